Context: an optimization exercise on an open-source flow, tuned for a short achievable clock period and few clock cycles per item. The choices shown serve that exercise and are no tape-out recipe. At most, simulation tests tie the RTL to the original design; equivalence was not proved. The runs stand in the order in which they began. Some may have run side by side, so a run need not build on the results above it, and the first need not be the original design. Some runs may be left out. An edit can pass the tests and still lose a function that they never use. Only the layout flow was run in runs 4 to 6, 10 to 15, 18 and 20; the RTL was not checked for function there. The clock port is modelled as an ideal driver; clocking choices that lean on that would not hold on a real chip. Power and IR drop assume default switching activity.

File: flow/config.mk
export PLATFORM = sky130hd
export DESIGN_NAME = rx_capture_burst_writer
export DESIGN_NICKNAME = rx_capture_burst_writer
export VERILOG_FILES = /design/flow/design.v
export SDC_FILE = /design/flow/constraint.sdc
export NUM_CORES = 4
export LEC_CHECK = 0
export CAP_MARGIN = 20
export CORE_MARGIN = 2
export CORE_UTILIZATION = 40
export SLEW_MARGIN = 20
File: flow/constraint.sdc
create_clock -name core_clock -period 5.5 [get_ports {clk_clk}]
set_input_delay 1.1000 -clock core_clock [delete_from_list [all_inputs] [get_ports {clk_clk}]]
set_output_delay 1.1000 -clock core_clock [all_outputs]
set_load 0.01 [all_outputs]
File: flow/design.v
package rx_cap_pkg;
  typedef enum logic [1:0] {
    IDLE,
    ARM,
    BURST,
    FLUSH
  } state_t;
  localparam int CNT_W = 16;
  function automatic logic [CNT_W-1:0] sat_inc(
    input logic [CNT_W-1:0] v
  );
    sat_inc = (&v) ? v : v + 1'b1;
  endfunction
endpackage
module rx_cap_fifo #(
  parameter int DEPTH = 16,
  parameter int WIDTH = 32
) (
  input  logic             clk,
  input  logic             rst_n,
  input  logic             push,
  input  logic [WIDTH-1:0] wdata,
  input  logic             pop,
  output logic [WIDTH-1:0] rdata
);
  localparam int AW = $clog2(DEPTH);
  logic [WIDTH-1:0] mem [DEPTH];
  logic [AW-1:0]    wp;
  logic [AW-1:0]    rp;
  assign rdata = mem[rp];
  always_ff @(posedge clk) begin
    mem[wp] <= wdata;
  end
  always_ff @(posedge clk or negedge rst_n) begin
    if (!rst_n) begin
      wp <= '0;
      rp <= '0;
    end else begin
      if (push) wp <= wp + 1'b1;
      if (pop)  rp <= rp + 1'b1;
    end
  end
endmodule
module rx_capture_burst_writer #(
  parameter int SAMPLE_W   = 16,
  parameter int CHANNELS   = 2,
  parameter int ADDR_W     = 32,
  parameter int BURST_LEN  = 8,
  parameter int FIFO_DEPTH = 16,
  localparam int DATA_W    = SAMPLE_W * CHANNELS,
  localparam int BC_W      = $clog2(BURST_LEN) + 1
) (
  input  logic              clk_clk,
  input  logic              reset_reset_n,
  input  logic              start,
  input  logic              stop,
  input  logic [ADDR_W-1:0] cfg_base,
  input  logic [ADDR_W-1:0] cfg_words,
  input  logic              in_valid,
  output logic              in_ready,
  input  logic [DATA_W-1:0] in_data,
  output logic [ADDR_W-1:0] avm_address,
  output logic              avm_write,
  output logic [DATA_W-1:0] avm_writedata,
  output logic [BC_W-1:0]   avm_burstcount,
  input  logic              avm_waitrequest,
  output logic              busy,
  output logic [ADDR_W-1:0] wr_ptr,
  output logic [rx_cap_pkg::CNT_W-1:0]  wrap_count,
  output logic              overflow,
  output logic [rx_cap_pkg::CNT_W-1:0]  drop_count
);
  localparam int FW  = $clog2(FIFO_DEPTH) + 1;
  localparam int BSH = $clog2(DATA_W / 8);
  localparam int WA  = ADDR_W - BSH;
  logic              enabled;      
  logic              stop_pend;    
  logic [FW-1:0]     fill;         
  logic [FW-1:0]     unas;         
  logic [BC_W-1:0]   beats_left;   
  logic              cur_last;     
  logic [ADDR_W-1:0] base_q;
  logic [ADDR_W-1:0] words_q;
  logic [ADDR_W-1:0] rem;          
  logic              rem_one;      
  logic [WA-1:0]     waddr;        
  logic [DATA_W-1:0] head;
  logic              start_ev;
  logic              push;
  logic              beat;
  logic              slot;
  logic              have8;
  logic              issue;
  logic              load;
  logic              next_write;
  logic              done;
  logic [BC_W-1:0]   len;
  logic [WA-1:0]     waddr_next;
  assign overflow   = 1'b0;
  assign drop_count = '0;
  assign start_ev   = start & ~busy;
  assign push       = in_valid & in_ready;
  assign beat       = avm_write & ~avm_waitrequest;
  assign slot       = ~avm_write | (beat & cur_last);
  assign have8      = (unas >= FW'(BURST_LEN));
  assign issue      = slot & (have8 | (stop_pend & (unas != '0)));
  assign len        = have8 ? BC_W'(BURST_LEN) : BC_W'(unas);
  assign load       = issue | (beat & ~cur_last);
  assign next_write = issue | (avm_write & ~(beat & cur_last));
  assign done       = stop_pend & (unas == '0) & slot;
  assign waddr_next = rem_one ? base_q[ADDR_W-1:BSH] : waddr + 1'b1;
  rx_cap_fifo #(
    .DEPTH (FIFO_DEPTH),
    .WIDTH (DATA_W)
  ) u_fifo (
    .clk   (clk_clk),
    .rst_n (reset_reset_n),
    .push  (push),
    .wdata (in_data),
    .pop   (load),
    .rdata (head)
  );
  always_ff @(posedge clk_clk or negedge reset_reset_n) begin
    if (!reset_reset_n) begin
      busy           <= 1'b0;
      enabled        <= 1'b0;
      in_ready       <= 1'b0;
      stop_pend      <= 1'b0;
      fill           <= '0;
      unas           <= '0;
      beats_left     <= '0;
      cur_last       <= 1'b0;
      avm_write      <= 1'b0;
      avm_writedata  <= '0;
      avm_address    <= '0;
      avm_burstcount <= '0;
    end else begin
      busy      <= start_ev | (busy & ~done);
      enabled   <= start_ev | (enabled & ~stop);
      in_ready  <= start_ev |
                   (enabled & ~stop & (fill <= FW'(FIFO_DEPTH - 3)));
      stop_pend <= (stop_pend | (stop & busy)) & ~done;
      fill      <= fill + FW'(push) - FW'(load);
      unas      <= unas + FW'(push) - (issue ? FW'(len) : '0);
      avm_write <= next_write;
      if (!next_write)  avm_writedata <= '0;
      else if (load)    avm_writedata <= head;
      if (issue) begin
        avm_burstcount <= len;
        avm_address    <= {(beat ? waddr_next : waddr), base_q[BSH-1:0]};
        beats_left     <= len;
        cur_last       <= (len == BC_W'(1));
      end else if (beat) begin
        beats_left     <= beats_left - 1'b1;
        cur_last       <= (beats_left == BC_W'(2));
      end
    end
  end
  always_ff @(posedge clk_clk) begin
    if (!busy) begin
      base_q  <= cfg_base;
      words_q <= cfg_words;
      rem     <= cfg_words;
      rem_one <= (cfg_words == ADDR_W'(1));
      waddr   <= cfg_base[ADDR_W-1:BSH];
    end else if (beat) begin
      waddr <= waddr_next;
      if (rem_one) begin
        rem     <= words_q;
        rem_one <= (words_q == ADDR_W'(1));
      end else begin
        rem     <= rem - 1'b1;
        rem_one <= (rem == ADDR_W'(2));
      end
    end
  end
  always_ff @(posedge clk_clk or negedge reset_reset_n) begin
    if (!reset_reset_n) begin
      wr_ptr     <= '0;
      wrap_count <= '0;
    end else if (start_ev) begin
      wr_ptr     <= '0;
      wrap_count <= '0;
    end else if (beat) begin
      if (rem_one) begin
        wr_ptr     <= '0;
        wrap_count <= rx_cap_pkg::sat_inc(wrap_count);
      end else begin
        wr_ptr <= wr_ptr + 1'b1;
      end
    end
  end
endmodule
File: flow/run.sh
#!/bin/bash
# synth_recipe.tcl (not shown) runs the flow's synth.tcl, then flattens the netlist and writes it again
# the make line also repeats each setting of config.mk as NAME=value (left out here)
make -C /OpenROAD-flow-scripts/flow DESIGN_CONFIG=/design/flow/config.mk WORK_HOME=/design/flow/orfs CLKGATE_MAP_FILE= SYNTH_SCRIPT=/design/flow/synth_recipe.tcl finish
==> results of run 1 <==
[routing by layer]
layer	GRT usage, %	up-vias	routed length (µm)
li1	-	8403	-
met4	5.08	4	1510
met2	33.1	650	40700
met3	2.92	113	4640
met5	0	-	21
met1	26.3	9942	34500
[flip-flops by register name (all words and copies together), names as in the netlist]
register	count
enabled	1
rem_one	1
busy	1
wrap_count	16
wr_ptr	32
u_fifo.mem	512
u_fifo.wp	4
base_q	32
waddr	30
words_q	32
stop_pend	1
fill	5
u_fifo.rp	4
avm_address	32
unas	5
beats_left	4
avm_writedata	32
avm_write	1
cur_last	1
in_ready	1
rem	32
avm_burstcount	4
[report_power, final]
part	total (mW)	switching, mW	internal, mW
logic	5.51	2.69	2.81
clock network	5.79	2.36	3.42
registers	8.72	0.982	7.74
[cell families after synthesis]
group / synth area share, %
flops: 69.0
mux: 12.7
other cells: 0.0115
buf+inv: 2.07
fa+ha+maj: 1.24
simple gates: 7.37
xor+xnor: 1.42
compound gates: 6.19
[Yosys cell counts (all sizes together), types with 13 or more instances]
library cell / instances
nand3: 46
mux2: 34
o21ai: 66
o31ai: 18
ha: 29
edfxtp: 609
o22ai: 13
a22o: 33
inv: 32
or3: 23
a21o: 15
and3: 15
or4: 14
a22oi: 14
xor2: 20
nor3: 31
nand2: 139
nand4: 27
and2: 22
a21oi: 43
xnor2: 33
dfrtp: 144
nor4: 33
mux2i: 14
buf: 45
dfxtp: 30
clkbuf: 79
nor2: 84
mux4: 160
[final cells by class]
class / count / share of cell area (%)
Clock buffer: 117 / 6.12
Clock inverter: 40 / 1.25
Inverter: 33 / 0.325
Multi-Input combinational cell: 1068 / 24.5
Sequential cell: 783 / 57.9
Tap cell: 1060 / 3.41
Timing Repair Buffer: 264 / 6.55
[final timing paths]
kind | startpoint | slack [ns] | end
max in group asynchronous | reset_reset_n | 3.84 | wrap_count[13]
min in group asynchronous | reset_reset_n | 0.46 | avm_address[19]
setup / recovery | busy | 2.06 | busy
hold / removal | base_q[0] | 0.44 | avm_address[0]
setup reg to reg | rem[10] | 2.41 | rem[31]
hold reg to reg | base_q[0] | 0.44 | avm_address[0]
[critical path, cell delays in order (launching register included)]
cell	delay [ns]
dfrtp_2	0.71
buf_4	0.39
clkdlybuf4s50_1	0.60
==> results.txt, run 1 <==
* Global-route wire length before repair at roughly 120 mm
* Die width at 289 µm
* Clock latency on the worst-skew pair at 0.64 ns
* Detailed Place HPWL at 47.0 mm
* Max VDD drop at 0.412 mV
* Placed insts at 3208
* Sequential cell area at ~23000 µm²
* # clock sinks at 783
* Via density at about 5.7
* Unique cell type count in the Yosys netlist at between 80 and 90
* Final WS setup at 2.06 ns
* Via count at 19100
* Synth area leader: edfxtp_1
* Core area at 80500 µm²
* Setup TNS Final at 0 ns
* Most common cell after layout, fill and taps aside: edfxtp_1
* CTS Hold Bufs at 0
* Finished Cell Area at 38900 µm²
* Fmax at 291 MHz
* Final Cycle Share at 62.5%
* Detailed Route WL at 81.5 mm
* Post-CTS setup buffers at 0
* Slew headroom at 36.1%
* CTS tree: done
* Fin. max-slew vios at 0
* Status: complete, no violations
* Hold_ws at 0.443 ns
* Gr ovfl total at 0
* # H-tree levels at 3
* Antenna-violating nets left at 0
* Avg WL per Cell at 24.2 µm
* Fillers at 6803
* Clk slew on worst S/H paths at 0.06 ns
* Full die area at 83800 µm²
* Antenna cell count at 0
* Hold WC Path Type: register to register
* Post-synth ARST share at 18.4%
* Post-place instance area at 36000 µm²
* Post-synthesis sequential area ratio at 69.0%
* WS Path Type: register to primary output
* Synth warn at 2
* CP Capture Type: primary output
* Final period demand of the worst path at 3.44 ns
* Largest net degree at the start of global routing at 64
* Mapped Cells at 1992
* Max-cap viol count at 0
* Starting Density at 40.4%
* Number of enable flip-flop cells after synthesis at 609
* Clock skew at 0.0209 ns
* Transition time of the tightest slew-check pin at roughly 0.96 ns
* Fin nets at 2367
* PortBufs at 220
* Power Total at 20.0 mW
* Avg Cell Area, Syn at 16.4 µm²
* Tot GR Track Use at 19.5%
* Finished Layout Cells at 3365
* CTS Buffer Depth at 3
* Crit path max fanout at 22
* Worst Setup Start Kind: register
* Inserted Clock Buffers at 84
* Leakage at 13.4 nW
* Root buf cell: clkbuf_16
* RSZ-0062 raised after global routing: false
* Top_reg_cell synth: edfxtp_1
* Fin util at 48.3%
* Yosys top cell area share at 56.1%
* Final hold violation count at 0
* Area added between synthesis and finish at 19.4%
* Worst slack at placement at 1.67 ns
* Area occupied by multi-input gates at 9520 µm²
* Cell Area, Synth at roughly 33000 µm²
* Worst EP arrival at about 2.3 ns
* DRC at 0
* #FFs+latches synth at 783
* Min-Delay Path Depth at 2
* 1st-iter DRT viols at ~1700
* Setup-failing EPs final at 0
* Reg2reg path depth at 5
* Routability cong. at 0.816
* FP Rows at 104
* Die Y at 289 µm
* Fraction of layout cells with a size suffix above 1 at 17.9%
* Most frequent cells in the layout: 609 x edfxtp_1, 219 x clkdlybuf4s50_1, 160 x mux4_2
* CTS resizes at 0
* Vias in the first global route at 19600
* DR pass1 iterations at 5
* Synth area leaders: edfxtp_1 56%, dfrtp_1 11%, mux4_2 11%
* Initial antenna violation count at 2
* Pwr dens at 515 nW/µm²
* Worst Path Required at 4.40 ns
* Io pins at 238
Testbench counts, summed over its fixed seeds: cycles 19,975, samples 19,015.
==> run 2, diff against run 1 <==
--- a/flow/config.mk
+++ b/flow/config.mk
@@ -7,2 +7,3 @@
 export LEC_CHECK = 0
+export ABC_CLOCK_PERIOD_IN_PS = 2000
 export CAP_MARGIN = 20
@@ -10,2 +11,4 @@
 export CORE_UTILIZATION = 40
+export SETUP_SLACK_MARGIN = 3.6
 export SLEW_MARGIN = 20
+export TNS_END_PERCENT = 100
==> run 2 against run 1 <==
Compared with the run above: non-clock buffer count up 347; sequential power is 0.6% lower; final area increased by 14%; utilization rose by 6.9 points; flip-flop and latch count unchanged; clock power is 3% lower; total power is 13% higher; first-iteration DRC count rose by 12%; clock-buffer cell count up 5; critical endpoint is now unas[4]; highest routed layer unchanged.
==> results.txt, run 2 <==
* Final hold violation count at 0 (unchanged)
* Cell-internal power at 15.5 mW (+11%)
* Count leader, synth: edfxtp_1
* Hold Startpoint: fill[4]
* Fmax at 406 MHz (+40%)
* Crit-path cells: o31ai_4, and2_4, nand2b_4, buf_12, nor2_4, ha_4, inv_2, ha_4, fa_2, a21o_1, a21oi_2, xnor2_1
* Transition time of the tightest slew-check pin at 0.916 ns (-0.0423 ns)
* Finished Cell Area at 44500 µm² (+14%)
* Avg Cell Area, Syn at 16.4 µm² (unchanged)
* Top cells by count, synth: 609 x edfxtp_1, 160 x mux4_2, 144 x dfrtp_1, 139 x nand2_1, 84 x nor2_1
* Status: complete, no violations
* CTS Buffer Depth at 3 (unchanged)
* WP buf/inv at 2 (unchanged)
* Seq pwr share at 38.2% (-5.4 points)
* Endpoint of the worst hold path: in_ready
* Slowest stage cell on the critical path: dfrtp_2
* Starting Density at 40.4% (unchanged)
* Global-route wire length before repair at 136 mm (+11%)
* Io pins at 238 (unchanged)
* Via density at 5.72 (+0.76%)
* CTS tree: done
* Synth warn at 2 (unchanged)
* Largest net degree at the start of global routing at 81 (+27%)
* PortBufs at 220 (unchanged)
* Die width at 289 µm (unchanged)
* Via count at 21300 (+11%)
* R2R Path End: unas[4]
* Synth area leader: edfxtp_1
* DR pass1 iterations at 5 (unchanged)
* Most frequent cells in the layout: 609 x edfxtp_1, 243 x buf_4, 160 x mux4_2
* RSZ-0062 raised after global routing: true
* Mapped Cells at 1992 (unchanged)
* Pwr dens at 510 nW/µm² (-0.84%)
* CP Capture Type: register
* Worst Setup Start Kind: register
* Detailed Place HPWL at 47.8 mm (+1.8%)
* R2r startpoint: unas[0]
* Reg2reg path depth at 12 (+7)
* Comb power frac at 37.0% (+9.5 points)
* Final WS setup at 3.04 ns (+0.978 ns)
* # clock sinks at 783 (unchanged)
* Hold WC Path Type: register to register
* Die Y at 289 µm (unchanged)
* #FFs+latches synth at 783 (unchanged)
* Post-synth ARST share at 18.4% (unchanged)
* Gr ovfl total at 0 (unchanged)
* Worst EP arrival at 2.99 ns (+0.65 ns)
* Detailed Route WL at 96.6 mm (+19%)
* Inserted Clock Buffers at 85 (+1.2%)
* Clock latency on the worst-skew pair at 0.65 ns (about the same)
* Avg WL per Cell at 26.0 µm (+7.3%)
* Root buf cell: clkbuf_16
* Yosys top cell area share at 56.1% (unchanged)
* Post-place instance area at 36700 µm² (+1.9%)
* Leakage at 16.3 nW (+22%)
* Cell Area, Synth at 32600 µm² (unchanged)
* Initial antenna violation count at 6 (+4)
* Critical Path Max Stage Delay at 0.42 ns (-0.29 ns)
* Fin. max-slew vios at 0 (unchanged)
* Slew headroom at 38.9% (+2.8 points)
* Vias in the first global route at 21000 (+7.3%)
* CP delay by family, top: adder cells
* Full die area at 83800 µm² (unchanged)
* FP Rows at 104 (unchanged)
* Core area at 80500 µm² (unchanged)
* Clock skew at 0.0449 ns (+0.0240 ns)
* Setup-failing EPs final at 0 (unchanged)
* Area added between synthesis and finish at 36.5%
* Fin nets at 2719 (+15%)
* R2R setup slack at 3.04 ns (+0.63 ns)
* Worst Path Required at 6.03 ns (+1.63 ns)
* Crit path max fanout at 2 (-91%)
* Clk slew on worst S/H paths at 0.06 ns (about the same)
* Most used cell, CP: ha_4
* DRC at 0 (unchanged)
* Synth area leaders: edfxtp_1 56%, dfrtp_1 11%, mux4_2 11%
* Sw power at 7.22 mW (+20%)
* Final Cycle Share at 44.8% (-18 points)
* CTS Hold Bufs at 0 (unchanged)
* Most common cell after layout, fill and taps aside: edfxtp_1
* # H-tree levels at 3 (unchanged)
* Worst slack at placement at 1.54 ns (-0.139 ns)
* Routability cong. at 0.808 (-1.0%)
* Number of enable flip-flop cells after synthesis at 609 (unchanged)
* Fraction of layout cells with a size suffix above 1 at 41.9% (+24 points)
* Max reg flops at 512 (unchanged)
* Min-Delay Path Depth at 1 (-1)
* Max-cap viol count at 0 (unchanged)
* Reg with most FFs: u_fifo.mem
* Post-synthesis sequential area ratio at 69.0% (unchanged)
* Switch share at 31.8% (+1.6 points)
* WS Path Type: register to register
* Clock power share at 24.8% (-4.1 points)
* Tot GR Track Use at 22.1% (+2.6 points)
* Setup TNS Final at 0 ns (unchanged)
* Fin util at 55.2% (+6.9 points)
* Top_reg_cell synth: edfxtp_1
* Final period demand of the worst path at 2.46 ns (-0.978 ns)
* Antenna-violating nets left at 0 (unchanged)
* Max VDD drop at 0.316 mV (-23%)
* Unique cell type count in the Yosys netlist at 84 (unchanged)
* 1st-iter DRT viols at 1933 (+12%)
[run 2: cell counts after synthesis]
No cell type changed its count.
[run 2: power groups by stage]
| stage | registers [mW] | logic [mW] | clock network [mW] |
|---|---|---|---|
| 6_report | 8.67 | 8.39 | 5.63 |
| 5_1_grt | 8.78 | 8.94 | 5.96 |
| 4_1_cts | 8.64 | 7.68 | 5.74 |
| 3_5_place_dp | 8.86 | 5.83 | 0 |
| 3_3_place_gp | 8.81 | 5.74 | 0 |
| 2_1_floorplan | 8.50 | 4.18 | 0 |
[run 2: worst max path at each step]
stage                    startpoint      end  slack (ns)  depth (start not counted)
global placement    avm_waitrequest  unas[4]        1.56                         13
floorplan           avm_waitrequest  fill[4]        2.55                         13
finish                      unas[0]  unas[4]        3.04                         12
detailed placement  avm_waitrequest  unas[4]        1.54                         13
CTS                            busy     busy        3.08                          1
global route                unas[0]  unas[4]        2.94                         12
[run 2: area by class of cell]
| cell class | instances | area [µm²] |
|---|---|---|
| Inverter | 33 | 158 |
| Clock buffer | 122 | 2350 |
| Sequential cell | 783 | 22600 |
| Timing Repair Buffer | 611 | 6440 |
| Clock inverter | 36 | 405 |
| Tap cell | 1060 | 1330 |
| Fill cell | 6245 | 36100 |
| Antenna cell | 3 | 7.51 |
| Multi-Input combinational cell | 1072 | 11200 |
[run 2: repair_timing]
action	4_1_cts	5_1_grt
pin swaps	88	115
resized for setup	818	179
cloned	31	6
setup buffers	206	115
endpoints found under the setup margin	638	521
[run 2: cells by family (layout without fill, tap and decap cells)]
family | after synthesis | count (layout) | share of synthesized area, %
flip-flops | 783 | 783 | 69.0
AND/OR/NAND/NOR | 472 | 476 | 7.37
AO/OA/AOI/OAI | 287 | 287 | 6.19
multiplexers | 208 | 208 | 12.7
buffers and inverters | 157 | 802 | 2.07
XOR/XNOR | 53 | 53 | 1.42
adder cells (fa/ha/maj) | 31 | 31 | 1.24
other | 1 | 20 | 0.0115
[run 2: through the flow]
step	std cells	hold slack (ns)	power (mW)
floorplan	2008	0.415	12.7
global route	3718	0.467	23.7
finish	3720	0.449	22.7
CTS	3596	0.456	22.1
detailed placement	3201	0.448	14.7
global placement	3201	0.459	14.5
[run 2: metal layers]
layer	GRT usage (%)	wire length [µm]
met1	29.0	37700
met2	37.3	48400
met3	3.84	7490
met4	7.46	2930
met5	0	53
==> run 3, diff against run 2 <==
--- a/flow/config.mk
+++ b/flow/config.mk
@@ -11,3 +11,3 @@
 export CORE_UTILIZATION = 40
-export SETUP_SLACK_MARGIN = 3.6
+export SETUP_SLACK_MARGIN = 3.2
 export SLEW_MARGIN = 20
==> run 3 against run 2 <==
Compared with the run above: still clean on timing, DRC and antenna; utilization shrank 4.2 points; cell count shrank 4.5%; clock-buffer cell count shrank 7; sequential power is essentially flat; total power shrank 6.7%; worst hold slack lost 0.0043 ns.
==> results.txt, run 3 <==
* Top_reg_cell synth: edfxtp_1
* Setup-failing EPs final at 0 (unchanged)
* Final period demand of the worst path at 2.51 ns (+0.0486 ns)
* Initial antenna violation count at 4 (-2)
* Post-synthesis sequential area ratio at 69.0% (unchanged)
* Status: complete, no violations
* Via count at 20000 (-6.2%)
* Count leader, synth: edfxtp_1
* DRC at 0 (unchanged)
* Detailed Place HPWL at 46.1 mm (-3.6%)
* Clock latency on the worst-skew pair at 0.65 ns (about the same)
* Finished Layout Cells at 3551 (-4.5%)
* Crit path max fanout at 2 (unchanged)
* Placed insts at 3205 (+0.12%)
* Top cells by count, synth: 609 x edfxtp_1, 160 x mux4_2, 144 x dfrtp_1, 139 x nand2_1, 84 x nor2_1
* Leakage at 14.8 nW (-9.0%)
* Fin. max-slew vios at 0 (unchanged)
* Setup TNS Final at 0 ns (unchanged)
* # clock sinks at 783 (unchanged)
* Cell Area, Synth at 32600 µm² (unchanged)
* Max-cap viol count at 0 (unchanged)
* Most common cell after layout, fill and taps aside: edfxtp_1
* Fraction of layout cells with a size suffix above 1 at 32.5% (-9.4 points)
* Fmax at 398 MHz (-1.9%)
* Routability cong. at 0.830 (+2.7%)
* Worst Setup Start Kind: register
* CTS tree: done
* Area occupied by multi-input gates at 10100 µm² (-10%)
* Root buf cell: clkbuf_16
* Power Total at 21.2 mW (-6.7%)
* 1st-iter DRT viols at 1698 (-12%)
* Inserted Clock Buffers at 86 (+1.2%)
* Hold_ws at 0.445 ns (-0.00432 ns)
* Antenna-violating nets left at 0 (unchanged)
* RSZ-0062 raised after global routing: true
* Vias in the first global route at 20200 (-4.2%)
* Die width at 289 µm (unchanged)
* Final Cycle Share at 45.6% (+0.88 points)
* Detailed Route WL at 87.3 mm (-9.7%)
* Clk slew on worst S/H paths at 0.06 ns (about the same)
* Clock skew at 0.0464 ns (+0.00145 ns)
* # H-tree levels at 3 (unchanged)
* Starting Density at 40.4% (unchanged)
* Unique cell type count in the Yosys netlist at 84 (unchanged)
* Global-route wire length before repair at 127 mm (-6.6%)
* #FFs+latches synth at 783 (unchanged)
* Pwr dens at 516 nW/µm² (+1.0%)
* CTS Buffer Depth at 3 (unchanged)
* Transition time of the tightest slew-check pin at 0.894 ns (-0.0222 ns)
* Reg with most FFs: u_fifo.mem
* Mapped Cells at 1992 (unchanged)
* CP Capture Type: primary output
* Io pins at 238 (unchanged)
* CTS Hold Bufs at 0 (unchanged)
* Slew headroom at 40.4% (+1.5 points)
* Most frequent cells in the layout: 609 x edfxtp_1, 188 x buf_4, 160 x mux4_2
* DR pass1 iterations at 5 (unchanged)
* Tot GR Track Use at 20.4% (-1.7 points)
* Final hold violation count at 0 (unchanged)
* Post-synth ARST share at 18.4% (unchanged)
* Avg Cell Area, Syn at 16.4 µm² (unchanged)
* FP Rows at 104 (unchanged)
* Sequential cell area at 22500 µm² (about the same)
* Fillers at 6636 (+6.3%)
* Via density at 5.62 (-1.8%)
* Die Y at 289 µm (unchanged)
* Max reg flops at 512 (unchanged)
* Synth area leaders: edfxtp_1 56%, dfrtp_1 11%, mux4_2 11%
* Synth warn at 2 (unchanged)
* Worst EP arrival at 1.41 ns (-1.58 ns)
* Full die area at 83800 µm² (unchanged)
* Area added between synthesis and finish at 26.1%
* Core area at 80500 µm² (unchanged)
* Hold WC Path Type: register to register
* Max VDD drop at 0.295 mV (-6.6%)
* WS Path Type: register to primary output
* Yosys top cell area share at 56.1% (unchanged)
* Gr ovfl total at 0 (unchanged)
* Number of enable flip-flop cells after synthesis at 609 (unchanged)
* Worst Path Required at 4.40 ns (-1.63 ns)
* Synth area leader: edfxtp_1
* Largest net degree at the start of global routing at 73 (-9.9%)
* Fin nets at 2549 (-6.3%)
* PortBufs at 220 (unchanged)
* Avg WL per Cell at 24.6 µm (-5.4%)
[run 3: changes by cell type in the layout (fill, tap and decap cells not counted), moves of 23 or more]
cell	before	now
o21ai_1	35	4
buf_4	243	188
buf_6	134	68
o21ai_0	25	62
buf_16	29	3
buf_12	36	13
[run 3: cells by family after synthesis]
kind of cell    Yosys count  share of synthesized area [%]
simple gates            472                           7.37
buf+inv                 157                           2.07
flops                   783                           69.0
xor+xnor                 53                           1.42
mux                     208                           12.7
compound gates          287                           6.19
fa+ha+maj                31                           1.24
other cells               1                         0.0115
[run 3: routing by layer]
layer	track usage [%]	part of all wire, %
met3	3.54	6.1
met1	26.7	41
met5	0	0.044
met2	35.1	50
met4	5.64	2.3
[run 3: metrics by stage]
stage	setup WS [ns]	util, %	cell area [µm²]
after floorplan	2.55	-	33000
after global placement	1.52	45.0	36200
after detailed placement	1.51	45.0	36200
after CTS	2.95	50.0	40300
after global routing	2.92	51.0	41100
final	2.99	51.0	41100
[run 3: critical path, stage by stage, from the launching register on]
cell     delay (ns)
dfrtp_4        0.52
buf_12         0.15
buf_6          0.11
[run 3: area by class of cell]
cell class                      count  share of cell area [%]
Sequential cell                   783                    54.9
Multi-Input combinational cell   1072                    24.6
Timing Repair Buffer              440                    9.81
Clock buffer                      115                    5.85
Tap cell                         1060                    3.23
Clock inverter                     46                    1.36
Inverter                           33                   0.326
Antenna cell                        2                  0.0122
[run 3: power by group]
group	leakage, nW	internal (mW)	switching, mW	total, mW
clock network	1.45	3.53	2.41	5.93
logic	5.78	3.42	3.19	6.61
registers	7.60	7.76	0.884	8.64
total	14.8	14.7	6.48	21.2
[run 3: path summary, 6_finish.rpt]
| path | depth (start not counted) | slack, ns | from | endpoint |
|---|---|---|---|---|
| worst max-delay path | 2 | 2.99 | busy | busy |
| worst min-delay path | 2 | 0.45 | base_q[0] | avm_address[0] |
| worst max register to register | 12 | 3.00 | unas[2] | unas[4] |
| worst min register to register | 2 | 0.45 | base_q[0] | avm_address[0] |
| max in group asynchronous | 2 | 3.71 | reset_reset_n | wr_ptr[2] |
| min in group asynchronous | 1 | 0.54 | reset_reset_n | avm_writedata[4] |
[run 3: what timing repair did]
item,in CTS,in global routing
gates resized for setup,619,74
pin swaps,8,30
setup buffers,114,59
setup endpoints to repair,357,166
gates cloned,8,2
==> run 4, diff against run 3 <==
==> flow/design.v (replaced) <==
package rx_cap_pkg;
  typedef enum logic [1:0] {
    IDLE,
    ARM,
    BURST,
    FLUSH
  } state_t;
  localparam int CNT_W = 16;
  function automatic logic [CNT_W-1:0] sat_inc(
    input logic [CNT_W-1:0] v
  );
    sat_inc = (&v) ? v : v + 1'b1;
  endfunction
endpackage
module rx_cap_fifo #(
  parameter int DEPTH = 10,
  parameter int WIDTH = 32
) (
  input  logic             clk,
  input  logic             rst_n,
  input  logic             push,
  input  logic [WIDTH-1:0] wdata,
  input  logic             pop,
  output logic [WIDTH-1:0] rdata
);
  logic [WIDTH-1:0] mem [DEPTH];
  logic [DEPTH-1:0] wp;
  logic [DEPTH-1:0] rp;
  always_ff @(posedge clk) begin
    for (int i = 0; i < DEPTH; i++)
      if (wp[i]) mem[i] <= wdata;
  end
  always_comb begin
    rdata = '0;
    for (int i = 0; i < DEPTH; i++)
      rdata = rdata | (mem[i] & {WIDTH{rp[i]}});
  end
  always_ff @(posedge clk or negedge rst_n) begin
    if (!rst_n) begin
      wp <= DEPTH'(1);
      rp <= DEPTH'(1);
    end else begin
      if (push) wp <= {wp[DEPTH-2:0], wp[DEPTH-1]};
      if (pop)  rp <= {rp[DEPTH-2:0], rp[DEPTH-1]};
    end
  end
endmodule
module rx_capture_burst_writer #(
  parameter int SAMPLE_W   = 16,
  parameter int CHANNELS   = 2,
  parameter int ADDR_W     = 32,
  parameter int BURST_LEN  = 8,
  parameter int FIFO_DEPTH = 9,
  localparam int DATA_W    = SAMPLE_W * CHANNELS,
  localparam int BC_W      = $clog2(BURST_LEN) + 1
) (
  input  logic              clk_clk,
  input  logic              reset_reset_n,
  input  logic              start,
  input  logic              stop,
  input  logic [ADDR_W-1:0] cfg_base,
  input  logic [ADDR_W-1:0] cfg_words,
  input  logic              in_valid,
  output logic              in_ready,
  input  logic [DATA_W-1:0] in_data,
  output logic [ADDR_W-1:0] avm_address,
  output logic              avm_write,
  output logic [DATA_W-1:0] avm_writedata,
  output logic [BC_W-1:0]   avm_burstcount,
  input  logic              avm_waitrequest,
  output logic              busy,
  output logic [ADDR_W-1:0] wr_ptr,
  output logic [rx_cap_pkg::CNT_W-1:0]  wrap_count,
  output logic              overflow,
  output logic [rx_cap_pkg::CNT_W-1:0]  drop_count
);
  localparam int BSH = $clog2(DATA_W / 8);
  localparam int WA  = ADDR_W - BSH;
  localparam int LW  = $clog2(BURST_LEN);
  logic              idle;         
  logic              enabled;      
  logic              stop_pend;    
  logic [FIFO_DEPTH-1:0] fill;     
  logic              grp;          
  logic [LW-1:0]     part;         
  logic [BC_W-1:0]   beats_left;   
  logic              cur_last;     
  logic [WA-1:0]     base_w;       
  logic [BSH-1:0]    base_lo;      
  logic [ADDR_W-1:0] words_q;
  logic [ADDR_W-1:0] words_m2;     
  logic              words_one;    
  logic              wrap_nx;      
  logic [WA-1:0]     waddr;        
  logic [DATA_W-1:0] head;
  logic              start_ev;
  logic              push;
  logic              beat;
  logic              slot;
  logic              carry;
  logic              full;
  logic              issue;
  logic              load;
  logic              next_write;
  logic              done;
  logic [BC_W-1:0]   len;
  logic [WA-1:0]     waddr_next;
  logic              fill_ok;
  assign overflow   = 1'b0;
  assign drop_count = '0;
  assign start_ev   = start & idle;
  assign push       = in_valid & in_ready;
  assign beat       = avm_write & ~avm_waitrequest;
  assign slot       = ~avm_write | (beat & cur_last);
  assign carry      = push & (&part);
  assign full       = grp | carry;
  assign issue      = slot & (full | (stop_pend & (part != '0)));
  assign len        = full ? BC_W'(BURST_LEN) : BC_W'(part);
  assign load       = issue | (beat & ~cur_last);
  assign next_write = issue | (avm_write & ~(beat & cur_last));
  assign done       = stop_pend & ~grp & (part == '0) & slot;
  assign waddr_next = wrap_nx ? base_w : waddr + 1'b1;
  always_comb begin
    if (push & ~load)      fill_ok = ~fill[FIFO_DEPTH-3];
    else if (~push & load) fill_ok = 1'b1;
    else                   fill_ok = ~fill[FIFO_DEPTH-2];
  end
  rx_cap_fifo #(
    .DEPTH (FIFO_DEPTH),
    .WIDTH (DATA_W)
  ) u_fifo (
    .clk   (clk_clk),
    .rst_n (reset_reset_n),
    .push  (push),
    .wdata (in_data),
    .pop   (load),
    .rdata (head)
  );
  always_ff @(posedge clk_clk or negedge reset_reset_n) begin
    if (!reset_reset_n) begin
      busy       <= 1'b0;
      idle       <= 1'b1;
      enabled    <= 1'b0;
      in_ready   <= 1'b0;
      stop_pend  <= 1'b0;
      fill       <= '0;
      grp        <= 1'b0;
      part       <= '0;
      beats_left <= '0;
      cur_last   <= 1'b0;
      avm_write  <= 1'b0;
    end else begin
      busy      <= start_ev | (busy & ~done);
      idle      <= ~start_ev & (idle | done);
      enabled   <= start_ev | (enabled & ~stop);
      in_ready  <= start_ev | (enabled & ~stop & fill_ok);
      stop_pend <= (stop_pend | (stop & ~idle)) & ~done;
      if (push & ~load)      fill <= {fill[FIFO_DEPTH-2:0], 1'b1};
      else if (~push & load) fill <= {1'b0, fill[FIFO_DEPTH-1:1]};
      grp       <= full & ~slot;
      if (issue & ~full)  part <= '0;
      else if (push)      part <= part + 1'b1;
      if (issue) begin
        beats_left <= len;
        cur_last   <= (len == BC_W'(1));
      end else if (beat) begin
        beats_left <= beats_left - 1'b1;
        cur_last   <= (beats_left == BC_W'(2));
      end
      avm_write <= next_write;
    end
  end
  always_ff @(posedge clk_clk or negedge reset_reset_n) begin
    if (!reset_reset_n) begin
      avm_writedata <= '0;
    end else if (!next_write) begin
      avm_writedata <= '0;
    end else if (load) begin
      avm_writedata <= head;
    end
  end
  always_ff @(posedge clk_clk) begin
    if (issue) begin
      avm_burstcount <= len;
      avm_address    <= {(beat ? waddr_next : waddr), base_lo};
    end
  end
  always_ff @(posedge clk_clk) begin
    words_m2 <= words_q - ADDR_W'(2);
    if (idle) begin
      base_w    <= cfg_base[ADDR_W-1:BSH];
      base_lo   <= cfg_base[BSH-1:0];
      words_q   <= cfg_words;
      words_one <= (cfg_words == ADDR_W'(1));
      wrap_nx   <= (cfg_words == ADDR_W'(1));
      waddr     <= cfg_base[ADDR_W-1:BSH];
    end else if (beat) begin
      waddr   <= waddr_next;
      wrap_nx <= wrap_nx ? words_one : (wr_ptr == words_m2);
    end
  end
  always_ff @(posedge clk_clk or negedge reset_reset_n) begin
    if (!reset_reset_n) begin
      wr_ptr     <= '0;
      wrap_count <= '0;
    end else if (start_ev) begin
      wr_ptr     <= '0;
      wrap_count <= '0;
    end else if (beat) begin
      if (wrap_nx) begin
        wr_ptr     <= '0;
        wrap_count <= rx_cap_pkg::sat_inc(wrap_count);
      end else begin
        wr_ptr <= wr_ptr + 1'b1;
      end
    end
  end
endmodule
--- a/flow/config.mk
+++ b/flow/config.mk
@@ -11,3 +11,3 @@
 export CORE_UTILIZATION = 40
-export SETUP_SLACK_MARGIN = 3.2
+export SETUP_SLACK_MARGIN = 3.6
 export SLEW_MARGIN = 20
==> run 4 against run 3 <==
Compared with the run above: wire length is 24% lower; largest power group unchanged; clock-buffer cell count is 32 lower; clock skew is 0.0084 ns lower; non-clock buffer count is 22 higher; sequential power is 34% lower; highest routed layer unchanged; register-to-register slack better by 0.32 ns; die area is 29% lower; via count is 18% lower; critical path depth is 1 lower; first-iteration DRC count is 4.5% lower; still clean on timing, DRC and antenna; utilization is 4.6 points higher; sequential share of layout area is 3.5 points lower.
==> results.txt, run 4 <==
* Status: complete, no violations
* Clock latency on the worst-skew pair at 0.64 ns (about the same)
* CP delay by family, top: flip-flops
* Cell Area, Synth at 22900 µm² (-30%)
* Post-synth ARST share at 21.3% (+2.9 points)
* Final hold violation count at 0 (unchanged)
* Leakage at 11.7 nW (-21%)
* Clock skew at 0.0380 ns (-0.00835 ns)
* Initial antenna violation count at 5 (+1)
* Power Total at 13.7 mW (-36%)
* Antenna-violating nets left at 0 (unchanged)
* Count leader, synth: edfxtp_1
* Detailed Place HPWL at 34.7 mm (-25%)
* Die width at 243 µm (-16%)
* Via count at 16300 (-18%)
* Hold WC Path Type: register to register
* Fillers at 4510 (-32%)
* Top cells by count, synth: 390 x edfxtp_1, 129 x nand2_1, 119 x dfrtp_1, 93 x nor2_1, 81 x clkbuf_1
* Antenna cell count at 0 (-2)
* Most frequent cells in the layout: 390 x edfxtp_1, 178 x buf_4, 108 x nand2_1
* PortBufs at 220 (unchanged)
* Post-synthesis sequential area ratio at 69.9% (+0.91 points)
* RSZ-0062 raised after global routing: true
* CTS tree: done
* Yosys top cell area share at 51.2% (-5.0 points)
* Sw power at 4.15 mW (-36%)
* Transition time of the tightest slew-check pin at 0.966 ns (+0.0718 ns)
* #FFs+latches synth at 574 (-27%)
* DR pass1 iterations at 6 (+1)
* Die Y at 243 µm (-16%)
* Switch share at 30.3% (-0.26 points)
* Worst slack at placement at 1.71 ns (+0.197 ns)
* Finished Layout Cells at 2924 (-18%)
* Core area at 56500 µm² (-30%)
* Number of enable flip-flop cells after synthesis at 390 (-36%)
* Slew headroom at 35.6% (-4.8 points)
* Min-Delay Path Depth at 0 (-2)
* Vias in the first global route at 16200 (-20%)
* Avg Cell Area, Syn at 13.6 µm² (-17%)
* Pwr dens at 435 nW/µm² (-16%)
* Routability cong. at 0.829 (about the same)
* CTS Buffer Depth at 3 (unchanged)
* Io pins at 238 (unchanged)
* Clk slew on worst S/H paths at 0.06 ns (about the same)
* Final Cycle Share at 42.6% (-3.1 points)
* Reg2reg path depth at 8 (-4)
* Mapped Cells at 1684 (-15%)
* DRC at 0 (unchanged)
* Cell-internal power at 9.51 mW (-35%)
* Global-route wire length before repair at 98.8 mm (-22%)
* FP Rows at 87 (-16%)
* Fmax at 427 MHz (+7.3%)
* Clock power share at 30.2% (+2.2 points)
* Slowest stage cell on the critical path: edfxtp_1
* Starting Density at 40.5% (+0.064 points)
* Worst EP arrival at 1.24 ns (-0.17 ns)
* Max reg flops at 288 (-44%)
* CP Depth at 1 (-1)
* Fraction of layout cells with a size suffix above 1 at 35.6% (+3.1 points)
* Max VDD drop at 0.267 mV (-9.4%)
* Setup TNS Final at 0 ns (unchanged)
* Fin. max-slew vios at 0 (unchanged)
* Fin nets at 2230 (-13%)
* Crit-path cells: buf_6
* Full die area at 59200 µm² (-29%)
* Finished Cell Area at 31400 µm² (-24%)
* Synth warn at 3 (+1)
* Root buf cell: clkbuf_16
* Fin util at 55.6% (+4.6 points)
* Placed insts at 2582 (-19%)
* Hold_ws at 0.348 ns (-0.0973 ns)
* Setup-failing EPs final at 0 (unchanged)
* Gr ovfl total at 0 (unchanged)
* Tot GR Track Use at 21.8% (+1.4 points)
* 1st-iter DRT viols at 1622 (-4.5%)
* Synth area leaders: edfxtp_1 51%, dfrtp_1 13%, dfxtp_1 5.4%
* # clock sinks at 574 (-27%)
* Worst Setup Start Kind: register
* Via density at 5.59 (-0.58%)
* Area added between synthesis and finish at 37.3%
* Top_reg_cell synth: edfxtp_1
* WS Path Type: register to primary output
* Largest net degree at the start of global routing at 86 (+18%)
* Reg with most FFs: u_fifo.mem
* Avg WL per Cell at 22.8 µm (-7.2%)
* Max-cap viol count at 0 (unchanged)
* Detailed Route WL at 66.7 mm (-24%)
* Crit path max fanout at 1 (-1)
* WP buf/inv at 1 (-1)
* Most common cell after layout, fill and taps aside: edfxtp_1
* Final period demand of the worst path at 2.34 ns (-0.170 ns)
* Inserted Clock Buffers at 59 (-31%)
* Post-place instance area at 26200 µm² (-28%)
* Unique cell type count in the Yosys netlist at 72 (-14%)
* Synth area leader: edfxtp_1
* Worst Path Required at 4.40 ns (about the same)
* CTS Hold Bufs at 0 (unchanged)
* CP Capture Type: primary output
* Comb power frac at 28.1% (-3.1 points)
* # H-tree levels at 2 (-1)
* Seq pwr share at 41.7% (+0.9 points)
* Critical Path Max Stage Delay at 0.47 ns (-0.05 ns)
* Final WS setup at 3.16 ns (+0.170 ns)
-- run 4: final cells by class --
| cell class | count | area (µm²) | area share [%] |
|---|---|---|---|
| inverters | 27 | 125 | 0.398 |
| repair buffers | 462 | 4440 | 14.1 |
| well taps | 756 | 946 | 3.01 |
| multi-input cells | 993 | 7730 | 24.6 |
| clock inverters | 29 | 398 | 1.27 |
| flip-flops and latches | 574 | 16100 | 51.4 |
| clock buffers | 83 | 1640 | 5.23 |
-- run 4: final timing paths --
check	startpoint	end	slack, ns
min reg2reg	words_q[0]	words_m2[0]	0.35
min	words_q[0]	words_m2[0]	0.35
max reg2reg	wr_ptr[13]	wr_ptr[21]	3.32
min in group asynchronous	reset_reset_n	beats_left[1]	0.54
max	avm_burstcount[3]	avm_burstcount[3]	3.16
max in group asynchronous	reset_reset_n	u_fifo.rp[3]	3.78
-- run 4: cells by family after synthesis --
| group | Yosys count | share of synthesized area (%) |
|---|---|---|
| compound gates | 331 | 10.2 |
| xor+xnor | 88 | 3.37 |
| fa+ha+maj | 11 | 0.601 |
| buf+inv | 138 | 2.56 |
| flops | 574 | 69.9 |
| mux | 55 | 2.61 |
| other cells | 1 | 0.0164 |
| simple gates | 486 | 10.7 |
-- run 4: routing by layer --
metal  share of wire (%)  routed length (µm)  track usage (%)  up-vias
met5               0.085                  57                0        -
met4                 2.4                1610             6.86        8
met3                 7.3                4860             3.62      105
met2                  50               33500             37.1      659
met1                  40               26700             28.4     8233
li1                    -                   -                -     7337
-- run 4: power by group through the flow --
| stage | Combinational, mW | Sequential (mW) | Clock, mW |
|---|---|---|---|
| floorplan | 1.60 | 5.71 | 0 |
| global placement | 2.20 | 5.82 | 0 |
| detailed placement | 2.24 | 5.84 | 0 |
| CTS | 3.39 | 5.66 | 4.19 |
| global route | 4.09 | 5.74 | 4.36 |
| finish | 3.84 | 5.70 | 4.12 |
-- run 4: what timing repair did --
| action | CTS | global route |
|---|---|---|
| pin swaps | 48 | 83 |
| endpoints found under the hold margin | 0 | 0 |
| gates cloned | 15 | 3 |
| setup endpoints to repair | 360 | 277 |
| gates resized for setup | 794 | 176 |
| setup buffers | 134 | 77 |
==> run 5, diff against run 4 <==
--- a/flow/design.v
+++ b/flow/design.v
@@ -80,2 +80,6 @@
   logic              idle;         
+  logic              rdy_n;        
+  logic              wr_n;         
+  logic [ADDR_W-1:0] addr_q;       
+  logic [BC_W-1:0]   bc_q;         
   logic              enabled;      
@@ -89,3 +93,2 @@
   logic [BSH-1:0]    base_lo;      
-  logic [ADDR_W-1:0] words_q;
   logic [ADDR_W-1:0] words_m2;     
@@ -111,5 +114,5 @@
   assign start_ev   = start & idle;
-  assign push       = in_valid & in_ready;
-  assign beat       = avm_write & ~avm_waitrequest;
-  assign slot       = ~avm_write | (beat & cur_last);
+  assign push       = in_valid & ~rdy_n;
+  assign beat       = ~wr_n & ~avm_waitrequest;
+  assign slot       = wr_n | (beat & cur_last);
   assign carry      = push & (&part);
@@ -119,3 +122,3 @@
   assign load       = issue | (beat & ~cur_last);
-  assign next_write = issue | (avm_write & ~(beat & cur_last));
+  assign next_write = issue | (~wr_n & ~(beat & cur_last));
   assign done       = stop_pend & ~grp & (part == '0) & slot;
@@ -144,2 +147,4 @@
       in_ready   <= 1'b0;
+      rdy_n      <= 1'b1;
+      wr_n       <= 1'b1;
       stop_pend  <= 1'b0;
@@ -152,3 +157,3 @@
     end else begin
-      busy      <= start_ev | (busy & ~done);
+      busy      <= start_ev | (~idle & ~done);
       idle      <= ~start_ev & (idle | done);
@@ -156,2 +161,3 @@
       in_ready  <= start_ev | (enabled & ~stop & fill_ok);
+      rdy_n     <= ~start_ev & ~(enabled & ~stop & fill_ok);
       stop_pend <= (stop_pend | (stop & ~idle)) & ~done;
@@ -170,2 +176,3 @@
       avm_write <= next_write;
+      wr_n      <= ~next_write;
     end
@@ -183,8 +190,9 @@
     if (issue) begin
-      avm_burstcount <= len;
-      avm_address    <= {(beat ? waddr_next : waddr), base_lo};
-    end
+      bc_q   <= len;
+      addr_q <= {(beat ? waddr_next : waddr), base_lo};
+    end
+    avm_burstcount <= issue ? len : bc_q;
+    avm_address    <= issue ? {(beat ? waddr_next : waddr), base_lo} : addr_q;
   end
   always_ff @(posedge clk_clk) begin
-    words_m2 <= words_q - ADDR_W'(2);
     if (idle) begin
@@ -192,3 +200,3 @@
       base_lo   <= cfg_base[BSH-1:0];
-      words_q   <= cfg_words;
+      words_m2  <= cfg_words - ADDR_W'(2);
       words_one <= (cfg_words == ADDR_W'(1));
--- a/flow/config.mk
+++ b/flow/config.mk
@@ -11,2 +11,4 @@
 export CORE_UTILIZATION = 40
+export CTS_CLUSTER_DIAMETER = 80
+export CTS_CLUSTER_SIZE = 20
 export SETUP_SLACK_MARGIN = 3.6
==> run 5 against run 4 <==
Compared with the run above: still clean on timing, DRC and antenna; wire length rose by 1.8%; critical path depth rose by 6; cell count fell by 2.3%; worst hold slack improved by 0.077 ns; non-clock buffer count rose by 23; synthesized area fell by 2.5%; synthesized cell count fell by 2.1%; global-route usage rose by 1.1 points; critical path type is now input pin to register; largest cell class unchanged.
==> results.txt, run 5 <==
* Initial antenna violation count at 6 (+1)
* Fmax at 398 MHz (-6.9%)
* Detailed Route WL at 67.9 mm (+1.8%)
* Post-synthesis sequential area ratio at 69.1% (-0.87 points)
* Worst EP arrival at 2.84 ns (+1.60 ns)
* Largest net degree at the start of global routing at 52 (-40%)
* # clock sinks at 544 (-5.2%)
* #FFs+latches synth at 544 (-5.2%)
* Io pins at 238 (unchanged)
* CP Capture Point: words_m2[26]
* Gr ovfl total at 0 (unchanged)
* Setup TNS Final at 0 ns (unchanged)
* Count leader, synth: edfxtp_1
* PortBufs at 220 (unchanged)
* Fin nets at 2191 (-1.7%)
* Synth area leaders: edfxtp_1 52%, dfrtp_1 13%, dfxtp_1 2.7%
* Core area at 55100 µm² (-2.5%)
* Max reg flops at 288 (unchanged)
* Routability cong. at 0.816 (-1.6%)
* Number of enable flip-flop cells after synthesis at 390 (unchanged)
* Root buf cell: clkbuf_16
* Vias in the first global route at 15600 (-3.5%)
* Die width at 240 µm (-1.2%)
* RSZ-0062 raised after global routing: true
* Leakage at 11.3 nW (-2.9%)
* Full die area at 57700 µm² (-2.4%)
* Fin util at 55.6% (about the same)
* Top cells by count, synth: 390 x edfxtp_1, 119 x dfrtp_1, 116 x nand2_1, 107 x nor2_1, 81 x clkbuf_1
* Fraction of layout cells with a size suffix above 1 at 39.1% (+3.5 points)
* CTS tree: done
* Finished Layout Cells at 2856 (-2.3%)
* Die Y at 240 µm (-1.2%)
* Antenna-violating nets left at 0 (unchanged)
* Max-cap viol count at 0 (unchanged)
* R2R setup slack at 3.33 ns (about the same)
* Pwr dens at 383 nW/µm² (-12%)
* CTS Buffer Depth at 3 (unchanged)
* Unique cell type count in the Yosys netlist at 76 (+5.6%)
* Most common cell after layout, fill and taps aside: edfxtp_1
* Avg Cell Area, Syn at 13.5 µm² (-0.33%)
* Slew headroom at 24.4% (-11 points)
* Clock skew at 0.0274 ns (-0.0107 ns)
* Detailed Place HPWL at 36.2 mm (+4.2%)
* WS Path Type: input pin to register
* Area added between synthesis and finish at 37.2% (about the same)
* Placed insts at 2531 (-2.0%)
* CTS Hold Bufs at 0 (unchanged)
* Final WS setup at 2.99 ns (-0.174 ns)
* Status: complete, no violations
* Final Cycle Share at 45.7% (+3.2 points)
* Post-synth ARST share at 22.8% (+1.5 points)
* Setup-failing EPs final at 0 (unchanged)
* Reg with most FFs: u_fifo.mem
* Clk slew on worst S/H paths at 0.08 ns (+0.02 ns)
* DR pass1 iterations at 6 (unchanged)
* Tot GR Track Use at 22.9% (+1.1 points)
* R2R Path End: fill[0]
* CP Capture Type: register
* Starting Density at 40.5% (about the same)
* Via count at 16100 (-1.5%)
* Inserted Clock Buffers at 36 (-39%)
* Max VDD drop at 0.206 mV (-23%)
* Global-route wire length before repair at 98.9 mm (about the same)
* Synth warn at 3 (unchanged)
* Worst Setup Start Kind: input pin
* FP Rows at 86 (-1.1%)
* Clock latency on the worst-skew pair at 0.59 ns (-0.05 ns)
* Transition time of the tightest slew-check pin at 1.13 ns (+0.167 ns)
* Hold Startpoint: base_lo[1]
* Avg WL per Cell at 23.8 µm (+4.2%)
* Worst Setup SP: cfg_words[12]
* Cell Area, Synth at 22300 µm² (-2.5%)
* Crit path max fanout at 4 (+3)
* Finished Cell Area at 30600 µm² (-2.6%)
* Hold_ws at 0.425 ns (+0.0771 ns)
* Final period demand of the worst path at 2.51 ns (+0.174 ns)
* Final hold violation count at 0 (unchanged)
* Worst Path Required at 5.82 ns (+1.42 ns)
* Worst slack at placement at 1.77 ns (+0.0645 ns)
* Synth area leader: edfxtp_1
* Mapped Cells at 1648 (-2.1%)
* Most frequent cells in the layout: 390 x edfxtp_1, 183 x buf_4, 109 x buf_6
* Via density at 5.64 (+0.85%)
* Reg2reg path depth at 10 (+2)
* 1st-iter DRT viols at 1436 (-11%)
* Yosys top cell area share at 52.5% (+1.3 points)
* Power Total at 11.7 mW (-14%)
* # H-tree levels at 2 (unchanged)
* DRC at 0 (unchanged)
* Post-place instance area at 26000 µm² (-0.72%)
* Hold WC Path Type: register to register
* Top_reg_cell synth: edfxtp_1
* R2r startpoint: part[1]
* Fin. max-slew vios at 0 (unchanged)
==> run 5: cell count changes in the layout (fill, tap and decap cells not counted), sizes merged, moves of 13 or more <==
cell	previous run	this run
nand4	36	23
clkbuf	86	58
dfxtp	62	30
clkinv	20	1
buf	360	396
nand2	130	116
a211oi	2	15
nor2	93	108
==> run 5: worst min path at each step <==
stage          cells past startpoint        end  slack (ns)
2_1_floorplan                      0  addr_q[0]        0.40
5_1_grt                            0  addr_q[1]        0.44
4_1_cts                            0  addr_q[1]        0.43
6_report                           0  addr_q[1]        0.42
3_5_place_dp                       0  addr_q[1]        0.41
3_3_place_gp                       0  addr_q[1]        0.40
==> run 5: timing repair <==
item                       in CTS  in global routing
resized for setup             904                117
setup endpoints to repair     408                298
setup buffers                 187                 50
cloned                         17                  3
pin swaps                      82                 75
hold endpoints to repair        0                  0
==> run 5: critical path, stage by stage <==
cell      delay (ns)
buf_6           0.09
or4_4           0.53
nand2b_4        0.16
or4_4           0.57
buf_6           0.17
nor3_4          0.12
xor2_1          0.08
==> run 5: cells by family (layout without fill, tap and decap cells) <==
| kind of cell | count (synthesis) | count (layout) | share of synthesized area [%] |
|---|---|---|---|
| other | 1 | 19 | 0.0168 |
| buffers and inverters | 143 | 579 | 2.73 |
| AND/OR/NAND/NOR | 471 | 477 | 10.6 |
| adder cells (fa/ha/maj) | 11 | 11 | 0.616 |
| XOR/XNOR | 89 | 89 | 3.49 |
| AO/OA/AOI/OAI | 334 | 334 | 10.9 |
| flip-flops | 544 | 544 | 69.1 |
| multiplexers | 55 | 55 | 2.65 |
==> run 5: final cells by class <==
| type | count | area (µm²) |
|---|---|---|
| Fill cell | 4545 | 24500 |
| Sequential cell | 544 | 15600 |
| Multi-Input combinational cell | 983 | 8260 |
| Timing Repair Buffer | 485 | 4570 |
| Clock buffer | 56 | 1040 |
| Tap cell | 748 | 936 |
| Clock inverter | 10 | 123 |
| Inverter | 27 | 111 |
| Timing Repair inverter | 1 | 6.26 |
| Antenna cell | 2 | 5.00 |
==> run 5: power by group <==
part	total (mW)	switching (mW)	leakage (nW)	internal, mW
clock	2.83	1.47	0.559	1.36
combinational	3.58	1.89	5.41	1.69
sequential	5.33	0.390	5.38	4.94
==> run 5: routing by layer <==
layer  GRT usage [%]  vias up  routed length (µm)
met1            33.0     8131               29200
met5               0        -                  57
li1                -     7190                   -
met4            6.63        8                1860
met3            4.29      131                5240
met2            35.5      637               31600
==> run 6, diff against run 5 <==
--- a/flow/config.mk
+++ b/flow/config.mk
@@ -11,4 +11,2 @@
 export CORE_UTILIZATION = 40
-export CTS_CLUSTER_DIAMETER = 80
-export CTS_CLUSTER_SIZE = 20
 export SETUP_SLACK_MARGIN = 3.6
==> run 6 against run 5 <==
Compared with the run above: still clean; synthesized cell count stayed put; fmax is 0.11% higher; non-clock buffer count fell by 17; utilization rose by 1.3 points; total power increased by 9.5%; global-route usage about the same; combinational power increased by 3%; register-to-register slack worse by 0.06 ns; critical path type unchanged; cell count grew 0.81%; wire length is 0.50% lower.
==> results.txt, run 6 <==
* Root buf cell: clkbuf_16
* Starting Density at 40.5% (unchanged)
* Routability cong. at 0.816 (unchanged)
* Simple-Gate Fraction of Synth Area at 10.6% (unchanged)
* Setup TNS Final at 0 ns (unchanged)
* # H-tree levels at 2 (unchanged)
* Inserted Clock Buffers at 57 (+58%)
* Setup-failing EPs final at 0 (unchanged)
* # clock sinks at 544 (unchanged)
* Final period demand of the worst path at 2.51 ns (-0.00268 ns)
* Max reg flops at 288 (unchanged)
* Via count at 16100 (+0.32%)
* Unique cell type count in the Yosys netlist at 76 (unchanged)
* Vias in the first global route at 15800 (+0.78%)
* Die Y at 240 µm (unchanged)
* RSZ-0062 raised after global routing: true
* Slew headroom at 24.9% (+0.42 points)
* Detailed Route WL at 67.6 mm (-0.50%)
* Final Cycle Share at 45.7% (-0.049 points)
* Clock skew at 0.0320 ns (+0.00463 ns)
* Worst Setup Start Kind: input pin
* FP Rows at 86 (unchanged)
* Tot GR Track Use at 23.0% (+0.027 points)
* Post-synthesis compound-gate area fraction at 10.9% (unchanged)
* Main combinational cell family by area after synthesis: compound AO/OA/AOI/OAI gates
* CTS tree: done
* Reg with most FFs: u_fifo.mem
* Area occupied by multi-input gates at 8330 µm² (+0.88%)
* Area share of fa/ha/maj cells after synthesis at 0.616% (unchanged)
* CTS Buffer Depth at 3 (unchanged)
* Most frequent cells in the layout: 390 x edfxtp_1, 160 x buf_4, 105 x buf_6
* Post-synthesis mux area share at 2.65% (unchanged)
* DRC at 0 (unchanged)
* Area added between synthesis and finish at 40.5%
* Max VDD drop at 0.272 mV (+32%)
* Crit path max fanout at 4 (unchanged)
* Avg WL per Cell at 23.5 µm (-1.3%)
* DR pass1 iterations at 5 (-1)
* Detailed Place HPWL at 36.2 mm (unchanged)
* Antenna cell count at 0 (-2)
* Clock latency on the worst-skew pair at 0.64 ns (+0.05 ns)
* Mapped Cells at 1648 (unchanged)
* Avg Cell Area, Syn at 13.5 µm² (unchanged)
* Fmax at 398 MHz (+0.11%)
* Cell Area, Synth at 22300 µm² (unchanged)
* 1st-iter DRT viols at 1690 (+18%)
* Count leader, synth: edfxtp_1
* Die width at 240 µm (unchanged)
* Top_reg_cell synth: edfxtp_1
* Fin nets at 2195 (+0.18%)
* Core area at 55100 µm² (unchanged)
* Sequential cell area at 15600 µm² (-0.10%)
* Largest net degree at the start of global routing at 52 (unchanged)
* Status: complete, no violations
* CP Capture Type: register
* Yosys top cell area share at 52.5% (unchanged)
* Final WS setup at 2.99 ns (+0.00268 ns)
* Via density at 5.61 (-0.48%)
* XOR/XNOR share of the synthesized area at 3.49% (unchanged)
* Global-route wire length before repair at 99.2 mm (+0.30%)
* Pwr dens at 410 nW/µm² (+7.0%)
* Number of enable flip-flop cells after synthesis at 390 (unchanged)
* Top cells by count, synth: 390 x edfxtp_1, 119 x dfrtp_1, 116 x nand2_1, 107 x nor2_1, 81 x clkbuf_1
* Worst Path Required at 5.98 ns (+0.16 ns)
* Io pins at 238 (unchanged)
* #FFs+latches synth at 544 (unchanged)
* Transition time of the tightest slew-check pin at 1.13 ns (-0.00626 ns)
* Final hold violation count at 0 (unchanged)
* WS Path Type: input pin to register
* Fraction of layout cells with a size suffix above 1 at 39.7% (+0.62 points)
* Clk slew on worst S/H paths at 0.06 ns (-0.02 ns)
* Fillers at 4493 (-1.1%)
* Synth area leaders: edfxtp_1 52%, dfrtp_1 13%, dfxtp_1 2.7%
* Most common cell after layout, fill and taps aside: edfxtp_1
* CTS Hold Bufs at 0 (unchanged)
* Gr ovfl total at 0 (unchanged)
* Power Total at 12.9 mW (+9.5%)
* Full die area at 57700 µm² (unchanged)
* Leakage at 11.7 nW (+2.9%)
* Post-synthesis sequential area ratio at 69.1% (unchanged)
* Synth warn at 3 (unchanged)
* Post-synth ARST share at 22.8% (unchanged)
* Initial antenna violation count at 4 (-2)
* Worst slack at placement at 1.77 ns (unchanged)
* Hold WC Path Type: register to register
* PortBufs at 220 (unchanged)
* Worst EP arrival at 2.99 ns (+0.15 ns)
* Max-cap viol count at 0 (unchanged)
* Antenna-violating nets left at 0 (unchanged)
* Synth area leader: edfxtp_1
* Fin. max-slew vios at 0 (unchanged)
==> run 6: report_power, final <==
| part | internal [mW] | switching, mW | leakage, nW | total [mW] |
|---|---|---|---|---|
| registers | 4.94 | 0.379 | 5.38 | 5.32 |
| logic | 1.76 | 1.91 | 5.36 | 3.68 |
| clock network | 2.22 | 1.64 | 0.930 | 3.86 |
==> run 6: worst max-delay path: stages <==
cell	delay [ns]
buf_6	0.10
or4_4	0.53
nand2b_4	0.16
or4_4	0.58
buf_12	0.17
nor4_4	0.18
a311o_1	0.16
==> run 6: path summary, 6_finish.rpt <==
path,start,to,slack [ns],depth (start not counted)
setup reg to reg,part[0],fill[6],3.27,11
hold / removal,base_lo[1],addr_q[1],0.42,0
hold reg to reg,base_lo[1],addr_q[1],0.42,0
max in group asynchronous,reset_reset_n,u_fifo.rp[5],3.90,2
setup / recovery,cfg_words[12],wrap_nx,2.99,7
min in group asynchronous,reset_reset_n,beats_left[0],0.46,1
==> run 6: cells by family after synthesis <==
logic type,count (synthesis)
buffers and inverters,143
and+or+nand+nor,471
xor gates and xnor gates,89
AOI/OAI and AO/OA,334
DFF,544
adders and majority gates,11
muxes,55
other,1
==> run 6: area by class of cell <==
class                      instances  share of cell area (%)
tap                              748                    2.98
timing repair inverter             1                  0.0519
clock inverter                    20                   0.686
inverter                          27                   0.355
sequential                       544                    49.6
multi-input combinational        983                    26.6
timing repair buffer             468                    14.3
clock buffer                      88                    5.40
==> run 6: what timing repair did <==
item                                    4_1_cts  5_1_grt
gates resized for setup                     897      150
setup buffers                               180       40
endpoints found under the setup margin      407      310
pin swaps                                    84       75
cloned                                       17        3
hold endpoints to repair                      0        0
==> run 6: per-stage QoR <==
| stage | area, µm² | hold slack, ns | std cells | util [%] |
|---|---|---|---|---|
| 2_1_floorplan | 23600 | 0.400 | 1664 | - |
| 3_3_place_gp | 26000 | 0.403 | 2531 | 47.2 |
| 3_5_place_dp | 26000 | 0.405 | 2531 | 47.2 |
| 4_1_cts | 30300 | 0.419 | 2836 | 55.0 |
| 5_1_grt | 31400 | 0.428 | 2879 | 56.9 |
| 6_report | 31400 | 0.418 | 2879 | 56.9 |
==> run 6: layer usage <==
metal  part of all wire (%)  global-route usage (%)  vias up
li1                       -                       -     7224
met1                     44                    33.2     8186
met2                     46                    35.0      596
met3                    7.5                    4.94      134
met4                    2.8                    6.14        8
met5                  0.074                       0        -
==> run 7, diff against run 6 <==
--- a/flow/design.v
+++ b/flow/design.v
@@ -82,4 +82,4 @@
   logic              wr_n;         
-  logic [ADDR_W-1:0] addr_q;       
-  logic [BC_W-1:0]   bc_q;         
+  logic [ADDR_W-1:0] addr_n;       
+  logic [BC_W-1:0]   bc_n;         
   logic              enabled;      
@@ -93,2 +93,3 @@
   logic [BSH-1:0]    base_lo;      
+  logic [ADDR_W-1:0] words_q;
   logic [ADDR_W-1:0] words_m2;     
@@ -190,9 +191,10 @@
     if (issue) begin
-      bc_q   <= len;
-      addr_q <= {(beat ? waddr_next : waddr), base_lo};
-    end
-    avm_burstcount <= issue ? len : bc_q;
-    avm_address    <= issue ? {(beat ? waddr_next : waddr), base_lo} : addr_q;
+      bc_n   <= ~len;
+      addr_n <= ~{(beat ? waddr_next : waddr), base_lo};
+    end
+    avm_burstcount <= issue ? len : ~bc_n;
+    avm_address    <= issue ? {(beat ? waddr_next : waddr), base_lo} : ~addr_n;
   end
   always_ff @(posedge clk_clk) begin
+    words_m2 <= words_q - ADDR_W'(2);
     if (idle) begin
@@ -200,3 +202,3 @@
       base_lo   <= cfg_base[BSH-1:0];
-      words_m2  <= cfg_words - ADDR_W'(2);
+      words_q   <= cfg_words;
       words_one <= (cfg_words == ADDR_W'(1));
==> flow/flow/run.sh (new file) <==
#!/bin/bash
set -euo pipefail
export POST_CTS_TCL="$PWD/flow/drop_root.tcl"
bash standard.sh > standard_make.log 2>&1
==> flow/flow/drop_root.tcl (new file) <==
set block [ord::get_db_block]
set port_net [[$block findBTerm clk_clk] getNet]
set port_loads [$port_net getITerms]
if {[llength $port_loads] == 1} {
  set root [[lindex $port_loads 0] getInst]
  set master [[$root getMaster] getName]
  set out_net ""
  foreach it [$root getITerms] {
    if {[$it isOutputSignal]} { set out_net [$it getNet] }
  }
  if {[string match "sky130_fd_sc_hd__clkbuf_*" $master] && $out_net ne ""} {
    set sinks {}
    set all_bufs 1
    foreach it [$out_net getITerms] {
      if {[$it getInst] eq $root} { continue }
      lappend sinks $it
      if {![string match "sky130_fd_sc_hd__clkbuf_*" [[[$it getInst] getMaster] getName]]} {
        set all_bufs 0
      }
    }
    if {[llength $sinks] >= 1 && [llength $sinks] <= 4 && $all_bufs} {
      foreach it $sinks {
        $it disconnect
        $it connect $port_net
      }
      puts "drop_root: removed [$root getName], port drives [llength $sinks] buffers"
      odb::dbInst_destroy $root
      odb::dbNet_destroy $out_net
    } else {
      puts "drop_root: root [$root getName] drives [llength $sinks] sinks, kept"
    }
  }
}
==> flow/standard.sh (new file) <==
#!/bin/bash
# synth_recipe.tcl (not shown) runs the flow's synth.tcl, then flattens the netlist and writes it again
# the make line also repeats each setting of config.mk as NAME=value (left out here)
make -C /OpenROAD-flow-scripts/flow DESIGN_CONFIG=/design/flow/config.mk WORK_HOME=/design/flow/orfs CLKGATE_MAP_FILE= SYNTH_SCRIPT=/design/flow/synth_recipe.tcl "${@:-finish}"
removed: flow/run.sh
==> run 7 against run 6 <==
Compared with the run above: still clean on timing, DRC and antenna; utilization rose by 0.73 points; cell count is 6.2% higher; combinational power is 45% higher; die area up 6.4%; wire length is 8.5% higher; non-clock buffer count is 48 higher; fmax is 8.0% higher; clock power up 13%; clock-buffer cell count up 3; synthesized area is 6.5% higher.
==> results.txt, run 7 <==
* Status: complete, no violations
* Detailed Place HPWL at 36.4 mm (+0.49%)
* Hold_ws at 0.345 ns (-0.0723 ns)
* Reg with most FFs: u_fifo.mem
* Slowest stage cell on the critical path: dfrtp_1
* Core area at 58900 µm² (+6.9%)
* Pwr dens at 468 nW/µm² (+14%)
* Synth area leader: edfxtp_1
* Fmax at 430 MHz (+8.0%)
* Top cells by count, synth: 390 x edfxtp_1, 119 x dfrtp_1, 109 x nor2_1, 104 x nand2_1, 98 x dfxtp_1
* Crit path max fanout at 2 (-2)
* Clk slew on worst S/H paths at 0.06 ns (about the same)
* Global-route wire length before repair at 105 mm (+5.8%)
* Slew headroom at 32.0% (+7.1 points)
* Fraction of layout cells with a size suffix above 1 at 39.5% (-0.16 points)
* R2R Path End: avm_address[28]
* Worst EP arrival at 1.23 ns (-1.76 ns)
* Final period demand of the worst path at 2.33 ns (-0.186 ns)
* Post-synth ARST share at 20.3% (-2.5 points)
* Clock latency on the worst-skew pair at 0.61 ns (-0.03 ns)
* Avg WL per Cell at 24.0 µm (+2.2%)
* RSZ-0062 raised after global routing: true
* Post-synthesis sequential area ratio at 70.6% (+1.5 points)
* Hold Startpoint: words_q[0]
* Area added between synthesis and finish at 42.9%
* Gr ovfl total at 0 (unchanged)
* Cell Area, Synth at 23800 µm² (+6.5%)
* Max reg flops at 288 (unchanged)
* WS Path Type: register to primary output
* Transition time of the tightest slew-check pin at 1.02 ns (-0.107 ns)
* Die width at 248 µm (+3.1%)
* Reg2reg path depth at 6 (-5)
* Die Y at 248 µm (+3.1%)
* Final hold violation count at 0 (unchanged)
* Final Cycle Share at 42.3% (-3.4 points)
* Max-cap viol count at 0 (unchanged)
* Yosys top cell area share at 49.3% (-3.2 points)
* Synth area leaders: edfxtp_1 49%, dfrtp_1 13%, dfxtp_1 8.3%
* Worst slack at placement at 1.51 ns (-0.262 ns)
* R2r startpoint: waddr[0]
* Via density at 5.68 (+1.2%)
* Fin nets at 2340 (+6.6%)
* PortBufs at 220 (unchanged)
* Antenna-violating nets left at 0 (unchanged)
* Number of enable flip-flop cells after synthesis at 390 (unchanged)
* Routability cong. at 0.831 (+1.9%)
* Setup-failing EPs final at 0 (unchanged)
* Count leader, synth: edfxtp_1
* Initial antenna violation count at 7 (+3)
* FP Rows at 89 (+3.5%)
* Most frequent cells in the layout: 390 x edfxtp_1, 199 x buf_4, 114 x buf_6
* Vias in the first global route at 16600 (+5.6%)
* WP buf/inv at 1 (-1)
* Largest net degree at the start of global routing at 92 (+77%)
* CP Capture Type: primary output
* Finished Layout Cells at 3057 (+6.2%)
* Max VDD drop at 0.295 mV (+8.3%)
* Unique cell type count in the Yosys netlist at 74 (-2.6%)
* Endpoint of the worst hold path: words_m2[0]
* DRC at 0 (unchanged)
* 1st-iter DRT viols at 1631 (-3.5%)
* # clock sinks at 612 (+13%)
* CP Depth at 1 (-6)
* Full die area at 61400 µm² (+6.4%)
* R2R setup slack at 3.37 ns (+0.10 ns)
* Worst Path Required at 4.40 ns (-1.58 ns)
* Setup TNS Final at 0 ns (unchanged)
* Starting Density at 40.3% (-0.18 points)
* Detailed Route WL at 73.3 mm (+8.5%)
* Crit-path cells: buf_2
* Critical Path Max Stage Delay at 0.44 ns (-0.14 ns)
* CP delay by family, top: flip-flops
* Mapped Cells at 1726 (+4.7%)
* Leakage at 12.6 nW (+7.6%)
* Min-Delay Path Depth at 0 (unchanged)
* Fin. max-slew vios at 0 (unchanged)
* Clock skew at 0.0256 ns (-0.00636 ns)
* Worst Setup Start Kind: register
* Io pins at 238 (unchanged)
* #FFs+latches synth at 612 (+13%)
* Final WS setup at 3.17 ns (+0.186 ns)
* Most common cell after layout, fill and taps aside: edfxtp_1
* DR pass1 iterations at 5 (unchanged)
* Synth warn at 3 (unchanged)
* Tot GR Track Use at 23.0% (+0.025 points)
* Fillers at 4523 (+0.67%)
* CTS tree: done
* Top_reg_cell synth: edfxtp_1
* Placed insts at 2642 (+4.4%)
* Avg Cell Area, Syn at 13.8 µm² (+1.7%)
* Via count at 17400 (+7.5%)
* Hold WC Path Type: register to register
run 7: layer usage:
layer	wire [µm]	part of all wire, %	vias up	global-route usage (%)
li1	-	-	7683	-
met1	29800	41	8788	31.0
met2	36100	49	735	37.6
met3	5260	7.2	142	4.16
met4	2110	2.9	6	7.68
met5	33	0.045	-	0
run 7: kinds of logic (layout without fill, tap and decap cells):
logic type	count (synthesis)	count (layout)	share of synthesized area [%]
and+or+nand+nor	466	473	9.96
buffers and inverters	144	674	2.56
xor gates and xnor gates	87	87	3.21
adders and majority gates	11	11	0.579
AOI/OAI and AO/OA	348	348	10.6
muxes	57	57	2.50
other	1	22	0.0158
DFF	612	612	70.6
run 7: area by class of cell:
class	count	area [µm²]	share of cell area (%)
inverter	34	151	0.446
timing repair buffer	516	5330	15.7
multi-input combinational	993	8350	24.6
tap	773	967	2.85
sequential	612	16900	49.9
antenna	5	12.5	0.0368
timing repair inverter	4	78.8	0.232
clock inverter	29	325	0.958
clock buffer	91	1810	5.32
run 7: per-stage QoR:
stage | util, % | area [µm²] | power (mW)
floorplan | - | 24900 | 8.11
global placement | 46.5 | 27400 | 9.09
detailed placement | 46.5 | 27400 | 9.18
global route | 57.6 | 34000 | 16.5
finish | 57.6 | 34000 | 15.9
run 7: worst max path at each step:
stage	from	end	slack, ns
floorplan	in_valid	fill[7]	2.68
global placement	avm_waitrequest	u_fifo.rp[8]	1.57
detailed placement	avm_waitrequest	u_fifo.rp[6]	1.51
global route	avm_writedata[23]	avm_writedata[23]	3.15
finish	avm_writedata[24]	avm_writedata[24]	3.17
run 7: power breakdown:
| group | internal, mW | switching, mW |
|---|---|---|
| clock network | 2.52 | 1.85 |
| logic | 2.59 | 2.73 |
| registers | 5.66 | 0.537 |
| total | 10.8 | 5.12 |
Testbench counts for the RTL of run 7, summed over its fixed seeds: cycles 19,879, samples 19,015.
==> run 8, diff against run 7 <==
--- a/flow/config.mk
+++ b/flow/config.mk
@@ -11,2 +11,4 @@
 export CORE_UTILIZATION = 40
+export CTS_CLUSTER_DIAMETER = 80
+export CTS_CLUSTER_SIZE = 20
 export SETUP_SLACK_MARGIN = 3.6
==> run 8 against run 7 <==
Compared with the run above: sequential share of layout area is 0.87 points higher; global-route usage is 0.69 points lower; final area is 1.7% lower; critical path depth is 9 higher; flip-flop and latch count stayed put; clock skew is 0.0069 ns higher; first-iteration DRC count is 5.1% higher; total power is 8.5% lower; still clean on timing, DRC and antenna; largest cell class unchanged; clock-buffer cell count is 31 lower.
==> results.txt, run 8 <==
* Final period demand of the worst path at 2.33 ns (+0.00268 ns)
* Initial antenna violation count at 6 (-1)
* Max-cap viol count at 0 (unchanged)
* Cell Area, Synth at 23800 µm² (unchanged)
* # clock sinks at 612 (unchanged)
* Max VDD drop at 0.345 mV (+17%)
* Worst Path Required at 5.85 ns (+1.45 ns)
* 1st-iter DRT viols at 1714 (+5.1%)
* Vias in the first global route at 16200 (-2.6%)
* Avg WL per Cell at 24.1 µm (+0.62%)
* Io pins at 238 (unchanged)
* Clock skew at 0.0325 ns (+0.00686 ns)
* Number of enable flip-flop cells after synthesis at 390 (unchanged)
* DRC at 0 (unchanged)
* Fin. max-slew vios at 0 (unchanged)
* Clock power share at 20.7% (-6.8 points)
* Core area at 58900 µm² (unchanged)
* Post-synth ARST share at 20.3% (unchanged)
* Detailed Place HPWL at 36.4 mm (unchanged)
* Detailed Route WL at 72.7 mm (-0.90%)
* CP Capture Type: register
* Full die area at 61400 µm² (unchanged)
* Crit-path cells: buf_6, nor2b_4, a221oi_4, o22ai_4, buf_12, buf_12, buf_12, buf_12, buf_16, a211oi_2
* Critical Path Max Stage Delay at 0.33 ns (-0.11 ns)
* Most used cell, CP: buf_12
* Worst EP arrival at 2.67 ns (+1.44 ns)
* Most common cell after layout, fill and taps aside: edfxtp_1
* Fillers at 4582 (+1.3%)
* Mapped Cells at 1726 (unchanged)
* Top cells by count, synth: 390 x edfxtp_1, 119 x dfrtp_1, 109 x nor2_1, 104 x nand2_1, 98 x dfxtp_1
* WS Path Type: input pin to register
* DR pass1 iterations at 7 (+2)
* Fin nets at 2316 (-1.0%)
* Top_reg_cell synth: edfxtp_1
* Synth area leader: edfxtp_1
* Gr ovfl total at 0 (unchanged)
* Final WS setup at 3.17 ns (-0.00268 ns)
* Global-route wire length before repair at 103 mm (-2.0%)
* Final Cycle Share at 42.3% (+0.049 points)
* RSZ-0062 raised after global routing: true
* Largest net degree at the start of global routing at 92 (unchanged)
* Clock latency on the worst-skew pair at 0.42 ns (-0.19 ns)
* FP Rows at 89 (unchanged)
* Seq pwr share at 42.6% (+3.6 points)
* Die Y at 248 µm (unchanged)
* CTS tree: done
* Count leader, synth: edfxtp_1
* Crit path max fanout at 6 (+4)
* Reg with most FFs: u_fifo.mem
* Via count at 17200 (-0.78%)
* Synth area leaders: edfxtp_1 49%, dfrtp_1 13%, dfxtp_1 8.3%
* Final hold violation count at 0 (unchanged)
* Worst slack at placement at 1.51 ns (unchanged)
* Routability cong. at 0.831 (unchanged)
* Hold WC Path Type: register to register
* Max reg flops at 288 (unchanged)
* Worst Setup Start Kind: input pin
* Pwr dens at 436 nW/µm² (-6.9%)
* Leakage at 12.3 nW (-1.9%)
* Avg Cell Area, Syn at 13.8 µm² (unchanged)
* Slowest stage cell on the critical path: a221oi_4
* Via density at 5.72 (+0.74%)
* Comb power frac at 36.7% (+3.2 points)
* PortBufs at 220 (unchanged)
* Post-synthesis sequential area ratio at 70.6% (unchanged)
* Starting Density at 40.3% (unchanged)
* Die width at 248 µm (unchanged)
* Synth warn at 3 (unchanged)
* Setup TNS Final at 0 ns (unchanged)
* #FFs+latches synth at 612 (unchanged)
* Finished Layout Cells at 3011 (-1.5%)
* Fmax at 429 MHz (-0.11%)
* Sw power at 4.85 mW (-5.2%)
* Unique cell type count in the Yosys netlist at 74 (unchanged)
* Placed insts at 2642 (unchanged)
* Clk slew on worst S/H paths at 0.09 ns (+0.03 ns)
* Most frequent cells in the layout: 390 x edfxtp_1, 184 x buf_4, 135 x buf_6
* Switch share at 33.4% (+1.2 points)
* Yosys top cell area share at 49.3% (unchanged)
* Status: complete, no violations
* Antenna-violating nets left at 0 (unchanged)
* Slew headroom at 29.6% (-2.4 points)
* Cell-internal power at 9.69 mW (-10%)
* Fin util at 56.7% (-1.0 points)
* Transition time of the tightest slew-check pin at 1.06 ns (+0.0363 ns)
* Fraction of layout cells with a size suffix above 1 at 39.5% (about the same)
* Setup-failing EPs final at 0 (unchanged)
* Area added between synthesis and finish at 40.4%
* Tot GR Track Use at 22.3% (-0.69 points)
[run 8: cell types whose count changed in the layout (fill, tap and decap cells not counted), moves of 5 or more]
cell	change
dlymetal6s2s_1	+12
nor2_4	-6
or4_1	-5
buf_4	-15
inv_8	+5
clkbuf_16	-28
or4_4	+5
buf_6	+21
nor2_2	+10
o22ai_4	+5
clkinv_1	-9
clkinv_2	-9
clkdlybuf4s50_1	-15
[run 8: metrics by stage]
| step | hold slack [ns] | cell area (µm²) | total power, mW |
|---|---|---|---|
| 6_report | 0.360 | 33400 | 14.5 |
| 3_5_place_dp | 0.332 | 27400 | 9.18 |
| 3_3_place_gp | 0.327 | 27400 | 9.09 |
| 5_1_grt | 0.360 | 33400 | 15.1 |
| 2_1_floorplan | 0.323 | 24900 | 8.11 |
[run 8: layout make-up]
class	count	area (µm²)	area share, %
flip-flops and latches	612	16900	50.8
clock inverters	11	186	0.559
repair buffers	518	5420	16.2
inverters	34	151	0.454
multi-input cells	996	8610	25.8
repair inverters	3	43.8	0.131
diodes	4	10.0	0.0300
clock buffers	60	1040	3.13
well taps	773	967	2.90
[run 8: logic make-up (layout without fill, tap and decap cells)]
group / Yosys count / in the layout / synth area share (%)
xor+xnor: 87 / 87 / 3.21
other cells: 1 / 21 / 0.0158
compound gates: 348 / 348 / 10.6
simple gates: 466 / 476 / 9.96
mux: 57 / 57 / 2.50
flops: 612 / 612 / 70.6
buf+inv: 144 / 626 / 2.56
fa+ha+maj: 11 / 11 / 0.579
[run 8: final timing paths]
| check | startpoint | end | slack (ns) | depth (start not counted) |
|---|---|---|---|---|
| min in group asynchronous | reset_reset_n | wr_ptr[6] | 0.69 | 1 |
| worst max-delay path | in_valid | avm_writedata[6] | 3.17 | 10 |
| worst min-delay path | words_q[0] | words_m2[0] | 0.36 | 0 |
| worst max register to register | waddr[0] | avm_address[28] | 3.25 | 7 |
| max in group asynchronous | reset_reset_n | u_fifo.rp[0] | 3.79 | 2 |
| worst min register to register | words_q[0] | words_m2[0] | 0.36 | 0 |
[run 8: per-layer routing]
metal	track usage (%)	share of wire, %	wire [µm]
met3	3.63	7.4	5400
met4	5.67	2.9	2100
met2	36.8	49	35400
met1	30.7	41	29700
met5	0	0.048	35
[run 8: critical path, delay by kind of cell]
kind	cells	cell delay (ns)
and+or+nand+nor	1	0.13
AOI/OAI and AO/OA	3	0.66
buffers and inverters	6	0.77
[run 8: power by group through the flow]
stage	clock, mW	sequential (mW)	combinational (mW)
after floorplan	0	6.22	1.88
after global placement	0	6.26	2.83
after detailed placement	0	6.27	2.91
after global routing	3.22	6.25	5.63
final	3.02	6.19	5.33
==> run 9, diff against run 8 <==
==> flow/run.sh (new file) <==
#!/bin/bash
# synth_recipe.tcl (not shown) runs the flow's synth.tcl, then flattens the netlist and writes it again
# the make line also repeats each setting of config.mk as NAME=value (left out here)
make -C /OpenROAD-flow-scripts/flow DESIGN_CONFIG=/design/flow/config.mk WORK_HOME=/design/flow/orfs CLKGATE_MAP_FILE= SYNTH_SCRIPT=/design/flow/synth_recipe.tcl finish
--- a/flow/config.mk
+++ b/flow/config.mk
@@ -11,4 +11,2 @@
 export CORE_UTILIZATION = 40
-export CTS_CLUSTER_DIAMETER = 80
-export CTS_CLUSTER_SIZE = 20
 export SETUP_SLACK_MARGIN = 3.6
removed: flow/flow/run.sh
removed: flow/flow/drop_root.tcl
removed: flow/standard.sh
==> run 9 against run 8 <==
Compared with the run above: still clean on timing, DRC and antenna; setup slack better by 0.0027 ns; synthesized area unchanged; clock-buffer cell count up 31; worst hold slack worse by 0.015 ns; die area unchanged; combinational power about the same; register-to-register slack better by 0.12 ns; critical endpoint is now avm_writedata[24]; largest power group unchanged.
==> results.txt, run 9 <==
* Post-synthesis mux area share at 2.50% (unchanged)
* WS Path Type: register to primary output
* Status: complete, no violations
* Mapped Cells at 1726 (unchanged)
* Hold WC Path Type: register to register
* Yosys top cell area share at 49.3% (unchanged)
* Core area at 58900 µm² (unchanged)
* CP Capture Type: primary output
* Pwr dens at 468 nW/µm² (+7.4%)
* Area added between synthesis and finish at 42.9%
* Vias in the first global route at 16600 (+2.7%)
* Worst Setup Start Kind: register
* Crit-path cells: buf_2
* Synth area leader: edfxtp_1
* Die Y at 248 µm (unchanged)
* Synth area leaders: edfxtp_1 49%, dfrtp_1 13%, dfxtp_1 8.3%
* Fraction of layout cells with a size suffix above 1 at 39.5% (about the same)
* DR pass1 iterations at 5 (-2)
* Crit path max fanout at 2 (-4)
* Routability cong. at 0.831 (unchanged)
* Final Cycle Share at 42.3% (-0.049 points)
* Full die area at 61400 µm² (unchanged)
* Inserted Clock Buffers at 66
* Post-synth ARST share at 20.3% (unchanged)
* Setup-failing EPs final at 0 (unchanged)
* CTS tree: done
* Post-synthesis sequential area ratio at 70.6% (unchanged)
* Cell Area, Synth at 23800 µm² (unchanged)
* Most frequent cells in the layout: 390 x edfxtp_1, 199 x buf_4, 114 x buf_6
* Post-synthesis compound-gate area fraction at 10.6% (unchanged)
* Worst Path Required at 4.40 ns (-1.45 ns)
* Leakage at 12.6 nW (+2.0%)
* Detailed Route WL at 73.3 mm (+0.91%)
* Setup TNS Final at 0 ns (unchanged)
* DRC at 0 (unchanged)
* Gr ovfl total at 0 (unchanged)
* Worst slack at placement at 1.51 ns (unchanged)
* Root buf cell: clkbuf_16
* Antenna-violating nets left at 0 (unchanged)
* Top_reg_cell synth: edfxtp_1
* Fmax at 430 MHz (+0.12%)
* CTS Buffer Depth at 3
* Tot GR Track Use at 23.0% (+0.69 points)
* Max VDD drop at 0.295 mV (-15%)
* Fin util at 57.6% (+1.0 points)
* # clock sinks at 612 (unchanged)
* Max reg flops at 288 (unchanged)
* XOR/XNOR share of the synthesized area at 3.21% (unchanged)
* Transition time of the tightest slew-check pin at 1.02 ns (-0.0363 ns)
* Final hold violation count at 0 (unchanged)
* Simple-Gate Fraction of Synth Area at 9.96% (unchanged)
* # H-tree levels at 3
* Fin. max-slew vios at 0 (unchanged)
* Largest net degree at the start of global routing at 92 (unchanged)
* Via density at 5.68 (-0.73%)
* Hold_ws at 0.345 ns (-0.0148 ns)
* Worst EP arrival at 1.23 ns (-1.44 ns)
* Max-cap viol count at 0 (unchanged)
* Final period demand of the worst path at 2.33 ns (-0.00268 ns)
* Slew headroom at 32.0% (+2.4 points)
* Global-route wire length before repair at 105 mm (+2.1%)
* Clock skew at 0.0256 ns (-0.00686 ns)
* WP buf/inv at 1 (-5)
* Avg WL per Cell at 24.0 µm (-0.61%)
* 1st-iter DRT viols at 1631 (-4.8%)
* Fin nets at 2340 (+1.0%)
* Synth warn at 3 (unchanged)
* PortBufs at 220 (unchanged)
* Via count at 17400 (+0.78%)
* CP delay by family, top: flip-flops
* Detailed Place HPWL at 36.4 mm (unchanged)
* Clk slew on worst S/H paths at 0.06 ns (-0.03 ns)
* Die width at 248 µm (unchanged)
* Initial antenna violation count at 7 (+1)
* Area share of fa/ha/maj cells after synthesis at 0.579% (unchanged)
* Unique cell type count in the Yosys netlist at 74 (unchanged)
* Main combinational cell family by area after synthesis: compound AO/OA/AOI/OAI gates
* Starting Density at 40.3% (unchanged)
* Slowest stage cell on the critical path: dfrtp_1
* Critical Path Max Stage Delay at 0.44 ns (+0.11 ns)
* Reg with most FFs: u_fifo.mem
* Number of enable flip-flop cells after synthesis at 390 (unchanged)
* Top cells by count, synth: 390 x edfxtp_1, 119 x dfrtp_1, 109 x nor2_1, 104 x nand2_1, 98 x dfxtp_1
* Clock latency on the worst-skew pair at 0.61 ns (+0.19 ns)
* FP Rows at 89 (unchanged)
* Count leader, synth: edfxtp_1
* RSZ-0062 raised after global routing: true
* #FFs+latches synth at 612 (unchanged)
* CTS Hold Bufs at 0
* Final WS setup at 3.17 ns (+0.00268 ns)
* Io pins at 238 (unchanged)
* Avg Cell Area, Syn at 13.8 µm² (unchanged)
* Most common cell after layout, fill and taps aside: edfxtp_1
==> run 9: changes by cell type in the layout (fill, tap and decap cells not counted), moves of 6 or more <==
cell             before  now
buf_4               184  199
buf_6               135  114
clkbuf_16            40   68
clkdlybuf4s50_1      65   80
clkinv_1              0    9
clkinv_2              0    9
dlymetal6s2s_1       25   13
nor2_2               21   11
nor2_4               26   32
==> run 9: metrics by stage <==
stage / std cells / cell area (µm²) / power (mW)
after floorplan: 1742 / 24900 / 8.11
after global placement: 2642 / 27400 / 9.09
after detailed placement: 2642 / 27400 / 9.18
after CTS: 2968 / 32500 / 15.3
after global routing: 3056 / 34000 / 16.5
final: 3057 / 34000 / 15.9
==> run 9: worst paths after layout <==
| path | start | end | slack [ns] | cells after the start |
|---|---|---|---|---|
| min in group asynchronous | reset_reset_n | wr_ptr[6] | 0.51 | 1 |
| max in group asynchronous | reset_reset_n | u_fifo.rp[8] | 3.99 | 2 |
| worst min register to register | words_q[0] | words_m2[0] | 0.35 | 0 |
| worst max-delay path | avm_writedata[24] | avm_writedata[24] | 3.17 | 1 |
| worst min-delay path | words_q[0] | words_m2[0] | 0.35 | 0 |
| worst max register to register | waddr[0] | avm_address[28] | 3.37 | 6 |
==> run 9: layout make-up <==
class / instances / area, µm²
fill: 4523 / 24900
sequential: 612 / 16900
multi-input combinational: 993 / 8350
timing repair buffer: 516 / 5330
clock buffer: 91 / 1810
tap: 773 / 967
clock inverter: 29 / 325
inverter: 34 / 151
timing repair inverter: 4 / 78.8
antenna: 5 / 12.5
==> run 9: timing repair <==
| action | CTS | global route |
|---|---|---|
| pin swaps | 63 | 97 |
| gates cloned | 29 | 3 |
| resized for setup | 897 | 170 |
| setup endpoints to repair | 422 | 367 |
| setup buffers | 177 | 81 |
| hold endpoints to repair | 0 | 0 |
==> run 9: report_power, final <==
part / total, mW / internal (mW) / switching (mW) / leakage, nW
combinational: 5.32 / 2.59 / 2.73 / 5.60
clock: 4.37 / 2.52 / 1.85 / 1.04
sequential: 6.20 / 5.66 / 0.537 / 5.93
total: 15.9 / 10.8 / 5.12 / 12.6
==> run 9: cells by family (layout without fill, tap and decap cells) <==
kind of cell / count (synthesis) / after routing
fa+ha+maj: 11 / 11
compound gates: 348 / 348
mux: 57 / 57
flops: 612 / 612
other cells: 1 / 22
xor+xnor: 87 / 87
buf+inv: 144 / 674
simple gates: 466 / 473
==> run 9: metal layers <==
| metal | vias to the layer above | part of all wire (%) | track usage (%) |
|---|---|---|---|
| met3 | 142 | 7.2 | 4.16 |
| met2 | 735 | 49 | 37.6 |
| met5 | - | 0.045 | 0 |
| met4 | 6 | 2.9 | 7.68 |
| met1 | 8788 | 41 | 31.0 |
| li1 | 7683 | - | - |
==> run 10, diff against run 9 <==
--- a/flow/design.v
+++ b/flow/design.v
@@ -82,2 +82,4 @@
   logic              wr_n;         
+  logic              wr_last;      
+  logic              wr_mid;       
   logic [ADDR_W-1:0] addr_n;       
@@ -89,4 +91,6 @@
   logic [LW-1:0]     part;         
+  logic              rdy_p7;       
+  logic              sp_nz;        
+  logic              sp_done;      
   logic [BC_W-1:0]   beats_left;   
-  logic              cur_last;     
   logic [WA-1:0]     base_w;       
@@ -98,2 +102,3 @@
   logic [WA-1:0]     waddr;        
+  logic [WA-1:0]     wn;           
   logic [DATA_W-1:0] head;
@@ -103,3 +108,2 @@
   logic              slot;
-  logic              carry;
   logic              full;
@@ -109,5 +113,13 @@
   logic              done;
+  logic              fill_ok;
   logic [BC_W-1:0]   len;
-  logic [WA-1:0]     waddr_next;
-  logic              fill_ok;
+  logic              len_one;
+  logic [ADDR_W-1:0] addr_new;
+  logic              wrap_nn;      
+  logic [WA-1:0]     wn_beat;      
+  logic [WA-1:0]     wn_hold;      
+  logic [ADDR_W-1:0] ptr_inc;      
+  logic [LW-1:0]     part_next;
+  logic              cur_last_next;
+  logic              stop_pend_next;
   assign overflow   = 1'b0;
@@ -117,11 +129,15 @@
   assign beat       = ~wr_n & ~avm_waitrequest;
-  assign slot       = wr_n | (beat & cur_last);
-  assign carry      = push & (&part);
-  assign full       = grp | carry;
-  assign issue      = slot & (full | (stop_pend & (part != '0)));
+  assign slot       = wr_n | (wr_last & ~avm_waitrequest);
+  assign full       = grp | (in_valid & rdy_p7);
+  assign issue      = slot & (full | sp_nz);
+  assign load       = issue | (wr_mid & ~avm_waitrequest);
+  assign next_write = issue | wr_mid | (wr_last & avm_waitrequest);
+  assign done       = sp_done & slot;
   assign len        = full ? BC_W'(BURST_LEN) : BC_W'(part);
-  assign load       = issue | (beat & ~cur_last);
-  assign next_write = issue | (~wr_n & ~(beat & cur_last));
-  assign done       = stop_pend & ~grp & (part == '0) & slot;
-  assign waddr_next = wrap_nx ? base_w : waddr + 1'b1;
+  assign len_one    = ~grp & (part == LW'(1));
+  assign addr_new   = {(wr_n ? waddr : wn), base_lo};
+  assign wrap_nn    = wrap_nx ? words_one : (wr_ptr == words_m2);
+  assign wn_beat    = wrap_nn ? base_w : wn + 1'b1;
+  assign wn_hold    = wrap_nx ? base_w : waddr + 1'b1;
+  assign ptr_inc    = wrap_nx ? '0 : wr_ptr + 1'b1;
   always_comb begin
@@ -131,2 +147,13 @@
   end
+  always_comb begin
+    if (issue & ~full) part_next = '0;
+    else if (push)     part_next = part + 1'b1;
+    else               part_next = part;
+  end
+  always_comb begin
+    if (issue)     cur_last_next = len_one;
+    else if (beat) cur_last_next = (beats_left == BC_W'(2));
+    else           cur_last_next = wr_last;
+  end
+  assign stop_pend_next = (stop_pend | (stop & ~idle)) & ~done;
   rx_cap_fifo #(
@@ -149,3 +176,6 @@
       rdy_n      <= 1'b1;
+      avm_write  <= 1'b0;
       wr_n       <= 1'b1;
+      wr_last    <= 1'b0;
+      wr_mid     <= 1'b0;
       stop_pend  <= 1'b0;
@@ -154,5 +184,6 @@
       part       <= '0;
+      rdy_p7     <= 1'b0;
+      sp_nz      <= 1'b0;
+      sp_done    <= 1'b0;
       beats_left <= '0;
-      cur_last   <= 1'b0;
-      avm_write  <= 1'b0;
     end else begin
@@ -163,3 +194,7 @@
       rdy_n     <= ~start_ev & ~(enabled & ~stop & fill_ok);
-      stop_pend <= (stop_pend | (stop & ~idle)) & ~done;
+      avm_write <= next_write;
+      wr_n      <= ~next_write;
+      wr_last   <= next_write & cur_last_next;
+      wr_mid    <= next_write & ~cur_last_next;
+      stop_pend <= stop_pend_next;
       if (push & ~load)      fill <= {fill[FIFO_DEPTH-2:0], 1'b1};
@@ -167,13 +202,8 @@
       grp       <= full & ~slot;
-      if (issue & ~full)  part <= '0;
-      else if (push)      part <= part + 1'b1;
-      if (issue) begin
-        beats_left <= len;
-        cur_last   <= (len == BC_W'(1));
-      end else if (beat) begin
-        beats_left <= beats_left - 1'b1;
-        cur_last   <= (beats_left == BC_W'(2));
-      end
-      avm_write <= next_write;
-      wr_n      <= ~next_write;
+      part      <= part_next;
+      rdy_p7    <= (start_ev | (enabled & ~stop & fill_ok)) & (part_next == LW'(BURST_LEN - 1));
+      sp_nz     <= stop_pend_next & (part_next != '0);
+      sp_done   <= stop_pend_next & ~(full & ~slot) & (part_next == '0);
+      if (issue)     beats_left <= len;
+      else if (beat) beats_left <= beats_left - 1'b1;
     end
@@ -192,6 +222,6 @@
       bc_n   <= ~len;
-      addr_n <= ~{(beat ? waddr_next : waddr), base_lo};
+      addr_n <= ~addr_new;
     end
     avm_burstcount <= issue ? len : ~bc_n;
-    avm_address    <= issue ? {(beat ? waddr_next : waddr), base_lo} : ~addr_n;
+    avm_address    <= issue ? addr_new : ~addr_n;
   end
@@ -199,2 +229,3 @@
     words_m2 <= words_q - ADDR_W'(2);
+    wn       <= beat ? wn_beat : wn_hold;
     if (idle) begin
@@ -207,4 +238,4 @@
     end else if (beat) begin
-      waddr   <= waddr_next;
-      wrap_nx <= wrap_nx ? words_one : (wr_ptr == words_m2);
+      waddr   <= wn;
+      wrap_nx <= wrap_nn;
     end
@@ -219,8 +250,4 @@
     end else if (beat) begin
-      if (wrap_nx) begin
-        wr_ptr     <= '0;
-        wrap_count <= rx_cap_pkg::sat_inc(wrap_count);
-      end else begin
-        wr_ptr <= wr_ptr + 1'b1;
-      end
+      wr_ptr <= ptr_inc;
+      if (wrap_nx) wrap_count <= rx_cap_pkg::sat_inc(wrap_count);
     end
==> run 10 against run 9 <==
Compared with the run above: highest routed layer unchanged; cell count up 3.5%; clock skew about the same; worst hold slack better by 0.070 ns; via count down 0.54%; still clean; largest cell class unchanged.
==> results.txt, run 10 <==
* Status: complete, no violations
* Hold WC Path Type: register to register
* Fin. max-slew vios at 0 (unchanged)
* Antenna-violating nets left at 0 (unchanged)
* Die width at 257 µm (+3.6%)
* Via count at 17300 (-0.54%)
* Initial antenna violation count at 3 (-4)
* CP delay by family, top: simple AND/OR/NAND/NOR gates
* WP buf/inv at 2 (+1)
* Synth area leader: edfxtp_1
* WS Path Type: register to register
* Number of enable flip-flop cells after synthesis at 420 (+7.7%)
* Gr ovfl total at 0 (unchanged)
* Reg with most FFs: u_fifo.mem
* CTS Buffer Depth at 3 (unchanged)
* Top cells by count, synth: 420 x edfxtp_1, 138 x nor2_1, 123 x dfrtp_1, 98 x dfxtp_1, 89 x xnor2_1
* Synth area leaders: edfxtp_1 49%, dfrtp_1 12%, dfxtp_1 7.7%
* Hold_ws at 0.415 ns (+0.0697 ns)
* Worst EP arrival at 2.87 ns (+1.64 ns)
* Most used cell, CP: or4_4
* Finished Cell Area at 34800 µm² (+2.4%)
* RSZ-0062 raised after global routing: true
* Antenna cell count at 0 (-5)
* Setup-failing EPs final at 0 (unchanged)
* CP Capture Type: register
* Placed insts at 2809 (+6.3%)
* Clock power share at 27.2% (-0.3 points)
* CTS tree: done
* Inserted Clock Buffers at 70 (+6.1%)
* Avg WL per Cell at 23.2 µm (-3.4%)
* Transition time of the tightest slew-check pin at 1.09 ns (+0.0741 ns)
* Io pins at 238 (unchanged)
* Setup TNS Final at 0 ns (unchanged)
* Leakage at 13.0 nW (+3.6%)
* Die Y at 257 µm (+3.6%)
* Most common cell after layout, fill and taps aside: edfxtp_1
* Clock skew at 0.0254 ns (-0.000216 ns)
* # clock sinks at 646 (+5.6%)
* 1st-iter DRT viols at 1373 (-16%)
* Comb power frac at 31.6% (-1.9 points)
* Switch share at 31.6% (-0.58 points)
* Avg Cell Area, Syn at 14.1 µm² (+2.4%)
* PortBufs at 220 (unchanged)
* DRC at 0 (unchanged)
* Root buf cell: clkbuf_16
* Routability cong. at 0.823 (-1.0%)
* Crit path max fanout at 3 (+1)
* Final period demand of the worst path at 2.37 ns (+0.0464 ns)
* Finished Layout Cells at 3163 (+3.5%)
* FP Rows at 92 (+3.4%)
* Fraction of layout cells with a size suffix above 1 at 34.7% (-4.8 points)
* Starting Density at 40.5% (+0.17 points)
* Top_reg_cell synth: edfxtp_1
* Final hold violation count at 0 (unchanged)
* Worst Path Required at 5.99 ns (+1.59 ns)
* Detailed Place HPWL at 38.1 mm (+4.7%)
* Full die area at 65900 µm² (+7.4%)
* Global-route wire length before repair at 106 mm (+0.53%)
* Final Cycle Share at 43.1% (+0.84 points)
* R2R setup slack at 3.13 ns (-0.24 ns)
* Post-synthesis sequential area ratio at 69.6% (-1.0 points)
* Crit-path cells: or4_4, or4_4, nor3_4, buf_4, buf_6, nand3_2, xnor2_1
* Sw power at 5.39 mW (+5.4%)
* Clk slew on worst S/H paths at 0.06 ns (about the same)
* Largest net degree at the start of global routing at 74 (-20%)
* Max VDD drop at 0.297 mV (+0.68%)
* Most frequent cells in the layout: 420 x edfxtp_1, 156 x buf_4, 100 x buf_6
* Fin nets at 2374 (+1.5%)
* Slew headroom at 27.0% (-4.9 points)
* Tot GR Track Use at 21.0% (-2.0 points)
* Count leader, synth: edfxtp_1
* Worst Setup Start Kind: register
* Pwr dens at 491 nW/µm² (+4.8%)
* Detailed Route WL at 73.3 mm (about the same)
* Critical Path Max Stage Delay at 0.56 ns (+0.12 ns)
* Post-synth ARST share at 19.8% (-0.45 points)
* #FFs+latches synth at 646 (+5.6%)
* Cell Area, Synth at 25600 µm² (+7.5%)
* Post-place instance area at 29100 µm² (+6.3%)
* Seq pwr share at 41.3% (+2.3 points)
* Clock latency on the worst-skew pair at 0.61 ns (about the same)
* Via density at 5.46 (-3.9%)
* Fmax at 422 MHz (-2.0%)
* Area added between synthesis and finish at 36.0%
* Slowest stage cell on the critical path: or4_4
* Mapped Cells at 1813 (+5.0%)
* Yosys top cell area share at 49.3% (+0.071 points)
* Max-cap viol count at 0 (unchanged)
* Cell-internal power at 11.7 mW (+8.2%)
* DR pass1 iterations at 5 (unchanged)
* Vias in the first global route at 16900 (+1.5%)
* # H-tree levels at 3 (unchanged)
* Max reg flops at 288 (unchanged)
* Core area at 63100 µm² (+7.1%)
* Unique cell type count in the Yosys netlist at 76 (+2.7%)
* Synth warn at 3 (unchanged)
## run 10: cell count changes in the layout (fill, tap and decap cells not counted), sizes merged, moves of 22 or more
cell    delta
nor2      +28
edfxtp    +30
buf       -64
xnor2     +50
o21ai     -39
inv       +22
mux2      +28
mux2i     +32
## run 10: power by group through the flow
stage | combinational [mW] | clock, mW | sequential (mW)
floorplan | 2.47 | 0 | 6.99
CTS | 4.56 | 4.73 | 6.99
finish | 5.38 | 4.63 | 7.04
global route | 5.73 | 4.92 | 7.13
global placement | 3.46 | 0 | 7.09
detailed placement | 3.54 | 0 | 7.12
## run 10: routing by layer
layer | wire length, µm | GRT usage (%)
met2 | 36000 | 35.0
met5 | 35 | 0
met3 | 4500 | 3.89
met4 | 1690 | 5.51
met1 | 31100 | 28.4
## run 10: path summary, 6_finish.rpt
check	cells past startpoint	start	to
min in group asynchronous	1	reset_reset_n	wr_ptr[21]
worst max-delay path	7	words_q[14]	words_m2[31]
worst min register to register	1	addr_n[19]	avm_address[19]
max in group asynchronous	2	reset_reset_n	wr_n
worst max register to register	7	words_q[14]	words_m2[31]
worst min-delay path	1	addr_n[19]	avm_address[19]
## run 10: logic make-up (layout without fill, tap and decap cells)
group | after synthesis | count (layout) | share of synthesized area [%]
adder cells (fa/ha/maj) | 11 | 11 | 0.538
AND/OR/NAND/NOR | 452 | 456 | 8.78
AO/OA/AOI/OAI | 283 | 284 | 8.66
flip-flops | 646 | 646 | 69.6
other | 1 | 17 | 0.0147
buffers and inverters | 159 | 642 | 2.69
XOR/XNOR | 144 | 144 | 4.93
multiplexers | 117 | 117 | 4.81
## run 10: timing repair
action	in CTS	in global routing
gates cloned	14	10
resized for setup	759	163
hold buffers	0	0
pin swaps	52	75
endpoints found under the setup margin	457	318
setup buffers	134	68
## run 10: layout make-up
class / instances / area [µm²]
Fill cell: 5155 / 28300
Multi-Input combinational cell: 1029 / 8690
Clock inverter: 38 / 389
Tap cell: 846 / 1060
Inverter: 55 / 224
Sequential cell: 646 / 17900
Clock buffer: 90 / 1860
Timing Repair Buffer: 459 / 4650
## run 10: through the flow
stage                     power, mW  setup slack, ns  utilization [%]
after floorplan                9.45             2.64                -
after global placement         10.6             1.75             46.1
after detailed placement       10.7             1.67             46.1
after CTS                      16.3             3.15             52.7
after global routing           17.8             3.09             55.1
final                          17.1             3.13             55.1
==> run 11, diff against run 10 <==
==> flow/flow/run.sh (new file) <==
#!/bin/bash
set -euo pipefail
export POST_CTS_TCL="$PWD/flow/drop_root.tcl"
bash standard.sh > standard_make.log 2>&1
==> flow/flow/drop_root.tcl (new file) <==
set block [ord::get_db_block]
set port_net [[$block findBTerm clk_clk] getNet]
set port_loads [$port_net getITerms]
if {[llength $port_loads] == 1} {
  set root [[lindex $port_loads 0] getInst]
  set master [[$root getMaster] getName]
  set out_net ""
  foreach it [$root getITerms] {
    if {[$it isOutputSignal]} { set out_net [$it getNet] }
  }
  if {[string match "sky130_fd_sc_hd__clkbuf_*" $master] && $out_net ne ""} {
    set sinks {}
    set all_bufs 1
    foreach it [$out_net getITerms] {
      if {[$it getInst] eq $root} { continue }
      lappend sinks $it
      if {![string match "sky130_fd_sc_hd__clkbuf_*" [[[$it getInst] getMaster] getName]]} {
        set all_bufs 0
      }
    }
    if {[llength $sinks] >= 1 && [llength $sinks] <= 4 && $all_bufs} {
      foreach it $sinks {
        $it disconnect
        $it connect $port_net
      }
      puts "drop_root: removed [$root getName], port drives [llength $sinks] buffers"
      odb::dbInst_destroy $root
      odb::dbNet_destroy $out_net
    } else {
      puts "drop_root: root [$root getName] drives [llength $sinks] sinks, kept"
    }
  }
}
==> flow/standard.sh (new file) <==
#!/bin/bash
# synth_recipe.tcl (not shown) runs the flow's synth.tcl, then flattens the netlist and writes it again
# the make line also repeats each setting of config.mk as NAME=value (left out here)
make -C /OpenROAD-flow-scripts/flow DESIGN_CONFIG=/design/flow/config.mk WORK_HOME=/design/flow/orfs CLKGATE_MAP_FILE= SYNTH_SCRIPT=/design/flow/synth_recipe.tcl "${@:-finish}"
--- a/flow/config.mk
+++ b/flow/config.mk
@@ -11,2 +11,4 @@
 export CORE_UTILIZATION = 40
+export CTS_CLUSTER_DIAMETER = 80
+export CTS_CLUSTER_SIZE = 20
 export SETUP_SLACK_MARGIN = 3.6
removed: flow/run.sh
==> run 11 against run 10 <==
Compared with the run above: final area decreased by 2.4%; clock-buffer cell count is 27 lower; clock skew rose by 0.013 ns; non-clock buffer count is 21 higher; via count fell by 1.3%; utilization decreased by 1.3 points; total power down 9.7%; wire length shrank 0.71%; largest power group unchanged.
==> results.txt, run 11 <==
* WP buf/inv at 4 (+2)
* # clock sinks at 646 (unchanged)
* #FFs+latches synth at 646 (unchanged)
* Post-synthesis mux area share at 4.81% (unchanged)
* Starting Density at 40.5% (unchanged)
* Hold WC Path Type: register to register
* Most common cell after layout, fill and taps aside: edfxtp_1
* Mapped Cells at 1813 (unchanged)
* WS Path Type: input pin to register
* Crit path max fanout at 4 (+1)
* Synth area leader: edfxtp_1
* Antenna-violating nets left at 0 (unchanged)
* Post-synthesis sequential area ratio at 69.6% (unchanged)
* Synth area leaders: edfxtp_1 49%, dfrtp_1 12%, dfxtp_1 7.7%
* Detailed Place HPWL at 38.1 mm (unchanged)
* Die width at 257 µm (unchanged)
* Max VDD drop at 0.238 mV (-20%)
* Tot GR Track Use at 20.6% (-0.38 points)
* Crit-path cells: buf_8, a21oi_4, inv_2, o21ai_4, clkinv_4, a21o_4, inv_4, ha_4, nor3b_4, a2111oi_4, nor2_2, nor3_2
* Fillers at 5228 (+1.4%)
* CP delay by family, top: compound AO/OA/AOI/OAI gates
* Clock latency on the worst-skew pair at 0.42 ns (-0.19 ns)
* Critical Path Max Stage Delay at 0.28 ns (-0.28 ns)
* Transition time of the tightest slew-check pin at 1.11 ns (+0.0162 ns)
* Yosys top cell area share at 49.3% (unchanged)
* Antenna cell count at 0 (unchanged)
* Gr ovfl total at 0 (unchanged)
* Cell Area, Synth at 25600 µm² (unchanged)
* Detailed Route WL at 72.8 mm (-0.71%)
* Reg with most FFs: u_fifo.mem
* Final Cycle Share at 42.6% (-0.49 points)
* Avg WL per Cell at 23.3 µm (+0.34%)
* Max-cap viol count at 0 (unchanged)
* Die Y at 257 µm (unchanged)
* Final period demand of the worst path at 2.35 ns (-0.0269 ns)
* Max reg flops at 288 (unchanged)
* Fin. max-slew vios at 0 (unchanged)
* Worst EP arrival at 2.68 ns (-0.19 ns)
* Worst Setup Start Kind: input pin
* RSZ-0062 raised after global routing: true
* CP Capture Type: register
* Synth warn at 3 (unchanged)
* Simple-Gate Fraction of Synth Area at 8.78% (unchanged)
* Setup TNS Final at 0 ns (unchanged)
* Global-route wire length before repair at 104 mm (-1.0%)
* Top cells by count, synth: 420 x edfxtp_1, 138 x nor2_1, 123 x dfrtp_1, 98 x dfxtp_1, 89 x xnor2_1
* Slew headroom at 26.0% (-1.1 points)
* Main combinational cell family by area after synthesis: simple AND/OR/NAND/NOR gates
* Fin nets at 2365 (-0.38%)
* Pwr dens at 454 nW/µm² (-7.5%)
* Leakage at 12.8 nW (-1.4%)
* Worst Path Required at 5.84 ns (-0.15 ns)
* Clk slew on worst S/H paths at 0.09 ns (+0.03 ns)
* Fmax at 426 MHz (+1.1%)
* Clock skew at 0.0384 ns (+0.0130 ns)
* Core area at 63100 µm² (unchanged)
* Number of enable flip-flop cells after synthesis at 420 (unchanged)
* Largest net degree at the start of global routing at 74 (unchanged)
* Routability cong. at 0.823 (unchanged)
* Slowest stage cell on the critical path: a2111oi_4
* Post-synthesis compound-gate area fraction at 8.66% (unchanged)
* Fraction of layout cells with a size suffix above 1 at 32.7% (-2.0 points)
* Initial antenna violation count at 3 (unchanged)
* PortBufs at 220 (unchanged)
* XOR/XNOR share of the synthesized area at 4.93% (unchanged)
* Final hold violation count at 0 (unchanged)
* CTS tree: done
* Top_reg_cell synth: edfxtp_1
* Post-synth ARST share at 19.8% (unchanged)
* Io pins at 238 (unchanged)
* DR pass1 iterations at 5 (unchanged)
* FP Rows at 92 (unchanged)
* Via density at 5.44 (-0.28%)
* Avg Cell Area, Syn at 14.1 µm² (unchanged)
* 1st-iter DRT viols at 1370 (-0.22%)
* Via count at 17000 (-1.3%)
* Status: complete, no violations
* Area share of fa/ha/maj cells after synthesis at 0.538% (unchanged)
* Most frequent cells in the layout: 420 x edfxtp_1, 151 x buf_4, 121 x nor2_1
* Power Total at 15.4 mW (-9.7%)
* Setup-failing EPs final at 0 (unchanged)
* Count leader, synth: edfxtp_1
* DRC at 0 (unchanged)
* Post-place instance area at 29100 µm² (unchanged)
* Unique cell type count in the Yosys netlist at 76 (unchanged)
* Finished Cell Area at 33900 µm² (-2.4%)
* Vias in the first global route at 16700 (-1.2%)
* Full die area at 65900 µm² (unchanged)
* Area added between synthesis and finish at 32.7%
## run 11: cell counts after synthesis
Identical to the previous run, type by type.
## run 11: worst paths after layout
| kind | start | end | cells after the start | slack, ns |
|---|---|---|---|---|
| max reg2reg | words_q[14] | words_m2[31] | 7 | 3.16 |
| min in group asynchronous | reset_reset_n | wr_ptr[17] | 1 | 0.68 |
| max | in_valid | rdy_p7 | 12 | 3.15 |
| min | addr_n[21] | avm_address[21] | 1 | 0.41 |
| min reg2reg | addr_n[21] | avm_address[21] | 1 | 0.41 |
| max in group asynchronous | reset_reset_n | u_fifo.wp[0] | 2 | 3.81 |
## run 11: area by class of cell
type	instances	area [µm²]	area share (%)
sequential	646	17900	52.7
multi-input combinational	1030	8520	25.1
timing repair buffer	480	5040	14.9
clock buffer	63	1070	3.15
tap	846	1060	3.12
inverter	55	224	0.660
clock inverter	10	133	0.391
## run 11: report_power, final
group	leakage (nW)	total, mW	internal [mW]	switching, mW
Clock	0.579	3.03	1.43	1.60
Sequential	6.33	7.00	6.26	0.739
Combinational	5.91	5.37	2.71	2.66
## run 11: cell families (layout without fill, tap and decap cells)
kind of cell	Yosys count	count (layout)
AO/OA/AOI/OAI	283	284
flip-flops	646	646
AND/OR/NAND/NOR	452	457
other	1	17
XOR/XNOR	144	144
adder cells (fa/ha/maj)	11	11
buffers and inverters	159	608
multiplexers	117	117
## run 11: metal layers
metal / share of wire, % / vias up / track usage (%) / routed length [µm]
met3: 6.1 / 97 / 2.99 / 4440
met1: 42 / 8614 / 28.1 / 30500
met5: 0.048 / - / 0 / 35
met4: 2.1 / 6 / 5.07 / 1550
li1: - / 7719 / - / -
met2: 50 / 596 / 34.8 / 36300
## run 11: metrics by stage
step / utilization [%] / setup slack [ns] / hold WS, ns / instances
floorplan: - / 2.64 / 0.323 / 1829
global placement: 46.1 / 1.75 / 0.383 / 2809
detailed placement: 46.1 / 1.67 / 0.403 / 2809
global route: 53.8 / 3.07 / 0.414 / 3130
finish: 53.8 / 3.15 / 0.413 / 3130
==> run 12, diff against run 11 <==
--- a/flow/design.v
+++ b/flow/design.v
@@ -91,3 +91,3 @@
   logic [LW-1:0]     part;         
-  logic              rdy_p7;       
+  logic              p7;           
   logic              sp_nz;        
@@ -99,2 +99,3 @@
   logic [ADDR_W-1:0] words_m2;     
+  logic              m2_borrow;    
   logic              words_one;    
@@ -102,3 +103,2 @@
   logic [WA-1:0]     waddr;        
-  logic [WA-1:0]     wn;           
   logic [DATA_W-1:0] head;
@@ -117,5 +117,3 @@
   logic [ADDR_W-1:0] addr_new;
-  logic              wrap_nn;      
-  logic [WA-1:0]     wn_beat;      
-  logic [WA-1:0]     wn_hold;      
+  logic [WA-1:0]     waddr_next;   
   logic [ADDR_W-1:0] ptr_inc;      
@@ -130,3 +128,3 @@
   assign slot       = wr_n | (wr_last & ~avm_waitrequest);
-  assign full       = grp | (in_valid & rdy_p7);
+  assign full       = grp | (push & p7);
   assign issue      = slot & (full | sp_nz);
@@ -137,6 +135,4 @@
   assign len_one    = ~grp & (part == LW'(1));
-  assign addr_new   = {(wr_n ? waddr : wn), base_lo};
-  assign wrap_nn    = wrap_nx ? words_one : (wr_ptr == words_m2);
-  assign wn_beat    = wrap_nn ? base_w : wn + 1'b1;
-  assign wn_hold    = wrap_nx ? base_w : waddr + 1'b1;
+  assign waddr_next = wrap_nx ? base_w : waddr + 1'b1;
+  assign addr_new   = {(wr_n ? waddr : waddr_next), base_lo};
   assign ptr_inc    = wrap_nx ? '0 : wr_ptr + 1'b1;
@@ -152,2 +148,6 @@
   end
+  logic p6;
+  logic p7_next;
+  assign p6      = (part == LW'(BURST_LEN - 2));
+  assign p7_next = ~(issue & ~full) & (push ? p6 : p7);
   always_comb begin
@@ -184,3 +184,3 @@
       part       <= '0;
-      rdy_p7     <= 1'b0;
+      p7         <= 1'b0;
       sp_nz      <= 1'b0;
@@ -203,3 +203,3 @@
       part      <= part_next;
-      rdy_p7    <= (start_ev | (enabled & ~stop & fill_ok)) & (part_next == LW'(BURST_LEN - 1));
+      p7        <= p7_next;
       sp_nz     <= stop_pend_next & (part_next != '0);
@@ -228,4 +228,4 @@
   always_ff @(posedge clk_clk) begin
-    words_m2 <= words_q - ADDR_W'(2);
-    wn       <= beat ? wn_beat : wn_hold;
+    {m2_borrow, words_m2[ADDR_W/2-1:0]} <= {1'b0, words_q[ADDR_W/2-1:0]} - (ADDR_W/2+1)'(2);
+    words_m2[ADDR_W-1:ADDR_W/2] <= words_q[ADDR_W-1:ADDR_W/2] - (ADDR_W/2)'(m2_borrow);
     if (idle) begin
@@ -238,4 +238,4 @@
     end else if (beat) begin
-      waddr   <= wn;
-      wrap_nx <= wrap_nn;
+      waddr   <= waddr_next;
+      wrap_nx <= wrap_nx ? words_one : (wr_ptr == words_m2);
     end
==> run 12 against run 11 <==
Compared with the run above: still clean on timing, DRC and antenna; synthesized cell count up 2.5%; sequential share of layout area fell by 1.7 points; sequential power down 7.1%; largest power group unchanged.
==> results.txt, run 12 <==
* Status: complete, no violations
* CTS tree: done
* Final Cycle Share at 43.8% (+1.2 points)
* Reg with most FFs: u_fifo.mem
* Via density at 5.62 (+3.3%)
* Worst EP arrival at 2.70 ns (+0.02 ns)
* Synth area leaders: edfxtp_1 50%, dfrtp_1 12%, dfxtp_1 5.5%
* Initial antenna violation count at 1 (-2)
* Crit-path cells: buf_6, and3b_2, o32ai_4, buf_12, o21ai_4, buf_12, clkinv_4, ha_4, buf_6, mux2i_1, o21ai_1
* CP Capture Type: register
* Gr ovfl total at 0 (unchanged)
* Cell Area, Synth at 25100 µm² (-1.9%)
* Switch share at 33.6% (+1.0 points)
* Fmax at 415 MHz (-2.7%)
* Die Y at 254 µm (-0.95%)
* Global-route wire length before repair at 108 mm (+3.4%)
* RSZ-0062 raised after global routing: true
* PortBufs at 220 (unchanged)
* Fin nets at 2406 (+1.7%)
* #FFs+latches synth at 617 (-4.5%)
* Largest net degree at the start of global routing at 85 (+15%)
* Clock latency on the worst-skew pair at 0.41 ns (about the same)
* Final hold violation count at 0 (unchanged)
* Max-cap viol count at 0 (unchanged)
* Tot GR Track Use at 21.9% (+1.3 points)
* Worst Setup Start Kind: input pin
* Max reg flops at 288 (unchanged)
* Vias in the first global route at 17500 (+4.8%)
* Starting Density at 40.5% (about the same)
* Full die area at 64700 µm² (-1.9%)
* Count leader, synth: edfxtp_1
* Number of enable flip-flop cells after synthesis at 420 (unchanged)
* Synth warn at 3 (unchanged)
* Transition time of the tightest slew-check pin at 1.14 ns (+0.0266 ns)
* Die width at 254 µm (-0.95%)
* Seq pwr share at 40.9% (-4.5 points)
* Avg Cell Area, Syn at 13.5 µm² (-4.3%)
* Setup TNS Final at 0 ns (unchanged)
* Core area at 61800 µm² (-2.0%)
* Min-Delay Path Depth at 0 (-1)
* Unique cell type count in the Yosys netlist at 81 (+6.6%)
* Leakage at 12.6 nW (-1.4%)
* Antenna-violating nets left at 0 (unchanged)
* Max VDD drop at 0.310 mV (+30%)
* Detailed Place HPWL at 37.8 mm (-0.79%)
* DR pass1 iterations at 6 (+1)
* Crit path max fanout at 6 (+2)
* Most frequent cells in the layout: 420 x edfxtp_1, 163 x buf_4, 135 x buf_6
* Pwr dens at 469 nW/µm² (+3.2%)
* Critical Path Max Stage Delay at 0.31 ns (+0.03 ns)
* Clk slew on worst S/H paths at 0.08 ns (about the same)
* Hold_ws at 0.353 ns (-0.0603 ns)
* Sw power at 5.34 mW (+6.6%)
* Via count at 17800 (+4.3%)
* Yosys top cell area share at 50.3% (+0.97 points)
* Post-synthesis sequential area ratio at 68.6% (-0.95 points)
* Reg2reg path depth at 10 (+3)
* 1st-iter DRT viols at 1414 (+3.2%)
* Top_reg_cell synth: edfxtp_1
* Post-synth ARST share at 20.7% (+0.93 points)
* Most common cell after layout, fill and taps aside: edfxtp_1
* Area added between synthesis and finish at 35.4%
* Detailed Route WL at 74.4 mm (+2.2%)
* Clock power share at 19.3% (-0.4 points)
* # clock sinks at 617 (-4.5%)
* Fraction of layout cells with a size suffix above 1 at 36.2% (+3.5 points)
* Slowest stage cell on the critical path: o32ai_4
* Comb power frac at 39.8% (+4.9 points)
* Io pins at 238 (unchanged)
* WS Path Type: input pin to register
* Avg WL per Cell at 23.5 µm (+1.2%)
* Setup-failing EPs final at 0 (unchanged)
* DRC at 0 (unchanged)
* Cell-internal power at 10.6 mW (+1.7%)
* Top cells by count, synth: 420 x edfxtp_1, 128 x nor2_1, 124 x nand2_1, 123 x dfrtp_1, 89 x clkbuf_1
* Mapped Cells at 1858 (+2.5%)
* Fin. max-slew vios at 0 (unchanged)
* Slew headroom at 24.2% (-1.8 points)
* Worst Path Required at 5.79 ns (-0.05 ns)
* FP Rows at 91 (-1.1%)
* Fin util at 54.9% (+1.1 points)
* Hold WC Path Type: register to register
* Routability cong. at 0.815 (-1.0%)
* Clock skew at 0.0383 ns (-0.000134 ns)
* Final period demand of the worst path at 2.41 ns (+0.0653 ns)
* Synth area leader: edfxtp_1
==> run 12: final cells by class <==
cell class	instances	area, µm²
Clock inverter	11	169
Antenna cell	2	5.00
Inverter	35	151
Multi-Input combinational cell	1101	8830
Timing Repair Buffer	498	5360
Sequential cell	617	17300
Clock buffer	60	1080
Tap cell	837	1050
Fill cell	5035	27900
==> run 12: per-stage QoR <==
| step | cell area, µm² | power, mW | setup slack (ns) | std cells |
|---|---|---|---|---|
| after floorplan | 25700 | 8.88 | 2.68 | 1874 |
| after global placement | 28300 | 10.1 | 1.68 | 2824 |
| after detailed placement | 28300 | 10.2 | 1.66 | 2824 |
| after global routing | 33900 | 16.6 | 3.02 | 3159 |
| final | 34000 | 15.9 | 3.09 | 3161 |
==> run 12: kinds of logic after synthesis <==
| logic type | after synthesis | synth area share [%] |
|---|---|---|
| buf+inv | 161 | 2.83 |
| simple gates | 513 | 10.3 |
| fa+ha+maj | 13 | 0.649 |
| compound gates | 375 | 10.9 |
| mux | 70 | 2.88 |
| xor+xnor | 108 | 3.77 |
| other cells | 1 | 0.0150 |
| flops | 617 | 68.6 |
==> run 12: final timing paths <==
kind | startpoint | endpoint | slack (ns)
hold / removal | words_q[0] | words_m2[0] | 0.35
min in group asynchronous | reset_reset_n | wr_ptr[21] | 0.72
setup / recovery | in_valid | fill[7] | 3.09
hold reg to reg | words_q[0] | words_m2[0] | 0.35
setup reg to reg | rdy_n | fill[7] | 3.32
max in group asynchronous | reset_reset_n | u_fifo.wp[1] | 3.76
==> run 12: routing by layer <==
metal / vias up / track usage (%) / share of wire (%)
li1: 7961 / - / -
met3: 113 / 3.39 / 7.1
met2: 740 / 38.6 / 51
met1: 8954 / 28.5 / 40
met5: - / 0 / 0.016
met4: 2 / 5.21 / 2.2
==> run 12: critical path, delay by kind of cell <==
kind,cells,cell delay [ns]
buf+inv,5,0.56
compound gates,3,0.45
fa+ha+maj,1,0.18
mux,1,0.18
simple gates,1,0.21
==> run 12: power by group through the flow <==
stage                     combinational (mW)  sequential, mW  clock (mW)
after floorplan                         2.32            6.55           0
after global placement                  3.39            6.68           0
after detailed placement                3.49            6.70           0
after global routing                    6.71            6.57        3.28
final                                   6.33            6.50        3.07
==> run 13, diff against run 12 <==
--- a/flow/config.mk
+++ b/flow/config.mk
@@ -7,3 +7,3 @@
 export LEC_CHECK = 0
-export ABC_CLOCK_PERIOD_IN_PS = 2000
+export ABC_CLOCK_PERIOD_IN_PS = 1000
 export CAP_MARGIN = 20
==> run 13 against run 12 <==
Compared with the run above: largest power group unchanged; global-route usage did not move; highest routed layer unchanged; cell count did not move; utilization did not move; still clean; setup slack did not move; non-clock buffer count did not move; die area did not move; fmax did not move; first-iteration DRC count did not move; flip-flop and latch count did not move; via count did not move; sequential share of layout area did not move; critical path depth did not move.
==> results.txt, run 13 <==
* Detailed Route WL at 74.4 mm (unchanged)
* Slew headroom at 24.2% (unchanged)
* Max VDD drop at 0.310 mV (unchanged)
* Synth warn at 3 (unchanged)
* FP Rows at 91 (unchanged)
* RSZ-0062 raised after global routing: true
* DRC at 0 (unchanged)
* Pwr dens at 469 nW/µm² (unchanged)
* Gr ovfl total at 0 (unchanged)
* Worst Setup Start Kind: input pin
* Area added between synthesis and finish at 35.4% (unchanged)
* DR pass1 iterations at 6 (unchanged)
* Max-cap viol count at 0 (unchanged)
* Io pins at 238 (unchanged)
* Largest net degree at the start of global routing at 85 (unchanged)
* Transition time of the tightest slew-check pin at 1.14 ns (unchanged)
* PortBufs at 220 (unchanged)
* Via density at 5.62 (unchanged)
* Reg2reg path depth at 10 (unchanged)
* Leakage at 12.6 nW (unchanged)
* Setup-failing EPs final at 0 (unchanged)
* WP buf/inv at 5 (unchanged)
* Most frequent cells in the layout: 420 x edfxtp_1, 163 x buf_4, 135 x buf_6
* Top_reg_cell synth: edfxtp_1
* Mapped Cells at 1858 (unchanged)
* CTS tree: done
* Finished Layout Cells at 3161 (unchanged)
* Clock latency on the worst-skew pair at 0.41 ns (about the same)
* Vias in the first global route at 17500 (unchanged)
* Placed insts at 2824 (unchanged)
* Hold WC Path Type: register to register
* Fraction of layout cells with a size suffix above 1 at 36.2% (unchanged)
* Cell Area, Synth at 25100 µm² (unchanged)
* Fin. max-slew vios at 0 (unchanged)
* Starting Density at 40.5% (unchanged)
* Die width at 254 µm (unchanged)
* Final Cycle Share at 43.8% (unchanged)
* Avg Cell Area, Syn at 13.5 µm² (unchanged)
* Core area at 61800 µm² (unchanged)
* Fin util at 54.9% (unchanged)
* Unique cell type count in the Yosys netlist at 81 (unchanged)
* Avg WL per Cell at 23.5 µm (unchanged)
* Simple-Gate Fraction of Synth Area at 10.3% (unchanged)
* Sequential cell area at 17300 µm² (unchanged)
* Power Total at 15.9 mW (unchanged)
* Antenna-violating nets left at 0 (unchanged)
* 1st-iter DRT viols at 1414 (unchanged)
* Detailed Place HPWL at 37.8 mm (unchanged)
* Tot GR Track Use at 21.9% (unchanged)
* Area occupied by multi-input gates at 8830 µm² (unchanged)
* Most common cell after layout, fill and taps aside: edfxtp_1
* Fin nets at 2406 (unchanged)
* Count leader, synth: edfxtp_1
* Fillers at 5035 (unchanged)
* Global-route wire length before repair at 108 mm (unchanged)
* Final hold violation count at 0 (unchanged)
* #FFs+latches synth at 617 (unchanged)
* Critical Path Max Stage Delay at 0.31 ns (about the same)
* Setup TNS Final at 0 ns (unchanged)
* Full die area at 64700 µm² (unchanged)
* Initial antenna violation count at 1 (unchanged)
* XOR/XNOR share of the synthesized area at 3.77% (unchanged)
* WS Path Type: input pin to register
* CP delay by family, top: buffers and inverters
* Final period demand of the worst path at 2.41 ns (unchanged)
* Routability cong. at 0.815 (unchanged)
* Clk slew on worst S/H paths at 0.08 ns (about the same)
* Min-Delay Path Depth at 0 (unchanged)
* Post-synthesis sequential area ratio at 68.6% (unchanged)
* Main combinational cell family by area after synthesis: compound AO/OA/AOI/OAI gates
* R2R Path End: fill[7]
* Die Y at 254 µm (unchanged)
* Slowest stage cell on the critical path: o32ai_4
* Crit path max fanout at 6 (unchanged)
* Clock skew at 0.0383 ns (unchanged)
* Crit-path cells: buf_6, and3b_2, o32ai_4, buf_12, o21ai_4, buf_12, clkinv_4, ha_4, buf_6, mux2i_1, o21ai_1
* Number of enable flip-flop cells after synthesis at 420 (unchanged)
* Worst EP arrival at 2.70 ns (about the same)
* Synth area leader: edfxtp_1
* Post-synthesis mux area share at 2.88% (unchanged)
* # clock sinks at 617 (unchanged)
* Post-synthesis compound-gate area fraction at 10.9% (unchanged)
* Top cells by count, synth: 420 x edfxtp_1, 128 x nor2_1, 124 x nand2_1, 123 x dfrtp_1, 89 x clkbuf_1
* Hold Startpoint: words_q[0]
* Post-synth ARST share at 20.7% (unchanged)
* Max reg flops at 288 (unchanged)
* Endpoint of the worst hold path: words_m2[0]
* R2r startpoint: rdy_n
* R2R setup slack at 3.32 ns (about the same)
* Via count at 17800 (unchanged)
* Area share of fa/ha/maj cells after synthesis at 0.649% (unchanged)
* Status: complete, no violations
* Hold_ws at 0.353 ns (unchanged)
* Worst Path Required at 5.79 ns (about the same)
* Reg with most FFs: u_fifo.mem
* Fmax at 415 MHz (unchanged)
* CP Capture Type: register
* Synth area leaders: edfxtp_1 50%, dfrtp_1 12%, dfxtp_1 5.5%
* Yosys top cell area share at 50.3% (unchanged)
run 13: cell counts after synthesis:
No cell type changed its count.
run 13: worst register-to-register path, cell delays in order, from the launching register on:
cell and delay, ns:
dfstp_2 0.53, and3b_2 0.23, o32ai_4 0.31, buf_12 0.16, o21ai_4 0.06, buf_12 0.13
clkinv_4 0.04, ha_4 0.18, buf_6 0.14, mux2i_1 0.19, o21ai_1 0.08
run 13: area by class of cell:
class	instances	area share [%]
Multi-Input combinational cell	1101	26.0
Clock buffer	60	3.20
Inverter	35	0.446
Sequential cell	617	51.0
Timing Repair Buffer	498	15.8
Clock inverter	11	0.498
Antenna cell	2	0.0147
Tap cell	837	3.08
run 13: logic make-up after synthesis:
group,count (synthesis)
adders and majority gates,13
and+or+nand+nor,513
AOI/OAI and AO/OA,375
buffers and inverters,161
other,1
DFF,617
xor gates and xnor gates,108
muxes,70
run 13: stage by stage:
step | setup WS, ns | area, µm²
after floorplan | 2.68 | 25700
after global routing | 3.02 | 33900
after global placement | 1.68 | 28300
final | 3.09 | 34000
after detailed placement | 1.66 | 28300
run 13: power breakdown:
part | total, mW | switching (mW) | internal, mW
clock network | 3.07 | 1.54 | 1.54
registers | 6.50 | 0.577 | 5.92
logic | 6.33 | 3.22 | 3.11
run 13: worst max path at each step:
| stage | startpoint | endpoint | depth (start not counted) |
|---|---|---|---|
| 6_report | in_valid | fill[7] | 11 |
| 5_1_grt | in_valid | fill[7] | 11 |
| 3_5_place_dp | avm_waitrequest | in_ready | 11 |
| 3_3_place_gp | avm_waitrequest | in_ready | 11 |
| 2_1_floorplan | in_valid | fill[7] | 11 |
run 13: layer usage:
metal | track usage, % | vias to the layer above | share of wire, %
li1 | - | 7961 | -
met3 | 3.39 | 113 | 7.1
met1 | 28.5 | 8954 | 40
met2 | 38.6 | 740 | 51
met4 | 5.21 | 2 | 2.2
met5 | 0 | - | 0.016
==> run 14, diff against run 13 <==
--- a/flow/design.v
+++ b/flow/design.v
@@ -52,3 +52,3 @@
   parameter int BURST_LEN  = 8,
-  parameter int FIFO_DEPTH = 9,
+  parameter int FIFO_DEPTH = 10,
   localparam int DATA_W    = SAMPLE_W * CHANNELS,
@@ -128,3 +128,3 @@
   assign slot       = wr_n | (wr_last & ~avm_waitrequest);
-  assign full       = grp | (push & p7);
+  assign full       = grp;
   assign issue      = slot & (full | sp_nz);
@@ -152,2 +152,4 @@
   assign p7_next = ~(issue & ~full) & (push ? p6 : p7);
+  logic carry;
+  assign carry   = push & p7;
   always_comb begin
@@ -201,3 +203,3 @@
       else if (~push & load) fill <= {1'b0, fill[FIFO_DEPTH-1:1]};
-      grp       <= full & ~slot;
+      grp       <= (grp & ~slot) | carry;
       part      <= part_next;
@@ -205,3 +207,3 @@
       sp_nz     <= stop_pend_next & (part_next != '0);
-      sp_done   <= stop_pend_next & ~(full & ~slot) & (part_next == '0);
+      sp_done   <= stop_pend_next & ~((grp & ~slot) | carry) & (part_next == '0);
       if (issue)     beats_left <= len;
--- a/flow/config.mk
+++ b/flow/config.mk
@@ -7,3 +7,3 @@
 export LEC_CHECK = 0
-export ABC_CLOCK_PERIOD_IN_PS = 1000
+export ABC_CLOCK_PERIOD_IN_PS = 2000
 export CAP_MARGIN = 20
==> run 14 against run 13 <==
Compared with the run above: still clean; utilization down 2.6 points; synthesized area up 4.2%; sequential power up 2%; non-clock buffer count down 43; clock skew up 0.016 ns; first-iteration DRC count up 1.1%; total power down 12%; critical endpoint is now avm_address[31]; highest routed layer unchanged.
==> results.txt, run 14 <==
* Max reg flops at 320 (+11%)
* Switch share at 32.9% (-0.68 points)
* WS Path Type: register to register
* Pwr dens at 416 nW/µm² (-11%)
* Gr ovfl total at 0 (unchanged)
* Slew headroom at 28.7% (+4.5 points)
* Hold Startpoint: words_q[0]
* Fin nets at 2413 (+0.29%)
* Transition time of the tightest slew-check pin at 1.07 ns (-0.0675 ns)
* Avg Cell Area, Syn at 13.6 µm² (+0.95%)
* Most frequent cells in the layout: 452 x edfxtp_1, 168 x buf_4, 161 x nand2_1
* Post-place instance area at 29600 µm² (+4.5%)
* Initial antenna violation count at 4 (+3)
* Finished Layout Cells at 3186 (+0.79%)
* Unique cell type count in the Yosys netlist at 70 (-14%)
* Post-synth ARST share at 20.1% (-0.65 points)
* Final WS setup at 3.16 ns (+0.0732 ns)
* Setup-failing EPs final at 0 (unchanged)
* Mapped Cells at 1917 (+3.2%)
* Antenna-violating nets left at 0 (unchanged)
* Yosys top cell area share at 52.0% (+1.7 points)
* Crit path max fanout at 4 (-2)
* Clock latency on the worst-skew pair at 0.44 ns (+0.03 ns)
* Clock power share at 22.1% (+2.8 points)
* Status: complete, no violations
* Detailed Route WL at 75.0 mm (+0.73%)
* Fillers at 5390 (+7.1%)
* Leakage at 12.8 nW (+0.97%)
* Clock skew at 0.0539 ns (+0.0156 ns)
* 1st-iter DRT viols at 1430 (+1.1%)
* Starting Density at 40.5% (-0.043 points)
* Setup TNS Final at 0 ns (unchanged)
* Seq pwr share at 47.4% (+6.5 points)
* R2r startpoint: waddr[0]
* Worst slack at placement at 1.13 ns (-0.539 ns)
* DRC at 0 (unchanged)
* Via count at 18000 (+1.2%)
* Largest net degree at the start of global routing at 91 (+7.1%)
* CP Capture Type: register
* Placed insts at 2896 (+2.5%)
* Finished Cell Area at 33700 µm² (-0.75%)
* #FFs+latches synth at 652 (+5.7%)
* Top_reg_cell synth: edfxtp_1
* Worst Setup Start Kind: register
* Routability cong. at 0.834 (+2.3%)
* Global-route wire length before repair at 108 mm (+0.16%)
* Synth area leader: edfxtp_1
* Die width at 259 µm (+2.0%)
* Count leader, synth: edfxtp_1
* PortBufs at 220 (unchanged)
* Max VDD drop at 0.242 mV (-22%)
* Worst Path Required at 5.85 ns (+0.06 ns)
* Via density at 5.64 (+0.37%)
* Fin. max-slew vios at 0 (unchanged)
* Final Cycle Share at 42.5% (-1.3 points)
* Reg with most FFs: u_fifo.mem
* Worst Setup SP: waddr[0]
* Avg WL per Cell at 23.5 µm (about the same)
* Tot GR Track Use at 21.0% (-0.91 points)
* Detailed Place HPWL at 39.7 mm (+5.0%)
* Vias in the first global route at 17700 (+1.1%)
* Max-cap viol count at 0 (unchanged)
* Worst EP arrival at 2.69 ns (about the same)
* Synth warn at 3 (unchanged)
* RSZ-0062 raised after global routing: true
* Comb power frac at 30.5% (-9.3 points)
* Die Y at 259 µm (+2.0%)
* DR pass1 iterations at 5 (-1)
* Sw power at 4.61 mW (-14%)
* Fmax at 428 MHz (+3.1%)
* Full die area at 67300 µm² (+4.1%)
* Number of enable flip-flop cells after synthesis at 452 (+7.6%)
* Final hold violation count at 0 (unchanged)
* Top cells by count, synth: 452 x edfxtp_1, 166 x nand2_1, 126 x dfrtp_1, 111 x a22oi_1, 96 x nor2_1
* Fraction of layout cells with a size suffix above 1 at 27.3% (-9.0 points)
* # clock sinks at 652 (+5.7%)
* FP Rows at 93 (+2.2%)
* Core area at 64500 µm² (+4.3%)
* Synth area leaders: edfxtp_1 52%, dfrtp_1 12%, dfxtp_1 5.3%
* Io pins at 238 (unchanged)
* Final period demand of the worst path at 2.34 ns (-0.0732 ns)
* Fin util at 52.3% (-2.6 points)
* Most common cell after layout, fill and taps aside: edfxtp_1
* Hold WC Path Type: register to register
* Area added between synthesis and finish at 29.1%
* CTS tree: done
* Cell-internal power at 9.41 mW (-11%)
* Clk slew on worst S/H paths at 0.09 ns (about the same)
* Post-synthesis sequential area ratio at 69.9% (+1.2 points)
* Cell Area, Synth at 26100 µm² (+4.2%)
-- run 14: cell count changes in the layout (fill, tap and decap cells not counted), moves of 28 or more --
cell,change
nand4_1,+29
a211oi_2,-37
nor2_2,-28
a22o_1,+56
nand2_1,+49
buf_6,-37
nand3_1,-32
a22oi_1,+28
a222oi_1,-32
edfxtp_1,+32
-- run 14: kinds of logic (layout without fill, tap and decap cells) --
family          count (synthesis)  after routing  share of synthesized area [%]
other cells                     1             18                         0.0144
fa+ha+maj                      13             13                          0.623
xor+xnor                      120            120                           4.03
flops                         652            652                           69.9
simple gates                  506            507                           9.53
compound gates                396            398                           11.0
mux                            56             56                           2.18
buf+inv                       173            567                           2.79
-- run 14: final cells by class --
type                    count  area (µm²)  share of cell area, %
flip-flops and latches    652       18300                   54.4
multi-input cells        1111        8440                   25.0
repair buffers            455        4440                   13.2
clock buffers              63        1100                   3.26
well taps                 855        1070                   3.17
inverters                  38         174                  0.516
clock inverters            11         146                  0.434
diodes                      1        2.50                0.00743
-- run 14: worst paths after layout --
check	endpoint	slack (ns)	cells past startpoint
max in group asynchronous	rdy_n	3.77	2
setup / recovery	avm_address[31]	3.16	6
setup reg to reg	avm_address[31]	3.16	6
min in group asynchronous	wr_ptr[18]	0.70	1
hold reg to reg	words_m2[0]	0.34	0
hold / removal	words_m2[0]	0.34	0
-- run 14: routing by layer --
layer | up-vias | GRT usage [%] | wire length [µm]
li1 | 8019 | - | -
met1 | 9148 | 28.2 | 31200
met2 | 673 | 35.2 | 36300
met3 | 133 | 3.37 | 5220
met4 | 4 | 6.51 | 2210
met5 | - | 0 | 25
-- run 14: through the flow --
| step | hold WS (ns) | power (mW) |
|---|---|---|
| after floorplan | 0.323 | 8.75 |
| after detailed placement | 0.329 | 9.80 |
| after global placement | 0.325 | 9.71 |
| final | 0.343 | 14.0 |
| after global routing | 0.361 | 14.6 |
-- run 14: power groups by stage --
stage,Clock [mW],Sequential (mW),Combinational (mW)
after floorplan,0,6.70,2.05
after global placement,0,6.86,2.84
after detailed placement,0,6.89,2.91
after global routing,3.34,6.71,4.57
final,3.10,6.65,4.27
-- run 14: critical path, stage by stage, from the launching register on --
cell,delay (ns)
edfxtp_1,0.46
buf_6,0.14
nand4_1,0.14
or4_4,0.50
or4_4,0.47
or3_1,0.37
a32oi_1,0.19
==> run 15, diff against run 14 <==
--- a/flow/design.v
+++ b/flow/design.v
@@ -79,2 +79,3 @@
   localparam int LW  = $clog2(BURST_LEN);
+  localparam int LO  = 8;
   logic              idle;         
@@ -103,2 +104,7 @@
   logic [WA-1:0]     waddr;        
+  logic              wa_lo_ff;     
+  logic [WA-1:LO]    wa_hi_inc;    
+  logic [WA-1:LO]    base_hi_inc;  
+  logic              ptr_lo_ff;    
+  logic [ADDR_W-1:LO] ptr_hi_inc;  
   logic [DATA_W-1:0] head;
@@ -135,5 +141,7 @@
   assign len_one    = ~grp & (part == LW'(1));
-  assign waddr_next = wrap_nx ? base_w : waddr + 1'b1;
+  assign waddr_next = wrap_nx ? base_w
+                    : {(wa_lo_ff ? wa_hi_inc : waddr[WA-1:LO]), waddr[LO-1:0] + 1'b1};
   assign addr_new   = {(wr_n ? waddr : waddr_next), base_lo};
-  assign ptr_inc    = wrap_nx ? '0 : wr_ptr + 1'b1;
+  assign ptr_inc    = wrap_nx ? '0
+                    : {(ptr_lo_ff ? ptr_hi_inc : wr_ptr[ADDR_W-1:LO]), wr_ptr[LO-1:0] + 1'b1};
   always_comb begin
@@ -232,3 +240,7 @@
     words_m2[ADDR_W-1:ADDR_W/2] <= words_q[ADDR_W-1:ADDR_W/2] - (ADDR_W/2)'(m2_borrow);
+    base_hi_inc <= base_w[WA-1:LO] + 1'b1;
+    wa_hi_inc   <= (beat & wrap_nx) ? base_hi_inc : waddr[WA-1:LO] + 1'b1;
+    ptr_hi_inc  <= (beat & wrap_nx) ? (ADDR_W-LO)'(1) : wr_ptr[ADDR_W-1:LO] + 1'b1;
     if (idle) begin
+      wa_lo_ff  <= (&cfg_base[LO+BSH-1:BSH]);
       base_w    <= cfg_base[ADDR_W-1:BSH];
@@ -240,4 +252,5 @@
     end else if (beat) begin
-      waddr   <= waddr_next;
-      wrap_nx <= wrap_nx ? words_one : (wr_ptr == words_m2);
+      waddr    <= waddr_next;
+      wa_lo_ff <= wrap_nx ? (&base_w[LO-1:0]) : (waddr[LO-1:0] == {{(LO-1){1'b1}}, 1'b0});
+      wrap_nx  <= wrap_nx ? words_one : (wr_ptr == words_m2);
     end
@@ -248,2 +261,3 @@
       wrap_count <= '0;
+      ptr_lo_ff  <= 1'b0;
     end else if (start_ev) begin
@@ -251,4 +265,6 @@
       wrap_count <= '0;
+      ptr_lo_ff  <= 1'b0;
     end else if (beat) begin
-      wr_ptr <= ptr_inc;
+      wr_ptr    <= ptr_inc;
+      ptr_lo_ff <= ~wrap_nx & (wr_ptr[LO-1:0] == {{(LO-1){1'b1}}, 1'b0});
       if (wrap_nx) wrap_count <= rx_cap_pkg::sat_inc(wrap_count);
==> run 15 against run 14 <==
Compared with the run above: still clean on timing, DRC and antenna; first-iteration DRC count shrank 6.3%; via count grew 0.55%; final area rose by 3.8%; fmax up 3.8%; sequential power up 11%; critical endpoint is now fill[1].
==> results.txt, run 15 <==
* Via count at 18100 (+0.55%)
* Yosys top cell area share at 48.6% (-3.3 points)
* Hold WC Path Type: register to register
* Simple-Gate Fraction of Synth Area at 8.97% (-0.56 points)
* Max VDD drop at 0.283 mV (+17%)
* Post-synthesis compound-gate area fraction at 10.3% (-0.68 points)
* Tot GR Track Use at 20.1% (-0.95 points)
* 1st-iter DRT viols at 1340 (-6.3%)
* Worst Setup SP: avm_waitrequest
* Worst Path Required at 5.84 ns (about the same)
* XOR/XNOR share of the synthesized area at 4.23% (+0.20 points)
* Post-synthesis sequential area ratio at 70.3% (+0.43 points)
* Full die area at 72000 µm² (+7.0%)
* Critical Path Max Stage Delay at 0.26 ns (-0.24 ns)
* Hold Startpoint: words_q[0]
* Die Y at 268 µm (+3.4%)
* R2r startpoint: wr_last
* Worst EP arrival at 2.59 ns (-0.10 ns)
* Slew headroom at 28.2% (-0.48 points)
* Comb power frac at 27.3% (-3.2 points)
* Count leader, synth: edfxtp_1
* Die width at 268 µm (+3.4%)
* Synth area leader: edfxtp_1
* Final period demand of the worst path at 2.25 ns (-0.0846 ns)
* Clock power share at 22.9% (+0.8 points)
* Main combinational cell family by area after synthesis: compound AO/OA/AOI/OAI gates
* Crit-path cells: buf_12, nor2b_4, or2_4, o21ai_4, inv_4, a21oi_4, buf_8, ha_4, buf_8, mux2i_2, o21ai_1
* Fillers at 5912 (+9.7%)
* CTS tree: done
* Sw power at 4.58 mW (-0.72%)
* RSZ-0062 raised after global routing: true
* Slowest stage cell on the critical path: or2_4
* Cell-internal power at 10.2 mW (+8.6%)
* Routability cong. at 0.790 (-5.2%)
* Transition time of the tightest slew-check pin at 1.08 ns (+0.00720 ns)
* Worst Setup Start Kind: input pin
* Crit path max fanout at 6 (+2)
* Setup-failing EPs final at 0 (unchanged)
* Area share of fa/ha/maj cells after synthesis at 0.805% (+0.18 points)
* Fmax at 444 MHz (+3.8%)
* Final hold violation count at 0 (unchanged)
* Switch share at 30.9% (-2.0 points)
* Status: complete, no violations
* Routed length on met1 at 31.5 mm (+0.87%)
* Top Layer Used: met5
* Vias in the first global route at 17500 (-1.1%)
* Pwr dens at 423 nW/µm² (+1.7%)
* Post-synth ARST share at 18.3% (-1.8 points)
* Most common cell after layout, fill and taps aside: edfxtp_1
* Detailed Place HPWL at 40.7 mm (+2.5%)
* Core area at 68900 µm² (+7.0%)
* Largest net degree at the start of global routing at 93 (+2.2%)
* Unique cell type count in the Yosys netlist at 75 (+7.1%)
* Most used cell, CP: buf_8
* Leakage at 13.0 nW (+2.1%)
* Synth warn at 3 (unchanged)
* WS Path Type: input pin to register
* Seq pwr share at 49.9% (+2.5 points)
* Fin nets at 2491 (+3.2%)
* DR pass1 iterations at 5 (unchanged)
* Via density at 5.41 (-4.1%)
* Global-route wire length before repair at 109 mm (+0.49%)
* Clock skew at 0.0411 ns (-0.0128 ns)
* Sequential cell area at 19800 µm² (+7.9%)
* Fin util at 50.7% (-1.6 points)
* DRC at 0 (unchanged)
* Gr ovfl total at 0 (unchanged)
* Antenna-violating nets left at 0 (unchanged)
* Avg Cell Area, Syn at 13.8 µm² (+1.4%)
* Number of enable flip-flop cells after synthesis at 453 (+0.22%)
* FP Rows at 96 (+3.2%)
* PortBufs at 220 (unchanged)
* Synth area leaders: edfxtp_1 49%, dfrtp_1 11%, dfxtp_1 9.8%
* Max-cap viol count at 0 (unchanged)
* Reg with most FFs: u_fifo.mem
* CP Capture Type: register
* Final Cycle Share at 41.0% (-1.5 points)
* Top cells by count, synth: 453 x edfxtp_1, 175 x nand2_1, 137 x dfxtp_1, 127 x dfrtp_1, 107 x nor2_1
* Most frequent cells in the layout: 453 x edfxtp_1, 163 x nand2_1, 132 x buf_4
* Met2 WL post-DR at 37.6 mm (+3.7%)
* Starting Density at 40.6% (+0.060 points)
* Max reg flops at 320 (unchanged)
* Setup TNS Final at 0 ns (unchanged)
* Area occupied by multi-input gates at 8380 µm² (-0.76%)
* Clk slew on worst S/H paths at 0.08 ns (about the same)
* Io pins at 238 (unchanged)
* Detailed Route WL at 76.3 mm (+1.8%)
* Avg WL per Cell at 22.8 µm (-2.9%)
* Top_reg_cell synth: edfxtp_1
* Post-synthesis mux area share at 2.82% (+0.65 points)
* Fraction of layout cells with a size suffix above 1 at 24.3% (-2.9 points)
* Clock latency on the worst-skew pair at 0.45 ns (about the same)
* Routed length on met3 at 5.42 mm (+3.9%)
* # clock sinks at 722 (+11%)
* Fin. max-slew vios at 0 (unchanged)
* #FFs+latches synth at 722 (+11%)
* Cell Area, Synth at 28000 µm² (+7.1%)
* Mapped Cells at 2025 (+5.6%)
* Area added between synthesis and finish at 25.0%
* Initial antenna violation count at 9 (+5)
run 15: final timing paths:
path / cells past startpoint / slack (ns) / end
setup reg to reg: 10 / 3.47 / fill[1]
setup / recovery: 11 / 3.25 / fill[1]
min in group asynchronous: 1 / 0.67 / avm_writedata[16]
hold reg to reg: 0 / 0.35 / words_m2[0]
max in group asynchronous: 2 / 3.80 / idle
hold / removal: 0 / 0.35 / words_m2[0]
run 15: area by class of cell:
| class | instances | area share [%] |
|---|---|---|
| multi-input combinational | 1161 | 24.0 |
| sequential | 722 | 56.5 |
| antenna | 1 | 0.00716 |
| inverter | 41 | 0.540 |
| timing repair inverter | 1 | 0.0322 |
| tap | 931 | 3.33 |
| clock buffer | 71 | 3.38 |
| clock inverter | 10 | 0.465 |
| timing repair buffer | 401 | 11.8 |
run 15: stage by stage:
stage,worst slack (ns),std cells,hold slack (ns),area [µm²],power (mW)
global placement,1.30,3089,0.332,31200,10.4
global route,3.21,3339,0.365,35000,15.5
detailed placement,1.24,3089,0.335,31200,10.5
floorplan,2.98,2041,0.323,28400,9.35
finish,3.25,3339,0.350,35000,14.8
run 15: logic make-up after synthesis:
logic type	Yosys count
other cells	1
fa+ha+maj	18
xor+xnor	135
compound gates	404
buf+inv	164
simple gates	504
flops	722
mux	77
run 15: layer usage:
metal	global-route usage, %	vias to the layer above
met2	34.2	596
met4	5.15	14
met3	4.27	103
met1	26.2	9125
met5	0	-
li1	-	8238
run 15: power by group through the flow:
stage               Combinational (mW)  Clock [mW]  Sequential [mW]
finish                            4.04        3.38             7.38
global route                      4.36        3.66             7.48
detailed placement                2.96           0             7.50
global placement                  2.90           0             7.49
floorplan                         1.96           0             7.39
run 15: critical path, delay by kind of cell:
| kind | cells | cell delay (ns) |
|---|---|---|
| compound gates | 3 | 0.37 |
| fa+ha+maj | 1 | 0.17 |
| buf+inv | 4 | 0.43 |
| mux | 1 | 0.22 |
| simple gates | 2 | 0.30 |
==> run 16, diff against run 15 <==
--- a/flow/design.v
+++ b/flow/design.v
@@ -79,3 +79,5 @@
   localparam int LW  = $clog2(BURST_LEN);
-  localparam int LO  = 8;
+  localparam int CW  = 8;                    
+  localparam int PC  = ADDR_W / CW;          
+  localparam int AC  = (WA + CW - 1) / CW;   
   logic              idle;         
@@ -104,7 +106,14 @@
   logic [WA-1:0]     waddr;        
-  logic              wa_lo_ff;     
-  logic [WA-1:LO]    wa_hi_inc;    
-  logic [WA-1:LO]    base_hi_inc;  
-  logic              ptr_lo_ff;    
-  logic [ADDR_W-1:LO] ptr_hi_inc;  
+  logic [AC*CW-1:0] wa_pad;       
+  logic [AC*CW-1:0] wa_pad_nx;
+  logic [AC-1:0]     wa_ff;        
+  logic [AC-1:0]     base_ff;      
+  logic [AC-1:0]     wa_m1;        
+  logic [AC-1:0]     wa_inc;       
+  logic [PC-1:0]     p_ff;         
+  logic [PC-1:0]     p_m1;         
+  logic [PC-1:0]     p_inc;        
+  logic [AC-1:0]     cfg_ff;       
+  logic              wc_ff0;       
+  logic              wc_ff1;       
   logic [DATA_W-1:0] head;
@@ -141,7 +150,38 @@
   assign len_one    = ~grp & (part == LW'(1));
-  assign waddr_next = wrap_nx ? base_w
-                    : {(wa_lo_ff ? wa_hi_inc : waddr[WA-1:LO]), waddr[LO-1:0] + 1'b1};
+  always_comb begin
+    for (int k = 0; k < AC; k++) begin
+      wa_inc[k]  = (k == 0) ? 1'b1 : wa_inc[k-1] & wa_ff[k-1];
+      wa_m1[k]   = 1'b1;
+      base_ff[k] = 1'b1;
+      cfg_ff[k]  = 1'b1;
+    end
+    for (int i = 0; i < WA; i++) begin
+      wa_m1[i/CW]   = wa_m1[i/CW] & (waddr[i] == (i % CW != 0));
+      base_ff[i/CW] = base_ff[i/CW] & base_w[i];
+      cfg_ff[i/CW]  = cfg_ff[i/CW] & cfg_base[i+BSH];
+    end
+    for (int k = 0; k < PC; k++) begin
+      p_inc[k] = (k == 0) ? 1'b1 : p_inc[k-1] & p_ff[k-1];
+      p_m1[k]  = 1'b1;
+    end
+    for (int i = 0; i < ADDR_W; i++)
+      p_m1[i/CW] = p_m1[i/CW] & (wr_ptr[i] == (i % CW != 0));
+  end
+  always_comb begin
+    wa_pad     = {{(AC*CW-WA){1'b0}}, waddr};
+    wa_pad_nx  = wa_pad;
+    ptr_inc    = wr_ptr;
+    for (int k = 0; k < AC; k++)
+      if (wa_inc[k])
+        wa_pad_nx[k*CW +: CW] = wa_pad[k*CW +: CW] + 1'b1;
+    waddr_next = wa_pad_nx[WA-1:0];
+    for (int k = 0; k < PC; k++)
+      if (p_inc[k])
+        ptr_inc[k*CW +: CW] = wr_ptr[k*CW +: CW] + 1'b1;
+    if (wrap_nx) begin
+      waddr_next = base_w;
+      ptr_inc    = '0;
+    end
+  end
   assign addr_new   = {(wr_n ? waddr : waddr_next), base_lo};
-  assign ptr_inc    = wrap_nx ? '0
-                    : {(ptr_lo_ff ? ptr_hi_inc : wr_ptr[ADDR_W-1:LO]), wr_ptr[LO-1:0] + 1'b1};
   always_comb begin
@@ -240,7 +280,3 @@
     words_m2[ADDR_W-1:ADDR_W/2] <= words_q[ADDR_W-1:ADDR_W/2] - (ADDR_W/2)'(m2_borrow);
-    base_hi_inc <= base_w[WA-1:LO] + 1'b1;
-    wa_hi_inc   <= (beat & wrap_nx) ? base_hi_inc : waddr[WA-1:LO] + 1'b1;
-    ptr_hi_inc  <= (beat & wrap_nx) ? (ADDR_W-LO)'(1) : wr_ptr[ADDR_W-1:LO] + 1'b1;
     if (idle) begin
-      wa_lo_ff  <= (&cfg_base[LO+BSH-1:BSH]);
       base_w    <= cfg_base[ADDR_W-1:BSH];
@@ -251,6 +287,7 @@
       waddr     <= cfg_base[ADDR_W-1:BSH];
+      wa_ff     <= cfg_ff;
     end else if (beat) begin
-      waddr    <= waddr_next;
-      wa_lo_ff <= wrap_nx ? (&base_w[LO-1:0]) : (waddr[LO-1:0] == {{(LO-1){1'b1}}, 1'b0});
-      wrap_nx  <= wrap_nx ? words_one : (wr_ptr == words_m2);
+      waddr   <= waddr_next;
+      wa_ff   <= wrap_nx ? base_ff : ((wa_inc & wa_m1) | (~wa_inc & wa_ff));
+      wrap_nx <= wrap_nx ? words_one : (wr_ptr == words_m2);
     end
@@ -260,12 +297,23 @@
       wr_ptr     <= '0;
+      p_ff       <= '0;
       wrap_count <= '0;
-      ptr_lo_ff  <= 1'b0;
+      wc_ff0     <= 1'b0;
+      wc_ff1     <= 1'b0;
     end else if (start_ev) begin
       wr_ptr     <= '0;
+      p_ff       <= '0;
       wrap_count <= '0;
-      ptr_lo_ff  <= 1'b0;
+      wc_ff0     <= 1'b0;
+      wc_ff1     <= 1'b0;
     end else if (beat) begin
-      wr_ptr    <= ptr_inc;
-      ptr_lo_ff <= ~wrap_nx & (wr_ptr[LO-1:0] == {{(LO-1){1'b1}}, 1'b0});
-      if (wrap_nx) wrap_count <= rx_cap_pkg::sat_inc(wrap_count);
+      wr_ptr <= ptr_inc;
+      p_ff   <= wrap_nx ? '0 : ((p_inc & p_m1) | (~p_inc & p_ff));
+      if (wrap_nx && !(wc_ff0 && wc_ff1)) begin
+        wrap_count[7:0] <= wrap_count[7:0] + 1'b1;
+        wc_ff0          <= (wrap_count[7:0] == 8'hFE);
+        if (wc_ff0) begin
+          wrap_count[15:8] <= wrap_count[15:8] + 1'b1;
+          wc_ff1           <= (wrap_count[15:8] == 8'hFE);
+        end
+      end
     end
==> run 16 against run 15 <==
Compared with the run above: cell count shrank 6.0%; clock-buffer cell count shrank 6; critical path depth shrank 1; worst hold slack gained 0.0015 ns; utilization grew 1.2 points; critical endpoint is now in_ready.
==> results.txt, run 16 <==
* Critical Path Max Stage Delay at 0.20 ns (-0.06 ns)
* #FFs+latches synth at 660 (-8.6%)
* Fraction of layout cells with a size suffix above 1 at 27.9% (+3.6 points)
* Full die area at 67600 µm² (-6.1%)
* Worst slack at placement at 1.18 ns (-0.0636 ns)
* Area added between synthesis and finish at 28.1%
* Sw power at 4.79 mW (+4.8%)
* Final hold violation count at 0 (unchanged)
* Max-cap viol count at 0 (unchanged)
* Tot GR Track Use at 20.5% (+0.39 points)
* Clock latency on the worst-skew pair at 0.42 ns (-0.03 ns)
* Yosys top cell area share at 52.1% (+3.4 points)
* Avg WL per Cell at 23.7 µm (+3.8%)
* Cell-internal power at 10.1 mW (-1.4%)
* R2R Path End: wrap_nx
* Most common cell after layout, fill and taps aside: edfxtp_1
* DRC at 0 (unchanged)
* Clock power share at 21.6% (-1.3 points)
* Max reg flops at 320 (unchanged)
* CP delay by family, top: compound AO/OA/AOI/OAI gates
* Synth area leader: edfxtp_1
* Via density at 5.59 (+3.3%)
* Top_reg_cell synth: edfxtp_1
* Initial antenna violation count at 4 (-5)
* Power Total at 14.9 mW (+0.54%)
* Setup TNS Final at 0 ns (unchanged)
* Routability cong. at 0.842 (+6.6%)
* Detailed Route WL at 74.4 mm (-2.4%)
* Worst EP arrival at 2.46 ns (-0.13 ns)
* Die Y at 260 µm (-3.1%)
* Cell Area, Synth at 26200 µm² (-6.2%)
* Antenna-violating nets left at 0 (unchanged)
* Number of enable flip-flop cells after synthesis at 455 (+0.44%)
* Final period demand of the worst path at 2.16 ns (-0.0883 ns)
* Synth area leaders: edfxtp_1 52%, dfrtp_1 12%, dfxtp_1 5.3%
* Fin nets at 2380 (-4.5%)
* Vias in the first global route at 17000 (-2.9%)
* Synth warn at 3 (unchanged)
* PortBufs at 220 (unchanged)
* Placed insts at 2868 (-7.2%)
* Hold WC Path Type: register to register
* Crit-path cells: buf_12, nand2b_4, nand2_4, o21ai_4, o21a_4, buf_6, ha_4, buf_6, o311ai_4, nand2_1
* FP Rows at 93 (-3.1%)
* Reg with most FFs: u_fifo.mem
* Reg2reg path depth at 7 (-3)
* Pwr dens at 443 nW/µm² (+4.6%)
* Leakage at 12.6 nW (-3.3%)
* Fillers at 5403 (-8.6%)
* Setup-failing EPs final at 0 (unchanged)
* Gr ovfl total at 0 (unchanged)
* Post-synthesis sequential area ratio at 70.4% (about the same)
* Io pins at 238 (unchanged)
* Mapped Cells at 1872 (-7.6%)
* Largest net degree at the start of global routing at 73 (-22%)
* WP buf/inv at 3 (-1)
* Detailed Place HPWL at 39.6 mm (-2.7%)
* Clk slew on worst S/H paths at 0.08 ns (about the same)
* Avg Cell Area, Syn at 14.0 µm² (+1.5%)
* Slew headroom at 30.8% (+2.6 points)
* DR pass1 iterations at 7 (+2)
* Most frequent cells in the layout: 455 x edfxtp_1, 146 x buf_4, 133 x nand2_1
* Status: complete, no violations
* Max VDD drop at 0.262 mV (-7.3%)
* Clock skew at 0.0214 ns (-0.0198 ns)
* Fin. max-slew vios at 0 (unchanged)
* Global-route wire length before repair at 106 mm (-2.8%)
* WS Path Type: input pin to register
* Worst Setup Start Kind: input pin
* Most used cell, CP: buf_6
* CTS tree: done
* Hold Startpoint: words_q[0]
* Via count at 17600 (-2.8%)
* Fmax at 462 MHz (+4.1%)
* Post-synth ARST share at 20.6% (+2.3 points)
* Starting Density at 40.5% (about the same)
* Top cells by count, synth: 455 x edfxtp_1, 142 x nand2_1, 131 x dfrtp_1, 104 x a22oi_1, 81 x nor2_1
* Endpoint of the worst hold path: words_m2[0]
* Die width at 260 µm (-3.1%)
* 1st-iter DRT viols at 1558 (+16%)
* Switch share at 32.2% (+1.3 points)
* # clock sinks at 660 (-8.6%)
* Count leader, synth: edfxtp_1
* RSZ-0062 raised after global routing: true
* Finished Layout Cells at 3140 (-6.0%)
* Comb power frac at 32.7% (+5.4 points)
* Transition time of the tightest slew-check pin at 1.04 ns (-0.0385 ns)
* Min-Delay Path Depth at 0 (unchanged)
* Seq pwr share at 45.8% (-4.1 points)
* Final WS setup at 3.34 ns (+0.0883 ns)
* Crit path max fanout at 6 (unchanged)
* Slowest stage cell on the critical path: o311ai_4
* Worst Path Required at 5.79 ns (-0.05 ns)
* Core area at 64700 µm² (-6.2%)
* R2R setup slack at 3.48 ns (about the same)
* Unique cell type count in the Yosys netlist at 63 (-16%)
* CP Capture Type: register
* R2r startpoint: wr_ptr[31]
* Final Cycle Share at 39.4% (-1.6 points)
run 16: cell types whose count changed in the layout (fill, tap and decap cells not counted), sizes merged, moves of 11 or more:
cell | previous run | this run
nand2 | 175 | 142
dfxtp | 137 | 69
buf | 290 | 320
nor2 | 112 | 83
a22o | 89 | 66
dlymetal6s2s | 23 | 11
nand4 | 59 | 70
xnor2 | 80 | 41
o21a | 24 | 8
a221oi | 32 | 48
or3 | 6 | 22
run 16: area by class of cell:
class / count / area [µm²] / share of cell area (%)
Antenna cell: 2 / 5.00 / 0.0149
Clock buffer: 65 / 1180 / 3.51
Clock inverter: 10 / 145 / 0.432
Inverter: 43 / 208 / 0.618
Multi-Input combinational cell: 1072 / 8040 / 23.9
Sequential cell: 660 / 18600 / 55.2
Tap cell: 855 / 1070 / 3.18
Timing Repair Buffer: 431 / 4370 / 13.0
Timing Repair inverter: 2 / 46.3 / 0.138
run 16: metal layers:
layer  up-vias  routed length (µm)  global-route usage (%)
met3       103                4860                    2.51
met5         -                  23                       0
met2       642               35400                    32.9
li1       7860                   -                       -
met1      8953               32600                    29.5
met4         4                1520                    5.33
run 16: how the worst max path moves through the flow:
stage,cells after the start,slack [ns],endpoint,startpoint
global placement,9,1.26,in_ready,avm_waitrequest
finish,10,3.34,in_ready,avm_waitrequest
floorplan,11,2.98,fill[8],avm_waitrequest
detailed placement,9,1.18,in_ready,avm_waitrequest
global route,11,3.30,fill[4],avm_waitrequest
run 16: cell families (layout without fill, tap and decap cells):
logic type / after synthesis / after routing / synth area share [%]
AOI/OAI and AO/OA: 393 / 393 / 10.8
adders and majority gates: 28 / 28 / 1.34
muxes: 77 / 77 / 3.06
DFF: 660 / 660 / 70.4
other: 1 / 19 / 0.0143
and+or+nand+nor: 455 / 458 / 8.56
buffers and inverters: 159 / 551 / 2.59
xor gates and xnor gates: 99 / 99 / 3.31
run 16: metrics by stage:
stage	util (%)	instance area, µm²	hold WS [ns]
global route	52.0	33600	0.369
finish	52.0	33600	0.352
detailed placement	45.5	29500	0.334
floorplan	-	26800	0.323
global placement	45.5	29500	0.329
run 16: power groups by stage:
stage                     logic, mW  clock network (mW)  registers, mW
after global placement         3.00                   0           6.97
after global routing           5.19                3.44           6.89
final                          4.86                3.21           6.81
after floorplan                2.09                   0           6.83
after detailed placement       3.08                   0           6.99
Testbench counts for the RTL of run 16, summed over its fixed seeds: cycles 19,975, samples 19,015.
==> run 17, diff against run 16 <==
--- a/flow/design.v
+++ b/flow/design.v
@@ -97,2 +97,7 @@
   logic              sp_done;      
+  logic              is_idle;      
+  logic              is_last;      
+  logic              ld_go;        
+  logic              grp_next;
+  logic              sp_nz_next;
   logic [BC_W-1:0]   beats_left;   
@@ -144,5 +149,5 @@
   assign full       = grp;
-  assign issue      = slot & (full | sp_nz);
-  assign load       = issue | (wr_mid & ~avm_waitrequest);
-  assign next_write = issue | wr_mid | (wr_last & avm_waitrequest);
+  assign issue      = is_idle | (is_last & ~avm_waitrequest);
+  assign load       = is_idle | (ld_go & ~avm_waitrequest);
+  assign next_write = is_idle | wr_mid | (avm_waitrequest ? wr_last : is_last);
   assign done       = sp_done & slot;
@@ -208,2 +213,4 @@
   assign stop_pend_next = (stop_pend | (stop & ~idle)) & ~done;
+  assign grp_next       = (grp & ~slot) | carry;
+  assign sp_nz_next     = stop_pend_next & (part_next != '0);
   rx_cap_fifo #(
@@ -237,2 +244,5 @@
       sp_done    <= 1'b0;
+      is_idle    <= 1'b0;
+      is_last    <= 1'b0;
+      ld_go      <= 1'b0;
       beats_left <= '0;
@@ -251,7 +261,10 @@
       else if (~push & load) fill <= {1'b0, fill[FIFO_DEPTH-1:1]};
-      grp       <= (grp & ~slot) | carry;
+      grp       <= grp_next;
       part      <= part_next;
       p7        <= p7_next;
-      sp_nz     <= stop_pend_next & (part_next != '0);
-      sp_done   <= stop_pend_next & ~((grp & ~slot) | carry) & (part_next == '0);
+      sp_nz     <= sp_nz_next;
+      sp_done   <= stop_pend_next & ~grp_next & (part_next == '0);
+      is_idle   <= ~next_write & (grp_next | sp_nz_next);
+      is_last   <= next_write & cur_last_next & (grp_next | sp_nz_next);
+      ld_go     <= next_write & (~cur_last_next | grp_next | sp_nz_next);
       if (issue)     beats_left <= len;
==> run 17 against run 16 <==
Compared with the run above: worst hold slack improved by 0.019 ns; combinational power decreased by 15%; sequential power increased by 2%; non-clock buffer count decreased by 59; clock-buffer cell count unchanged; fmax increased by 3.2%; cell count increased by 1.4%; via count decreased by 0.32%; highest routed layer unchanged.
==> results.txt, run 17 <==
* Avg Cell Area, Syn at 13.4 µm² (-4.1%)
* Most frequent cells in the layout: 455 x edfxtp_1, 166 x nand2_1, 141 x nor2_1
* Worst EP arrival at 1.00 ns (-1.46 ns)
* Yosys top cell area share at 51.5% (-0.59 points)
* CP Capture Type: primary output
* Avg WL per Cell at 22.7 µm (-4.4%)
* Antenna-violating nets left at 0 (unchanged)
* Fmax at 477 MHz (+3.2%)
* # clock sinks at 662 (+0.30%)
* Synth area leader: edfxtp_1
* Pwr dens at 433 nW/µm² (-2.2%)
* CP delay by family, top: flip-flops
* Post-synth ARST share at 20.8% (+0.24 points)
* DRC at 0 (unchanged)
* Setup TNS Final at 0 ns (unchanged)
* Power Total at 14.1 mW (-5.3%)
* Cell Area, Synth at 26500 µm² (+1.1%)
* Reg2reg path depth at 6 (-1)
* Fin nets at 2416 (+1.5%)
* Fraction of layout cells with a size suffix above 1 at 22.4% (-5.6 points)
* WS Path Type: register to primary output
* Starting Density at 40.4% (-0.19 points)
* Tot GR Track Use at 19.7% (-0.74 points)
* Detailed Route WL at 72.1 mm (-3.1%)
* Crit path max fanout at 2 (-4)
* Post-place instance area at 29700 µm² (+0.76%)
* Area added between synthesis and finish at 22.7%
* Slew headroom at 30.4% (-0.39 points)
* Leakage at 12.1 nW (-4.1%)
* Gr ovfl total at 0 (unchanged)
* Worst Path Required at 4.40 ns (-1.39 ns)
* Transition time of the tightest slew-check pin at 1.04 ns (+0.00592 ns)
* Die width at 262 µm (+0.56%)
* R2r startpoint: wr_ptr[4]
* Vias in the first global route at 16800 (-1.3%)
* Reg with most FFs: u_fifo.mem
* Most common cell after layout, fill and taps aside: edfxtp_1
* Worst slack at placement at 1.41 ns (+0.229 ns)
* Detailed Place HPWL at 39.7 mm (+0.15%)
* Global-route wire length before repair at 103 mm (-2.7%)
* WP buf/inv at 1 (-2)
* Clock latency on the worst-skew pair at 0.41 ns (about the same)
* Count leader, synth: edfxtp_1
* Initial antenna violation count at 2 (-2)
* Core area at 65700 µm² (+1.6%)
* Final Cycle Share at 38.1% (-1.2 points)
* Final hold violation count at 0 (unchanged)
* Final period demand of the worst path at 2.10 ns (-0.0667 ns)
* Via count at 17500 (-0.32%)
* Synth warn at 3 (unchanged)
* Clk slew on worst S/H paths at 0.09 ns (about the same)
* FP Rows at 94 (+1.1%)
* Crit-path cells: buf_6
* Fillers at 5713 (+5.7%)
* Worst Setup Start Kind: register
* Final WS setup at 3.40 ns (+0.0667 ns)
* Number of enable flip-flop cells after synthesis at 455 (unchanged)
* Slowest stage cell on the critical path: dfrtp_2
* Clock skew at 0.0216 ns (+0.000213 ns)
* Mapped Cells at 1974 (+5.4%)
* Largest net degree at the start of global routing at 101 (+38%)
* PortBufs at 220 (unchanged)
* Unique cell type count in the Yosys netlist at 69 (+9.5%)
* R2R setup slack at 3.59 ns (+0.11 ns)
* Setup-failing EPs final at 0 (unchanged)
* Min-Delay Path Depth at 0 (unchanged)
* DR pass1 iterations at 5 (-2)
* Top cells by count, synth: 455 x edfxtp_1, 174 x nand2_1, 146 x nor2_1, 133 x dfrtp_1, 107 x o21ai_0
* CTS tree: done
* Critical Path Max Stage Delay at 0.45 ns (+0.25 ns)
* Top_reg_cell synth: edfxtp_1
* Finished Cell Area at 32500 µm² (-3.2%)
* Status: complete, no violations
* Die Y at 262 µm (+0.56%)
* Routability cong. at 0.835 (-0.91%)
* Hold Startpoint: words_q[0]
* Synth area leaders: edfxtp_1 51%, dfrtp_1 13%, dfxtp_1 5.2%
* Endpoint of the worst hold path: words_m2[0]
* Full die area at 68400 µm² (+1.1%)
* Hold WC Path Type: register to register
* Max reg flops at 320 (unchanged)
* 1st-iter DRT viols at 1395 (-10%)
* Max VDD drop at 0.298 mV (+14%)
* R2R Path End: wrap_nx
* Fin. max-slew vios at 0 (unchanged)
* Max-cap viol count at 0 (unchanged)
* RSZ-0062 raised after global routing: true
* Io pins at 238 (unchanged)
* #FFs+latches synth at 662 (+0.30%)
* Post-synthesis sequential area ratio at 69.7% (-0.60 points)
* Via density at 5.50 (-1.7%)
[run 17: cell types whose count changed after synthesis, moves of 9 or more]
cell     delta
buf_2      +11
mux2_1      -9
xnor2_1    -14
o21ai_1    -49
a22o_1     -29
nor2_1     +65
o21ai_0    +79
nand2_1    +32
xor2_1     +16
[run 17: worst max path at each step]
stage,startpoint,end,slack [ns],depth (start not counted)
after floorplan,avm_waitrequest,wa_ff[0],3.29,5
after global placement,avm_waitrequest,in_ready,1.49,7
after detailed placement,avm_waitrequest,in_ready,1.41,7
after global routing,wr_ptr[4],wr_ptr[4],3.37,1
final,wr_ptr[17],wr_ptr[17],3.40,1
[run 17: layer usage]
layer  up-vias  routed length [µm]  global-route usage [%]  share of wire, %
met3        78                4200                    2.94               5.8
li1       7987                   -                       -                 -
met4         4                1450                    5.05               2.0
met1      8911               30600                    26.9                42
met2       525               35800                    33.2                50
met5         -                  26                       0             0.036
[run 17: layout make-up]
class                           count  area [µm²]  share of cell area [%]
Sequential cell                   662       18600                    57.2
Multi-Input combinational cell   1170        7950                    24.4
Timing Repair Buffer              372        3490                    10.7
Clock buffer                       65        1090                    3.34
Tap cell                          864        1080                    3.32
Inverter                           38         219                   0.673
Clock inverter                      8        88.8                   0.273
Timing Repair inverter              3        28.8                  0.0884
Antenna cell                        1        2.50                 0.00769
[run 17: power breakdown]
part	switching [mW]	internal, mW
Sequential	0.618	6.31
Combinational	2.33	1.82
Clock	1.62	1.39
[run 17: per-stage QoR]
step	util, %	hold slack (ns)	instances
after floorplan	-	0.323	1990
after global placement	45.2	0.349	2972
after detailed placement	45.2	0.345	2972
after global routing	49.5	0.384	3182
final	49.5	0.370	3183
[run 17: logic make-up after synthesis]
| family | share of synthesized area [%] |
|---|---|
| AO/OA/AOI/OAI | 10.1 |
| other | 0.0141 |
| adder cells (fa/ha/maj) | 1.32 |
| multiplexers | 2.78 |
| buffers and inverters | 2.65 |
| flip-flops | 69.7 |
| AND/OR/NAND/NOR | 10.0 |
| XOR/XNOR | 3.33 |
Testbench counts for the RTL of run 17, summed over its fixed seeds: cycles 19,975, samples 19,015.
==> run 18, diff against run 17 <==
--- a/flow/design.v
+++ b/flow/design.v
@@ -139,2 +139,12 @@
   logic [ADDR_W-1:0] ptr_inc;      
+  logic [ADDR_W-1:0] ptr_n;
+  logic [ADDR_W-1:0] ptr;
+  logic [ADDR_W-1:0] ptr_d;
+  logic [rx_cap_pkg::CNT_W-1:0] wc_n;
+  logic [rx_cap_pkg::CNT_W-1:0] wc;
+  logic [rx_cap_pkg::CNT_W-1:0] wc_d;
+  logic [DATA_W-1:0] wd_n;
+  logic [DATA_W-1:0] wd_d;
+  assign ptr = ~ptr_n;
+  assign wc  = ~wc_n;
   logic [LW-1:0]     part_next;
@@ -172,3 +182,3 @@
     for (int i = 0; i < ADDR_W; i++)
-      p_m1[i/CW] = p_m1[i/CW] & (wr_ptr[i] == (i % CW != 0));
+      p_m1[i/CW] = p_m1[i/CW] & (ptr[i] == (i % CW != 0));
   end
@@ -177,3 +187,3 @@
     wa_pad_nx  = wa_pad;
-    ptr_inc    = wr_ptr;
+    ptr_inc    = ptr;
     for (int k = 0; k < AC; k++)
@@ -184,3 +194,3 @@
       if (p_inc[k])
-        ptr_inc[k*CW +: CW] = wr_ptr[k*CW +: CW] + 1'b1;
+        ptr_inc[k*CW +: CW] = ptr[k*CW +: CW] + 1'b1;
     if (wrap_nx) begin
@@ -273,2 +283,7 @@
   end
+  always_comb begin
+    if (!next_write) wd_d = '0;
+    else if (load)   wd_d = head;
+    else             wd_d = ~wd_n;
+  end
   always_ff @(posedge clk_clk or negedge reset_reset_n) begin
@@ -276,6 +291,6 @@
       avm_writedata <= '0;
-    end else if (!next_write) begin
-      avm_writedata <= '0;
-    end else if (load) begin
-      avm_writedata <= head;
+      wd_n          <= '1;
+    end else begin
+      avm_writedata <= wd_d;
+      wd_n          <= ~wd_d;
     end
@@ -304,3 +319,17 @@
       wa_ff   <= wrap_nx ? base_ff : ((wa_inc & wa_m1) | (~wa_inc & wa_ff));
-      wrap_nx <= wrap_nx ? words_one : (wr_ptr == words_m2);
+      wrap_nx <= wrap_nx ? words_one : (ptr == words_m2);
+    end
+  end
+  always_comb begin
+    ptr_d = ptr;
+    wc_d  = wc;
+    if (start_ev) begin
+      ptr_d = '0;
+      wc_d  = '0;
+    end else if (beat) begin
+      ptr_d = ptr_inc;
+      if (wrap_nx && !(wc_ff0 && wc_ff1)) begin
+        wc_d[7:0] = wc[7:0] + 1'b1;
+        if (wc_ff0) wc_d[15:8] = wc[15:8] + 1'b1;
+      end
     end
@@ -310,4 +339,15 @@
       wr_ptr     <= '0;
-      p_ff       <= '0;
+      ptr_n      <= '1;
       wrap_count <= '0;
+      wc_n       <= '1;
+    end else begin
+      wr_ptr     <= ptr_d;
+      ptr_n      <= ~ptr_d;
+      wrap_count <= wc_d;
+      wc_n       <= ~wc_d;
+    end
+  end
+  always_ff @(posedge clk_clk or negedge reset_reset_n) begin
+    if (!reset_reset_n) begin
+      p_ff       <= '0;
       wc_ff0     <= 1'b0;
@@ -315,5 +355,3 @@
     end else if (start_ev) begin
-      wr_ptr     <= '0;
       p_ff       <= '0;
-      wrap_count <= '0;
       wc_ff0     <= 1'b0;
@@ -321,11 +359,6 @@
     end else if (beat) begin
-      wr_ptr <= ptr_inc;
       p_ff   <= wrap_nx ? '0 : ((p_inc & p_m1) | (~p_inc & p_ff));
       if (wrap_nx && !(wc_ff0 && wc_ff1)) begin
-        wrap_count[7:0] <= wrap_count[7:0] + 1'b1;
-        wc_ff0          <= (wrap_count[7:0] == 8'hFE);
-        if (wc_ff0) begin
-          wrap_count[15:8] <= wrap_count[15:8] + 1'b1;
-          wc_ff1           <= (wrap_count[15:8] == 8'hFE);
-        end
+        wc_ff0 <= (wc[7:0] == 8'hFE);
+        if (wc_ff0) wc_ff1 <= (wc[15:8] == 8'hFE);
       end
==> run 18 against run 17 <==
Compared with the run above: via count rose by 5.8%; wire length rose by 9.0%; die area rose by 9.3%; clock-buffer cell count rose by 7; flip-flop and latch count rose by 80; first-iteration DRC count rose by 21%; total power rose by 16%; synthesized area rose by 9.5%; non-clock buffer count rose by 18; setup slack got worse by 0.056 ns; clock skew rose by 0.028 ns; critical endpoint is now wr_ptr[21].
==> results.txt, run 18 <==
* DR pass1 iterations at 5 (unchanged)
* Full die area at 74800 µm² (+9.3%)
* PortBufs at 220 (unchanged)
* Die width at 273 µm (+4.5%)
* Max VDD drop at 0.238 mV (-20%)
* Global-route wire length before repair at 107 mm (+3.8%)
* Transition time of the tightest slew-check pin at 1.10 ns (+0.0571 ns)
* Detailed Place HPWL at 40.8 mm (+2.9%)
* Reg with most FFs: u_fifo.mem
* Initial antenna violation count at 5 (+3)
* Number of enable flip-flop cells after synthesis at 455 (unchanged)
* Starting Density at 40.5% (+0.13 points)
* Core area at 71700 µm² (+9.1%)
* Antenna-violating nets left at 0 (unchanged)
* Min-Delay Path Depth at 0 (unchanged)
* Most frequent cells in the layout: 455 x edfxtp_1, 165 x nand2_1, 124 x dfrtp_1
* Routability cong. at 0.811 (-2.8%)
* Gr ovfl total at 0 (unchanged)
* R2R setup slack at 3.47 ns (-0.12 ns)
* Via count at 18500 (+5.8%)
* Post-synth ARST share at 29.4% (+8.5 points)
* Final period demand of the worst path at 2.15 ns (+0.0556 ns)
* Fmax at 464 MHz (-2.6%)
* Pwr dens at 445 nW/µm² (+2.7%)
* R2r startpoint: wr_n
* #FFs+latches synth at 742 (+12%)
* Fin util at 51.4% (+1.8 points)
* RSZ-0062 raised after global routing: true
* Clock skew at 0.0493 ns (+0.0278 ns)
* # clock sinks at 742 (+12%)
* Via density at 5.45 (-0.82%)
* Setup-failing EPs final at 0 (unchanged)
* Area added between synthesis and finish at 26.8%
* DRC at 0 (unchanged)
* Clk slew on worst S/H paths at 0.09 ns (about the same)
* FP Rows at 98 (+4.3%)
* Worst Path Required at 5.84 ns (+1.44 ns)
* Final hold violation count at 0 (unchanged)
* Endpoint of the worst hold path: words_m2[0]
* Clock latency on the worst-skew pair at 0.45 ns (+0.04 ns)
* Synth area leaders: edfxtp_1 47%, dfrtp_1 11%, dfstp_2 7.7%
* CP Capture Type: register
* Max reg flops at 320 (unchanged)
* Unique cell type count in the Yosys netlist at 63 (-8.7%)
* Largest net degree at the start of global routing at 85 (-16%)
* Status: complete, no violations
* Die Y at 273 µm (+4.5%)
* Synth warn at 3 (unchanged)
* Most common cell after layout, fill and taps aside: edfxtp_1
* Vias in the first global route at 17700 (+5.7%)
* Count leader, synth: edfxtp_1
* Avg WL per Cell at 23.2 µm (+2.3%)
* Power Total at 16.4 mW (+16%)
* Fraction of layout cells with a size suffix above 1 at 29.5% (+7.1 points)
* CTS tree: done
* Final Cycle Share at 39.2% (+1.0 points)
* Max-cap viol count at 0 (unchanged)
* R2R Path End: wr_ptr[20]
* Crit path max fanout at 5 (+3)
* Worst EP arrival at 2.49 ns (+1.49 ns)
* Top_reg_cell synth: edfxtp_1
* Io pins at 238 (unchanged)
* 1st-iter DRT viols at 1690 (+21%)
* Reg2reg path depth at 10 (+4)
* Detailed Route WL at 78.6 mm (+9.0%)
* Mapped Cells at 2061 (+4.4%)
* Leakage at 13.9 nW (+15%)
* Tot GR Track Use at 18.5% (-1.2 points)
* Post-synthesis sequential area ratio at 71.0% (+1.2 points)
* Slew headroom at 26.6% (-3.8 points)
* WS Path Type: input pin to register
* Fin. max-slew vios at 0 (unchanged)
* Cell Area, Synth at 29000 µm² (+9.5%)
* Fin nets at 2534 (+4.9%)
* Top cells by count, synth: 455 x edfxtp_1, 176 x nand2_1, 133 x dfrtp_1, 97 x a22oi_1
* Hold Startpoint: words_q[0]
* Worst Setup Start Kind: input pin
* Fillers at 5983 (+4.7%)
* Setup TNS Final at 0 ns (unchanged)
* Synth area leader: edfxtp_1
* Yosys top cell area share at 47.1% (-4.4 points)
* Avg Cell Area, Syn at 14.1 µm² (+4.8%)
* Hold WC Path Type: register to register
-- run 18: cell types whose count changed in the layout (fill, tap and decap cells not counted), moves of 29 or more --
cell	previous run	this run
dfstp_2	2	82
a211oi_2	0	29
dfrtp_2	38	1
buf_4	118	85
dfrtp_1	92	124
a211o_1	0	32
nor2_1	141	55
buf_2	42	79
o21ai_0	78	47
-- run 18: area by class of cell --
| type | count | area (µm²) | share of cell area (%) |
|---|---|---|---|
| sequential | 742 | 20700 | 56.1 |
| multi-input combinational | 1145 | 8950 | 24.3 |
| timing repair buffer | 390 | 3990 | 10.8 |
| clock buffer | 72 | 1260 | 3.42 |
| tap | 950 | 1190 | 3.23 |
| inverter | 66 | 315 | 0.856 |
| timing repair inverter | 14 | 253 | 0.686 |
| clock inverter | 13 | 198 | 0.537 |
| antenna | 2 | 5.00 | 0.0136 |
-- run 18: per-stage QoR --
step / hold slack, ns / worst slack (ns) / instances / area, µm²
after global placement: 0.356 / 1.83 / 3138 / 32300
after floorplan: 0.323 / 2.94 / 2077 / 29500
after global routing: 0.413 / 3.32 / 3392 / 36800
final: 0.391 / 3.35 / 3394 / 36800
after detailed placement: 0.383 / 1.78 / 3138 / 32300
-- run 18: logic make-up after synthesis --
group / share of synthesized area [%]
AOI/OAI and AO/OA: 9.43
xor gates and xnor gates: 3.56
adders and majority gates: 1.21
buffers and inverters: 2.84
DFF: 71.0
muxes: 2.82
other: 0.0129
and+or+nand+nor: 9.18
-- run 18: worst max path at each step --
| stage | from | endpoint | slack (ns) | cells past startpoint |
|---|---|---|---|---|
| after floorplan | avm_waitrequest | wr_ptr[21] | 2.94 | 6 |
| after global placement | avm_waitrequest | is_last | 1.83 | 7 |
| after detailed placement | avm_waitrequest | is_last | 1.78 | 7 |
| after global routing | avm_waitrequest | wr_ptr[21] | 3.32 | 6 |
| final | avm_waitrequest | wr_ptr[21] | 3.35 | 6 |
-- run 18: where the power goes --
group	leakage (nW)	switching (mW)	internal, mW
clock network	0.697	1.88	1.68
registers	7.41	0.675	7.07
logic	5.74	2.73	2.35
-- run 18: per-layer routing --
| layer | vias to the layer above | GRT usage, % | part of all wire [%] |
|---|---|---|---|
| met3 | 92 | 3.66 | 6.4 |
| met5 | - | 0 | 0.066 |
| met1 | 9549 | 24.5 | 42 |
| met2 | 521 | 31.8 | 50 |
| met4 | 8 | 3.45 | 1.6 |
| li1 | 8343 | - | - |
-- run 18: worst max-delay path, stage by stage --
cell       delay (ns)
buf_12           0.11
nand4bb_4        0.20
or4_4            0.44
or3_1            0.33
xor2_1           0.16
and2_1           0.15
==> run 19, diff against run 18 <==
==> flow/design.v: back to that of run 17 <==
--- a/flow/config.mk
+++ b/flow/config.mk
@@ -10,3 +10,3 @@
 export CORE_MARGIN = 2
-export CORE_UTILIZATION = 40
+export CORE_UTILIZATION = 55
 export CTS_CLUSTER_DIAMETER = 80
==> run 19 against run 18 <==
Compared with the run above: still clean; fmax grew 2.2%; first-iteration DRC count down 11%; utilization rose by 16 points; sequential power down 11%; sequential share of layout area up 1.4 points; combinational power down 17%; wire length is 12% lower; synthesized area down 8.6%; flip-flop and latch count decreased by 80; critical path depth shrank 5; non-clock buffer count down 17; worst hold slack worse by 0.051 ns; critical path type is now register to primary output; largest cell class unchanged.
==> results.txt, run 19 <==
* Status: complete, no violations
* Fmax at 475 MHz (+2.2%)
* Leakage at 12.1 nW (-12%)
* Max VDD drop at 0.349 mV (+47%)
* Tot GR Track Use at 27.1% (+8.6 points)
* Mapped Cells at 1974 (-4.2%)
* Synth warn at 3 (unchanged)
* Count leader, synth: edfxtp_1
* Post-synthesis mux area share at 2.78% (-0.035 points)
* Gr ovfl total at 0 (unchanged)
* # clock sinks at 662 (-11%)
* Endpoint of the worst hold path: words_m2[0]
* Setup TNS Final at 0 ns (unchanged)
* DRC at 0 (unchanged)
* Area share of fa/ha/maj cells after synthesis at 1.32% (+0.11 points)
* Number of enable flip-flop cells after synthesis at 455 (unchanged)
* Post-synth ARST share at 20.8% (-8.5 points)
* Finished Layout Cells at 2932 (-14%)
* Via count at 17600 (-4.8%)
* Crit-path cells: buf_2
* Worst Setup Start Kind: register
* Area added between synthesis and finish at 21.8%
* Slowest stage cell on the critical path: dfrtp_1
* Global-route wire length before repair at 103 mm (-3.6%)
* R2R Path End: avm_address[31]
* Clk slew on worst S/H paths at 0.08 ns (about the same)
* Unique cell type count in the Yosys netlist at 69 (+9.5%)
* Yosys top cell area share at 51.5% (+4.4 points)
* Fillers at 3457 (-42%)
* Worst EP arrival at 1.01 ns (-1.48 ns)
* Fin util at 67.8% (+16 points)
* Initial antenna violation count at 1 (-4)
* 1st-iter DRT viols at 1499 (-11%)
* CP Capture Type: primary output
* Clock latency on the worst-skew pair at 0.41 ns (-0.04 ns)
* Largest net degree at the start of global routing at 98 (+15%)
* Avg WL per Cell at 23.7 µm (+2.4%)
* Routability cong. at 0.828 (+2.0%)
* Starting Density at 55.7% (+15 points)
* CP delay by family, top: flip-flops
* Reg2reg path depth at 7 (-3)
* Die Y at 224 µm (-18%)
* Antenna-violating nets left at 0 (unchanged)
* Cell Area, Synth at 26500 µm² (-8.6%)
* Post-synthesis sequential area ratio at 69.7% (-1.2 points)
* Hold WC Path Type: register to register
* Synth area leaders: edfxtp_1 51%, dfrtp_1 13%, dfxtp_1 5.2%
* R2R setup slack at 3.65 ns (+0.18 ns)
* Via density at 6.01 (+10%)
* Transition time of the tightest slew-check pin at 1.07 ns (-0.0320 ns)
* RSZ-0062 raised after global routing: true
* Reg with most FFs: u_fifo.mem
* Fin. max-slew vios at 0 (unchanged)
* Pwr dens at 437 nW/µm² (-1.8%)
* Placed insts at 2722 (-13%)
* Final Cycle Share at 38.3% (-0.84 points)
* Worst Path Required at 4.40 ns (-1.44 ns)
* Final hold violation count at 0 (unchanged)
* Slew headroom at 28.7% (+2.1 points)
* Fraction of layout cells with a size suffix above 1 at 22.3% (-7.2 points)
* Full die area at 50000 µm² (-33%)
* Main combinational cell family by area after synthesis: compound AO/OA/AOI/OAI gates
* Hold Startpoint: words_q[0]
* Die width at 224 µm (-18%)
* Max reg flops at 320 (unchanged)
* Most frequent cells in the layout: 455 x edfxtp_1, 167 x nand2_1, 144 x nor2_1
* Min-Delay Path Depth at 0 (unchanged)
* XOR/XNOR share of the synthesized area at 3.33% (-0.22 points)
* Simple-Gate Fraction of Synth Area at 10.0% (+0.83 points)
* Worst Setup SP: avm_writedata[20]
* Clock skew at 0.0242 ns (-0.0252 ns)
* Crit path max fanout at 2 (-3)
* Io pins at 238 (unchanged)
* Finished Cell Area at 32300 µm² (-12%)
* Critical Path Max Stage Delay at 0.44 ns (about the same)
* Top_reg_cell synth: edfxtp_1
* Final period demand of the worst path at 2.11 ns (-0.0461 ns)
* #FFs+latches synth at 662 (-11%)
* Top cells by count, synth: 455 x edfxtp_1, 174 x nand2_1, 146 x nor2_1, 133 x dfrtp_1, 107 x o21ai_0
* Fin nets at 2414 (-4.7%)
* WS Path Type: register to primary output
* Setup-failing EPs final at 0 (unchanged)
* Detailed Place HPWL at 38.1 mm (-6.7%)
* WP buf/inv at 1 (unchanged)
* Detailed Route WL at 69.6 mm (-12%)
* Core area at 47600 µm² (-34%)
* Post-place instance area at 29400 µm² (-9.0%)
* PortBufs at 220 (unchanged)
* CTS tree: done
* Most common cell after layout, fill and taps aside: edfxtp_1
* Vias in the first global route at 17400 (-2.0%)
* Post-synthesis compound-gate area fraction at 10.1% (+0.71 points)
* R2r startpoint: wa_ff[0]
* Avg Cell Area, Syn at 13.4 µm² (-4.6%)
* Max-cap viol count at 0 (unchanged)
* Synth area leader: edfxtp_1
* DR pass1 iterations at 5 (unchanged)
* Power Total at 14.1 mW (-14%)
* FP Rows at 80 (-18%)
run 19: metrics by stage:
stage / hold slack, ns / worst slack [ns]
final: 0.340 / 3.39
after global routing: 0.367 / 3.37
after global placement: 0.331 / 1.92
after floorplan: 0.323 / 3.29
after detailed placement: 0.328 / 1.89
run 19: area by class of cell:
class                      instances  area [µm²]  share of cell area (%)
tap                              615         769                    2.38
antenna                            1        2.50                 0.00774
timing repair buffer             373        3560                    11.0
multi-input combinational       1168        7990                    24.7
clock buffer                      62        1070                    3.32
timing repair inverter             2        22.5                  0.0697
inverter                          38         211                   0.654
clock inverter                    11        95.1                   0.294
sequential                       662       18600                    57.5
run 19: worst max-delay path by stage:
stage,to,depth (start not counted),slack (ns)
after floorplan,wa_ff[0],5,3.29
after global placement,wr_ptr[12],6,1.92
after detailed placement,wr_ptr[12],6,1.89
after global routing,avm_writedata[20],1,3.37
final,avm_writedata[20],1,3.39
run 19: report_power, final:
group          internal [mW]  switching (mW)
registers               6.31           0.604
clock network           1.38            1.60
logic                   1.87            2.35
run 19: layer usage:
| metal | global-route usage, % | wire [µm] | up-vias |
|---|---|---|---|
| li1 | - | - | 8003 |
| met1 | 36.7 | 28700 | 8885 |
| met2 | 45.9 | 34800 | 626 |
| met3 | 4.01 | 4430 | 102 |
| met4 | 7.89 | 1650 | 0 |
| met5 | 0 | 0 | - |
run 19: kinds of logic (layout without fill, tap and decap cells):
group / after synthesis / after routing
xor gates and xnor gates: 101 / 101
and+or+nand+nor: 557 / 559
DFF: 662 / 662
AOI/OAI and AO/OA: 391 / 391
adders and majority gates: 28 / 28
muxes: 72 / 72
other: 1 / 18
buffers and inverters: 162 / 486
Testbench counts for the RTL of run 19, summed over its fixed seeds: cycles 19,975, samples 19,015.
==> run 20, diff against run 19 <==
--- a/flow/design.v
+++ b/flow/design.v
@@ -52,3 +52,3 @@
   parameter int BURST_LEN  = 8,
-  parameter int FIFO_DEPTH = 10,
+  parameter int FIFO_DEPTH = 9,
   localparam int DATA_W    = SAMPLE_W * CHANNELS,
@@ -100,2 +100,6 @@
   logic              ld_go;        
+  logic              c_idle;       
+  logic              c_last;       
+  logic              c_issue;      
+  logic              carry;
   logic              grp_next;
@@ -148,6 +152,7 @@
   assign slot       = wr_n | (wr_last & ~avm_waitrequest);
-  assign full       = grp;
-  assign issue      = is_idle | (is_last & ~avm_waitrequest);
-  assign load       = is_idle | (ld_go & ~avm_waitrequest);
-  assign next_write = is_idle | wr_mid | (avm_waitrequest ? wr_last : is_last);
+  assign full       = grp | carry;
+  assign c_issue    = in_valid & (c_idle | (c_last & ~avm_waitrequest));
+  assign issue      = is_idle | (is_last & ~avm_waitrequest) | c_issue;
+  assign load       = is_idle | (ld_go & ~avm_waitrequest) | c_issue;
+  assign next_write = is_idle | wr_mid | (avm_waitrequest ? wr_last : is_last) | c_issue;
   assign done       = sp_done & slot;
@@ -205,3 +210,2 @@
   assign p7_next = ~(issue & ~full) & (push ? p6 : p7);
-  logic carry;
   assign carry   = push & p7;
@@ -213,3 +217,3 @@
   assign stop_pend_next = (stop_pend | (stop & ~idle)) & ~done;
-  assign grp_next       = (grp & ~slot) | carry;
+  assign grp_next       = full & ~slot;
   assign sp_nz_next     = stop_pend_next & (part_next != '0);
@@ -247,2 +251,4 @@
       ld_go      <= 1'b0;
+      c_idle     <= 1'b0;
+      c_last     <= 1'b0;
       beats_left <= '0;
@@ -269,2 +275,4 @@
       ld_go     <= next_write & (~cur_last_next | grp_next | sp_nz_next);
+      c_idle    <= ~next_write & p7_next & (start_ev | (enabled & ~stop & fill_ok));
+      c_last    <= next_write & cur_last_next & p7_next & (start_ev | (enabled & ~stop & fill_ok));
       if (issue)     beats_left <= len;
--- a/flow/config.mk
+++ b/flow/config.mk
@@ -10,3 +10,3 @@
 export CORE_MARGIN = 2
-export CORE_UTILIZATION = 55
+export CORE_UTILIZATION = 40
 export CTS_CLUSTER_DIAMETER = 80
==> run 20 against run 19 <==
Compared with the run above: still clean; fmax is essentially flat; flip-flop and latch count shrank 33; via count fell by 2.1%; register-to-register slack lost 0.16 ns; utilization shrank 16 points; final area grew 0.45%; synthesized cell count down 5.3%; worst hold slack improved by 0.016 ns; clock power about the same; critical path type is now input pin to register.
==> results.txt, run 20 <==
* Status: complete, no violations
* Most common cell after layout, fill and taps aside: edfxtp_1
* Transition time of the tightest slew-check pin at 1.13 ns (+0.0650 ns)
* Fraction of layout cells with a size suffix above 1 at 29.4% (+7.1 points)
* Setup TNS Final at 0 ns (unchanged)
* CTS tree: done
* Hold_ws at 0.356 ns (+0.0162 ns)
* Final Cycle Share at 38.3% (about the same)
* Top cells by count, synth: 423 x edfxtp_1, 169 x nand2_1, 132 x dfrtp_1, 105 x o21ai_0, 89 x a21oi_1
* DR pass1 iterations at 7 (+2)
* Fin nets at 2380 (-1.4%)
* Max-cap viol count at 0 (unchanged)
* R2R setup slack at 3.49 ns (-0.16 ns)
* 1st-iter DRT viols at 1475 (-1.6%)
* Critical Path Max Stage Delay at 0.23 ns (-0.21 ns)
* Final hold violation count at 0 (unchanged)
* Crit path max fanout at 5 (+3)
* Area added between synthesis and finish at 28.7%
* #FFs+latches synth at 629 (-5.0%)
* Tot GR Track Use at 20.1% (-7.0 points)
* Via density at 5.51 (-8.2%)
* Top_reg_cell synth: edfxtp_1
* Leakage at 12.1 nW (-0.10%)
* FP Rows at 92 (+15%)
* Crit-path cells: buf_8, a21oi_4, buf_6, nand3_4, a211oi_4, buf_6, buf_12, clkinv_16, o21ai_2, a21oi_1
* Clock latency on the worst-skew pair at 0.41 ns (about the same)
* Slowest stage cell on the critical path: a211oi_4
* Most used cell, CP: buf_6
* Most frequent cells in the layout: 423 x edfxtp_1, 163 x nand2_1, 160 x buf_4
* WP buf/inv at 5 (+4)
* Clock skew at 0.0199 ns (-0.00429 ns)
* Mapped Cells at 1869 (-5.3%)
* Max VDD drop at 0.265 mV (-24%)
* Fmax at 475 MHz (about the same)
* Avg Cell Area, Syn at 13.5 µm² (+0.40%)
* Post-synthesis sequential area ratio at 69.5% (-0.28 points)
* Die width at 255 µm (+14%)
* Worst Path Required at 5.76 ns (+1.36 ns)
* WS Path Type: input pin to register
* Post-synth ARST share at 21.8% (+0.93 points)
* Slew headroom at 24.4% (-4.3 points)
* Detailed Place HPWL at 37.5 mm (-1.5%)
* Count leader, synth: edfxtp_1
* Global-route wire length before repair at 99.8 mm (-2.9%)
* DRC at 0 (unchanged)
* Yosys top cell area share at 50.4% (-1.1 points)
* Initial antenna violation count at 6 (+5)
* Routability cong. at 0.820 (-0.88%)
* Antenna-violating nets left at 0 (unchanged)
* Clk slew on worst S/H paths at 0.08 ns (about the same)
* # clock sinks at 629 (-5.0%)
* Starting Density at 40.2% (-15 points)
* RSZ-0062 raised after global routing: true
* Max reg flops at 288 (-10%)
* Synth area leader: edfxtp_1
* PortBufs at 220 (unchanged)
* Fin. max-slew vios at 0 (unchanged)
* Final period demand of the worst path at 2.11 ns (+0.0000100 ns)
* Reg with most FFs: u_fifo.mem
* Synth warn at 3 (unchanged)
* Core area at 62700 µm² (+32%)
* Via count at 17200 (-2.1%)
* CP delay by family, top: buffers and inverters
* Cell Area, Synth at 25200 µm² (-4.9%)
* Detailed Route WL at 70.3 mm (+1.1%)
* Number of enable flip-flop cells after synthesis at 423 (-7.0%)
* Avg WL per Cell at 22.5 µm (-5.2%)
* Worst EP arrival at 2.37 ns (+1.36 ns)
* Die Y at 255 µm (+14%)
* Vias in the first global route at 16600 (-4.7%)
* Hold WC Path Type: register to register
* Unique cell type count in the Yosys netlist at 73 (+5.8%)
* Full die area at 65100 µm² (+30%)
* Synth area leaders: edfxtp_1 50%, dfrtp_1 13%, dfxtp_1 5.5%
* Gr ovfl total at 0 (unchanged)
* Setup-failing EPs final at 0 (unchanged)
* CP Capture Type: register
* Pwr dens at 444 nW/µm² (+1.6%)
* Worst Setup Start Kind: input pin
* Largest net degree at the start of global routing at 90 (-8.2%)
* Io pins at 238 (unchanged)
[run 20: cell types whose count changed in the layout (fill, tap and decap cells not counted), moves of 28 or more]
cell	previous run	this run
a21oi_1	38	70
nand4_1	67	39
edfxtp_1	455	423
a22o_1	37	8
nor2_1	144	74
a22oi_1	98	67
buf_4	115	160
a222oi_1	0	32
o21ai_2	2	35
o21ai_0	85	49
[run 20: logic make-up after synthesis]
group,after synthesis,synth area share (%)
DFF,629,69.5
buffers and inverters,161,2.83
AOI/OAI and AO/OA,415,11.1
adders and majority gates,28,1.39
other,1,0.0149
and+or+nand+nor,465,8.88
xor gates and xnor gates,101,3.51
muxes,69,2.81
[run 20: worst paths after layout]
path | cells after the start | to | from
max | 10 | avm_writedata[29] | in_valid
min | 0 | words_m2[0] | words_q[0]
max reg2reg | 8 | wr_ptr[30] | wr_n
min reg2reg | 0 | words_m2[0] | words_q[0]
max in group asynchronous | 2 | wr_ptr[8] | reset_reset_n
min in group asynchronous | 1 | beats_left[2] | reset_reset_n
[run 20: report_power, final]
group          switching, mW  total, mW  internal (mW)
Combinational           2.59       4.81           2.23
Sequential             0.604       6.62           6.02
Clock                   1.58       2.97           1.39
[run 20: metal layers]
metal  vias up  track usage (%)  routed length [µm]
li1       7813                -                   -
met1      8701             26.1               28300
met2       611             35.3               35800
met3       114             2.66                4400
met4        10             5.58                1680
met5         -                0                  65
[run 20: cell type report]
| type | instances | area, µm² |
|---|---|---|
| repair buffers | 441 | 4330 |
| repair inverters | 3 | 57.6 |
| well taps | 846 | 1060 |
| diodes | 1 | 2.50 |
| inverters | 38 | 171 |
| clock buffers | 62 | 1070 |
| fillers | 5284 | 30300 |
| flip-flops and latches | 629 | 17600 |
| multi-input cells | 1099 | 8050 |
| clock inverters | 9 | 103 |
[run 20: stage by stage]
step	total power [mW]	std cells	worst slack, ns	util (%)	instance area, µm²
final	14.4	3128	3.39	51.7	32500
after global routing	15.1	3127	3.32	51.7	32500
after detailed placement	9.93	2847	1.57	45.1	28300
after global placement	9.83	2847	1.65	45.1	28300
after floorplan	8.66	1885	2.88	-	25600
==> run 21, diff against run 20 <==
--- a/flow/design.v
+++ b/flow/design.v
@@ -52,3 +52,3 @@
   parameter int BURST_LEN  = 8,
-  parameter int FIFO_DEPTH = 9,
+  parameter int FIFO_DEPTH = 10,
   localparam int DATA_W    = SAMPLE_W * CHANNELS,
@@ -100,6 +100,2 @@
   logic              ld_go;        
-  logic              c_idle;       
-  logic              c_last;       
-  logic              c_issue;      
-  logic              carry;
   logic              grp_next;
@@ -152,7 +148,6 @@
   assign slot       = wr_n | (wr_last & ~avm_waitrequest);
-  assign full       = grp | carry;
-  assign c_issue    = in_valid & (c_idle | (c_last & ~avm_waitrequest));
-  assign issue      = is_idle | (is_last & ~avm_waitrequest) | c_issue;
-  assign load       = is_idle | (ld_go & ~avm_waitrequest) | c_issue;
-  assign next_write = is_idle | wr_mid | (avm_waitrequest ? wr_last : is_last) | c_issue;
+  assign full       = grp;
+  assign issue      = is_idle | (is_last & ~avm_waitrequest);
+  assign load       = is_idle | (ld_go & ~avm_waitrequest);
+  assign next_write = is_idle | wr_mid | (avm_waitrequest ? wr_last : is_last);
   assign done       = sp_done & slot;
@@ -210,2 +205,3 @@
   assign p7_next = ~(issue & ~full) & (push ? p6 : p7);
+  logic carry;
   assign carry   = push & p7;
@@ -217,3 +213,3 @@
   assign stop_pend_next = (stop_pend | (stop & ~idle)) & ~done;
-  assign grp_next       = full & ~slot;
+  assign grp_next       = (grp & ~slot) | carry;
   assign sp_nz_next     = stop_pend_next & (part_next != '0);
@@ -251,4 +247,2 @@
       ld_go      <= 1'b0;
-      c_idle     <= 1'b0;
-      c_last     <= 1'b0;
       beats_left <= '0;
@@ -275,4 +269,2 @@
       ld_go     <= next_write & (~cur_last_next | grp_next | sp_nz_next);
-      c_idle    <= ~next_write & p7_next & (start_ev | (enabled & ~stop & fill_ok));
-      c_last    <= next_write & cur_last_next & p7_next & (start_ev | (enabled & ~stop & fill_ok));
       if (issue)     beats_left <= len;
--- a/flow/config.mk
+++ b/flow/config.mk
@@ -11,4 +11,4 @@
 export CORE_UTILIZATION = 40
-export CTS_CLUSTER_DIAMETER = 80
-export CTS_CLUSTER_SIZE = 20
+export CTS_CLUSTER_DIAMETER = 60
+export CTS_CLUSTER_SIZE = 14
 export SETUP_SLACK_MARGIN = 3.6
==> run 21 against run 20 <==
Compared with the run above: final area rose by 2.5%; setup slack got worse by 0.041 ns; flip-flop and latch count up 33; highest routed layer unchanged.
==> results.txt, run 21 <==
* Final hold violation count at 0 (unchanged)
* Finished Layout Cells at 3223 (+3.0%)
* RSZ-0062 raised after global routing: true
* Core area at 65700 µm² (+4.8%)
* CTS tree: done
* Seq pwr share at 46.3% (+0.3 points)
* FP Rows at 94 (+2.2%)
* Slowest stage cell on the critical path: dfrtp_2
* Finished Cell Area at 33300 µm² (+2.5%)
* Full die area at 68400 µm² (+5.1%)
* Leakage at 12.5 nW (+2.9%)
* Cell Area, Synth at 26500 µm² (+5.2%)
* Power Total at 15.0 mW (+4.0%)
* Fmax at 465 MHz (-1.9%)
* Status: complete, no violations
* Via density at 5.50 (-0.31%)
* Clock latency on the worst-skew pair at 0.47 ns (+0.06 ns)
* R2R setup slack at 3.62 ns (+0.13 ns)
* Transition time of the tightest slew-check pin at 1.03 ns (-0.109 ns)
* Hold Startpoint: words_q[0]
* Switch share at 32.0% (-1.1 points)
* Crit-path cells: buf_6
* Mapped Cells at 1974 (+5.6%)
* Number of enable flip-flop cells after synthesis at 455 (+7.6%)
* Hold_ws at 0.361 ns (+0.00454 ns)
* Area occupied by multi-input gates at 7960 µm² (-1.2%)
* Comb power frac at 27.9% (-5.5 points)
* Fillers at 5652 (+7.0%)
* Worst slack at placement at 1.41 ns (-0.165 ns)
* Cell-internal power at 10.2 mW (+5.6%)
* Reg2reg path depth at 7 (-1)
* Clk slew on worst S/H paths at 0.07 ns (about the same)
* Count leader, synth: edfxtp_1
* Fin nets at 2438 (+2.4%)
* Worst EP arrival at 1.05 ns (-1.32 ns)
* Max reg flops at 320 (+11%)
* Unique cell type count in the Yosys netlist at 69 (-5.5%)
* Endpoint of the worst hold path: words_m2[0]
* Synth area leaders: edfxtp_1 51%, dfrtp_1 13%, dfxtp_1 5.2%
* R2R Path End: avm_address[31]
* Io pins at 238 (unchanged)
* DRC at 0 (unchanged)
* CP Capture Type: primary output
* Initial antenna violation count at 2 (-4)
* Fin. max-slew vios at 0 (unchanged)
* WS Path Type: register to primary output
* Most common cell after layout, fill and taps aside: edfxtp_1
* Final period demand of the worst path at 2.15 ns (+0.0414 ns)
* Slew headroom at 31.7% (+7.3 points)
* Gr ovfl total at 0 (unchanged)
* WP buf/inv at 1 (-4)
* Area added between synthesis and finish at 25.4%
* Yosys top cell area share at 51.5% (+1.1 points)
* Critical Path Max Stage Delay at 0.45 ns (+0.22 ns)
* Final WS setup at 3.35 ns (-0.0414 ns)
* Placed insts at 2972 (+4.4%)
* Clock power share at 25.8% (+5.2 points)
* Largest net degree at the start of global routing at 101 (+12%)
* Clock skew at 0.0695 ns (+0.0496 ns)
* Antenna-violating nets left at 0 (unchanged)
* Worst Path Required at 4.40 ns (-1.36 ns)
* Synth area leader: edfxtp_1
* Fraction of layout cells with a size suffix above 1 at 23.1% (-6.3 points)
* Synth warn at 3 (unchanged)
* Vias in the first global route at 17000 (+2.8%)
* Min-Delay Path Depth at 0 (unchanged)
* Setup-failing EPs final at 0 (unchanged)
* Worst Setup Start Kind: register
* Reg with most FFs: u_fifo.mem
* Detailed Route WL at 72.7 mm (+3.4%)
* Avg WL per Cell at 22.6 µm (+0.32%)
* # clock sinks at 662 (+5.2%)
* Detailed Place HPWL at 39.7 mm (+5.7%)
* Hold WC Path Type: register to register
* Sequential cell area at 18600 µm² (+5.6%)
* Max-cap viol count at 0 (unchanged)
* Setup TNS Final at 0 ns (unchanged)
* Worst Setup SP: wr_ptr[4]
* CP delay by family, top: flip-flops
* #FFs+latches synth at 662 (+5.2%)
* Die width at 262 µm (+2.5%)
* Tot GR Track Use at 19.8% (-0.30 points)
* Via count at 17700 (+2.7%)
* Max VDD drop at 0.297 mV (+12%)
* Starting Density at 40.4% (+0.15 points)
* Avg Cell Area, Syn at 13.4 µm² (-0.40%)
* Pwr dens at 450 nW/µm² (+1.4%)
* Routability cong. at 0.835 (+1.7%)
* DR pass1 iterations at 5 (-2)
* 1st-iter DRT viols at 1293 (-12%)
* Top cells by count, synth: 455 x edfxtp_1, 174 x nand2_1, 146 x nor2_1, 133 x dfrtp_1, 107 x o21ai_0
* Most frequent cells in the layout: 455 x edfxtp_1, 166 x nand2_1, 142 x nor2_1
* Crit path max fanout at 4 (-1)
* Die Y at 262 µm (+2.5%)
* Post-synth ARST share at 20.8% (-0.93 points)
* R2r startpoint: wa_ff[0]
* Top_reg_cell synth: edfxtp_1
* Sw power at 4.80 mW (+0.57%)
* Post-synthesis sequential area ratio at 69.7% (+0.28 points)
* PortBufs at 220 (unchanged)
* Fin util at 50.6% (-1.1 points)
* Post-place instance area at 29700 µm² (+4.9%)
* Final Cycle Share at 39.1% (+0.75 points)
* Global-route wire length before repair at 103 mm (+3.5%)
[run 21: changes by cell type after synthesis, moves of 7 or more]
cell,change
xnor2_1,-19
edfxtp_1,+32
nor3_1,+11
a222oi_1,-32
nand3_1,-26
xor2_1,+19
a22oi_1,+31
nor2b_1,+7
nand4_1,+28
nor2_1,+63
a21oi_1,-44
a22o_1,+29
[run 21: per-layer routing]
metal	track usage, %	routed length [µm]
met5	0	16
met4	5.76	1890
met3	3.32	4770
met2	33.0	35300
met1	26.8	30700
[run 21: layout make-up]
cell class	count	share of cell area, %
multi-input combinational	1170	23.9
timing repair inverter	3	0.0865
inverter	38	0.658
antenna	1	0.00752
clock inverter	14	0.553
timing repair buffer	376	10.8
clock buffer	95	4.80
sequential	662	55.9
tap	864	3.25
[run 21: logic make-up after synthesis]
logic type / share of synthesized area [%]
other: 0.0141
multiplexers: 2.78
AND/OR/NAND/NOR: 10.0
adder cells (fa/ha/maj): 1.32
buffers and inverters: 2.65
AO/OA/AOI/OAI: 10.1
flip-flops: 69.7
XOR/XNOR: 3.33
[run 21: worst max path at each step]
stage,cells after the start,endpoint
2_1_floorplan,5,wa_ff[0]
3_3_place_gp,7,in_ready
3_5_place_dp,7,in_ready
5_1_grt,1,wr_ptr[4]
6_report,1,wr_ptr[4]
[run 21: power by group through the flow]
stage               sequential (mW)  clock [mW]  combinational [mW]
global placement               7.05           0                3.26
global route                   7.02        4.14                4.54
floorplan                      6.97           0                2.03
finish                         6.93        3.86                4.18
detailed placement             7.07           0                3.34
Testbench counts for the RTL of run 21, summed over its fixed seeds: cycles 19,975, samples 19,015.
==> run 22, diff against run 21 <==
--- a/flow/config.mk
+++ b/flow/config.mk
@@ -11,4 +11,4 @@
 export CORE_UTILIZATION = 40
-export CTS_CLUSTER_DIAMETER = 60
-export CTS_CLUSTER_SIZE = 14
+export CTS_CLUSTER_DIAMETER = 100
+export CTS_CLUSTER_SIZE = 28
 export SETUP_SLACK_MARGIN = 3.6
==> run 22 against run 21 <==
Compared with the run above: critical path depth did not move; first-iteration DRC count rose by 12%; utilization fell by 1.9 points; global-route usage fell by 0.35 points; flip-flop and latch count did not move; combinational power fell by 5.5%; register-to-register slack improved by 0.02 ns; non-clock buffer count fell by 17; total power fell by 10%; setup slack got worse by 0.036 ns; synthesized area did not move.
==> results.txt, run 22 <==
* Worst Setup Start Kind: register
* Vias in the first global route at 16600 (-2.5%)
* Detailed Route WL at 70.2 mm (-3.5%)
* CTS tree: done
* Number of enable flip-flop cells after synthesis at 455 (unchanged)
* Fmax at 458 MHz (-1.7%)
* Top cells by count, synth: 455 x edfxtp_1, 174 x nand2_1, 146 x nor2_1, 133 x dfrtp_1, 107 x o21ai_0
* Most common cell after layout, fill and taps aside: edfxtp_1
* # clock sinks at 662 (unchanged)
* Global-route wire length before repair at 102 mm (-1.4%)
* Worst Setup SP: avm_writedata[1]
* Pwr dens at 419 nW/µm² (-6.8%)
* Fraction of layout cells with a size suffix above 1 at 20.7% (-2.4 points)
* DR pass1 iterations at 5 (unchanged)
* FP Rows at 94 (unchanged)
* CP delay by family, top: flip-flops
* Die Y at 262 µm (unchanged)
* Unique cell type count in the Yosys netlist at 69 (unchanged)
* Fillers at 5750 (+1.7%)
* Sequential cell area at 18600 µm² (unchanged)
* Tot GR Track Use at 19.5% (-0.35 points)
* Clock latency on the worst-skew pair at 0.48 ns (about the same)
* Hold WC Path Type: register to register
* Detailed Place HPWL at 39.7 mm (unchanged)
* 1st-iter DRT viols at 1451 (+12%)
* Io pins at 238 (unchanged)
* Worst EP arrival at 1.08 ns (+0.03 ns)
* Count leader, synth: edfxtp_1
* Synth area leader: edfxtp_1
* Top_reg_cell synth: edfxtp_1
* Synth area leaders: edfxtp_1 51%, dfrtp_1 13%, dfxtp_1 5.2%
* Starting Density at 40.4% (unchanged)
* Crit path max fanout at 2 (-2)
* Reg with most FFs: u_fifo.mem
* Core area at 65700 µm² (unchanged)
* Cell Area, Synth at 26500 µm² (unchanged)
* WS Path Type: register to primary output
* Post-synthesis sequential area ratio at 69.7% (unchanged)
* Initial antenna violation count at 2 (unchanged)
* Avg WL per Cell at 22.3 µm (-1.2%)
* Routability cong. at 0.835 (unchanged)
* Fin util at 48.7% (-1.9 points)
* Clock skew at 0.0278 ns (-0.0416 ns)
* Max reg flops at 320 (unchanged)
* Setup TNS Final at 0 ns (unchanged)
* Gr ovfl total at 0 (unchanged)
* Via density at 5.49 (-0.20%)
* Setup-failing EPs final at 0 (unchanged)
* Critical Path Max Stage Delay at 0.44 ns (about the same)
* PortBufs at 220 (unchanged)
* Yosys top cell area share at 51.5% (unchanged)
* #FFs+latches synth at 662 (unchanged)
* Synth warn at 3 (unchanged)
* Transition time of the tightest slew-check pin at 1.00 ns (-0.0240 ns)
* Slowest stage cell on the critical path: dfrtp_1
* Leakage at 11.9 nW (-5.0%)
* CP Capture Type: primary output
* Max-cap viol count at 0 (unchanged)
* Status: complete, no violations
* Hold Startpoint: words_q[0]
* DRC at 0 (unchanged)
* Die width at 262 µm (unchanged)
* Post-synth ARST share at 20.8% (unchanged)
* Avg Cell Area, Syn at 13.4 µm² (unchanged)
* Antenna-violating nets left at 0 (unchanged)
* RSZ-0062 raised after global routing: true
* Area occupied by multi-input gates at 7880 µm² (-0.94%)
* Worst Path Required at 4.40 ns (about the same)
* Area added between synthesis and finish at 20.7%
* Mapped Cells at 1974 (unchanged)
* Final WS setup at 3.32 ns (-0.0363 ns)
* Placed insts at 2972 (unchanged)
* Max VDD drop at 0.272 mV (-8.6%)
* Largest net degree at the start of global routing at 101 (unchanged)
* Final period demand of the worst path at 2.18 ns (+0.0363 ns)
* Final Cycle Share at 39.7% (+0.66 points)
* Via count at 17300 (-2.5%)
* Crit-path cells: buf_2
* Finished Layout Cells at 3149 (-2.3%)
* Worst slack at placement at 1.41 ns (unchanged)
* Clk slew on worst S/H paths at 0.11 ns (+0.04 ns)
* Slew headroom at 33.3% (+1.6 points)
* Most frequent cells in the layout: 455 x edfxtp_1, 170 x nand2_1, 145 x nor2_1
* Fin nets at 2390 (-2.0%)
* Final hold violation count at 0 (unchanged)
* Full die area at 68400 µm² (unchanged)
* Fin. max-slew vios at 0 (unchanged)
* WP buf/inv at 1 (unchanged)
-- run 22: layout make-up --
cell class | count | area share [%]
Sequential cell | 662 | 58.1
Multi-Input combinational cell | 1169 | 24.6
Timing Repair Buffer | 359 | 10.4
Tap cell | 864 | 3.38
Clock buffer | 46 | 2.50
Inverter | 38 | 0.641
Clock inverter | 7 | 0.270
Timing Repair inverter | 2 | 0.0547
Antenna cell | 2 | 0.0156
-- run 22: final timing paths --
check | endpoint | slack [ns] | cells after the start
worst max-delay path | avm_writedata[1] | 3.32 | 1
worst min-delay path | words_m2[0] | 0.37 | 0
worst max register to register | avm_address[31] | 3.64 | 5
worst min register to register | words_m2[0] | 0.37 | 0
max in group asynchronous | idle | 3.85 | 2
min in group asynchronous | avm_writedata[2] | 0.67 | 1
-- run 22: cells by family (layout without fill, tap and decap cells) --
| family | count (synthesis) | after routing | synth area share, % |
|---|---|---|---|
| flops | 662 | 662 | 69.7 |
| simple gates | 557 | 560 | 10.0 |
| compound gates | 391 | 391 | 10.1 |
| buf+inv | 162 | 452 | 2.65 |
| xor+xnor | 101 | 101 | 3.33 |
| mux | 72 | 72 | 2.78 |
| fa+ha+maj | 28 | 28 | 1.32 |
| other cells | 1 | 19 | 0.0141 |
-- run 22: routing by layer --
layer	track usage, %	vias up	routed length (µm)
met2	32.9	530	34500
met3	2.38	72	4080
li1	-	7922	-
met4	4.55	4	1350
met5	0	-	30
met1	26.9	8747	30200
-- run 22: power breakdown --
part	internal [mW]	switching [mW]	total [mW]
logic	1.70	2.25	3.95
clock network	1.04	1.54	2.57
registers	6.31	0.595	6.90
total	9.05	4.38	13.4
-- run 22: worst reg2reg max path, stage by stage (launching register included) --
cell and delay (ns):
edfxtp_1 0.54, and3_4 0.26, nand4_1 0.24, mux2_4 0.38, a221oi_2 0.22, mux2i_1 0.12
-- run 22: stage by stage --
stage	hold slack (ns)	cell area [µm²]	total power, mW
3_5_place_dp	0.345	29700	10.4
3_3_place_gp	0.349	29700	10.3
2_1_floorplan	0.323	26900	9.00
5_1_grt	0.375	32000	14.1
6_report	0.368	32000	13.4
==> run 23, diff against run 22 <==
--- a/flow/config.mk
+++ b/flow/config.mk
@@ -11,4 +11,5 @@
 export CORE_UTILIZATION = 40
-export CTS_CLUSTER_DIAMETER = 100
-export CTS_CLUSTER_SIZE = 28
+export CTS_CLUSTER_DIAMETER = 80
+export CTS_CLUSTER_SIZE = 20
+export PLACE_DENSITY = 0.8
 export SETUP_SLACK_MARGIN = 3.6
==> run 23 against run 22 <==
Compared with the run above: fmax up 4.2%; global-route usage up 0.21 points; critical path depth unchanged; non-clock buffer count up 17; flip-flop and latch count unchanged; critical path type unchanged; largest cell class unchanged.
==> results.txt, run 23 <==
* Global-route wire length before repair at 104 mm (+2.0%)
* Leakage at 12.1 nW (+2.2%)
* Fin util at 49.7% (+1.0 points)
* Count leader, synth: edfxtp_1
* Largest net degree at the start of global routing at 82 (-19%)
* WS Path Type: register to primary output
* WP buf/inv at 1 (unchanged)
* Gr ovfl total at 0 (unchanged)
* Max-cap viol count at 0 (unchanged)
* Setup TNS Final at 0 ns (unchanged)
* Tot GR Track Use at 19.7% (+0.21 points)
* Setup-failing EPs final at 0 (unchanged)
* Mapped Cells at 1974 (unchanged)
* Fin nets at 2416 (+1.1%)
* # clock sinks at 662 (unchanged)
* Io pins at 238 (unchanged)
* CP delay by family, top: flip-flops
* Crit path max fanout at 2 (unchanged)
* Top cells by count, synth: 455 x edfxtp_1, 174 x nand2_1, 146 x nor2_1, 133 x dfrtp_1, 107 x o21ai_0
* Worst Setup Start Kind: register
* Yosys top cell area share at 51.5% (unchanged)
* Full die area at 68400 µm² (unchanged)
* Max reg flops at 320 (unchanged)
* Critical Path Max Stage Delay at 0.46 ns (+0.02 ns)
* Die width at 262 µm (unchanged)
* Fillers at 5371 (-6.6%)
* Pwr dens at 433 nW/µm² (+3.3%)
* Most common cell after layout, fill and taps aside: edfxtp_1
* Post-place instance area at 29700 µm² (about the same)
* Reg with most FFs: u_fifo.mem
* #FFs+latches synth at 662 (unchanged)
* 1st-iter DRT viols at 1997 (+38%)
* Max VDD drop at 0.346 mV (+27%)
* Clock latency on the worst-skew pair at 0.40 ns (-0.08 ns)
* Detailed Place HPWL at 39.3 mm (-0.98%)
* Detailed Route WL at 70.8 mm (+0.94%)
* RSZ-0062 raised after global routing: true
* Final period demand of the worst path at 2.10 ns (-0.0879 ns)
* Post-synth ARST share at 20.8% (unchanged)
* Routability cong. at 0.870 (+4.2%)
* Avg Cell Area, Syn at 13.4 µm² (unchanged)
* Synth warn at 3 (unchanged)
* Post-synthesis sequential area ratio at 69.7% (unchanged)
* Antenna-violating nets left at 0 (unchanged)
* Min-Delay Path Depth at 0 (unchanged)
* FP Rows at 94 (unchanged)
* Top_reg_cell synth: edfxtp_1
* Unique cell type count in the Yosys netlist at 69 (unchanged)
* Transition time of the tightest slew-check pin at 1.07 ns (+0.0684 ns)
* CP Capture Type: primary output
* Clk slew on worst S/H paths at 0.08 ns (-0.03 ns)
* Worst EP arrival at 1.00 ns (-0.08 ns)
* Initial antenna violation count at 5 (+3)
* CTS tree: done
* Crit-path cells: buf_6
* Die Y at 262 µm (unchanged)
* Clock skew at 0.0233 ns (-0.00449 ns)
* Number of enable flip-flop cells after synthesis at 455 (unchanged)
* Area added between synthesis and finish at 23.3%
* Fin. max-slew vios at 0 (unchanged)
* Vias in the first global route at 17800 (+7.1%)
* DRC at 0 (unchanged)
* Most frequent cells in the layout: 455 x edfxtp_1, 168 x nand2_1, 140 x nor2_1
* Finished Cell Area at 32700 µm² (+2.1%)
* Core area at 65700 µm² (unchanged)
* Cell Area, Synth at 26500 µm² (unchanged)
* Avg WL per Cell at 22.2 µm (-0.20%)
* DR pass1 iterations at 7 (+2)
* Status: complete, no violations
* Worst Path Required at 4.40 ns (about the same)
* PortBufs at 220 (unchanged)
* Via count at 18200 (+5.3%)
* Fmax at 477 MHz (+4.2%)
* Synth area leaders: edfxtp_1 51%, dfrtp_1 13%, dfxtp_1 5.2%
* Synth area leader: edfxtp_1
* CP Depth at 1 (unchanged)
* Reg2reg path depth at 7 (+2)
* Starting Density at 40.4% (unchanged)
* Slew headroom at 28.7% (-4.6 points)
* Hold WC Path Type: register to register
* Final hold violation count at 0 (unchanged)
* Fraction of layout cells with a size suffix above 1 at 22.8% (+2.1 points)
* Slowest stage cell on the critical path: dfrtp_2
* Via density at 5.71 (+4.1%)
* Final Cycle Share at 38.1% (-1.6 points)
-- run 23: logic make-up (layout without fill, tap and decap cells) --
logic type / count (synthesis) / count (layout) / synth area share (%)
buffers and inverters: 162 / 489 / 2.65
DFF: 662 / 662 / 69.7
adders and majority gates: 28 / 28 / 1.32
and+or+nand+nor: 557 / 559 / 10.0
muxes: 72 / 72 / 2.78
xor gates and xnor gates: 101 / 101 / 3.33
other: 1 / 19 / 0.0141
AOI/OAI and AO/OA: 391 / 391 / 10.1
-- run 23: power breakdown --
group          internal, mW  switching (mW)
Clock                  1.53            1.61
Sequential             6.31           0.630
Combinational          1.83            2.25
-- run 23: path summary, 6_finish.rpt --
| path | start | to | slack [ns] |
|---|---|---|---|
| worst max-delay path | wr_ptr[17] | wr_ptr[17] | 3.40 |
| min in group asynchronous | reset_reset_n | wr_ptr[24] | 0.71 |
| worst min-delay path | words_q[0] | words_m2[0] | 0.37 |
| max in group asynchronous | reset_reset_n | u_fifo.wp[0] | 3.78 |
| worst min register to register | words_q[0] | words_m2[0] | 0.37 |
| worst max register to register | wr_n | wr_ptr[27] | 3.54 |
-- run 23: final cells by class --
type | count | area, µm² | share of cell area [%]
Inverter | 38 | 199 | 0.608
Timing Repair Buffer | 376 | 3600 | 11.0
Sequential cell | 662 | 18600 | 56.9
Multi-Input combinational cell | 1168 | 7950 | 24.3
Clock buffer | 66 | 1120 | 3.42
Tap cell | 864 | 1080 | 3.31
Antenna cell | 2 | 5.00 | 0.0153
Clock inverter | 9 | 145 | 0.444
-- run 23: per-stage QoR --
step | setup WS, ns | hold slack, ns | total power [mW] | std cells
after floorplan | 3.29 | 0.323 | 9.00 | 1990
after global placement | 2.03 | 0.339 | 10.2 | 2968
after detailed placement | 1.93 | 0.356 | 10.4 | 2968
after global routing | 3.37 | 0.388 | 14.8 | 3184
final | 3.40 | 0.369 | 14.2 | 3185
-- run 23: layer usage --
| metal | wire length, µm | vias to the layer above | part of all wire, % | GRT usage (%) |
|---|---|---|---|---|
| met3 | 6370 | 184 | 9.0 | 3.84 |
| met1 | 26000 | 8962 | 37 | 24.2 |
| met5 | 46 | - | 0.065 | 0 |
| met2 | 35900 | 1031 | 51 | 34.5 |
| li1 | - | 8006 | - | - |
| met4 | 2510 | 6 | 3.5 | 6.88 |
==> run 24, diff against run 23 <==
--- a/flow/config.mk
+++ b/flow/config.mk
@@ -13,3 +13,3 @@
 export CTS_CLUSTER_SIZE = 20
-export PLACE_DENSITY = 0.8
+export PLACE_DENSITY = 0.45
 export SETUP_SLACK_MARGIN = 3.6
==> run 24 against run 23 <==
Compared with the run above: first-iteration DRC count shrank 45%; total power rose by 0.52%; critical endpoint is now wrap_count[1]; synthesized cell count stayed put; still clean on timing, DRC and antenna.
==> results.txt, run 24 <==
* Fin util at 49.6% (-0.19 points)
* Max reg flops at 320 (unchanged)
* Area added between synthesis and finish at 22.8%
* Mapped Cells at 1974 (unchanged)
* Slowest stage cell on the critical path: dfrtp_2
* Routing usage on met3 at 2.33% (-1.5 points)
* R2r startpoint: wr_ptr[4]
* Fraction of layout cells with a size suffix above 1 at 22.7% (-0.11 points)
* Power Total at 14.2 mW (+0.52%)
* CTS tree: done
* Setup-failing EPs final at 0 (unchanged)
* XOR/XNOR share of the synthesized area at 3.33% (unchanged)
* Reg2reg path depth at 6 (-1)
* FP Rows at 94 (unchanged)
* Post-synth ARST share at 20.8% (unchanged)
* Antenna cell count at 0 (-2)
* Top cells by count, synth: 455 x edfxtp_1, 174 x nand2_1, 146 x nor2_1, 133 x dfrtp_1, 107 x o21ai_0
* Via count at 17300 (-5.1%)
* Crit-path cells: buf_6
* Worst Setup Start Kind: register
* Cell Area, Synth at 26500 µm² (unchanged)
* Post-synthesis sequential area ratio at 69.7% (unchanged)
* Clock skew at 0.0240 ns (+0.000688 ns)
* Avg WL per Cell at 23.5 µm (+5.8%)
* Clk slew on worst S/H paths at 0.08 ns (about the same)
* Io pins at 238 (unchanged)
* Post-synthesis mux area share at 2.78% (unchanged)
* # clock sinks at 662 (unchanged)
* Pwr dens at 437 nW/µm² (+0.90%)
* Worst Path Required at 4.40 ns (about the same)
* Hold WC Path Type: register to register
* Reg with most FFs: u_fifo.mem
* Tot GR Track Use at 21.3% (+1.6 points)
* Avg Cell Area, Syn at 13.4 µm² (unchanged)
* Critical Path Max Stage Delay at 0.46 ns (about the same)
* Synth area leaders: edfxtp_1 51%, dfrtp_1 13%, dfxtp_1 5.2%
* Endpoint of the worst hold path: words_m2[0]
* Transition time of the tightest slew-check pin at 1.10 ns (+0.0304 ns)
* PortBufs at 220 (unchanged)
* Main combinational cell family by area after synthesis: compound AO/OA/AOI/OAI gates
* Unique cell type count in the Yosys netlist at 69 (unchanged)
* 1st-iter DRT viols at 1099 (-45%)
* Post-synthesis compound-gate area fraction at 10.1% (unchanged)
* Simple-Gate Fraction of Synth Area at 10.0% (unchanged)
* DRC at 0 (unchanged)
* RSZ-0062 raised after global routing: true
* Initial antenna violation count at 1 (-4)
* Clock latency on the worst-skew pair at 0.42 ns (+0.02 ns)
* Top_reg_cell synth: edfxtp_1
* Met1 usage at 29.2% (+5.0 points)
* Detailed Place HPWL at 41.3 mm (+5.2%)
* Most frequent cells in the layout: 455 x edfxtp_1, 165 x nand2_1, 145 x nor2_1
* Hold Startpoint: words_q[0]
* Die Y at 262 µm (unchanged)
* Synth warn at 3 (unchanged)
* Vias in the first global route at 17200 (-3.4%)
* Gr ovfl total at 0 (unchanged)
* Slew headroom at 26.7% (-2.0 points)
* Final period demand of the worst path at 2.09 ns (-0.00759 ns)
* Detailed Route WL at 75.1 mm (+6.0%)
* Full die area at 68400 µm² (unchanged)
* R2R Path End: wrap_nx
* CP delay by family, top: flip-flops
* Largest net degree at the start of global routing at 84 (+2.4%)
* Synth area leader: edfxtp_1
* Via density at 5.41 (-5.3%)
* Antenna-violating nets left at 0 (unchanged)
* Count leader, synth: edfxtp_1
* Worst EP arrival at 0.99 ns (about the same)
* Most common cell after layout, fill and taps aside: edfxtp_1
* Min-Delay Path Depth at 0 (unchanged)
* Fillers at 5756 (+7.2%)
* R2R setup slack at 3.59 ns (+0.05 ns)
* Fin nets at 2422 (+0.25%)
* Fmax at 479 MHz (+0.36%)
* CP Capture Type: primary output
* GR peak layer: met2
* Setup TNS Final at 0 ns (unchanged)
* Status: complete, no violations
* Fin. max-slew vios at 0 (unchanged)
* Routability cong. at 0.779 (-10%)
* Yosys top cell area share at 51.5% (unchanged)
* WS Path Type: register to primary output
* Leakage at 12.1 nW (about the same)
* Number of enable flip-flop cells after synthesis at 455 (unchanged)
* GRT met2 Usage at 36.3% (+1.8 points)
* Area share of fa/ha/maj cells after synthesis at 1.32% (unchanged)
* Starting Density at 40.4% (unchanged)
* Core area at 65700 µm² (unchanged)
* Max VDD drop at 0.267 mV (-23%)
* Final Cycle Share at 38.0% (-0.14 points)
* Global-route wire length before repair at 109 mm (+5.4%)
* Crit path max fanout at 2 (unchanged)
* DR pass1 iterations at 5 (-2)
* #FFs+latches synth at 662 (unchanged)
* Die width at 262 µm (unchanged)
* Max-cap viol count at 0 (unchanged)
* Final hold violation count at 0 (unchanged)
* WP buf/inv at 1 (unchanged)
-- run 24: cell counts after synthesis --
No cell type changed its count.
-- run 24: cell type report --
| type | count | area (µm²) | area share [%] |
|---|---|---|---|
| Tap cell | 864 | 1080 | 3.32 |
| Inverter | 38 | 214 | 0.657 |
| Timing Repair inverter | 4 | 37.5 | 0.115 |
| Timing Repair Buffer | 375 | 3400 | 10.4 |
| Clock inverter | 16 | 179 | 0.549 |
| Clock buffer | 61 | 1130 | 3.48 |
| Sequential cell | 662 | 18600 | 57.1 |
| Multi-Input combinational cell | 1170 | 7930 | 24.3 |
-- run 24: through the flow --
| step | hold slack [ns] | instances | worst slack, ns | area, µm² |
|---|---|---|---|---|
| 2_1_floorplan | 0.323 | 1990 | 3.29 | 26900 |
| 3_3_place_gp | 0.332 | 2974 | 1.65 | 29700 |
| 3_5_place_dp | 0.330 | 2974 | 1.61 | 29700 |
| 5_1_grt | 0.351 | 3190 | 3.38 | 32600 |
| 6_report | 0.343 | 3190 | 3.41 | 32600 |
-- run 24: cell families after synthesis --
logic type | after synthesis
compound gates | 391
xor+xnor | 101
fa+ha+maj | 28
buf+inv | 162
flops | 662
mux | 72
other cells | 1
simple gates | 557
-- run 24: metal layers --
layer / part of all wire, % / wire (µm) / up-vias
met5: 0.017 / 13 / -
met4: 2.0 / 1470 / 2
met3: 4.2 / 3150 / 87
met2: 50 / 37200 / 360
met1: 44 / 33300 / 8792
li1: - / - / 8016
-- run 24: power breakdown --
part           total (mW)  switching (mW)  internal [mW]
Combinational        4.05            2.32           1.73
Clock                3.27            1.70           1.57
Sequential           6.91           0.596           6.32
-- run 24: how the worst max path moves through the flow --
stage / from / endpoint / cells after the start
after floorplan: avm_waitrequest / wa_ff[0] / 5
after detailed placement: avm_waitrequest / in_ready / 7
final: wrap_count[1] / wrap_count[1] / 1
after global placement: avm_waitrequest / in_ready / 7
after global routing: wr_ptr[2] / wr_ptr[2] / 1

port drivers added, routing unchanged:
No port has a modelled driver above. Below, the same layouts with a new extraction and two added sets of constraints. Step 1 assumes that a clkbuf_16 drives the clock port and a buf_2 every other input. Step 2 adds t to the input delays and takes it off the output delays; t is the mean of the earliest and latest rising clock arrival at the registers after step 1. Input paths then give back, and output paths get back, about the clock's delay inside the block. Slacks: ideal ports / drivers / drivers and shift; pairs: ideal ports / drivers.
run | t, ns | setup slack, ns | worst setup path after step 2 | slew at the worst register clock pin (ns)
run 1 | 0.691 | 2.060 / 1.993 / 1.565 | input to register | 0.06 / 0.06
run 2 | 0.685 | 3.038 / 3.030 / 2.344 | input to register | 0.07 / 0.07
run 3 | 0.687 | 2.990 / 2.928 / 2.305 | input to register | 0.06 / 0.06
run 4 | 0.679 | 3.160 / 3.103 / 2.766 | input to register | 0.07 / 0.07
run 5 | 0.643 | 2.986 / 2.999 / 2.357 | input to register | 0.09 / 0.09
run 6 | 0.683 | 2.988 / 3.011 / 2.328 | input to register | 0.06 / 0.06
run 7 | 0.662 | 3.174 / 3.115 / 2.705 | input to register | 0.06 / 0.06
run 8 | 0.535 | 3.172 / 3.236 / 2.701 | input to register | 0.09 / 0.09
run 9 | 0.662 | 3.174 / 3.115 / 2.705 | input to register | 0.06 / 0.06
run 10 | 0.661 | 3.128 / 3.099 / 2.690 | input to register | 0.06 / 0.06
run 11 | 0.520 | 3.155 / 3.096 / 2.647 | input to register | 0.09 / 0.09
run 12 | 0.504 | 3.090 / 3.140 / 2.636 | input to register | 0.09 / 0.09
run 13 | 0.504 | 3.090 / 3.140 / 2.636 | input to register | 0.09 / 0.09
run 14 | 0.527 | 3.163 / 3.163 / 2.959 | input to register | 0.09 / 0.09
run 15 | 0.552 | 3.247 / 3.222 / 2.710 | input to register | 0.09 / 0.09
run 16 | 0.524 | 3.336 / 3.273 / 2.847 | input to register | 0.09 / 0.09
run 17 | 0.524 | 3.402 / 3.277 / 3.026 | input to register | 0.09 / 0.09
run 18 | 0.554 | 3.347 / 3.247 / 2.781 | input to register | 0.09 / 0.09
run 19 | 0.524 | 3.393 / 3.268 / 2.920 | input to register | 0.10 / 0.10
run 20 | 0.512 | 3.393 / 3.281 / 2.891 | input to register | 0.09 / 0.09
run 21 | 0.558 | 3.351 / 3.234 / 2.953 | input to register | 0.07 / 0.07
run 22 | 0.546 | 3.315 / 3.235 / 3.055 | input to register | 0.11 / 0.11
run 23 | 0.514 | 3.403 / 3.285 / 2.941 | input to register | 0.09 / 0.09
run 24 | 0.522 | 3.411 / 3.292 / 3.022 | input to register | 0.09 / 0.09
After both steps setup and hold are still met in every run listed. The setup slack of run 2, which loses most, moves by -0.008 ns with the drivers and by -0.694 ns with both steps.
